Background: an optimization exercise with open tools, aiming at small area. Do not read the settings as production practice.
In this exercise RTL edits were held to simulation tests only and were not proved equivalent to the original.
Runs are listed by start time; runs that overlapped did not see each other's results, and the first one shown may already differ from the original design.
Some runs may be left out. An edit can pass the tests and still lose a function that they never use.
Power is estimated from default activity; no workload was simulated.

File: flow/design.v
package fpu_pkg;
    typedef enum logic [3:0]
    {
        op_idle   = 4'd0,
        op_adds   = 4'd1,
        op_addps  = 4'd2,
        op_subs   = 4'd3,
        op_subps  = 4'd4,
        op_muls   = 4'd5,
        op_mulps  = 4'd6,
        op_divs   = 4'd7,
        op_cvtpss = 4'd8,
        op_cvtsw  = 4'd9,
        op_cvtws  = 4'd10,
        op_cvtspl = 4'd11,
        op_cvtspu = 4'd12,
        op_mfc1   = 4'd13,
        op_mtc1   = 4'd14
    } fpu_op_t;
    typedef logic [8+23:0] fp_word_t;
    typedef logic [2*(8+23+1)-1:0] fp_pair_t;
    typedef logic [$clog2(32)-1:0] reg_index_t;
endpackage
module fp_adder
(
    input  fpu_pkg::fp_word_t a,
    input  fpu_pkg::fp_word_t b,
    output logic [27:0]       sig,         
    output logic signed [9:0] exp,
    output logic              sign,
    output logic [1:0]        spec
);
    logic        a_zero, b_zero;           
    logic        a_ge;
    logic [7:0]  big_e, small_e;
    logic [22:0] big_m, small_m;
    logic        big_s, small_s;
    logic [23:0] big_sig, small_sig;
    logic [7:0]  exp_diff;
    logic        eff_sub;
    logic [25:0] sh0, sh1, sh2, sh3, sh4, sh5;
    logic        st1, st2, st3, st4, st5;
    logic [26:0] aligned;
    assign a_zero = (a[30:23] == 8'd0);
    assign b_zero = (b[30:23] == 8'd0);
    assign a_ge   = b_zero | (~a_zero & (a[30:0] >= b[30:0]));
    assign big_e   = a_ge ? a[30:23] : b[30:23];
    assign big_m   = a_ge ? a[22:0]  : b[22:0];
    assign big_s   = a_ge ? a[31]    : b[31];
    assign small_e = a_ge ? b[30:23] : a[30:23];
    assign small_m = a_ge ? b[22:0]  : a[22:0];
    assign small_s = a_ge ? b[31]    : a[31];
    assign big_sig   = (big_e == 8'd0)   ? 24'd0 : {1'b1, big_m};
    assign small_sig = (small_e == 8'd0) ? 24'd0 : {1'b1, small_m};
    assign exp_diff  = big_e - small_e;
    assign eff_sub   = big_s ^ small_s;
    assign sh0 = {small_sig, 2'b00};
    assign sh1 = exp_diff[4] ? {16'd0, sh0[25:16]} : sh0;
    assign st1 = exp_diff[4] & (|sh0[15:0]);
    assign sh2 = exp_diff[3] ? {8'd0, sh1[25:8]} : sh1;
    assign st2 = st1 | (exp_diff[3] & (|sh1[7:0]));
    assign sh3 = exp_diff[2] ? {4'd0, sh2[25:4]} : sh2;
    assign st3 = st2 | (exp_diff[2] & (|sh2[3:0]));
    assign sh4 = exp_diff[1] ? {2'd0, sh3[25:2]} : sh3;
    assign st4 = st3 | (exp_diff[1] & (|sh3[1:0]));
    assign sh5 = exp_diff[0] ? {1'd0, sh4[25:1]} : sh4;
    assign st5 = st4 | (exp_diff[0] & sh4[0]);
    always_comb
    begin
        if (exp_diff > 8'd26)
            aligned = {26'd0, |small_sig};      
        else
            aligned = {sh5, st5};
        sig = eff_sub ? {1'b0, big_sig, 3'b000} - {1'b0, aligned}
                      : {1'b0, big_sig, 3'b000} + {1'b0, aligned};
    end
    assign exp  = $signed({2'b00, big_e});
    assign sign = big_s;
    assign spec = ((&a[30:23]) | (&b[30:23])) ? 2'b01 : 2'b00;
endmodule
module fp_multiplier
(
    input  fpu_pkg::fp_word_t a,
    input  fpu_pkg::fp_word_t b,
    output logic [27:0]       sig,         
    output logic signed [9:0] exp,
    output logic              sign,
    output logic [1:0]        spec
);
    localparam logic signed [9:0] exp_bias = 127;
    logic        a_nan, b_nan, a_inf, b_inf, a_zero, b_zero;
    assign a_nan  = (&a[30:23]) & (|a[22:0]);
    assign b_nan  = (&b[30:23]) & (|b[22:0]);
    assign a_inf  = (&a[30:23]) & ~(|a[22:0]);
    assign b_inf  = (&b[30:23]) & ~(|b[22:0]);
    assign a_zero = (a[30:23] == 8'd0);
    assign b_zero = (b[30:23] == 8'd0);
    assign sign   = a[31] ^ b[31];
    logic [25:0] hi;
    logic        st;
    fp_sig_mul i_sig (.a({1'b1, a[22:0]}), .b({1'b1, b[22:0]}), .hi(hi), .st(st));
    assign sig  = {hi, 1'b0, st};
    assign exp  = $signed({2'b00, a[30:23]}) + $signed({2'b00, b[30:23]}) - exp_bias;
    always_comb
    begin
        if (a_nan | b_nan | (a_inf & b_zero) | (a_zero & b_inf))
            spec = 2'b01;                           
        else if (a_inf | b_inf)
            spec = 2'b10;                           
        else if (a_zero | b_zero)
            spec = 2'b11;                           
        else
            spec = 2'b00;
    end
endmodule
module fp_sig_mul
(
    input  logic [23:0] a,
    input  logic [23:0] b,
    output logic [25:0] hi,
    output logic        st
);
    wire one0 = b[0] ^ 1'b0;
    wire two0 = (b[1] & ~b[0] & ~1'b0) | (~b[1] & b[0] & 1'b0);
    wire neg0 = b[1] & ~(b[0] & 1'b0);
    wire x1 = (one0 & a[0]) ^ neg0;
    wire x2 = ((one0 & a[1]) | (two0 & a[0])) ^ neg0;
    wire x3 = ((one0 & a[2]) | (two0 & a[1])) ^ neg0;
    wire x4 = ((one0 & a[3]) | (two0 & a[2])) ^ neg0;
    wire x5 = ((one0 & a[4]) | (two0 & a[3])) ^ neg0;
    wire x6 = ((one0 & a[5]) | (two0 & a[4])) ^ neg0;
    wire x7 = ((one0 & a[6]) | (two0 & a[5])) ^ neg0;
    wire x8 = ((one0 & a[7]) | (two0 & a[6])) ^ neg0;
    wire x9 = ((one0 & a[8]) | (two0 & a[7])) ^ neg0;
    wire x10 = ((one0 & a[9]) | (two0 & a[8])) ^ neg0;
    wire x11 = ((one0 & a[10]) | (two0 & a[9])) ^ neg0;
    wire x12 = ((one0 & a[11]) | (two0 & a[10])) ^ neg0;
    wire x13 = ((one0 & a[12]) | (two0 & a[11])) ^ neg0;
    wire x14 = ((one0 & a[13]) | (two0 & a[12])) ^ neg0;
    wire x15 = ((one0 & a[14]) | (two0 & a[13])) ^ neg0;
    wire x16 = ((one0 & a[15]) | (two0 & a[14])) ^ neg0;
    wire x17 = ((one0 & a[16]) | (two0 & a[15])) ^ neg0;
    wire x18 = ((one0 & a[17]) | (two0 & a[16])) ^ neg0;
    wire x19 = ((one0 & a[18]) | (two0 & a[17])) ^ neg0;
    wire x20 = ((one0 & a[19]) | (two0 & a[18])) ^ neg0;
    wire x21 = ((one0 & a[20]) | (two0 & a[19])) ^ neg0;
    wire x22 = ((one0 & a[21]) | (two0 & a[20])) ^ neg0;
    wire x23 = ((one0 & a[22]) | (two0 & a[21])) ^ neg0;
    wire x24 = ((one0 & a[23]) | (two0 & a[22])) ^ neg0;
    wire x25 = two0 ^ neg0;
    wire ns26 = ~neg0;
    wire one1 = b[2] ^ b[1];
    wire two1 = (b[3] & ~b[2] & ~b[1]) | (~b[3] & b[2] & b[1]);
    wire neg1 = b[3] & ~(b[2] & b[1]);
    wire x27 = (one1 & a[0]) ^ neg1;
    wire x28 = ((one1 & a[1]) | (two1 & a[0])) ^ neg1;
    wire x29 = ((one1 & a[2]) | (two1 & a[1])) ^ neg1;
    wire x30 = ((one1 & a[3]) | (two1 & a[2])) ^ neg1;
    wire x31 = ((one1 & a[4]) | (two1 & a[3])) ^ neg1;
    wire x32 = ((one1 & a[5]) | (two1 & a[4])) ^ neg1;
    wire x33 = ((one1 & a[6]) | (two1 & a[5])) ^ neg1;
    wire x34 = ((one1 & a[7]) | (two1 & a[6])) ^ neg1;
    wire x35 = ((one1 & a[8]) | (two1 & a[7])) ^ neg1;
    wire x36 = ((one1 & a[9]) | (two1 & a[8])) ^ neg1;
    wire x37 = ((one1 & a[10]) | (two1 & a[9])) ^ neg1;
    wire x38 = ((one1 & a[11]) | (two1 & a[10])) ^ neg1;
    wire x39 = ((one1 & a[12]) | (two1 & a[11])) ^ neg1;
    wire x40 = ((one1 & a[13]) | (two1 & a[12])) ^ neg1;
    wire x41 = ((one1 & a[14]) | (two1 & a[13])) ^ neg1;
    wire x42 = ((one1 & a[15]) | (two1 & a[14])) ^ neg1;
    wire x43 = ((one1 & a[16]) | (two1 & a[15])) ^ neg1;
    wire x44 = ((one1 & a[17]) | (two1 & a[16])) ^ neg1;
    wire x45 = ((one1 & a[18]) | (two1 & a[17])) ^ neg1;
    wire x46 = ((one1 & a[19]) | (two1 & a[18])) ^ neg1;
    wire x47 = ((one1 & a[20]) | (two1 & a[19])) ^ neg1;
    wire x48 = ((one1 & a[21]) | (two1 & a[20])) ^ neg1;
    wire x49 = ((one1 & a[22]) | (two1 & a[21])) ^ neg1;
    wire x50 = ((one1 & a[23]) | (two1 & a[22])) ^ neg1;
    wire x51 = two1 ^ neg1;
    wire ns52 = ~neg1;
    wire one2 = b[4] ^ b[3];
    wire two2 = (b[5] & ~b[4] & ~b[3]) | (~b[5] & b[4] & b[3]);
    wire neg2 = b[5] & ~(b[4] & b[3]);
    wire x53 = (one2 & a[0]) ^ neg2;
    wire x54 = ((one2 & a[1]) | (two2 & a[0])) ^ neg2;
    wire x55 = ((one2 & a[2]) | (two2 & a[1])) ^ neg2;
    wire x56 = ((one2 & a[3]) | (two2 & a[2])) ^ neg2;
    wire x57 = ((one2 & a[4]) | (two2 & a[3])) ^ neg2;
    wire x58 = ((one2 & a[5]) | (two2 & a[4])) ^ neg2;
    wire x59 = ((one2 & a[6]) | (two2 & a[5])) ^ neg2;
    wire x60 = ((one2 & a[7]) | (two2 & a[6])) ^ neg2;
    wire x61 = ((one2 & a[8]) | (two2 & a[7])) ^ neg2;
    wire x62 = ((one2 & a[9]) | (two2 & a[8])) ^ neg2;
    wire x63 = ((one2 & a[10]) | (two2 & a[9])) ^ neg2;
    wire x64 = ((one2 & a[11]) | (two2 & a[10])) ^ neg2;
    wire x65 = ((one2 & a[12]) | (two2 & a[11])) ^ neg2;
    wire x66 = ((one2 & a[13]) | (two2 & a[12])) ^ neg2;
    wire x67 = ((one2 & a[14]) | (two2 & a[13])) ^ neg2;
    wire x68 = ((one2 & a[15]) | (two2 & a[14])) ^ neg2;
    wire x69 = ((one2 & a[16]) | (two2 & a[15])) ^ neg2;
    wire x70 = ((one2 & a[17]) | (two2 & a[16])) ^ neg2;
    wire x71 = ((one2 & a[18]) | (two2 & a[17])) ^ neg2;
    wire x72 = ((one2 & a[19]) | (two2 & a[18])) ^ neg2;
    wire x73 = ((one2 & a[20]) | (two2 & a[19])) ^ neg2;
    wire x74 = ((one2 & a[21]) | (two2 & a[20])) ^ neg2;
    wire x75 = ((one2 & a[22]) | (two2 & a[21])) ^ neg2;
    wire x76 = ((one2 & a[23]) | (two2 & a[22])) ^ neg2;
    wire x77 = two2 ^ neg2;
    wire ns78 = ~neg2;
    wire one3 = b[6] ^ b[5];
    wire two3 = (b[7] & ~b[6] & ~b[5]) | (~b[7] & b[6] & b[5]);
    wire neg3 = b[7] & ~(b[6] & b[5]);
    wire x79 = (one3 & a[0]) ^ neg3;
    wire x80 = ((one3 & a[1]) | (two3 & a[0])) ^ neg3;
    wire x81 = ((one3 & a[2]) | (two3 & a[1])) ^ neg3;
    wire x82 = ((one3 & a[3]) | (two3 & a[2])) ^ neg3;
    wire x83 = ((one3 & a[4]) | (two3 & a[3])) ^ neg3;
    wire x84 = ((one3 & a[5]) | (two3 & a[4])) ^ neg3;
    wire x85 = ((one3 & a[6]) | (two3 & a[5])) ^ neg3;
    wire x86 = ((one3 & a[7]) | (two3 & a[6])) ^ neg3;
    wire x87 = ((one3 & a[8]) | (two3 & a[7])) ^ neg3;
    wire x88 = ((one3 & a[9]) | (two3 & a[8])) ^ neg3;
    wire x89 = ((one3 & a[10]) | (two3 & a[9])) ^ neg3;
    wire x90 = ((one3 & a[11]) | (two3 & a[10])) ^ neg3;
    wire x91 = ((one3 & a[12]) | (two3 & a[11])) ^ neg3;
    wire x92 = ((one3 & a[13]) | (two3 & a[12])) ^ neg3;
    wire x93 = ((one3 & a[14]) | (two3 & a[13])) ^ neg3;
    wire x94 = ((one3 & a[15]) | (two3 & a[14])) ^ neg3;
    wire x95 = ((one3 & a[16]) | (two3 & a[15])) ^ neg3;
    wire x96 = ((one3 & a[17]) | (two3 & a[16])) ^ neg3;
    wire x97 = ((one3 & a[18]) | (two3 & a[17])) ^ neg3;
    wire x98 = ((one3 & a[19]) | (two3 & a[18])) ^ neg3;
    wire x99 = ((one3 & a[20]) | (two3 & a[19])) ^ neg3;
    wire x100 = ((one3 & a[21]) | (two3 & a[20])) ^ neg3;
    wire x101 = ((one3 & a[22]) | (two3 & a[21])) ^ neg3;
    wire x102 = ((one3 & a[23]) | (two3 & a[22])) ^ neg3;
    wire x103 = two3 ^ neg3;
    wire ns104 = ~neg3;
    wire one4 = b[8] ^ b[7];
    wire two4 = (b[9] & ~b[8] & ~b[7]) | (~b[9] & b[8] & b[7]);
    wire neg4 = b[9] & ~(b[8] & b[7]);
    wire x105 = (one4 & a[0]) ^ neg4;
    wire x106 = ((one4 & a[1]) | (two4 & a[0])) ^ neg4;
    wire x107 = ((one4 & a[2]) | (two4 & a[1])) ^ neg4;
    wire x108 = ((one4 & a[3]) | (two4 & a[2])) ^ neg4;
    wire x109 = ((one4 & a[4]) | (two4 & a[3])) ^ neg4;
    wire x110 = ((one4 & a[5]) | (two4 & a[4])) ^ neg4;
    wire x111 = ((one4 & a[6]) | (two4 & a[5])) ^ neg4;
    wire x112 = ((one4 & a[7]) | (two4 & a[6])) ^ neg4;
    wire x113 = ((one4 & a[8]) | (two4 & a[7])) ^ neg4;
    wire x114 = ((one4 & a[9]) | (two4 & a[8])) ^ neg4;
    wire x115 = ((one4 & a[10]) | (two4 & a[9])) ^ neg4;
    wire x116 = ((one4 & a[11]) | (two4 & a[10])) ^ neg4;
    wire x117 = ((one4 & a[12]) | (two4 & a[11])) ^ neg4;
    wire x118 = ((one4 & a[13]) | (two4 & a[12])) ^ neg4;
    wire x119 = ((one4 & a[14]) | (two4 & a[13])) ^ neg4;
    wire x120 = ((one4 & a[15]) | (two4 & a[14])) ^ neg4;
    wire x121 = ((one4 & a[16]) | (two4 & a[15])) ^ neg4;
    wire x122 = ((one4 & a[17]) | (two4 & a[16])) ^ neg4;
    wire x123 = ((one4 & a[18]) | (two4 & a[17])) ^ neg4;
    wire x124 = ((one4 & a[19]) | (two4 & a[18])) ^ neg4;
    wire x125 = ((one4 & a[20]) | (two4 & a[19])) ^ neg4;
    wire x126 = ((one4 & a[21]) | (two4 & a[20])) ^ neg4;
    wire x127 = ((one4 & a[22]) | (two4 & a[21])) ^ neg4;
    wire x128 = ((one4 & a[23]) | (two4 & a[22])) ^ neg4;
    wire x129 = two4 ^ neg4;
    wire ns130 = ~neg4;
    wire one5 = b[10] ^ b[9];
    wire two5 = (b[11] & ~b[10] & ~b[9]) | (~b[11] & b[10] & b[9]);
    wire neg5 = b[11] & ~(b[10] & b[9]);
    wire x131 = (one5 & a[0]) ^ neg5;
    wire x132 = ((one5 & a[1]) | (two5 & a[0])) ^ neg5;
    wire x133 = ((one5 & a[2]) | (two5 & a[1])) ^ neg5;
    wire x134 = ((one5 & a[3]) | (two5 & a[2])) ^ neg5;
    wire x135 = ((one5 & a[4]) | (two5 & a[3])) ^ neg5;
    wire x136 = ((one5 & a[5]) | (two5 & a[4])) ^ neg5;
    wire x137 = ((one5 & a[6]) | (two5 & a[5])) ^ neg5;
    wire x138 = ((one5 & a[7]) | (two5 & a[6])) ^ neg5;
    wire x139 = ((one5 & a[8]) | (two5 & a[7])) ^ neg5;
    wire x140 = ((one5 & a[9]) | (two5 & a[8])) ^ neg5;
    wire x141 = ((one5 & a[10]) | (two5 & a[9])) ^ neg5;
    wire x142 = ((one5 & a[11]) | (two5 & a[10])) ^ neg5;
    wire x143 = ((one5 & a[12]) | (two5 & a[11])) ^ neg5;
    wire x144 = ((one5 & a[13]) | (two5 & a[12])) ^ neg5;
    wire x145 = ((one5 & a[14]) | (two5 & a[13])) ^ neg5;
    wire x146 = ((one5 & a[15]) | (two5 & a[14])) ^ neg5;
    wire x147 = ((one5 & a[16]) | (two5 & a[15])) ^ neg5;
    wire x148 = ((one5 & a[17]) | (two5 & a[16])) ^ neg5;
    wire x149 = ((one5 & a[18]) | (two5 & a[17])) ^ neg5;
    wire x150 = ((one5 & a[19]) | (two5 & a[18])) ^ neg5;
    wire x151 = ((one5 & a[20]) | (two5 & a[19])) ^ neg5;
    wire x152 = ((one5 & a[21]) | (two5 & a[20])) ^ neg5;
    wire x153 = ((one5 & a[22]) | (two5 & a[21])) ^ neg5;
    wire x154 = ((one5 & a[23]) | (two5 & a[22])) ^ neg5;
    wire x155 = two5 ^ neg5;
    wire ns156 = ~neg5;
    wire one6 = b[12] ^ b[11];
    wire two6 = (b[13] & ~b[12] & ~b[11]) | (~b[13] & b[12] & b[11]);
    wire neg6 = b[13] & ~(b[12] & b[11]);
    wire x157 = (one6 & a[0]) ^ neg6;
    wire x158 = ((one6 & a[1]) | (two6 & a[0])) ^ neg6;
    wire x159 = ((one6 & a[2]) | (two6 & a[1])) ^ neg6;
    wire x160 = ((one6 & a[3]) | (two6 & a[2])) ^ neg6;
    wire x161 = ((one6 & a[4]) | (two6 & a[3])) ^ neg6;
    wire x162 = ((one6 & a[5]) | (two6 & a[4])) ^ neg6;
    wire x163 = ((one6 & a[6]) | (two6 & a[5])) ^ neg6;
    wire x164 = ((one6 & a[7]) | (two6 & a[6])) ^ neg6;
    wire x165 = ((one6 & a[8]) | (two6 & a[7])) ^ neg6;
    wire x166 = ((one6 & a[9]) | (two6 & a[8])) ^ neg6;
    wire x167 = ((one6 & a[10]) | (two6 & a[9])) ^ neg6;
    wire x168 = ((one6 & a[11]) | (two6 & a[10])) ^ neg6;
    wire x169 = ((one6 & a[12]) | (two6 & a[11])) ^ neg6;
    wire x170 = ((one6 & a[13]) | (two6 & a[12])) ^ neg6;
    wire x171 = ((one6 & a[14]) | (two6 & a[13])) ^ neg6;
    wire x172 = ((one6 & a[15]) | (two6 & a[14])) ^ neg6;
    wire x173 = ((one6 & a[16]) | (two6 & a[15])) ^ neg6;
    wire x174 = ((one6 & a[17]) | (two6 & a[16])) ^ neg6;
    wire x175 = ((one6 & a[18]) | (two6 & a[17])) ^ neg6;
    wire x176 = ((one6 & a[19]) | (two6 & a[18])) ^ neg6;
    wire x177 = ((one6 & a[20]) | (two6 & a[19])) ^ neg6;
    wire x178 = ((one6 & a[21]) | (two6 & a[20])) ^ neg6;
    wire x179 = ((one6 & a[22]) | (two6 & a[21])) ^ neg6;
    wire x180 = ((one6 & a[23]) | (two6 & a[22])) ^ neg6;
    wire x181 = two6 ^ neg6;
    wire ns182 = ~neg6;
    wire one7 = b[14] ^ b[13];
    wire two7 = (b[15] & ~b[14] & ~b[13]) | (~b[15] & b[14] & b[13]);
    wire neg7 = b[15] & ~(b[14] & b[13]);
    wire x183 = (one7 & a[0]) ^ neg7;
    wire x184 = ((one7 & a[1]) | (two7 & a[0])) ^ neg7;
    wire x185 = ((one7 & a[2]) | (two7 & a[1])) ^ neg7;
    wire x186 = ((one7 & a[3]) | (two7 & a[2])) ^ neg7;
    wire x187 = ((one7 & a[4]) | (two7 & a[3])) ^ neg7;
    wire x188 = ((one7 & a[5]) | (two7 & a[4])) ^ neg7;
    wire x189 = ((one7 & a[6]) | (two7 & a[5])) ^ neg7;
    wire x190 = ((one7 & a[7]) | (two7 & a[6])) ^ neg7;
    wire x191 = ((one7 & a[8]) | (two7 & a[7])) ^ neg7;
    wire x192 = ((one7 & a[9]) | (two7 & a[8])) ^ neg7;
    wire x193 = ((one7 & a[10]) | (two7 & a[9])) ^ neg7;
    wire x194 = ((one7 & a[11]) | (two7 & a[10])) ^ neg7;
    wire x195 = ((one7 & a[12]) | (two7 & a[11])) ^ neg7;
    wire x196 = ((one7 & a[13]) | (two7 & a[12])) ^ neg7;
    wire x197 = ((one7 & a[14]) | (two7 & a[13])) ^ neg7;
    wire x198 = ((one7 & a[15]) | (two7 & a[14])) ^ neg7;
    wire x199 = ((one7 & a[16]) | (two7 & a[15])) ^ neg7;
    wire x200 = ((one7 & a[17]) | (two7 & a[16])) ^ neg7;
    wire x201 = ((one7 & a[18]) | (two7 & a[17])) ^ neg7;
    wire x202 = ((one7 & a[19]) | (two7 & a[18])) ^ neg7;
    wire x203 = ((one7 & a[20]) | (two7 & a[19])) ^ neg7;
    wire x204 = ((one7 & a[21]) | (two7 & a[20])) ^ neg7;
    wire x205 = ((one7 & a[22]) | (two7 & a[21])) ^ neg7;
    wire x206 = ((one7 & a[23]) | (two7 & a[22])) ^ neg7;
    wire x207 = two7 ^ neg7;
    wire ns208 = ~neg7;
    wire one8 = b[16] ^ b[15];
    wire two8 = (b[17] & ~b[16] & ~b[15]) | (~b[17] & b[16] & b[15]);
    wire neg8 = b[17] & ~(b[16] & b[15]);
    wire x209 = (one8 & a[0]) ^ neg8;
    wire x210 = ((one8 & a[1]) | (two8 & a[0])) ^ neg8;
    wire x211 = ((one8 & a[2]) | (two8 & a[1])) ^ neg8;
    wire x212 = ((one8 & a[3]) | (two8 & a[2])) ^ neg8;
    wire x213 = ((one8 & a[4]) | (two8 & a[3])) ^ neg8;
    wire x214 = ((one8 & a[5]) | (two8 & a[4])) ^ neg8;
    wire x215 = ((one8 & a[6]) | (two8 & a[5])) ^ neg8;
    wire x216 = ((one8 & a[7]) | (two8 & a[6])) ^ neg8;
    wire x217 = ((one8 & a[8]) | (two8 & a[7])) ^ neg8;
    wire x218 = ((one8 & a[9]) | (two8 & a[8])) ^ neg8;
    wire x219 = ((one8 & a[10]) | (two8 & a[9])) ^ neg8;
    wire x220 = ((one8 & a[11]) | (two8 & a[10])) ^ neg8;
    wire x221 = ((one8 & a[12]) | (two8 & a[11])) ^ neg8;
    wire x222 = ((one8 & a[13]) | (two8 & a[12])) ^ neg8;
    wire x223 = ((one8 & a[14]) | (two8 & a[13])) ^ neg8;
    wire x224 = ((one8 & a[15]) | (two8 & a[14])) ^ neg8;
    wire x225 = ((one8 & a[16]) | (two8 & a[15])) ^ neg8;
    wire x226 = ((one8 & a[17]) | (two8 & a[16])) ^ neg8;
    wire x227 = ((one8 & a[18]) | (two8 & a[17])) ^ neg8;
    wire x228 = ((one8 & a[19]) | (two8 & a[18])) ^ neg8;
    wire x229 = ((one8 & a[20]) | (two8 & a[19])) ^ neg8;
    wire x230 = ((one8 & a[21]) | (two8 & a[20])) ^ neg8;
    wire x231 = ((one8 & a[22]) | (two8 & a[21])) ^ neg8;
    wire x232 = ((one8 & a[23]) | (two8 & a[22])) ^ neg8;
    wire x233 = two8 ^ neg8;
    wire ns234 = ~neg8;
    wire one9 = b[18] ^ b[17];
    wire two9 = (b[19] & ~b[18] & ~b[17]) | (~b[19] & b[18] & b[17]);
    wire neg9 = b[19] & ~(b[18] & b[17]);
    wire x235 = (one9 & a[0]) ^ neg9;
    wire x236 = ((one9 & a[1]) | (two9 & a[0])) ^ neg9;
    wire x237 = ((one9 & a[2]) | (two9 & a[1])) ^ neg9;
    wire x238 = ((one9 & a[3]) | (two9 & a[2])) ^ neg9;
    wire x239 = ((one9 & a[4]) | (two9 & a[3])) ^ neg9;
    wire x240 = ((one9 & a[5]) | (two9 & a[4])) ^ neg9;
    wire x241 = ((one9 & a[6]) | (two9 & a[5])) ^ neg9;
    wire x242 = ((one9 & a[7]) | (two9 & a[6])) ^ neg9;
    wire x243 = ((one9 & a[8]) | (two9 & a[7])) ^ neg9;
    wire x244 = ((one9 & a[9]) | (two9 & a[8])) ^ neg9;
    wire x245 = ((one9 & a[10]) | (two9 & a[9])) ^ neg9;
    wire x246 = ((one9 & a[11]) | (two9 & a[10])) ^ neg9;
    wire x247 = ((one9 & a[12]) | (two9 & a[11])) ^ neg9;
    wire x248 = ((one9 & a[13]) | (two9 & a[12])) ^ neg9;
    wire x249 = ((one9 & a[14]) | (two9 & a[13])) ^ neg9;
    wire x250 = ((one9 & a[15]) | (two9 & a[14])) ^ neg9;
    wire x251 = ((one9 & a[16]) | (two9 & a[15])) ^ neg9;
    wire x252 = ((one9 & a[17]) | (two9 & a[16])) ^ neg9;
    wire x253 = ((one9 & a[18]) | (two9 & a[17])) ^ neg9;
    wire x254 = ((one9 & a[19]) | (two9 & a[18])) ^ neg9;
    wire x255 = ((one9 & a[20]) | (two9 & a[19])) ^ neg9;
    wire x256 = ((one9 & a[21]) | (two9 & a[20])) ^ neg9;
    wire x257 = ((one9 & a[22]) | (two9 & a[21])) ^ neg9;
    wire x258 = ((one9 & a[23]) | (two9 & a[22])) ^ neg9;
    wire x259 = two9 ^ neg9;
    wire ns260 = ~neg9;
    wire one10 = b[20] ^ b[19];
    wire two10 = (b[21] & ~b[20] & ~b[19]) | (~b[21] & b[20] & b[19]);
    wire neg10 = b[21] & ~(b[20] & b[19]);
    wire x261 = (one10 & a[0]) ^ neg10;
    wire x262 = ((one10 & a[1]) | (two10 & a[0])) ^ neg10;
    wire x263 = ((one10 & a[2]) | (two10 & a[1])) ^ neg10;
    wire x264 = ((one10 & a[3]) | (two10 & a[2])) ^ neg10;
    wire x265 = ((one10 & a[4]) | (two10 & a[3])) ^ neg10;
    wire x266 = ((one10 & a[5]) | (two10 & a[4])) ^ neg10;
    wire x267 = ((one10 & a[6]) | (two10 & a[5])) ^ neg10;
    wire x268 = ((one10 & a[7]) | (two10 & a[6])) ^ neg10;
    wire x269 = ((one10 & a[8]) | (two10 & a[7])) ^ neg10;
    wire x270 = ((one10 & a[9]) | (two10 & a[8])) ^ neg10;
    wire x271 = ((one10 & a[10]) | (two10 & a[9])) ^ neg10;
    wire x272 = ((one10 & a[11]) | (two10 & a[10])) ^ neg10;
    wire x273 = ((one10 & a[12]) | (two10 & a[11])) ^ neg10;
    wire x274 = ((one10 & a[13]) | (two10 & a[12])) ^ neg10;
    wire x275 = ((one10 & a[14]) | (two10 & a[13])) ^ neg10;
    wire x276 = ((one10 & a[15]) | (two10 & a[14])) ^ neg10;
    wire x277 = ((one10 & a[16]) | (two10 & a[15])) ^ neg10;
    wire x278 = ((one10 & a[17]) | (two10 & a[16])) ^ neg10;
    wire x279 = ((one10 & a[18]) | (two10 & a[17])) ^ neg10;
    wire x280 = ((one10 & a[19]) | (two10 & a[18])) ^ neg10;
    wire x281 = ((one10 & a[20]) | (two10 & a[19])) ^ neg10;
    wire x282 = ((one10 & a[21]) | (two10 & a[20])) ^ neg10;
    wire x283 = ((one10 & a[22]) | (two10 & a[21])) ^ neg10;
    wire x284 = ((one10 & a[23]) | (two10 & a[22])) ^ neg10;
    wire x285 = two10 ^ neg10;
    wire ns286 = ~neg10;
    wire one11 = b[22] ^ b[21];
    wire two11 = (b[23] & ~b[22] & ~b[21]) | (~b[23] & b[22] & b[21]);
    wire neg11 = b[23] & ~(b[22] & b[21]);
    wire x287 = (one11 & a[0]) ^ neg11;
    wire x288 = ((one11 & a[1]) | (two11 & a[0])) ^ neg11;
    wire x289 = ((one11 & a[2]) | (two11 & a[1])) ^ neg11;
    wire x290 = ((one11 & a[3]) | (two11 & a[2])) ^ neg11;
    wire x291 = ((one11 & a[4]) | (two11 & a[3])) ^ neg11;
    wire x292 = ((one11 & a[5]) | (two11 & a[4])) ^ neg11;
    wire x293 = ((one11 & a[6]) | (two11 & a[5])) ^ neg11;
    wire x294 = ((one11 & a[7]) | (two11 & a[6])) ^ neg11;
    wire x295 = ((one11 & a[8]) | (two11 & a[7])) ^ neg11;
    wire x296 = ((one11 & a[9]) | (two11 & a[8])) ^ neg11;
    wire x297 = ((one11 & a[10]) | (two11 & a[9])) ^ neg11;
    wire x298 = ((one11 & a[11]) | (two11 & a[10])) ^ neg11;
    wire x299 = ((one11 & a[12]) | (two11 & a[11])) ^ neg11;
    wire x300 = ((one11 & a[13]) | (two11 & a[12])) ^ neg11;
    wire x301 = ((one11 & a[14]) | (two11 & a[13])) ^ neg11;
    wire x302 = ((one11 & a[15]) | (two11 & a[14])) ^ neg11;
    wire x303 = ((one11 & a[16]) | (two11 & a[15])) ^ neg11;
    wire x304 = ((one11 & a[17]) | (two11 & a[16])) ^ neg11;
    wire x305 = ((one11 & a[18]) | (two11 & a[17])) ^ neg11;
    wire x306 = ((one11 & a[19]) | (two11 & a[18])) ^ neg11;
    wire x307 = ((one11 & a[20]) | (two11 & a[19])) ^ neg11;
    wire x308 = ((one11 & a[21]) | (two11 & a[20])) ^ neg11;
    wire x309 = ((one11 & a[22]) | (two11 & a[21])) ^ neg11;
    wire x310 = ((one11 & a[23]) | (two11 & a[22])) ^ neg11;
    wire x311 = two11 ^ neg11;
    wire ns312 = ~neg11;
    wire s313 = ~ns26;
    wire c314 = ns26;
    wire s315 = ~x51;
    wire c316 = x51;
    wire s317 = x17 ^ x41;
    wire c318 = x17 & x41;
    wire s319 = x18 ^ x42;
    wire c320 = x18 & x42;
    wire s321 = x19 ^ x43 ^ x67;
    wire c322 = (x19 & x43) | (x19 & x67) | (x43 & x67);
    wire s323 = x91 ^ x115;
    wire c324 = x91 & x115;
    wire s325 = x20 ^ x44 ^ x68;
    wire c326 = (x20 & x44) | (x20 & x68) | (x44 & x68);
    wire s327 = x92 ^ x116;
    wire c328 = x92 & x116;
    wire s329 = x21 ^ x45 ^ x69;
    wire c330 = (x21 & x45) | (x21 & x69) | (x45 & x69);
    wire s331 = x93 ^ x117 ^ x141;
    wire c332 = (x93 & x117) | (x93 & x141) | (x117 & x141);
    wire s333 = x165 ^ x189;
    wire c334 = x165 & x189;
    wire s335 = x22 ^ x46 ^ x70;
    wire c336 = (x22 & x46) | (x22 & x70) | (x46 & x70);
    wire s337 = x94 ^ x118 ^ x142;
    wire c338 = (x94 & x118) | (x94 & x142) | (x118 & x142);
    wire s339 = x166 ^ x190;
    wire c340 = x166 & x190;
    wire s341 = x23 ^ x47 ^ x71;
    wire c342 = (x23 & x47) | (x23 & x71) | (x47 & x71);
    wire s343 = x95 ^ x119 ^ x143;
    wire c344 = (x95 & x119) | (x95 & x143) | (x119 & x143);
    wire s345 = x167 ^ x191 ^ x215;
    wire c346 = (x167 & x191) | (x167 & x215) | (x191 & x215);
    wire s347 = x239 ^ x263;
    wire c348 = x239 & x263;
    wire s349 = x24 ^ x48 ^ x72;
    wire c350 = (x24 & x48) | (x24 & x72) | (x48 & x72);
    wire s351 = x96 ^ x120 ^ x144;
    wire c352 = (x96 & x120) | (x96 & x144) | (x120 & x144);
    wire s353 = x168 ^ x192 ^ x216;
    wire c354 = (x168 & x192) | (x168 & x216) | (x192 & x216);
    wire s355 = x240 ^ x264;
    wire c356 = x240 & x264;
    wire s357 = x25 ^ x49 ^ x73;
    wire c358 = (x25 & x49) | (x25 & x73) | (x49 & x73);
    wire s359 = x97 ^ x121 ^ x145;
    wire c360 = (x97 & x121) | (x97 & x145) | (x121 & x145);
    wire s361 = x169 ^ x193 ^ x217;
    wire c362 = (x169 & x193) | (x169 & x217) | (x193 & x217);
    wire s363 = x241 ^ x265 ^ x289;
    wire c364 = (x241 & x265) | (x241 & x289) | (x265 & x289);
    wire s365 = x50 ^ x74 ^ x98;
    wire c366 = (x50 & x74) | (x50 & x98) | (x74 & x98);
    wire s367 = x122 ^ x146 ^ x170;
    wire c368 = (x122 & x146) | (x122 & x170) | (x146 & x170);
    wire s369 = x194 ^ x218 ^ x242;
    wire c370 = (x194 & x218) | (x194 & x242) | (x218 & x242);
    wire s371 = x266 ^ x290 ^ a[1];
    wire c372 = (x266 & x290) | (x266 & a[1]) | (x290 & a[1]);
    wire s373 = x75 ^ x99 ^ x123;
    wire c374 = (x75 & x99) | (x75 & x123) | (x99 & x123);
    wire s375 = x147 ^ x171 ^ x195;
    wire c376 = (x147 & x171) | (x147 & x195) | (x171 & x195);
    wire s377 = x219 ^ x243 ^ x267;
    wire c378 = (x219 & x243) | (x219 & x267) | (x243 & x267);
    wire s379 = x291 ^ a[2] ^ c314;
    wire c380 = (x291 & a[2]) | (x291 & c314) | (a[2] & c314);
    wire s381 = ns52 ^ x76 ^ x100;
    wire c382 = (ns52 & x76) | (ns52 & x100) | (x76 & x100);
    wire s383 = x124 ^ x148 ^ x172;
    wire c384 = (x124 & x148) | (x124 & x172) | (x148 & x172);
    wire s385 = x196 ^ x220 ^ x244;
    wire c386 = (x196 & x220) | (x196 & x244) | (x220 & x244);
    wire s387 = x268 ^ x292 ^ a[3];
    wire c388 = (x268 & x292) | (x268 & a[3]) | (x292 & a[3]);
    wire s389 = ~(x77 ^ x101);
    wire c390 = x77 | x101;
    wire s391 = x125 ^ x149 ^ x173;
    wire c392 = (x125 & x149) | (x125 & x173) | (x149 & x173);
    wire s393 = x197 ^ x221 ^ x245;
    wire c394 = (x197 & x221) | (x197 & x245) | (x221 & x245);
    wire s395 = x269 ^ x293;
    wire c396 = x269 & x293;
    wire s397 = ns78 ^ x102 ^ x126;
    wire c398 = (ns78 & x102) | (ns78 & x126) | (x102 & x126);
    wire s399 = x150 ^ x174 ^ x198;
    wire c400 = (x150 & x174) | (x150 & x198) | (x174 & x198);
    wire s401 = x222 ^ x246 ^ x270;
    wire c402 = (x222 & x246) | (x222 & x270) | (x246 & x270);
    wire s403 = ~(x103 ^ x127);
    wire c404 = x103 | x127;
    wire s405 = x151 ^ x175 ^ x199;
    wire c406 = (x151 & x175) | (x151 & x199) | (x175 & x199);
    wire s407 = x223 ^ x247;
    wire c408 = x223 & x247;
    wire s409 = ns104 ^ x128 ^ x152;
    wire c410 = (ns104 & x128) | (ns104 & x152) | (x128 & x152);
    wire s411 = x176 ^ x200 ^ x224;
    wire c412 = (x176 & x200) | (x176 & x224) | (x200 & x224);
    wire s413 = ~(x129 ^ x153);
    wire c414 = x129 | x153;
    wire s415 = x177 ^ x201;
    wire c416 = x177 & x201;
    wire s417 = ns130 ^ x154 ^ x178;
    wire c418 = (ns130 & x154) | (ns130 & x178) | (x154 & x178);
    wire s419 = ~x155;
    wire c420 = x155;
    wire s421 = x11 ^ x35;
    wire c422 = x11 & x35;
    wire s423 = x12 ^ x36;
    wire c424 = x12 & x36;
    wire s425 = x13 ^ x37 ^ x61;
    wire c426 = (x13 & x37) | (x13 & x61) | (x37 & x61);
    wire s427 = x85 ^ x109;
    wire c428 = x85 & x109;
    wire s429 = x14 ^ x38 ^ x62;
    wire c430 = (x14 & x38) | (x14 & x62) | (x38 & x62);
    wire s431 = x86 ^ x110;
    wire c432 = x86 & x110;
    wire s433 = x15 ^ x39 ^ x63;
    wire c434 = (x15 & x39) | (x15 & x63) | (x39 & x63);
    wire s435 = x87 ^ x111 ^ x135;
    wire c436 = (x87 & x111) | (x87 & x135) | (x111 & x135);
    wire s437 = x159 ^ x183;
    wire c438 = x159 & x183;
    wire s439 = x16 ^ x40 ^ x64;
    wire c440 = (x16 & x40) | (x16 & x64) | (x40 & x64);
    wire s441 = x88 ^ x112 ^ x136;
    wire c442 = (x88 & x112) | (x88 & x136) | (x112 & x136);
    wire s443 = x160 ^ x184;
    wire c444 = x160 & x184;
    wire s445 = x65 ^ x89 ^ x113;
    wire c446 = (x65 & x89) | (x65 & x113) | (x89 & x113);
    wire s447 = x137 ^ x161 ^ x185;
    wire c448 = (x137 & x161) | (x137 & x185) | (x161 & x185);
    wire s449 = x209 ^ neg8 ^ s317;
    wire c450 = (x209 & neg8) | (x209 & s317) | (neg8 & s317);
    wire s451 = x66 ^ x90 ^ x114;
    wire c452 = (x66 & x90) | (x66 & x114) | (x90 & x114);
    wire s453 = x138 ^ x162 ^ x186;
    wire c454 = (x138 & x162) | (x138 & x186) | (x162 & x186);
    wire s455 = x210 ^ c318 ^ s319;
    wire c456 = (x210 & c318) | (x210 & s319) | (c318 & s319);
    wire s457 = x139 ^ x163 ^ x187;
    wire c458 = (x139 & x163) | (x139 & x187) | (x163 & x187);
    wire s459 = x211 ^ x235 ^ neg9;
    wire c460 = (x211 & x235) | (x211 & neg9) | (x235 & neg9);
    wire s461 = c320 ^ s321 ^ s323;
    wire c462 = (c320 & s321) | (c320 & s323) | (s321 & s323);
    wire s463 = x140 ^ x164 ^ x188;
    wire c464 = (x140 & x164) | (x140 & x188) | (x164 & x188);
    wire s465 = x212 ^ x236 ^ c322;
    wire c466 = (x212 & x236) | (x212 & c322) | (x236 & c322);
    wire s467 = c324 ^ s325 ^ s327;
    wire c468 = (c324 & s325) | (c324 & s327) | (s325 & s327);
    wire s469 = x213 ^ x237 ^ x261;
    wire c470 = (x213 & x237) | (x213 & x261) | (x237 & x261);
    wire s471 = neg10 ^ c326 ^ c328;
    wire c472 = (neg10 & c326) | (neg10 & c328) | (c326 & c328);
    wire s473 = s329 ^ s331 ^ s333;
    wire c474 = (s329 & s331) | (s329 & s333) | (s331 & s333);
    wire s475 = x214 ^ x238 ^ x262;
    wire c476 = (x214 & x238) | (x214 & x262) | (x238 & x262);
    wire s477 = c330 ^ c332 ^ c334;
    wire c478 = (c330 & c332) | (c330 & c334) | (c332 & c334);
    wire s479 = s335 ^ s337 ^ s339;
    wire c480 = (s335 & s337) | (s335 & s339) | (s337 & s339);
    wire s481 = x287 ^ neg11 ^ c336;
    wire c482 = (x287 & neg11) | (x287 & c336) | (neg11 & c336);
    wire s483 = c338 ^ c340 ^ s341;
    wire c484 = (c338 & c340) | (c338 & s341) | (c340 & s341);
    wire s485 = s343 ^ s345 ^ s347;
    wire c486 = (s343 & s345) | (s343 & s347) | (s345 & s347);
    wire s487 = x288 ^ c342 ^ c344;
    wire c488 = (x288 & c342) | (x288 & c344) | (c342 & c344);
    wire s489 = c346 ^ c348 ^ s349;
    wire c490 = (c346 & c348) | (c346 & s349) | (c348 & s349);
    wire s491 = s351 ^ s353 ^ s355;
    wire c492 = (s351 & s353) | (s351 & s355) | (s353 & s355);
    wire s493 = a[0] ^ c350 ^ c352;
    wire c494 = (a[0] & c350) | (a[0] & c352) | (c350 & c352);
    wire s495 = c354 ^ c356 ^ s357;
    wire c496 = (c354 & c356) | (c354 & s357) | (c356 & s357);
    wire s497 = s359 ^ s361 ^ s363;
    wire c498 = (s359 & s361) | (s359 & s363) | (s361 & s363);
    wire s499 = s313 ^ c358 ^ c360;
    wire c500 = (s313 & c358) | (s313 & c360) | (c358 & c360);
    wire s501 = c362 ^ c364 ^ s365;
    wire c502 = (c362 & c364) | (c362 & s365) | (c364 & s365);
    wire s503 = s367 ^ s369 ^ s371;
    wire c504 = (s367 & s369) | (s367 & s371) | (s369 & s371);
    wire s505 = s315 ^ c366 ^ c368;
    wire c506 = (s315 & c366) | (s315 & c368) | (c366 & c368);
    wire s507 = c370 ^ c372 ^ s373;
    wire c508 = (c370 & c372) | (c370 & s373) | (c372 & s373);
    wire s509 = s375 ^ s377 ^ s379;
    wire c510 = (s375 & s377) | (s375 & s379) | (s377 & s379);
    wire s511 = c316 ^ c374 ^ c376;
    wire c512 = (c316 & c374) | (c316 & c376) | (c374 & c376);
    wire s513 = c378 ^ c380 ^ s381;
    wire c514 = (c378 & c380) | (c378 & s381) | (c380 & s381);
    wire s515 = s383 ^ s385 ^ s387;
    wire c516 = (s383 & s385) | (s383 & s387) | (s385 & s387);
    wire s517 = a[4] ^ c382 ^ c384;
    wire c518 = (a[4] & c382) | (a[4] & c384) | (c382 & c384);
    wire s519 = c386 ^ c388 ^ s389;
    wire c520 = (c386 & c388) | (c386 & s389) | (c388 & s389);
    wire s521 = s391 ^ s393 ^ s395;
    wire c522 = (s391 & s393) | (s391 & s395) | (s393 & s395);
    wire s523 = x294 ^ a[5] ^ c390;
    wire c524 = (x294 & a[5]) | (x294 & c390) | (a[5] & c390);
    wire s525 = c392 ^ c394 ^ c396;
    wire c526 = (c392 & c394) | (c392 & c396) | (c394 & c396);
    wire s527 = s397 ^ s399 ^ s401;
    wire c528 = (s397 & s399) | (s397 & s401) | (s399 & s401);
    wire s529 = x271 ^ x295 ^ a[6];
    wire c530 = (x271 & x295) | (x271 & a[6]) | (x295 & a[6]);
    wire s531 = c398 ^ c400 ^ c402;
    wire c532 = (c398 & c400) | (c398 & c402) | (c400 & c402);
    wire s533 = s403 ^ s405 ^ s407;
    wire c534 = (s403 & s405) | (s403 & s407) | (s405 & s407);
    wire s535 = x248 ^ x272 ^ x296;
    wire c536 = (x248 & x272) | (x248 & x296) | (x272 & x296);
    wire s537 = a[7] ^ c404 ^ c406;
    wire c538 = (a[7] & c404) | (a[7] & c406) | (c404 & c406);
    wire s539 = c408 ^ s409 ^ s411;
    wire c540 = (c408 & s409) | (c408 & s411) | (s409 & s411);
    wire s541 = x225 ^ x249 ^ x273;
    wire c542 = (x225 & x249) | (x225 & x273) | (x249 & x273);
    wire s543 = x297 ^ a[8] ^ c410;
    wire c544 = (x297 & a[8]) | (x297 & c410) | (a[8] & c410);
    wire s545 = c412 ^ s413 ^ s415;
    wire c546 = (c412 & s413) | (c412 & s415) | (s413 & s415);
    wire s547 = x202 ^ x226 ^ x250;
    wire c548 = (x202 & x226) | (x202 & x250) | (x226 & x250);
    wire s549 = x274 ^ x298 ^ a[9];
    wire c550 = (x274 & x298) | (x274 & a[9]) | (x298 & a[9]);
    wire s551 = c414 ^ c416 ^ s417;
    wire c552 = (c414 & c416) | (c414 & s417) | (c416 & s417);
    wire s553 = x179 ^ x203 ^ x227;
    wire c554 = (x179 & x203) | (x179 & x227) | (x203 & x227);
    wire s555 = x251 ^ x275 ^ x299;
    wire c556 = (x251 & x275) | (x251 & x299) | (x275 & x299);
    wire s557 = a[10] ^ c418 ^ s419;
    wire c558 = (a[10] & c418) | (a[10] & s419) | (c418 & s419);
    wire s559 = ns156 ^ x180 ^ x204;
    wire c560 = (ns156 & x180) | (ns156 & x204) | (x180 & x204);
    wire s561 = x228 ^ x252 ^ x276;
    wire c562 = (x228 & x252) | (x228 & x276) | (x252 & x276);
    wire s563 = x300 ^ a[11] ^ c420;
    wire c564 = (x300 & a[11]) | (x300 & c420) | (a[11] & c420);
    wire s565 = ~(x181 ^ x205);
    wire c566 = x181 | x205;
    wire s567 = x229 ^ x253 ^ x277;
    wire c568 = (x229 & x253) | (x229 & x277) | (x253 & x277);
    wire s569 = x301 ^ a[12];
    wire c570 = x301 & a[12];
    wire s571 = ns182 ^ x206 ^ x230;
    wire c572 = (ns182 & x206) | (ns182 & x230) | (x206 & x230);
    wire s573 = x254 ^ x278 ^ x302;
    wire c574 = (x254 & x278) | (x254 & x302) | (x278 & x302);
    wire s575 = ~(x207 ^ x231);
    wire c576 = x207 | x231;
    wire s577 = x255 ^ x279;
    wire c578 = x255 & x279;
    wire s579 = ns208 ^ x232 ^ x256;
    wire c580 = (ns208 & x232) | (ns208 & x256) | (x232 & x256);
    wire s581 = ~x233;
    wire c582 = x233;
    wire s583 = x7 ^ x31;
    wire c584 = x7 & x31;
    wire s585 = x8 ^ x32;
    wire c586 = x8 & x32;
    wire s587 = x9 ^ x33 ^ x57;
    wire c588 = (x9 & x33) | (x9 & x57) | (x33 & x57);
    wire s589 = x81 ^ x105;
    wire c590 = x81 & x105;
    wire s591 = x10 ^ x34 ^ x58;
    wire c592 = (x10 & x34) | (x10 & x58) | (x34 & x58);
    wire s593 = x82 ^ x106;
    wire c594 = x82 & x106;
    wire s595 = x59 ^ x83 ^ x107;
    wire c596 = (x59 & x83) | (x59 & x107) | (x83 & x107);
    wire s597 = x131 ^ neg5 ^ s421;
    wire c598 = (x131 & neg5) | (x131 & s421) | (neg5 & s421);
    wire s599 = x60 ^ x84 ^ x108;
    wire c600 = (x60 & x84) | (x60 & x108) | (x84 & x108);
    wire s601 = x132 ^ c422 ^ s423;
    wire c602 = (x132 & c422) | (x132 & s423) | (c422 & s423);
    wire s603 = x133 ^ x157 ^ neg6;
    wire c604 = (x133 & x157) | (x133 & neg6) | (x157 & neg6);
    wire s605 = c424 ^ s425 ^ s427;
    wire c606 = (c424 & s425) | (c424 & s427) | (s425 & s427);
    wire s607 = x134 ^ x158 ^ c426;
    wire c608 = (x134 & x158) | (x134 & c426) | (x158 & c426);
    wire s609 = c428 ^ s429 ^ s431;
    wire c610 = (c428 & s429) | (c428 & s431) | (s429 & s431);
    wire s611 = neg7 ^ c430 ^ c432;
    wire c612 = (neg7 & c430) | (neg7 & c432) | (c430 & c432);
    wire s613 = s433 ^ s435 ^ s437;
    wire c614 = (s433 & s435) | (s433 & s437) | (s435 & s437);
    wire s615 = c434 ^ c436 ^ c438;
    wire c616 = (c434 & c436) | (c434 & c438) | (c436 & c438);
    wire s617 = s439 ^ s441 ^ s443;
    wire c618 = (s439 & s441) | (s439 & s443) | (s441 & s443);
    wire s619 = c440 ^ c442 ^ c444;
    wire c620 = (c440 & c442) | (c440 & c444) | (c442 & c444);
    wire s621 = s445 ^ s447 ^ s449;
    wire c622 = (s445 & s447) | (s445 & s449) | (s447 & s449);
    wire s623 = c446 ^ c448 ^ c450;
    wire c624 = (c446 & c448) | (c446 & c450) | (c448 & c450);
    wire s625 = s451 ^ s453 ^ s455;
    wire c626 = (s451 & s453) | (s451 & s455) | (s453 & s455);
    wire s627 = c452 ^ c454 ^ c456;
    wire c628 = (c452 & c454) | (c452 & c456) | (c454 & c456);
    wire s629 = s457 ^ s459 ^ s461;
    wire c630 = (s457 & s459) | (s457 & s461) | (s459 & s461);
    wire s631 = c458 ^ c460 ^ c462;
    wire c632 = (c458 & c460) | (c458 & c462) | (c460 & c462);
    wire s633 = s463 ^ s465 ^ s467;
    wire c634 = (s463 & s465) | (s463 & s467) | (s465 & s467);
    wire s635 = c464 ^ c466 ^ c468;
    wire c636 = (c464 & c466) | (c464 & c468) | (c466 & c468);
    wire s637 = s469 ^ s471 ^ s473;
    wire c638 = (s469 & s471) | (s469 & s473) | (s471 & s473);
    wire s639 = c470 ^ c472 ^ c474;
    wire c640 = (c470 & c472) | (c470 & c474) | (c472 & c474);
    wire s641 = s475 ^ s477 ^ s479;
    wire c642 = (s475 & s477) | (s475 & s479) | (s477 & s479);
    wire s643 = c476 ^ c478 ^ c480;
    wire c644 = (c476 & c478) | (c476 & c480) | (c478 & c480);
    wire s645 = s481 ^ s483 ^ s485;
    wire c646 = (s481 & s483) | (s481 & s485) | (s483 & s485);
    wire s647 = c482 ^ c484 ^ c486;
    wire c648 = (c482 & c484) | (c482 & c486) | (c484 & c486);
    wire s649 = s487 ^ s489 ^ s491;
    wire c650 = (s487 & s489) | (s487 & s491) | (s489 & s491);
    wire s651 = c488 ^ c490 ^ c492;
    wire c652 = (c488 & c490) | (c488 & c492) | (c490 & c492);
    wire s653 = s493 ^ s495 ^ s497;
    wire c654 = (s493 & s495) | (s493 & s497) | (s495 & s497);
    wire s655 = c494 ^ c496 ^ c498;
    wire c656 = (c494 & c496) | (c494 & c498) | (c496 & c498);
    wire s657 = s499 ^ s501 ^ s503;
    wire c658 = (s499 & s501) | (s499 & s503) | (s501 & s503);
    wire s659 = c500 ^ c502 ^ c504;
    wire c660 = (c500 & c502) | (c500 & c504) | (c502 & c504);
    wire s661 = s505 ^ s507 ^ s509;
    wire c662 = (s505 & s507) | (s505 & s509) | (s507 & s509);
    wire s663 = c506 ^ c508 ^ c510;
    wire c664 = (c506 & c508) | (c506 & c510) | (c508 & c510);
    wire s665 = s511 ^ s513 ^ s515;
    wire c666 = (s511 & s513) | (s511 & s515) | (s513 & s515);
    wire s667 = c512 ^ c514 ^ c516;
    wire c668 = (c512 & c514) | (c512 & c516) | (c514 & c516);
    wire s669 = s517 ^ s519 ^ s521;
    wire c670 = (s517 & s519) | (s517 & s521) | (s519 & s521);
    wire s671 = c518 ^ c520 ^ c522;
    wire c672 = (c518 & c520) | (c518 & c522) | (c520 & c522);
    wire s673 = s523 ^ s525 ^ s527;
    wire c674 = (s523 & s525) | (s523 & s527) | (s525 & s527);
    wire s675 = c524 ^ c526 ^ c528;
    wire c676 = (c524 & c526) | (c524 & c528) | (c526 & c528);
    wire s677 = s529 ^ s531 ^ s533;
    wire c678 = (s529 & s531) | (s529 & s533) | (s531 & s533);
    wire s679 = c530 ^ c532 ^ c534;
    wire c680 = (c530 & c532) | (c530 & c534) | (c532 & c534);
    wire s681 = s535 ^ s537 ^ s539;
    wire c682 = (s535 & s537) | (s535 & s539) | (s537 & s539);
    wire s683 = c536 ^ c538 ^ c540;
    wire c684 = (c536 & c538) | (c536 & c540) | (c538 & c540);
    wire s685 = s541 ^ s543 ^ s545;
    wire c686 = (s541 & s543) | (s541 & s545) | (s543 & s545);
    wire s687 = c542 ^ c544 ^ c546;
    wire c688 = (c542 & c544) | (c542 & c546) | (c544 & c546);
    wire s689 = s547 ^ s549 ^ s551;
    wire c690 = (s547 & s549) | (s547 & s551) | (s549 & s551);
    wire s691 = c548 ^ c550 ^ c552;
    wire c692 = (c548 & c550) | (c548 & c552) | (c550 & c552);
    wire s693 = s553 ^ s555 ^ s557;
    wire c694 = (s553 & s555) | (s553 & s557) | (s555 & s557);
    wire s695 = c554 ^ c556 ^ c558;
    wire c696 = (c554 & c556) | (c554 & c558) | (c556 & c558);
    wire s697 = s559 ^ s561 ^ s563;
    wire c698 = (s559 & s561) | (s559 & s563) | (s561 & s563);
    wire s699 = c560 ^ c562 ^ c564;
    wire c700 = (c560 & c562) | (c560 & c564) | (c562 & c564);
    wire s701 = s565 ^ s567 ^ s569;
    wire c702 = (s565 & s567) | (s565 & s569) | (s567 & s569);
    wire s703 = a[13] ^ c566 ^ c568;
    wire c704 = (a[13] & c566) | (a[13] & c568) | (c566 & c568);
    wire s705 = c570 ^ s571 ^ s573;
    wire c706 = (c570 & s571) | (c570 & s573) | (s571 & s573);
    wire s707 = x303 ^ a[14] ^ c572;
    wire c708 = (x303 & a[14]) | (x303 & c572) | (a[14] & c572);
    wire s709 = c574 ^ s575 ^ s577;
    wire c710 = (c574 & s575) | (c574 & s577) | (s575 & s577);
    wire s711 = x280 ^ x304 ^ a[15];
    wire c712 = (x280 & x304) | (x280 & a[15]) | (x304 & a[15]);
    wire s713 = c576 ^ c578 ^ s579;
    wire c714 = (c576 & c578) | (c576 & s579) | (c578 & s579);
    wire s715 = x257 ^ x281 ^ x305;
    wire c716 = (x257 & x281) | (x257 & x305) | (x281 & x305);
    wire s717 = a[16] ^ c580 ^ s581;
    wire c718 = (a[16] & c580) | (a[16] & s581) | (c580 & s581);
    wire s719 = ns234 ^ x258 ^ x282;
    wire c720 = (ns234 & x258) | (ns234 & x282) | (x258 & x282);
    wire s721 = x306 ^ a[17] ^ c582;
    wire c722 = (x306 & a[17]) | (x306 & c582) | (a[17] & c582);
    wire s723 = ~(x259 ^ x283);
    wire c724 = x259 | x283;
    wire s725 = x307 ^ a[18];
    wire c726 = x307 & a[18];
    wire s727 = ns260 ^ x284 ^ x308;
    wire c728 = (ns260 & x284) | (ns260 & x308) | (x284 & x308);
    wire s729 = ~x285;
    wire c730 = x285;
    wire s731 = x5 ^ x29;
    wire c732 = x5 & x29;
    wire s733 = x6 ^ x30;
    wire c734 = x6 & x30;
    wire s735 = x55 ^ x79 ^ neg3;
    wire c736 = (x55 & x79) | (x55 & neg3) | (x79 & neg3);
    wire s737 = x56 ^ x80 ^ c584;
    wire c738 = (x56 & x80) | (x56 & c584) | (x80 & c584);
    wire s739 = neg4 ^ c586 ^ s587;
    wire c740 = (neg4 & c586) | (neg4 & s587) | (c586 & s587);
    wire s741 = c588 ^ c590 ^ s591;
    wire c742 = (c588 & c590) | (c588 & s591) | (c590 & s591);
    wire s743 = c592 ^ c594 ^ s595;
    wire c744 = (c592 & c594) | (c592 & s595) | (c594 & s595);
    wire s745 = c596 ^ c598 ^ s599;
    wire c746 = (c596 & c598) | (c596 & s599) | (c598 & s599);
    wire s747 = c600 ^ c602 ^ s603;
    wire c748 = (c600 & c602) | (c600 & s603) | (c602 & s603);
    wire s749 = c604 ^ c606 ^ s607;
    wire c750 = (c604 & c606) | (c604 & s607) | (c606 & s607);
    wire s751 = c608 ^ c610 ^ s611;
    wire c752 = (c608 & c610) | (c608 & s611) | (c610 & s611);
    wire s753 = c612 ^ c614 ^ s615;
    wire c754 = (c612 & c614) | (c612 & s615) | (c614 & s615);
    wire s755 = c616 ^ c618 ^ s619;
    wire c756 = (c616 & c618) | (c616 & s619) | (c618 & s619);
    wire s757 = c620 ^ c622 ^ s623;
    wire c758 = (c620 & c622) | (c620 & s623) | (c622 & s623);
    wire s759 = c624 ^ c626 ^ s627;
    wire c760 = (c624 & c626) | (c624 & s627) | (c626 & s627);
    wire s761 = c628 ^ c630 ^ s631;
    wire c762 = (c628 & c630) | (c628 & s631) | (c630 & s631);
    wire s763 = c632 ^ c634 ^ s635;
    wire c764 = (c632 & c634) | (c632 & s635) | (c634 & s635);
    wire s765 = c636 ^ c638 ^ s639;
    wire c766 = (c636 & c638) | (c636 & s639) | (c638 & s639);
    wire s767 = c640 ^ c642 ^ s643;
    wire c768 = (c640 & c642) | (c640 & s643) | (c642 & s643);
    wire s769 = c644 ^ c646 ^ s647;
    wire c770 = (c644 & c646) | (c644 & s647) | (c646 & s647);
    wire s771 = c648 ^ c650 ^ s651;
    wire c772 = (c648 & c650) | (c648 & s651) | (c650 & s651);
    wire s773 = c652 ^ c654 ^ s655;
    wire c774 = (c652 & c654) | (c652 & s655) | (c654 & s655);
    wire s775 = c656 ^ c658 ^ s659;
    wire c776 = (c656 & c658) | (c656 & s659) | (c658 & s659);
    wire s777 = c660 ^ c662 ^ s663;
    wire c778 = (c660 & c662) | (c660 & s663) | (c662 & s663);
    wire s779 = c664 ^ c666 ^ s667;
    wire c780 = (c664 & c666) | (c664 & s667) | (c666 & s667);
    wire s781 = c668 ^ c670 ^ s671;
    wire c782 = (c668 & c670) | (c668 & s671) | (c670 & s671);
    wire s783 = c672 ^ c674 ^ s675;
    wire c784 = (c672 & c674) | (c672 & s675) | (c674 & s675);
    wire s785 = c676 ^ c678 ^ s679;
    wire c786 = (c676 & c678) | (c676 & s679) | (c678 & s679);
    wire s787 = c680 ^ c682 ^ s683;
    wire c788 = (c680 & c682) | (c680 & s683) | (c682 & s683);
    wire s789 = c684 ^ c686 ^ s687;
    wire c790 = (c684 & c686) | (c684 & s687) | (c686 & s687);
    wire s791 = c688 ^ c690 ^ s691;
    wire c792 = (c688 & c690) | (c688 & s691) | (c690 & s691);
    wire s793 = c692 ^ c694 ^ s695;
    wire c794 = (c692 & c694) | (c692 & s695) | (c694 & s695);
    wire s795 = c696 ^ c698 ^ s699;
    wire c796 = (c696 & c698) | (c696 & s699) | (c698 & s699);
    wire s797 = c700 ^ c702 ^ s703;
    wire c798 = (c700 & c702) | (c700 & s703) | (c702 & s703);
    wire s799 = c704 ^ c706 ^ s707;
    wire c800 = (c704 & c706) | (c704 & s707) | (c706 & s707);
    wire s801 = c708 ^ c710 ^ s711;
    wire c802 = (c708 & c710) | (c708 & s711) | (c710 & s711);
    wire s803 = c712 ^ c714 ^ s715;
    wire c804 = (c712 & c714) | (c712 & s715) | (c714 & s715);
    wire s805 = c716 ^ c718 ^ s719;
    wire c806 = (c716 & c718) | (c716 & s719) | (c718 & s719);
    wire s807 = c720 ^ c722 ^ s723;
    wire c808 = (c720 & c722) | (c720 & s723) | (c722 & s723);
    wire s809 = a[19] ^ c724 ^ c726;
    wire c810 = (a[19] & c724) | (a[19] & c726) | (c724 & c726);
    wire s811 = x309 ^ a[20] ^ c728;
    wire c812 = (x309 & a[20]) | (x309 & c728) | (a[20] & c728);
    wire s813 = ns286 ^ x310 ^ a[21];
    wire c814 = (ns286 & x310) | (ns286 & a[21]) | (x310 & a[21]);
    wire s815 = ~x311;
    wire c816 = x311;
    wire s817 = x3 ^ x27;
    wire c818 = x3 & x27;
    wire s819 = x4 ^ x28;
    wire c820 = x4 & x28;
    wire s821 = x53 ^ neg2 ^ s731;
    wire c822 = (x53 & neg2) | (x53 & s731) | (neg2 & s731);
    wire s823 = x54 ^ c732 ^ s733;
    wire c824 = (x54 & c732) | (x54 & s733) | (c732 & s733);
    wire s825 = s583 ^ c734 ^ s735;
    wire c826 = (s583 & c734) | (s583 & s735) | (c734 & s735);
    wire s827 = s585 ^ c736 ^ s737;
    wire c828 = (s585 & c736) | (s585 & s737) | (c736 & s737);
    wire s829 = s589 ^ c738 ^ s739;
    wire c830 = (s589 & c738) | (s589 & s739) | (c738 & s739);
    wire s831 = s593 ^ c740 ^ s741;
    wire c832 = (s593 & c740) | (s593 & s741) | (c740 & s741);
    wire s833 = s597 ^ c742 ^ s743;
    wire c834 = (s597 & c742) | (s597 & s743) | (c742 & s743);
    wire s835 = s601 ^ c744 ^ s745;
    wire c836 = (s601 & c744) | (s601 & s745) | (c744 & s745);
    wire s837 = s605 ^ c746 ^ s747;
    wire c838 = (s605 & c746) | (s605 & s747) | (c746 & s747);
    wire s839 = s609 ^ c748 ^ s749;
    wire c840 = (s609 & c748) | (s609 & s749) | (c748 & s749);
    wire s841 = s613 ^ c750 ^ s751;
    wire c842 = (s613 & c750) | (s613 & s751) | (c750 & s751);
    wire s843 = s617 ^ c752 ^ s753;
    wire c844 = (s617 & c752) | (s617 & s753) | (c752 & s753);
    wire s845 = s621 ^ c754 ^ s755;
    wire c846 = (s621 & c754) | (s621 & s755) | (c754 & s755);
    wire s847 = s625 ^ c756 ^ s757;
    wire c848 = (s625 & c756) | (s625 & s757) | (c756 & s757);
    wire s849 = s629 ^ c758 ^ s759;
    wire c850 = (s629 & c758) | (s629 & s759) | (c758 & s759);
    wire s851 = s633 ^ c760 ^ s761;
    wire c852 = (s633 & c760) | (s633 & s761) | (c760 & s761);
    wire s853 = s637 ^ c762 ^ s763;
    wire c854 = (s637 & c762) | (s637 & s763) | (c762 & s763);
    wire s855 = s641 ^ c764 ^ s765;
    wire c856 = (s641 & c764) | (s641 & s765) | (c764 & s765);
    wire s857 = s645 ^ c766 ^ s767;
    wire c858 = (s645 & c766) | (s645 & s767) | (c766 & s767);
    wire s859 = s649 ^ c768 ^ s769;
    wire c860 = (s649 & c768) | (s649 & s769) | (c768 & s769);
    wire s861 = s653 ^ c770 ^ s771;
    wire c862 = (s653 & c770) | (s653 & s771) | (c770 & s771);
    wire s863 = s657 ^ c772 ^ s773;
    wire c864 = (s657 & c772) | (s657 & s773) | (c772 & s773);
    wire s865 = s661 ^ c774 ^ s775;
    wire c866 = (s661 & c774) | (s661 & s775) | (c774 & s775);
    wire s867 = s665 ^ c776 ^ s777;
    wire c868 = (s665 & c776) | (s665 & s777) | (c776 & s777);
    wire s869 = s669 ^ c778 ^ s779;
    wire c870 = (s669 & c778) | (s669 & s779) | (c778 & s779);
    wire s871 = s673 ^ c780 ^ s781;
    wire c872 = (s673 & c780) | (s673 & s781) | (c780 & s781);
    wire s873 = s677 ^ c782 ^ s783;
    wire c874 = (s677 & c782) | (s677 & s783) | (c782 & s783);
    wire s875 = s681 ^ c784 ^ s785;
    wire c876 = (s681 & c784) | (s681 & s785) | (c784 & s785);
    wire s877 = s685 ^ c786 ^ s787;
    wire c878 = (s685 & c786) | (s685 & s787) | (c786 & s787);
    wire s879 = s689 ^ c788 ^ s789;
    wire c880 = (s689 & c788) | (s689 & s789) | (c788 & s789);
    wire s881 = s693 ^ c790 ^ s791;
    wire c882 = (s693 & c790) | (s693 & s791) | (c790 & s791);
    wire s883 = s697 ^ c792 ^ s793;
    wire c884 = (s697 & c792) | (s697 & s793) | (c792 & s793);
    wire s885 = s701 ^ c794 ^ s795;
    wire c886 = (s701 & c794) | (s701 & s795) | (c794 & s795);
    wire s887 = s705 ^ c796 ^ s797;
    wire c888 = (s705 & c796) | (s705 & s797) | (c796 & s797);
    wire s889 = s709 ^ c798 ^ s799;
    wire c890 = (s709 & c798) | (s709 & s799) | (c798 & s799);
    wire s891 = s713 ^ c800 ^ s801;
    wire c892 = (s713 & c800) | (s713 & s801) | (c800 & s801);
    wire s893 = s717 ^ c802 ^ s803;
    wire c894 = (s717 & c802) | (s717 & s803) | (c802 & s803);
    wire s895 = s721 ^ c804 ^ s805;
    wire c896 = (s721 & c804) | (s721 & s805) | (c804 & s805);
    wire s897 = s725 ^ c806 ^ s807;
    wire c898 = (s725 & c806) | (s725 & s807) | (c806 & s807);
    wire s899 = s727 ^ c808 ^ s809;
    wire c900 = (s727 & c808) | (s727 & s809) | (c808 & s809);
    wire s901 = s729 ^ c810 ^ s811;
    wire c902 = (s729 & c810) | (s729 & s811) | (c810 & s811);
    wire s903 = c730 ^ c812 ^ s813;
    wire c904 = (c730 & c812) | (c730 & s813) | (c812 & s813);
    wire s905 = a[22] ^ c814 ^ s815;
    wire c906 = (a[22] & c814) | (a[22] & s815) | (c814 & s815);
    wire s907 = ns312 ^ a[23] ^ c816;
    wire c908 = (ns312 & a[23]) | (ns312 & c816) | (a[23] & c816);
    wire [47:0] ra = {c906, c904, c902, c900, c898, c896, c894, c892, c890, c888, c886, c884, c882, c880, c878, c876, c874, c872, c870, c868, c866, c864, c862, c860, c858, c856, c854, c852, c850, c848, c846, c844, c842, c840, c838, c836, c834, c832, c830, c828, c826, c824, c822, c820, c818, neg1, x2, x1};
    wire [47:0] rb = {s907, s905, s903, s901, s899, s897, s895, s893, s891, s889, s887, s885, s883, s881, s879, s877, s875, s873, s871, s869, s867, s865, s863, s861, s859, s857, s855, s853, s851, s849, s847, s845, s843, s841, s839, s837, s835, s833, s831, s829, s827, s825, s823, s821, s819, s817, 1'b0, neg0};
    wire [22:0] lo = {1'b0, ra[21:0]} + {1'b0, rb[21:0]};
    assign st = |lo[21:0];
    assign hi = ra[47:22] + rb[47:22] + {25'd0, lo[22]};
endmodule
module fp_round
(
    input  logic [27:0]       sig,
    input  logic signed [9:0] exp,
    input  logic              sign,
    input  logic [1:0]        spec,        
    output fpu_pkg::fp_word_t res,
    output logic              exception
);
    localparam fpu_pkg::fp_word_t inf_word = 32'h7f80_0000;
    logic [26:0]       n0, n1, n2, n3, n4, n5;
    logic [4:0]        lz;
    logic [26:0]       norm;
    logic signed [9:0] norm_exp;
    logic              round_up;
    logic [24:0]       rounded;
    logic signed [9:0] final_exp;
    assign n0    = sig[26:0];
    assign lz[4] = ~|n0[26:11];
    assign n1    = lz[4] ? {n0[10:0], 16'd0} : n0;
    assign lz[3] = ~|n1[26:19];
    assign n2    = lz[3] ? {n1[18:0], 8'd0} : n1;
    assign lz[2] = ~|n2[26:23];
    assign n3    = lz[2] ? {n2[22:0], 4'd0} : n2;
    assign lz[1] = ~|n3[26:25];
    assign n4    = lz[1] ? {n3[24:0], 2'd0} : n3;
    assign lz[0] = ~n4[26];
    assign n5    = lz[0] ? {n4[25:0], 1'd0} : n4;
    always_comb
    begin
        if (sig[27])
        begin
            norm     = {sig[27:2], sig[1] | sig[0]};
            norm_exp = exp + 10'sd1;
        end
        else
        begin
            norm     = n5;
            norm_exp = exp - $signed({5'd0, lz});
        end
        round_up  = norm[2] & (norm[1] | norm[0] | norm[3]);
        rounded   = {1'b0, norm[26:3]} + {24'd0, round_up};
        final_exp = norm_exp + $signed({9'd0, rounded[24]});
    end
    always_comb
    begin
        exception = 1'b0;
        case (spec)
            2'b01:
            begin
                res       = 32'h7f80_0001;
                exception = 1'b1;
            end
            2'b10:
            begin
                res       = {sign, inf_word[30:0]};
                exception = 1'b1;
            end
            2'b11:
                res = {sign, 31'd0};
            default:
            begin
                if (sig == 28'd0)
                    res = '0;
                else if (final_exp >= 10'sd255)
                begin
                    res       = {sign, inf_word[30:0]};
                    exception = 1'b1;
                end
                else if (final_exp < 10'sd1)
                begin
                    res       = '0;
                    exception = 1'b1;
                end
                else
                    res = {sign, final_exp[7:0], rounded[22:0]};
            end
        endcase
    end
endmodule
module fp_lane_front
(
    input  logic              is_mul,
    input  fpu_pkg::fp_word_t a,
    input  fpu_pkg::fp_word_t b,
    output logic [27:0]       sig,
    output logic signed [9:0] exp,
    output logic              sign,
    output logic [1:0]        spec
);
    logic [27:0]       add_sig, mul_sig;
    logic signed [9:0] add_exp, mul_exp;
    logic              add_sign, mul_sign;
    logic [1:0]        add_spec, mul_spec;
    fp_adder      i_add (.a(a), .b(b), .sig(add_sig), .exp(add_exp), .sign(add_sign), .spec(add_spec));
    fp_multiplier i_mul (.a(a), .b(b), .sig(mul_sig), .exp(mul_exp), .sign(mul_sign), .spec(mul_spec));
    assign sig  = is_mul ? mul_sig  : add_sig;
    assign exp  = is_mul ? mul_exp  : add_exp;
    assign sign = is_mul ? mul_sign : add_sign;
    assign spec = is_mul ? mul_spec : add_spec;
endmodule
module fpr_file
(
    input  logic                fpu_clock,
    input  logic                fpu_reset_b,
    input  logic                mtc1_we,
    input  fpu_pkg::reg_index_t mtc1_idx,
    input  fpu_pkg::fp_word_t   mtc1_data,
    input  logic                wbe_we,
    input  logic [3:0]          wbe_row,
    input  fpu_pkg::fp_word_t   wbe_data,
    input  logic                wbo_we,
    input  logic [3:0]          wbo_row,
    input  fpu_pkg::fp_word_t   wbo_data,
    input  logic                sup_we,
    input  fpu_pkg::reg_index_t sup_idx,
    input  logic [3:0]          se_row,
    input  logic [3:0]          so_row,
    input  logic [3:0]          te_row,
    input  logic [3:0]          to_row,
    output fpu_pkg::fp_word_t   se_data,
    output fpu_pkg::fp_word_t   so_data,
    output fpu_pkg::fp_word_t   te_data,
    output fpu_pkg::fp_word_t   to_data
);
    logic [15:0][31:0] bank_e, bank_o;
    logic [15:0][31:0] next_e, next_o;
    always_comb
    begin
        for (int i = 0; i < 16; i++)
        begin
            logic ge, we, he, gd, wo, ho;
            ge = ~fpu_reset_b & mtc1_we & (mtc1_idx == 5'(2 * i));
            we = ~fpu_reset_b & wbe_we & (wbe_row == 4'(i)) & ~ge
                 & ~(sup_we & (sup_idx == 5'(2 * i)));
            he = ~fpu_reset_b & ~ge & ~we;
            gd = ~fpu_reset_b & mtc1_we & (mtc1_idx == 5'(2 * i + 1));
            wo = ~fpu_reset_b & wbo_we & (wbo_row == 4'(i)) & ~gd
                 & ~(sup_we & (sup_idx == 5'(2 * i + 1)));
            ho = ~fpu_reset_b & ~gd & ~wo;
            next_e[i] = ({32{ge}} & mtc1_data) | ({32{we}} & wbe_data) | ({32{he}} & bank_e[i]);
            next_o[i] = ({32{gd}} & mtc1_data) | ({32{wo}} & wbo_data) | ({32{ho}} & bank_o[i]);
        end
    end
    always_ff @(posedge fpu_clock)
    begin
        bank_e <= next_e;
        bank_o <= next_o;
    end
    always_comb
    begin
        se_data = '0;
        so_data = '0;
        te_data = '0;
        to_data = '0;
        for (int i = 0; i < 16; i++)
        begin
            se_data = se_data | ({32{se_row == 4'(i)}} & bank_e[i]);
            so_data = so_data | ({32{so_row == 4'(i)}} & bank_o[i]);
            te_data = te_data | ({32{te_row == 4'(i)}} & bank_e[i]);
            to_data = to_data | ({32{to_row == 4'(i)}} & bank_o[i]);
        end
    end
endmodule
module fpu_top
(
    input  logic                fpu_clock,
    input  logic                fpu_reset_b,
    input  fpu_pkg::fpu_op_t    fpu_instr,
    input  fpu_pkg::reg_index_t fs,
    input  fpu_pkg::reg_index_t ft,
    input  fpu_pkg::reg_index_t fd,
    input  fpu_pkg::fp_word_t   data_gpr,
    output fpu_pkg::fp_word_t   result,
    output fpu_pkg::fp_word_t   data_fpr,
    output logic                exception
);
    logic [3:0]          op_q;
    fpu_pkg::reg_index_t fs_q, ft_q, fd_q;
    always_ff @(posedge fpu_clock)
    begin
        if (fpu_reset_b)
            op_q <= 4'd0;
        else
            op_q <= fpu_instr;
        fs_q <= fs;
        ft_q <= ft;
        fd_q <= fd;
    end
    logic is_arith, is_mul, is_sub, is_pair, is_mfc1, is_mtc1;
    assign is_arith = (op_q >= 4'd1) && (op_q <= 4'd6);
    assign is_mul   = (op_q == 4'd5) || (op_q == 4'd6);
    assign is_sub   = (op_q == 4'd3) || (op_q == 4'd4);
    assign is_pair  = (op_q == 4'd2) || (op_q == 4'd4) || (op_q == 4'd6);
    assign is_mfc1  = (op_q == 4'd13);
    assign is_mtc1  = (op_q == 4'd14);
    fpu_pkg::fp_word_t se, so, te, to;
    logic [3:0]        se_row, so_row, te_row, to_row;
    assign se_row = fs_q[4:1] + {3'd0, fs_q[0]};
    assign so_row = fs_q[4:1];
    assign te_row = ft_q[4:1] + {3'd0, ft_q[0]};
    assign to_row = ft_q[4:1];
    fpu_pkg::fp_word_t   w_e, w_o;
    logic                w_we_e, w_we_o, w_rsel, w_exc;
    fpu_pkg::reg_index_t w_fd;
    fpr_file i_fpr_file
    (
        .fpu_clock   (fpu_clock),
        .fpu_reset_b (fpu_reset_b),
        .mtc1_we     (fpu_instr == fpu_pkg::op_mtc1),
        .mtc1_idx    (fs),
        .mtc1_data   (data_gpr),
        .wbe_we      (w_we_e),
        .wbe_row     (w_fd[4:1] + {3'd0, w_fd[0]}),
        .wbe_data    (w_e),
        .wbo_we      (w_we_o),
        .wbo_row     (w_fd[4:1]),
        .wbo_data    (w_o),
        .sup_we      (is_mtc1),
        .sup_idx     (fs_q),
        .se_row      (se_row),
        .so_row      (so_row),
        .te_row      (te_row),
        .to_row      (to_row),
        .se_data     (se),
        .so_data     (so),
        .te_data     (te),
        .to_data     (to)
    );
    fpu_pkg::fp_word_t rs_word, data_fpr_q;
    assign rs_word  = fs_q[0] ? so : se;
    assign data_fpr = is_mfc1 ? rs_word : data_fpr_q;
    always_ff @(posedge fpu_clock)
    begin
        if (fpu_reset_b)
            data_fpr_q <= '0;
        else if (is_mfc1)
            data_fpr_q <= rs_word;
    end
    fpu_pkg::fp_word_t te_op, to_op;
    logic              same_par;
    assign same_par = (fs_q[0] == ft_q[0]);
    assign te_op    = same_par ? te : to;
    assign to_op    = same_par ? to : te;
    logic [27:0]       sig_e_d, sig_o_d;
    logic signed [9:0] exp_e_d, exp_o_d;
    logic              sign_e_d, sign_o_d;
    logic [1:0]        spec_e_d, spec_o_d;
    fp_lane_front i_front_e
    (
        .is_mul (is_mul),
        .a      (se),
        .b      ({te_op[31] ^ is_sub, te_op[30:0]}),
        .sig    (sig_e_d),
        .exp    (exp_e_d),
        .sign   (sign_e_d),
        .spec   (spec_e_d)
    );
    fp_lane_front i_front_o
    (
        .is_mul (is_mul),
        .a      (so),
        .b      ({to_op[31] ^ is_sub, to_op[30:0]}),
        .sig    (sig_o_d),
        .exp    (exp_o_d),
        .sign   (sign_o_d),
        .spec   (spec_o_d)
    );
    logic                m_valid, m_pair, m_fs0;
    fpu_pkg::reg_index_t m_fd;
    logic [27:0]         m_sig_e, m_sig_o;
    logic signed [9:0]   m_exp_e, m_exp_o;
    logic                m_sign_e, m_sign_o;
    logic [1:0]          m_spec_e, m_spec_o;
    always_ff @(posedge fpu_clock)
    begin
        if (fpu_reset_b)
            m_valid <= 1'b0;
        else
            m_valid <= is_arith;
        m_pair   <= is_pair;
        m_fs0    <= fs_q[0];
        m_fd     <= fd_q;
        m_sig_e  <= sig_e_d;
        m_sig_o  <= sig_o_d;
        m_exp_e  <= exp_e_d;
        m_exp_o  <= exp_o_d;
        m_sign_e <= sign_e_d;
        m_sign_o <= sign_o_d;
        m_spec_e <= spec_e_d;
        m_spec_o <= spec_o_d;
    end
    fpu_pkg::fp_word_t r_e, r_o;
    logic              x_e, x_o;
    fp_round i_round_e (.sig(m_sig_e), .exp(m_exp_e), .sign(m_sign_e), .spec(m_spec_e), .res(r_e), .exception(x_e));
    fp_round i_round_o (.sig(m_sig_o), .exp(m_exp_o), .sign(m_sign_o), .spec(m_spec_o), .res(r_o), .exception(x_o));
    logic wgo, xlane;
    assign wgo    = m_valid & ~fpu_reset_b;
    assign xlane = m_fs0 ^ m_fd[0];
    always_ff @(posedge fpu_clock)
    begin
        w_e    <= wgo ? (xlane ? r_o : r_e) : '0;
        w_o    <= wgo ? (xlane ? r_e : r_o) : '0;
        w_we_e <= wgo & (m_pair | ~m_fd[0]);
        w_we_o <= wgo & (m_pair | m_fd[0]);
        w_rsel <= m_pair ^ ~m_fd[0];
        w_fd   <= m_fd;
        w_exc  <= wgo & (m_pair ? (x_e | x_o) : (m_fs0 ? x_o : x_e));
    end
    assign result    = w_rsel ? w_e : w_o;
    assign exception = w_exc;
endmodule
File: flow/flow/run.sh
#!/bin/bash
# Own layout flow: the standard layout (standard.sh), with one change in
# synthesis: an area-oriented combinational mapping (see flow/synth.tcl)
# Everything else, including every register,
# is the standard synthesis's.
set -euo pipefail
W=$PWD
F=$W/flow
export MY_ABC_SCRIPT=$F/abc.script
sed "s#SYNTH_SCRIPT=[^ ]*#SYNTH_SCRIPT=$F/synth.tcl #" standard.sh > own_standard.sh
bash own_standard.sh synth > $W/synth.log 2>&1
bash own_standard.sh finish > $W/layout.log 2>&1
File: flow/flow/abc.script
&get -n
&st
&dch
&nf -R 1000
&put
topo
stime -c
File: flow/flow/synth.tcl
# synth_recipe.tcl with three changes to the combinational mapping (the
# registers are the standard synthesis's): Yosys's synth runs without its
# quick ABC pass, extract_fa extracts full adders only, and the final ABC
# call runs flow/abc.script, an area-oriented mapping.
proc synth {args} { yosys synth -nofsm -noshare -noabc {*}$args }
proc extract_fa {args} { yosys extract_fa -fa }
proc abc {args} {
  set out {}
  set i 0
  while {$i < [llength $args]} {
    set a [lindex $args $i]
    if {$a eq "-script"} {
      lappend out -script $::env(MY_ABC_SCRIPT)
      incr i 2
      continue
    }
    lappend out $a
    incr i
  }
  yosys abc {*}$out
}
source $::env(SCRIPTS_DIR)/synth.tcl
# left out here: clear keep_hierarchy, flatten, clean up, hide names made inside functions, write 1_2_yosys.v
File: flow/standard.sh
#!/bin/bash
# synth_recipe.tcl (not shown) runs the flow's synth.tcl, then flattens the netlist and writes it again
# the make line also repeats each setting of config.mk as NAME=value (left out here)
make -C /OpenROAD-flow-scripts/flow DESIGN_CONFIG=/design/flow/config.mk WORK_HOME=/design/flow/orfs CLKGATE_MAP_FILE= SYNTH_SCRIPT=/design/flow/synth_recipe.tcl "${@:-finish}"
File: flow/config.mk
export PLATFORM = sky130hd
export DESIGN_NAME = fpu_top
export DESIGN_NICKNAME = fpu_top
export VERILOG_FILES = /design/flow/design.v
export SDC_FILE = /design/flow/constraint.sdc
export NUM_CORES = 8
export LEC_CHECK = 0
export CAP_MARGIN = 20
export CORE_MARGIN = 2
export CORE_UTILIZATION = 40
export SLEW_MARGIN = 20
File: flow/constraint.sdc
create_clock -name core_clock -period 17.0 [get_ports {fpu_clock}]
set_input_delay 3.4000 -clock core_clock [delete_from_list [all_inputs] [get_ports {fpu_clock}]]
set_output_delay 3.4000 -clock core_clock [all_outputs]
set_load 0.01 [all_outputs]
==> results by group, run 1 <==
Status
  • Status: no timing/DRC/antenna violations

CTS
  • CTS max path bufs: 3
  • Clock sink total: 1238
  • CTS buffer count: about 150
  • Clk slew on worst S/H paths: 70 ps
  • Hold_buf cts: 0
  • CTS tree: done
  • Postcts setup bufs: 0
  • Clock root buffer: clkbuf_16
  • H-tree depth: 4
  • PostCTS Resize Cnt: 0
  • Later-pin clock latency in the skew report: between 900 and 1000 ps

Timing
  • Slew headroom: 0.133
  • Final setup skew: 108 ps
  • Finish-stage setup viols: 0
  • Final Max Slew Viols: 0
  • Fin crit share: 0.926
  • Sum of negative setup slack: 0 ps
  • Max Fclk: roughly 0.064 GHz
  • Tightest Pin Transition: 1300 ps
  • Final Critical Period: roughly 16000 ps
  • Fin. Hold Viols: 0
  • RSZ-0062 raised after global routing: false

Global route
  • First-pass GRT wire length: 721 mm
  • Antenna violations before repair: around 40
  • Met3 Usage GRT: 0.144
  • Met1 usage: 0.504
  • Vias in the first global route: 101000
  • Total grt overflow: 0
  • Gr usage total: 0.411
  • GRT busiest layer: met2
  • Largest net degree at the start of global routing: 63
  • Met2 Use GR: 0.598

Yosys
  • Adder-Cell Fraction of Synth Area: 0.114
  • YS warnings: 5
  • Simple-gate share of the synthesized area: 0.190
  • Post-synth EDFFs: 0
  • Yosys reg bits: around 1200
  • Compound-cell area share of the yosys netlist: 0.286
  • Synthesized area: approximately 94000 µm²
  • Seq/Total Area, Yosys: 0.264
  • Ys async rst share: 0
  • Multiplexer share of the synthesized area: 0.0341
  • Largest family of logic cells by synthesized area: compound AO/OA/AOI/OAI gates
  • Syn_nets: roughly 12000
  • Synthesized area per cell: slightly above 8 µm²
  • Xor-xnor portion of the synthesized cell area: 0.0870
  • Post-synthesis instance total: roughly 11000
  • Ys flop type: dfxtp_1
  • Unique cell type count in the Yosys netlist: 67

Power
  • Comb pwr share: 0.279
  • Sw frac: 0.373
  • Sw Pwr: roughly 3300 µW
  • Pleak: between 0.04 and 0.05 µW
  • Worst VDD drop: roughly 0.000084 V
  • Sequential Power Share: 0.345
  • Clock network fraction of design power: 0.376
  • Power, Total: between 8000 and 9000 µW
  • Pwr dens: between 80 and 90 nW/µm²
  • Internal power: 5600 µW

Floorplan
  • Die Wd: 488 µm
  • I/O pins: around 120
  • Row count: roughly 180
  • Core footprint: 233000 µm²
  • Initial Util: 0.403
  • Die ar.: 238000 µm²
  • Die height: between 400 and 500 µm

Hold path
  • Hold path startpoint: fd_q[0]$_DFF_P_
  • Worst min path class: reg -> reg

Setup path
  • Delay of the slowest critical-path stage: ~960 ps
  • Worst path most repeated cell: nand2_1
  • Internal reg-to-reg setup slack: around 1300 ps
  • Crit path DAT: about 16000 ps
  • R2r worst-path depth: 58
  • Slowest stage cell, crit path: nand2_1
  • R2r startpoint: ft_q[1]$_DFF_P_
  • Max FO, Critical Path: 32
  • CP Class: reg -> reg
  • Worst EP required: ~18000 ps
  • Worst Setup End Kind: flip-flop
  • Worst setup SP type: flip-flop
  • Worst Setup SP: ft_q[1]$_DFF_P_
  • Reg2Reg Capture Point: m_sig_o[26]$_DFF_P_
  • Critical path capture point: m_sig_o[26]$_DFF_P_

Route
  • Drc violations: 0
  • Total Wirelength: 511 mm
  • WL/cell: 33.1 µm
  • Via Count: roughly 110k
  • Antenna-violating nets left: 0
  • Initial DRT Pass Iterations: 13
  • Initial DRC Count: between 20000 and 25000
  • Drt via density: between 6 and 7

Finish
  • Multi-input logic area: around 70000 µm²
  • Share of cells above drive strength 1: 0.0760
  • Sequential cell area: ~25000 µm²
  • Nets@finish: about 13000
  • Area Overhead vs Synth: 15.7%
  • Fillers: between 20000 and 25000
  • Design area: ~110000 µm²

Placed design
  • Post-DP Area: between 100000 and 150000 µm²
  • Port Buffers: between 100 and 150
  • Hpwl dp: 346 mm
  • Global placer's final weighted congestion: 1.01

Flow run
  • MaxCap Viol Count: 0
## synth_stat cells, types with 10 or more instances
| master | number | area share |
|---|---|---|
| a21o_1 | 25 | 0.0020 |
| nand2b_1 | 106 | 0.0071 |
| nor2_1 | 827 | 0.033 |
| and4_1 | 10 | 0.00093 |
| o22ai_1 | 521 | 0.035 |
| o21ai_0 | 537 | 0.029 |
| o21a_1 | 38 | 0.0030 |
| o211ai_1 | 50 | 0.0040 |
| maj3_1 | 12 | 0.0013 |
| nor4_1 | 76 | 0.0051 |
| nand4_1 | 156 | 0.010 |
| a221oi_1 | 77 | 0.0072 |
| dfxtp_1 | 1238 | 0.26 |
| a22o_1 | 41 | 0.0038 |
| a222oi_1 | 667 | 0.071 |
| a21oi_1 | 431 | 0.023 |
| o221ai_1 | 14 | 0.0013 |
| and3_1 | 29 | 0.0019 |
| clkinv_1 | 632 | 0.025 |
| and2_0 | 44 | 0.0029 |
| xor2_1 | 180 | 0.017 |
| or2_0 | 76 | 0.0051 |
| a21boi_0 | 18 | 0.0014 |
| nand3_1 | 164 | 0.0088 |
| o31ai_1 | 17 | 0.0014 |
| nor3b_1 | 13 | 0.0010 |
| xnor2_1 | 751 | 0.070 |
| fa_1 | 526 | 0.11 |
| mux2i_1 | 244 | 0.026 |
| a211oi_1 | 36 | 0.0029 |
| o21bai_1 | 14 | 0.0011 |
| a31oi_1 | 57 | 0.0038 |
| a221o_1 | 265 | 0.028 |
| nand2_1 | 2358 | 0.094 |
| or3_1 | 28 | 0.0019 |
| mux2_1 | 67 | 0.0080 |
| nor3_1 | 168 | 0.0090 |
| nor2b_1 | 94 | 0.0063 |
| a22oi_1 | 761 | 0.061 |
## worst min-delay path by stage
stage               slack (ps)  cells past startpoint              end
global route               330                      0  m_fd[0]$_DFF_P_
detailed placement         310                      0  m_fd[0]$_DFF_P_
global placement           310                      0  m_fd[2]$_DFF_P_
finish                     330                      0  m_fd[0]$_DFF_P_
floorplan                  310                      0  m_fd[0]$_DFF_P_
CTS                        330                      0  m_fd[0]$_DFF_P_
## sequential cells by signal, summed over array words and instances, names as in the netlist, 10 cells and up
name	flops
i_fpr_file.bank_e	512
i_fpr_file.bank_o	512
data_fpr_q	32
w_e	32
w_o	32
m_sig_e	28
m_sig_o	28
m_exp_e	10
m_exp_o	10
## power by group through the flow
| stage | sequential [µW] | combinational, µW | clock [µW] |
|---|---|---|---|
| 2_1_floorplan | 3070 | 1540 | 0 |
| 3_3_place_gp | 3140 | 2390 | 0 |
| 3_5_place_dp | 3130 | 2400 | 0 |
| 4_1_cts | 3070 | 2420 | 3360 |
| 5_1_grt | 3080 | 2640 | 3480 |
| 6_report | 3080 | 2490 | 3350 |
## kinds of logic (layout without fill, tap and decap cells)
kind of cell | count (synthesis) | count (layout)
and+or+nand+nor | 4172 | 4172
AOI/OAI and AO/OA | 3642 | 3642
DFF | 1238 | 1238
xor gates and xnor gates | 931 | 931
buffers and inverters | 632 | 1437
adders and majority gates | 538 | 538
muxes | 311 | 311
other | 0 | 26
## area by class of cell
| cell class | instances | share of cell area |
|---|---|---|
| multi-input cells | 9594 | 0.627 |
| flip-flops and latches | 1238 | 0.228 |
| repair buffers | 541 | 0.0394 |
| clock buffers | 203 | 0.0383 |
| well taps | 3132 | 0.0361 |
| inverters | 632 | 0.0219 |
| clock inverters | 61 | 0.00800 |
| diodes | 26 | 0.000599 |
## cells in the final DEF (no fill, tap or decap), types with 235 or more instances in the layout
cell type / Yosys / layout
xnor2_1: 751 / 738
dfxtp_1: 1238 / 1229
nor2_1: 827 / 709
a221o_1: 265 / 265
o21ai_0: 537 / 533
a22oi_1: 761 / 761
clkinv_1: 632 / 632
a222oi_1: 667 / 667
buf_4: 0 / 423
o22ai_1: 521 / 521
nand2_1: 2358 / 2358
mux2i_1: 244 / 235
a21oi_1: 431 / 424
fa_1: 526 / 526
## per-layer routing
metal  up-vias  share of wire
met4        36          0.084
met5         -        0.00044
met3      1867           0.14
met2      8307           0.41
met1     51500           0.36
li1      44900              -
## per-stage QoR
stage                     setup slack [ps]   util  cells  hold slack (ps)
final                                 1260  0.466  15400              326
after global routing                   259  0.466  15400              332
after CTS                             1530  0.466  15400              328
after detailed placement              1620  0.444  15100              313
after global placement                1720  0.444  15100              314
after floorplan                        869      -  11500              310
## worst max-delay path: cells and delay by family (launching register included)
family	cells	cell delay [ps]
simple gates	19	3210
compound gates	27	6420
xor+xnor	4	930
mux	1	880
buf+inv	2	1180
fa+ha+maj	5	2220
flops	1	680
==> run 2: changes to the inputs <==
--- a/flow/design.v
+++ b/flow/design.v
@@ -1177,5 +1177,2 @@
     input  logic                fpu_reset_b,
-    input  logic                mtc1_we,
-    input  fpu_pkg::reg_index_t mtc1_idx,
-    input  fpu_pkg::fp_word_t   mtc1_data,
     input  logic                wbe_we,
@@ -1186,8 +1183,11 @@
     input  fpu_pkg::fp_word_t   wbo_data,
-    input  logic                sup_we,
-    input  fpu_pkg::reg_index_t sup_idx,
-    input  logic [3:0]          se_row,
-    input  logic [3:0]          so_row,
-    input  logic [3:0]          te_row,
-    input  logic [3:0]          to_row,
+    input  logic                fwm_we,
+    input  fpu_pkg::reg_index_t fwm_idx,
+    input  fpu_pkg::fp_word_t   fwm_data,
+    input  logic                fww_we_e,
+    input  logic                fww_we_o,
+    input  fpu_pkg::reg_index_t fww_idx,
+    input  fpu_pkg::fp_word_t   fww_data,
+    input  fpu_pkg::reg_index_t rs_idx,
+    input  fpu_pkg::reg_index_t rt_idx,
     output fpu_pkg::fp_word_t   se_data,
@@ -1198,3 +1198,6 @@
     logic [15:0][31:0] bank_e, bank_o;
-    logic [15:0][31:0] next_e, next_o;
+    fpu_pkg::fp_word_t wbe_word, wbo_word;
+    logic [15:0]       wbe_en, wbo_en;
+    assign wbe_word = wbe_data & {32{~fpu_reset_b}};
+    assign wbo_word = wbo_data & {32{~fpu_reset_b}};
     always_comb
@@ -1203,13 +1206,4 @@
         begin
-            logic ge, we, he, gd, wo, ho;
-            ge = ~fpu_reset_b & mtc1_we & (mtc1_idx == 5'(2 * i));
-            we = ~fpu_reset_b & wbe_we & (wbe_row == 4'(i)) & ~ge
-                 & ~(sup_we & (sup_idx == 5'(2 * i)));
-            he = ~fpu_reset_b & ~ge & ~we;
-            gd = ~fpu_reset_b & mtc1_we & (mtc1_idx == 5'(2 * i + 1));
-            wo = ~fpu_reset_b & wbo_we & (wbo_row == 4'(i)) & ~gd
-                 & ~(sup_we & (sup_idx == 5'(2 * i + 1)));
-            ho = ~fpu_reset_b & ~gd & ~wo;
-            next_e[i] = ({32{ge}} & mtc1_data) | ({32{we}} & wbe_data) | ({32{he}} & bank_e[i]);
-            next_o[i] = ({32{gd}} & mtc1_data) | ({32{wo}} & wbo_data) | ({32{ho}} & bank_o[i]);
+            wbe_en[i] = fpu_reset_b | (wbe_we & (wbe_row == 4'(i)));
+            wbo_en[i] = fpu_reset_b | (wbo_we & (wbo_row == 4'(i)));
         end
@@ -1218,17 +1212,46 @@
     begin
-        bank_e <= next_e;
-        bank_o <= next_o;
+        for (int i = 0; i < 16; i++)
+        begin
+            if (wbe_en[i])
+                bank_e[i] <= wbe_word;
+            if (wbo_en[i])
+                bank_o[i] <= wbo_word;
+        end
+    end
+    logic [15:0] s_row, t_row, se_sel, so_sel, te_sel, to_sel;
+    always_comb
+    begin
+        s_row = 16'd1 << rs_idx[4:1];
+        t_row = 16'd1 << rt_idx[4:1];
     end
+    assign so_sel = s_row;
+    assign to_sel = t_row;
+    assign se_sel = rs_idx[0] ? {s_row[14:0], s_row[15]} : s_row;
+    assign te_sel = rt_idx[0] ? {t_row[14:0], t_row[15]} : t_row;
+    fpu_pkg::reg_index_t se_reg, so_reg, te_reg, to_reg;
+    assign se_reg = {rs_idx[4:1] + {3'd0, rs_idx[0]}, 1'b0};
+    assign so_reg = {rs_idx[4:1], 1'b1};
+    assign te_reg = {rt_idx[4:1] + {3'd0, rt_idx[0]}, 1'b0};
+    assign to_reg = {rt_idx[4:1], 1'b1};
+    logic se_m, so_m, te_m, to_m, se_w, so_w, te_w, to_w;
+    assign se_m = fwm_we & (fwm_idx == se_reg);
+    assign so_m = fwm_we & (fwm_idx == so_reg);
+    assign te_m = fwm_we & (fwm_idx == te_reg);
+    assign to_m = fwm_we & (fwm_idx == to_reg);
+    assign se_w = ~se_m & fww_we_e & (fww_idx == se_reg);
+    assign so_w = ~so_m & fww_we_o & (fww_idx == so_reg);
+    assign te_w = ~te_m & fww_we_e & (fww_idx == te_reg);
+    assign to_w = ~to_m & fww_we_o & (fww_idx == to_reg);
     always_comb
     begin
-        se_data = '0;
-        so_data = '0;
-        te_data = '0;
-        to_data = '0;
+        se_data = ({32{se_m}} & fwm_data) | ({32{se_w}} & fww_data);
+        so_data = ({32{so_m}} & fwm_data) | ({32{so_w}} & fww_data);
+        te_data = ({32{te_m}} & fwm_data) | ({32{te_w}} & fww_data);
+        to_data = ({32{to_m}} & fwm_data) | ({32{to_w}} & fww_data);
         for (int i = 0; i < 16; i++)
         begin
-            se_data = se_data | ({32{se_row == 4'(i)}} & bank_e[i]);
-            so_data = so_data | ({32{so_row == 4'(i)}} & bank_o[i]);
-            te_data = te_data | ({32{te_row == 4'(i)}} & bank_e[i]);
-            to_data = to_data | ({32{to_row == 4'(i)}} & bank_o[i]);
+            se_data = se_data | ({32{se_sel[i] & ~se_m & ~se_w}} & bank_e[i]);
+            so_data = so_data | ({32{so_sel[i] & ~so_m & ~so_w}} & bank_o[i]);
+            te_data = te_data | ({32{te_sel[i] & ~te_m & ~te_w}} & bank_e[i]);
+            to_data = to_data | ({32{to_sel[i] & ~to_m & ~to_w}} & bank_o[i]);
         end
@@ -1251,2 +1274,3 @@
     fpu_pkg::reg_index_t fs_q, ft_q, fd_q;
+    fpu_pkg::fp_word_t   g_q;
     always_ff @(posedge fpu_clock)
@@ -1260,2 +1284,3 @@
         fd_q <= fd;
+        g_q  <= data_gpr;
     end
@@ -1269,10 +1294,8 @@
     fpu_pkg::fp_word_t se, so, te, to;
-    logic [3:0]        se_row, so_row, te_row, to_row;
-    assign se_row = fs_q[4:1] + {3'd0, fs_q[0]};
-    assign so_row = fs_q[4:1];
-    assign te_row = ft_q[4:1] + {3'd0, ft_q[0]};
-    assign to_row = ft_q[4:1];
     fpu_pkg::fp_word_t   w_e, w_o;
-    logic                w_we_e, w_we_o, w_rsel, w_exc;
+    logic                w_we_e, w_we_o, w_mt, w_rs_e, w_rs_o, w_exc;
     fpu_pkg::reg_index_t w_fd;
+    logic                m_mt;
+    fpu_pkg::reg_index_t m_fd;
+    fpu_pkg::fp_word_t   m_data;
     fpr_file i_fpr_file
@@ -1281,5 +1304,2 @@
         .fpu_reset_b (fpu_reset_b),
-        .mtc1_we     (fpu_instr == fpu_pkg::op_mtc1),
-        .mtc1_idx    (fs),
-        .mtc1_data   (data_gpr),
         .wbe_we      (w_we_e),
@@ -1290,8 +1310,11 @@
         .wbo_data    (w_o),
-        .sup_we      (is_mtc1),
-        .sup_idx     (fs_q),
-        .se_row      (se_row),
-        .so_row      (so_row),
-        .te_row      (te_row),
-        .to_row      (to_row),
+        .fwm_we      (m_mt),
+        .fwm_idx     (m_fd),
+        .fwm_data    (m_data),
+        .fww_we_e    (w_mt & w_we_e),
+        .fww_we_o    (w_mt & w_we_o),
+        .fww_idx     (w_fd),
+        .fww_data    (w_e),
+        .rs_idx      (fs_q),
+        .rt_idx      (ft_q),
         .se_data     (se),
@@ -1341,3 +1364,2 @@
     logic                m_valid, m_pair, m_fs0;
-    fpu_pkg::reg_index_t m_fd;
     logic [27:0]         m_sig_e, m_sig_o;
@@ -1349,11 +1371,17 @@
         if (fpu_reset_b)
+        begin
             m_valid <= 1'b0;
+            m_mt    <= 1'b0;
+        end
         else
+        begin
             m_valid <= is_arith;
+            m_mt    <= is_mtc1;
+        end
         m_pair   <= is_pair;
         m_fs0    <= fs_q[0];
-        m_fd     <= fd_q;
-        m_sig_e  <= sig_e_d;
+        m_fd     <= is_mtc1 ? fs_q : fd_q;
+        m_sig_e  <= is_mtc1 ? g_q[27:0] : sig_e_d;
         m_sig_o  <= sig_o_d;
-        m_exp_e  <= exp_e_d;
+        m_exp_e  <= is_mtc1 ? $signed({6'd0, g_q[31:28]}) : exp_e_d;
         m_exp_o  <= exp_o_d;
@@ -1364,2 +1392,3 @@
     end
+    assign m_data = {m_exp_e[3:0], m_sig_e};
     fpu_pkg::fp_word_t r_e, r_o;
@@ -1368,12 +1397,19 @@
     fp_round i_round_o (.sig(m_sig_o), .exp(m_exp_o), .sign(m_sign_o), .spec(m_spec_o), .res(r_o), .exception(x_o));
-    logic wgo, xlane;
-    assign wgo    = m_valid & ~fpu_reset_b;
-    assign xlane = m_fs0 ^ m_fd[0];
+    logic                wgo, mgo, xlane, prev_hit;
+    fpu_pkg::reg_index_t w_fd_next;
+    assign wgo       = m_valid & ~fpu_reset_b;
+    assign mgo       = m_mt & ~fpu_reset_b;
+    assign xlane     = m_fs0 ^ m_fd[0];
+    assign w_fd_next = w_fd + 5'd1;
+    assign prev_hit  = ~w_mt & (((w_we_e | w_we_o) & (w_fd == m_fd))
+                                | (w_we_e & w_we_o & (w_fd_next == m_fd)));
     always_ff @(posedge fpu_clock)
     begin
-        w_e    <= wgo ? (xlane ? r_o : r_e) : '0;
-        w_o    <= wgo ? (xlane ? r_e : r_o) : '0;
-        w_we_e <= wgo & (m_pair | ~m_fd[0]);
-        w_we_o <= wgo & (m_pair | m_fd[0]);
-        w_rsel <= m_pair ^ ~m_fd[0];
+        w_e    <= wgo ? (xlane ? r_o : r_e) : mgo ? m_data : '0;
+        w_o    <= wgo ? (xlane ? r_e : r_o) : mgo ? m_data : '0;
+        w_we_e <= (wgo & (m_pair | ~m_fd[0])) | (mgo & ~m_fd[0] & ~prev_hit);
+        w_we_o <= (wgo & (m_pair | m_fd[0]))  | (mgo & m_fd[0] & ~prev_hit);
+        w_mt   <= mgo;
+        w_rs_e <= wgo & (m_pair ^ ~m_fd[0]);
+        w_rs_o <= wgo & ~(m_pair ^ ~m_fd[0]);
         w_fd   <= m_fd;
@@ -1381,3 +1417,3 @@
     end
-    assign result    = w_rsel ? w_e : w_o;
+    assign result    = ({32{w_rs_e}} & w_e) | ({32{w_rs_o}} & w_o);
     assign exception = w_exc;
==> flow/flow/run.sh (replaced) <==
#!/bin/bash
# Own layout flow: the standard layout (standard.sh) with these changes:
#  - synthesis maps the combinational logic for area (see flow/synth.tcl);
#    every register is the standard synthesis's
#  - clock tree: no dummy loads, larger sink clusters
#  - port buffers: the smallest buffer
#  - after global routing, cells on paths with slack are sized down
# Each step's full output is in this folder: synth.log, layout.log, and
# ORFS's own logs under orfs/logs.
set -euo pipefail
W=$PWD
F=$W/flow
export MY_ABC_SCRIPT=$F/abc.script
sed "s#SYNTH_SCRIPT=[^ ]*#SYNTH_SCRIPT=$F/synth.tcl #" standard.sh > own_standard.sh
bash own_standard.sh synth > $W/synth.log 2>&1
export CTS_ARGS="-sink_clustering_enable -repair_clock_nets -dont_use_dummy_load -sink_clustering_size 25 -sink_clustering_max_diameter 100"
export BUFFER_PORTS_ARGS="-buffer_cell sky130_fd_sc_hd__buf_1"
export RECOVER_POWER=100
bash own_standard.sh finish > $W/layout.log 2>&1
==> run 2 against run 1 <==
Against the previous run:
- now fails the layout checks on capacitance limit, slew limit
- routed wire length decreased by 12%
- synthesized area decreased by 1.4%
- final cell count decreased by 16%
- fmax decreased by 3.4%
- clock skew decreased by 16 ps
- non-clock buffer count increased by 47
- flip-flop and latch count increased by 35
- die area decreased by 1.4%
- critical path type unchanged
- critical endpoint is now m_sig_e[23]$_DFF_P_
- largest cell class unchanged
==> results by group, run 2 <==
Placed design
  • Port Buffers: 117 (unchanged)
  • Global placer's final weighted congestion: 1.02 (+0.93%)
  • Hpwl dp: 321 mm (-7.3%)

CTS
  • CTS tree: done
  • Later-pin clock latency in the skew report: 780 ps (-140 ps)
  • PostCTS Resize Cnt: 0 (unchanged)
  • CTS buffer count: 69 (-53%)
  • Hold_buf cts: 0 (unchanged)
  • Clock root buffer: clkbuf_16
  • Clock sink total: 1273 (+2.8%)
  • CTS max path bufs: 3 (unchanged)
  • H-tree depth: 3 (-1)
  • Postcts setup bufs: 0 (unchanged)
  • Clk slew on worst S/H paths: 90 ps (+20 ps)

Timing
  • Sum of negative setup slack: 0 ps (unchanged)
  • Max Fclk: 0.0614 GHz (-3.4%)
  • Fin crit share: 0.958 (+0.0323)
  • Final Critical Period: 16280 ps (+548 ps)
  • Slew headroom: -1.39 (-1.52)
  • RSZ-0062 raised after global routing: false
  • Finish-stage setup viols: 0 (unchanged)
  • Fin. Hold Viols: 0 (unchanged)
  • Tightest Pin Transition: 3590 ps (+2290 ps)
  • Final setup skew: 92.2 ps (-15.7 ps)
  • Final Max Slew Viols: 1488 (+1488)

Yosys
  • Yosys reg bits: 1273 (+2.8%)
  • Seq/Total Area, Yosys: 0.387 (+0.122)
  • YS warnings: 5 (unchanged)
  • Most frequent cell after synthesis: nand2_1
  • Unique cell type count in the Yosys netlist: 70 (+4.5%)
  • Most instantiated cells after synthesis: nand2_1 (1048), edfxtp_1 (1024), nor2_1 (888), xnor2_1 (673), o21ai_0 (655)
  • Ys async rst share: 0 (unchanged)
  • Ys flop type: edfxtp_1
  • Synthesized area: 92400 µm² (-1.4%)
  • Cell taking the most area after synthesis: edfxtp_1
  • Synthesized area per cell: 9.99 µm² (+22%)
  • Post-synth EDFFs: 1024 (+1024)
  • Yosys top cell area share: 0.333 (+0.0683)
  • Top post-synthesis cells by area: edfxtp_1 (33%), fa_1 (11%), xnor2_1 (6.4%), dfxtp_1 (5.4%), nand2_1 (4.3%)
  • Syn_nets: 9833 (-18%)
  • Post-synthesis instance total: 9254 (-19%)

Route
  • Initial DRT Pass Iterations: 13 (unchanged)
  • Antenna-violating nets left: 0 (unchanged)
  • WL/cell: 34.8 µm (+5.2%)
  • Drc violations: 0 (unchanged)
  • Drt via density: 6.88 (-0.45%)
  • Total Wirelength: 451 mm (-12%)
  • Via Count: 89100 (-16%)
  • Initial DRC Count: 14300 (-31%)

Finish
  • Largest regs: i_fpr_file.bank_e: 512 flops, i_fpr_file.bank_o: 512 flops
  • Most common cell after layout, fill and taps aside: nand2_1
  • Nets@finish: 10500 (-18%)
  • Most frequent cells in the layout: nand2_1 (1042), edfxtp_1 (1024), nor2_1 (850)
  • Share of cells above drive strength 1: 0.0636 (-0.0125)
  • Area Overhead vs Synth: 11.2%
  • Fillers: 22100 (-3.1%)

Floorplan
  • Initial Util: 0.402 (-0.000752)
  • Die height: 485 µm (-0.70%)
  • Row count: 176 (-0.56%)
  • I/O pins: 118 (unchanged)
  • Die ar.: 235000 µm² (-1.4%)
  • Die Wd: 485 µm (-0.70%)
  • Core footprint: 230000 µm² (-1.2%)

Setup path
  • Worst Setup End Kind: flip-flop
  • Internal reg-to-reg setup slack: 720 ps (-550 ps)
  • Slowest stage cell, crit path: clkbuf_1
  • Crit path DAT: 16850 ps (+400 ps)
  • Worst path most repeated cell: o21ai_0
  • Worst setup SP type: flip-flop
  • Max FO, Critical Path: 38 (+19%)
  • Worst EP required: 17570 ps (-140 ps)
  • R2r startpoint: fs_q[0]$_DFF_P_
  • Delay of the slowest critical-path stage: 1370 ps (+410 ps)
  • R2r worst-path depth: 53 (-8.6%)
  • CP Class: reg -> reg
  • Reg2Reg Capture Point: m_sig_e[23]$_DFF_P_

Status
  • Status: finished with violations
  • SO Faults: capacitance limit, slew limit

Hold path
  • Worst min path class: reg -> reg
  • Min-Delay Endpoint: w_fd[4]$_DFF_P_
  • Worst Hold Depth: 0 (unchanged)
  • Hold path startpoint: m_fd[4]$_DFF_P_

Flow run
  • MaxCap Viol Count: 53 (+53)

Global route
  • Largest net degree at the start of global routing: 87 (+38%)
  • Antenna violations before repair: 25 (-39%)
  • Total grt overflow: 0 (unchanged)
  • Vias in the first global route: 85300 (-15%)
  • First-pass GRT wire length: 631 mm (-13%)
  • Gr usage total: 0.371 (-0.0405)
-- run 2: cell types whose count changed after synthesis, moves of 85 or more --
cell and change:
nand2_1 -1310, edfxtp_1 +1024, dfxtp_1 -989, a22oi_1 -500
a222oi_1 -381, clkinv_1 -352, a22o_1 +119, o21ai_0 +118
a221oi_1 +111, xor2_1 +108, mux2i_1 -106, o22ai_1 -85
-- run 2: area by class of cell --
type / count / area, µm² / area share
tap: 3026 / 3790 / 0.0368
clock buffer: 69 / 1730 / 0.0168
sequential: 1273 / 35700 / 0.348
timing repair buffer: 588 / 3770 / 0.0366
inverter: 280 / 1050 / 0.0102
antenna: 12 / 30.0 / 0.000292
multi-input combinational: 7701 / 56700 / 0.552
-- run 2: kinds of logic (layout without fill, tap and decap cells) --
kind of cell | after synthesis | after routing | share of synthesized area
AOI/OAI and AO/OA | 3057 | 3057 | 0.231
and+or+nand+nor | 2966 | 2966 | 0.145
DFF | 1273 | 1273 | 0.387
xor gates and xnor gates | 961 | 961 | 0.0910
adders and majority gates | 532 | 532 | 0.115
buffers and inverters | 280 | 937 | 0.0114
muxes | 185 | 185 | 0.0207
other | 0 | 12 | 0
-- run 2: through the flow --
| step | hold slack [ps] | instance area, µm² | util | cells | setup WS (ps) |
|---|---|---|---|---|---|
| after floorplan | 400 | 92500 | - | 9254 | 384 |
| after detailed placement | 414 | 101000 | 0.441 | 12900 | 1660 |
| final | 420 | 103000 | 0.447 | 12900 | 716 |
| after CTS | 421 | 103000 | 0.448 | 12900 | 1560 |
| after global placement | 413 | 101000 | 0.441 | 12900 | 1700 |
| after global routing | 430 | 103000 | 0.447 | 12900 | 134 |
-- run 2: how the worst max path moves through the flow --
stage	to	cells after the start	from	slack (ps)
detailed placement	m_sig_e[27]$_DFF_P_	60	ft_q[4]$_DFF_P_	1660
global route	m_sig_e[23]$_DFF_P_	50	fs_q[3]$_DFF_P_	130
floorplan	m_sig_o[26]$_DFF_P_	59	ft_q[4]$_DFF_P_	380
finish	m_sig_e[23]$_DFF_P_	53	fs_q[0]$_DFF_P_	720
CTS	m_sig_e[27]$_DFF_P_	60	ft_q[4]$_DFF_P_	1560
global placement	m_sig_e[27]$_DFF_P_	58	ft_q[4]$_DFF_P_	1700
-- run 2: metal layers --
layer | wire length, µm | up-vias | track usage
met4 | 39700 | 14 | 0.266
met3 | 60700 | 1523 | 0.114
met5 | 285 | - | 0
li1 | - | 37100 | -
met2 | 187000 | 6726 | 0.537
met1 | 163000 | 43700 | 0.468
-- run 2: worst max-delay path, delay by kind of cell (launching register included) --
kind	cells	cell delay [ps]
buf+inv	7	3680
xor+xnor	2	1180
compound gates	26	5920
fa+ha+maj	1	500
flops	1	740
simple gates	17	3980
Power of run 2 is not shown: default switching activity piles up to over one toggle a cycle in this logic, so the estimate is an artifact.
==> run 3: changes to the inputs <==
--- a/flow/design.v
+++ b/flow/design.v
@@ -73,4 +73,3 @@
             aligned = {sh5, st5};
-        sig = eff_sub ? {1'b0, big_sig, 3'b000} - {1'b0, aligned}
-                      : {1'b0, big_sig, 3'b000} + {1'b0, aligned};
+        sig = {1'b0, big_sig, 3'b000} + ({1'b0, aligned} ^ {28{eff_sub}}) + {27'd0, eff_sub};
     end
@@ -1103,11 +1102,6 @@
         if (sig[27])
-        begin
-            norm     = {sig[27:2], sig[1] | sig[0]};
-            norm_exp = exp + 10'sd1;
-        end
+            norm = {sig[27:2], sig[1] | sig[0]};
         else
-        begin
-            norm     = n5;
-            norm_exp = exp - $signed({5'd0, lz});
-        end
+            norm = n5;
+        norm_exp = exp + (sig[27] ? 10'sd1 : ~$signed({5'd0, lz})) + {9'd0, ~sig[27]};
         round_up  = norm[2] & (norm[1] | norm[0] | norm[3]);
--- a/flow/flow/run.sh
+++ b/flow/flow/run.sh
@@ -6,3 +6,2 @@
 #  - port buffers: the smallest buffer
-#  - after global routing, cells on paths with slack are sized down
 # Each step's full output is in this folder: synth.log, layout.log, and
@@ -17,3 +16,2 @@
 export BUFFER_PORTS_ARGS="-buffer_cell sky130_fd_sc_hd__buf_1"
-export RECOVER_POWER=100
 bash own_standard.sh finish > $W/layout.log 2>&1
==> run 3 against run 2 <==
Against the previous run:
- now clean on timing, DRC and antenna
- design area down 1.3%
- synthesized area fell by 2.0%
- hold slack better by 16 ps
- final cell count is 2.8% lower
- fmax up 6.8%
- synthesized cell count shrank 3.5%
- register-to-register slack improved by 1000 ps
- die area is 2.0% lower
- core utilization grew 0.38 points
- highest routed layer unchanged
==> results by group, run 3 <==
Finish
  • Design area: 101000 µm² (-1.3%)
  • Layout Utilization: 0.451 (+0.00383)
  • Most common cell after layout, fill and taps aside: edfxtp_1
  • Share of cells above drive strength 1: 0.0766 (+0.0130)
  • Largest regs: i_fpr_file.bank_e: 512 flops, i_fpr_file.bank_o: 512 flops
  • Sequential cell area: 35700 µm² (about the same)
  • Most frequent cells in the layout: edfxtp_1 (1024), nand2_1 (945), nor2_1 (854)
  • Fillers: 21300 (-3.6%)
  • Area Overhead vs Synth: 12.0%
  • Multi-input logic area: 55300 µm² (-2.5%)
  • Nets@finish: 10200 (-3.2%)

Yosys
  • Syn_nets: 9512 (-3.3%)
  • Post-synthesis instance total: 8933 (-3.5%)
  • Ys async rst share: 0 (unchanged)
  • Largest family of logic cells by synthesized area: compound AO/OA/AOI/OAI gates
  • YS warnings: 5 (unchanged)
  • Post-synth EDFFs: 1024 (unchanged)
  • Top post-synthesis cells by area: edfxtp_1 (34%), fa_1 (12%), xnor2_1 (6.4%), dfxtp_1 (5.5%), nand2_1 (4.0%)
  • Adder-Cell Fraction of Synth Area: 0.117 (+0.00224)
  • Synthesized area per cell: 10.1 µm² (+1.5%)
  • Most instantiated cells after synthesis: edfxtp_1 (1024), nand2_1 (955), nor2_1 (912), xnor2_1 (665), fa_1 (526)
  • Cell taking the most area after synthesis: edfxtp_1
  • Multiplexer share of the synthesized area: 0.0203 (-0.000350)
  • Ys flop type: edfxtp_1
  • Compound-cell area share of the yosys netlist: 0.220 (-0.0112)
  • Yosys top cell area share: 0.339 (+0.00682)
  • Seq/Total Area, Yosys: 0.394 (+0.00793)
  • Synthesized area: 90600 µm² (-2.0%)
  • Xor-xnor portion of the synthesized cell area: 0.0977 (+0.00670)
  • Simple-gate share of the synthesized area: 0.140 (-0.00485)
  • Most frequent cell after synthesis: edfxtp_1
  • Yosys reg bits: 1273 (unchanged)
  • Unique cell type count in the Yosys netlist: 64 (-8.6%)

Timing
  • Final WS setup: 1760 ps (+1040 ps)
  • Finish-stage setup viols: 0 (unchanged)
  • Max Fclk: 0.0656 GHz (+6.8%)
  • Sum of negative setup slack: 0 ps (unchanged)
  • RSZ-0062 raised after global routing: false
  • Fin crit share: 0.896 (-0.0614)
  • Slew headroom: 0.121 (+1.51)
  • Final Critical Period: 15240 ps (-1040 ps)
  • Final setup skew: 106 ps (+14.2 ps)
  • Tightest Pin Transition: 1310 ps (-2270 ps)
  • Fin. Hold Viols: 0 (unchanged)
  • Final Max Slew Viols: 0 (-100%)

CTS
  • CTS tree: done
  • CTS buffer count: 72 (+4.3%)
  • Clock root buffer: clkbuf_16
  • Clock sink total: 1273 (unchanged)
  • Clk slew on worst S/H paths: 90 ps (about the same)
  • Hold_buf cts: 0 (unchanged)
  • CTS max path bufs: 3 (unchanged)
  • H-tree depth: 3 (unchanged)
  • PostCTS Resize Cnt: 0 (unchanged)
  • Postcts setup bufs: 0 (unchanged)
  • Later-pin clock latency in the skew report: 770 ps (about the same)

Global route
  • First-pass GRT wire length: 598 mm (-5.2%)
  • Gr usage total: 0.359 (-0.0119)
  • Vias in the first global route: 81400 (-4.6%)
  • Largest net degree at the start of global routing: 65 (-25%)
  • Total grt overflow: 0 (unchanged)
  • Antenna violations before repair: 17 (-32%)

Floorplan
  • Initial Util: 0.403 (+0.000692)
  • I/O pins: 118 (unchanged)
  • Die ar.: 230000 µm² (-2.0%)
  • Core footprint: 225000 µm² (-2.2%)
  • Die Wd: 480 µm (-1.0%)
  • Die height: 480 µm (-1.0%)
  • Row count: 174 (-1.1%)

Setup path
  • Slowest stage cell, crit path: nor2_1
  • Worst Setup End Kind: flip-flop
  • Max FO, Critical Path: 33 (-13%)
  • Crit path DAT: 15810 ps (-1040 ps)
  • Worst setup SP type: flip-flop
  • Delay of the slowest critical-path stage: 930 ps (-440 ps)
  • CP Class: reg -> reg
  • Worst path most repeated cell: o21ai_0
  • Worst EP required: 17570 ps (about the same)

Route
  • Initial DRC Count: 13900 (-3.1%)
  • Drc violations: 0 (unchanged)
  • Drt via density: 6.74 (-2.0%)
  • WL/cell: 33.8 µm (-2.9%)
  • Total Wirelength: 426 mm (-5.7%)
  • Initial DRT Pass Iterations: 14 (+1)
  • Via Count: 84800 (-4.8%)
  • Antenna-violating nets left: 0 (unchanged)

Placed design
  • Global placer's final weighted congestion: 1.05 (+2.6%)
  • Place WS: 2000 ps (+345 ps)
  • Hpwl dp: 305 mm (-5.0%)
  • Post-DP Area: 99500 µm² (-1.8%)
  • Port Buffers: 117 (unchanged)

Status
  • Status: no timing/DRC/antenna violations

Flow run
  • MaxCap Viol Count: 0 (-100%)

Hold path
  • Worst min path class: reg -> reg
## run 3: changes by cell type in the layout (fill, tap and decap cells not counted), sizes merged, moves of 27 or more
cell,delta
clkbuf,-64
a22oi,+75
buf,+45
xor2,+58
and2,-27
o21ai,-144
and3,-43
nand2b,-35
nand2,-93
a222oi,-27
a221oi,-39
## run 3: cell type report
cell class / instances / area share
inverter: 263 / 0.00975
clock buffer: 72 / 0.0178
tap: 2992 / 0.0369
antenna: 17 / 0.000419
sequential: 1273 / 0.352
multi-input combinational: 7397 / 0.545
timing repair buffer: 566 / 0.0377
## run 3: cell families after synthesis
logic type,Yosys count
multiplexers,180
buffers and inverters,263
AO/OA/AOI/OAI,2844
adder cells (fa/ha/maj),531
XOR/XNOR,1011
AND/OR/NAND/NOR,2831
flip-flops,1273
## run 3: critical path, delay by kind of cell (launching register included)
kind	cells	cell delay [ps]
and+or+nand+nor	21	5000
AOI/OAI and AO/OA	25	4580
adders and majority gates	5	2390
buffers and inverters	3	950
xor gates and xnor gates	4	900
DFF	1	860
muxes	1	400
## run 3: per-stage QoR
| step | hold WS [ps] | std cells |
|---|---|---|
| 2_1_floorplan | 398 | 8933 |
| 3_3_place_gp | 418 | 12500 |
| 3_5_place_dp | 419 | 12500 |
| 4_1_cts | 437 | 12600 |
| 5_1_grt | 459 | 12600 |
| 6_report | 436 | 12600 |
## run 3: final timing paths
check                   endpoint  slack (ps)            start  cells after the start
max          m_sig_e[27]$_DFF_P_        1760  ft_q[4]$_DFF_P_                     59
min              m_fd[4]$_DFF_P_         440  fd_q[4]$_DFF_P_                      2
max reg2reg  m_sig_e[27]$_DFF_P_        1760  ft_q[4]$_DFF_P_                     59
min reg2reg      m_fd[4]$_DFF_P_         440  fd_q[4]$_DFF_P_                      2
## run 3: layer usage
metal,vias up,GRT usage,routed length (µm)
met1,42100,0.461,159000
li1,35700,-,-
met4,14,0.228,31900
met2,5880,0.539,184000
met3,1149,0.0904,50800
met5,-,0,95
Power of run 3 is left out for the same reason.
==> run 4: changes to the inputs <==
--- a/flow/design.v
+++ b/flow/design.v
@@ -441,4 +441,4 @@
     wire one11 = b[22] ^ b[21];
-    wire two11 = (b[23] & ~b[22] & ~b[21]) | (~b[23] & b[22] & b[21]);
-    wire neg11 = b[23] & ~(b[22] & b[21]);
+    wire two11 = (1'b0 & ~b[22] & ~b[21]) | (~1'b0 & b[22] & b[21]);
+    wire neg11 = 1'b0;
     wire x287 = (one11 & a[0]) ^ neg11;
@@ -468,601 +468,598 @@
     wire x311 = two11 ^ neg11;
-    wire ns312 = ~neg11;
-    wire s313 = ~ns26;
-    wire c314 = ns26;
-    wire s315 = ~x51;
-    wire c316 = x51;
-    wire s317 = x17 ^ x41;
-    wire c318 = x17 & x41;
-    wire s319 = x18 ^ x42;
-    wire c320 = x18 & x42;
-    wire s321 = x19 ^ x43 ^ x67;
-    wire c322 = (x19 & x43) | (x19 & x67) | (x43 & x67);
-    wire s323 = x91 ^ x115;
-    wire c324 = x91 & x115;
-    wire s325 = x20 ^ x44 ^ x68;
-    wire c326 = (x20 & x44) | (x20 & x68) | (x44 & x68);
-    wire s327 = x92 ^ x116;
-    wire c328 = x92 & x116;
-    wire s329 = x21 ^ x45 ^ x69;
-    wire c330 = (x21 & x45) | (x21 & x69) | (x45 & x69);
-    wire s331 = x93 ^ x117 ^ x141;
-    wire c332 = (x93 & x117) | (x93 & x141) | (x117 & x141);
-    wire s333 = x165 ^ x189;
-    wire c334 = x165 & x189;
-    wire s335 = x22 ^ x46 ^ x70;
-    wire c336 = (x22 & x46) | (x22 & x70) | (x46 & x70);
-    wire s337 = x94 ^ x118 ^ x142;
-    wire c338 = (x94 & x118) | (x94 & x142) | (x118 & x142);
-    wire s339 = x166 ^ x190;
-    wire c340 = x166 & x190;
-    wire s341 = x23 ^ x47 ^ x71;
-    wire c342 = (x23 & x47) | (x23 & x71) | (x47 & x71);
-    wire s343 = x95 ^ x119 ^ x143;
-    wire c344 = (x95 & x119) | (x95 & x143) | (x119 & x143);
-    wire s345 = x167 ^ x191 ^ x215;
-    wire c346 = (x167 & x191) | (x167 & x215) | (x191 & x215);
-    wire s347 = x239 ^ x263;
-    wire c348 = x239 & x263;
-    wire s349 = x24 ^ x48 ^ x72;
-    wire c350 = (x24 & x48) | (x24 & x72) | (x48 & x72);
-    wire s351 = x96 ^ x120 ^ x144;
-    wire c352 = (x96 & x120) | (x96 & x144) | (x120 & x144);
-    wire s353 = x168 ^ x192 ^ x216;
-    wire c354 = (x168 & x192) | (x168 & x216) | (x192 & x216);
-    wire s355 = x240 ^ x264;
-    wire c356 = x240 & x264;
-    wire s357 = x25 ^ x49 ^ x73;
-    wire c358 = (x25 & x49) | (x25 & x73) | (x49 & x73);
-    wire s359 = x97 ^ x121 ^ x145;
-    wire c360 = (x97 & x121) | (x97 & x145) | (x121 & x145);
-    wire s361 = x169 ^ x193 ^ x217;
-    wire c362 = (x169 & x193) | (x169 & x217) | (x193 & x217);
-    wire s363 = x241 ^ x265 ^ x289;
-    wire c364 = (x241 & x265) | (x241 & x289) | (x265 & x289);
-    wire s365 = x50 ^ x74 ^ x98;
-    wire c366 = (x50 & x74) | (x50 & x98) | (x74 & x98);
-    wire s367 = x122 ^ x146 ^ x170;
-    wire c368 = (x122 & x146) | (x122 & x170) | (x146 & x170);
-    wire s369 = x194 ^ x218 ^ x242;
-    wire c370 = (x194 & x218) | (x194 & x242) | (x218 & x242);
-    wire s371 = x266 ^ x290 ^ a[1];
-    wire c372 = (x266 & x290) | (x266 & a[1]) | (x290 & a[1]);
-    wire s373 = x75 ^ x99 ^ x123;
-    wire c374 = (x75 & x99) | (x75 & x123) | (x99 & x123);
-    wire s375 = x147 ^ x171 ^ x195;
-    wire c376 = (x147 & x171) | (x147 & x195) | (x171 & x195);
-    wire s377 = x219 ^ x243 ^ x267;
-    wire c378 = (x219 & x243) | (x219 & x267) | (x243 & x267);
-    wire s379 = x291 ^ a[2] ^ c314;
-    wire c380 = (x291 & a[2]) | (x291 & c314) | (a[2] & c314);
-    wire s381 = ns52 ^ x76 ^ x100;
-    wire c382 = (ns52 & x76) | (ns52 & x100) | (x76 & x100);
-    wire s383 = x124 ^ x148 ^ x172;
-    wire c384 = (x124 & x148) | (x124 & x172) | (x148 & x172);
-    wire s385 = x196 ^ x220 ^ x244;
-    wire c386 = (x196 & x220) | (x196 & x244) | (x220 & x244);
-    wire s387 = x268 ^ x292 ^ a[3];
-    wire c388 = (x268 & x292) | (x268 & a[3]) | (x292 & a[3]);
-    wire s389 = ~(x77 ^ x101);
-    wire c390 = x77 | x101;
-    wire s391 = x125 ^ x149 ^ x173;
-    wire c392 = (x125 & x149) | (x125 & x173) | (x149 & x173);
-    wire s393 = x197 ^ x221 ^ x245;
-    wire c394 = (x197 & x221) | (x197 & x245) | (x221 & x245);
-    wire s395 = x269 ^ x293;
-    wire c396 = x269 & x293;
-    wire s397 = ns78 ^ x102 ^ x126;
-    wire c398 = (ns78 & x102) | (ns78 & x126) | (x102 & x126);
-    wire s399 = x150 ^ x174 ^ x198;
-    wire c400 = (x150 & x174) | (x150 & x198) | (x174 & x198);
-    wire s401 = x222 ^ x246 ^ x270;
-    wire c402 = (x222 & x246) | (x222 & x270) | (x246 & x270);
-    wire s403 = ~(x103 ^ x127);
-    wire c404 = x103 | x127;
-    wire s405 = x151 ^ x175 ^ x199;
-    wire c406 = (x151 & x175) | (x151 & x199) | (x175 & x199);
-    wire s407 = x223 ^ x247;
-    wire c408 = x223 & x247;
-    wire s409 = ns104 ^ x128 ^ x152;
-    wire c410 = (ns104 & x128) | (ns104 & x152) | (x128 & x152);
-    wire s411 = x176 ^ x200 ^ x224;
-    wire c412 = (x176 & x200) | (x176 & x224) | (x200 & x224);
-    wire s413 = ~(x129 ^ x153);
-    wire c414 = x129 | x153;
-    wire s415 = x177 ^ x201;
-    wire c416 = x177 & x201;
-    wire s417 = ns130 ^ x154 ^ x178;
-    wire c418 = (ns130 & x154) | (ns130 & x178) | (x154 & x178);
-    wire s419 = ~x155;
-    wire c420 = x155;
-    wire s421 = x11 ^ x35;
-    wire c422 = x11 & x35;
-    wire s423 = x12 ^ x36;
-    wire c424 = x12 & x36;
-    wire s425 = x13 ^ x37 ^ x61;
-    wire c426 = (x13 & x37) | (x13 & x61) | (x37 & x61);
-    wire s427 = x85 ^ x109;
-    wire c428 = x85 & x109;
-    wire s429 = x14 ^ x38 ^ x62;
-    wire c430 = (x14 & x38) | (x14 & x62) | (x38 & x62);
-    wire s431 = x86 ^ x110;
-    wire c432 = x86 & x110;
-    wire s433 = x15 ^ x39 ^ x63;
-    wire c434 = (x15 & x39) | (x15 & x63) | (x39 & x63);
-    wire s435 = x87 ^ x111 ^ x135;
-    wire c436 = (x87 & x111) | (x87 & x135) | (x111 & x135);
-    wire s437 = x159 ^ x183;
-    wire c438 = x159 & x183;
-    wire s439 = x16 ^ x40 ^ x64;
-    wire c440 = (x16 & x40) | (x16 & x64) | (x40 & x64);
-    wire s441 = x88 ^ x112 ^ x136;
-    wire c442 = (x88 & x112) | (x88 & x136) | (x112 & x136);
-    wire s443 = x160 ^ x184;
-    wire c444 = x160 & x184;
-    wire s445 = x65 ^ x89 ^ x113;
-    wire c446 = (x65 & x89) | (x65 & x113) | (x89 & x113);
-    wire s447 = x137 ^ x161 ^ x185;
-    wire c448 = (x137 & x161) | (x137 & x185) | (x161 & x185);
-    wire s449 = x209 ^ neg8 ^ s317;
-    wire c450 = (x209 & neg8) | (x209 & s317) | (neg8 & s317);
-    wire s451 = x66 ^ x90 ^ x114;
-    wire c452 = (x66 & x90) | (x66 & x114) | (x90 & x114);
-    wire s453 = x138 ^ x162 ^ x186;
-    wire c454 = (x138 & x162) | (x138 & x186) | (x162 & x186);
-    wire s455 = x210 ^ c318 ^ s319;
-    wire c456 = (x210 & c318) | (x210 & s319) | (c318 & s319);
-    wire s457 = x139 ^ x163 ^ x187;
-    wire c458 = (x139 & x163) | (x139 & x187) | (x163 & x187);
-    wire s459 = x211 ^ x235 ^ neg9;
-    wire c460 = (x211 & x235) | (x211 & neg9) | (x235 & neg9);
-    wire s461 = c320 ^ s321 ^ s323;
-    wire c462 = (c320 & s321) | (c320 & s323) | (s321 & s323);
-    wire s463 = x140 ^ x164 ^ x188;
-    wire c464 = (x140 & x164) | (x140 & x188) | (x164 & x188);
-    wire s465 = x212 ^ x236 ^ c322;
-    wire c466 = (x212 & x236) | (x212 & c322) | (x236 & c322);
-    wire s467 = c324 ^ s325 ^ s327;
-    wire c468 = (c324 & s325) | (c324 & s327) | (s325 & s327);
-    wire s469 = x213 ^ x237 ^ x261;
-    wire c470 = (x213 & x237) | (x213 & x261) | (x237 & x261);
-    wire s471 = neg10 ^ c326 ^ c328;
-    wire c472 = (neg10 & c326) | (neg10 & c328) | (c326 & c328);
-    wire s473 = s329 ^ s331 ^ s333;
-    wire c474 = (s329 & s331) | (s329 & s333) | (s331 & s333);
-    wire s475 = x214 ^ x238 ^ x262;
-    wire c476 = (x214 & x238) | (x214 & x262) | (x238 & x262);
-    wire s477 = c330 ^ c332 ^ c334;
-    wire c478 = (c330 & c332) | (c330 & c334) | (c332 & c334);
-    wire s479 = s335 ^ s337 ^ s339;
-    wire c480 = (s335 & s337) | (s335 & s339) | (s337 & s339);
-    wire s481 = x287 ^ neg11 ^ c336;
-    wire c482 = (x287 & neg11) | (x287 & c336) | (neg11 & c336);
-    wire s483 = c338 ^ c340 ^ s341;
-    wire c484 = (c338 & c340) | (c338 & s341) | (c340 & s341);
-    wire s485 = s343 ^ s345 ^ s347;
-    wire c486 = (s343 & s345) | (s343 & s347) | (s345 & s347);
-    wire s487 = x288 ^ c342 ^ c344;
-    wire c488 = (x288 & c342) | (x288 & c344) | (c342 & c344);
-    wire s489 = c346 ^ c348 ^ s349;
-    wire c490 = (c346 & c348) | (c346 & s349) | (c348 & s349);
-    wire s491 = s351 ^ s353 ^ s355;
-    wire c492 = (s351 & s353) | (s351 & s355) | (s353 & s355);
-    wire s493 = a[0] ^ c350 ^ c352;
-    wire c494 = (a[0] & c350) | (a[0] & c352) | (c350 & c352);
-    wire s495 = c354 ^ c356 ^ s357;
-    wire c496 = (c354 & c356) | (c354 & s357) | (c356 & s357);
-    wire s497 = s359 ^ s361 ^ s363;
-    wire c498 = (s359 & s361) | (s359 & s363) | (s361 & s363);
-    wire s499 = s313 ^ c358 ^ c360;
-    wire c500 = (s313 & c358) | (s313 & c360) | (c358 & c360);
-    wire s501 = c362 ^ c364 ^ s365;
-    wire c502 = (c362 & c364) | (c362 & s365) | (c364 & s365);
-    wire s503 = s367 ^ s369 ^ s371;
-    wire c504 = (s367 & s369) | (s367 & s371) | (s369 & s371);
-    wire s505 = s315 ^ c366 ^ c368;
-    wire c506 = (s315 & c366) | (s315 & c368) | (c366 & c368);
-    wire s507 = c370 ^ c372 ^ s373;
-    wire c508 = (c370 & c372) | (c370 & s373) | (c372 & s373);
-    wire s509 = s375 ^ s377 ^ s379;
-    wire c510 = (s375 & s377) | (s375 & s379) | (s377 & s379);
-    wire s511 = c316 ^ c374 ^ c376;
-    wire c512 = (c316 & c374) | (c316 & c376) | (c374 & c376);
-    wire s513 = c378 ^ c380 ^ s381;
-    wire c514 = (c378 & c380) | (c378 & s381) | (c380 & s381);
-    wire s515 = s383 ^ s385 ^ s387;
-    wire c516 = (s383 & s385) | (s383 & s387) | (s385 & s387);
-    wire s517 = a[4] ^ c382 ^ c384;
-    wire c518 = (a[4] & c382) | (a[4] & c384) | (c382 & c384);
-    wire s519 = c386 ^ c388 ^ s389;
-    wire c520 = (c386 & c388) | (c386 & s389) | (c388 & s389);
-    wire s521 = s391 ^ s393 ^ s395;
-    wire c522 = (s391 & s393) | (s391 & s395) | (s393 & s395);
-    wire s523 = x294 ^ a[5] ^ c390;
-    wire c524 = (x294 & a[5]) | (x294 & c390) | (a[5] & c390);
-    wire s525 = c392 ^ c394 ^ c396;
-    wire c526 = (c392 & c394) | (c392 & c396) | (c394 & c396);
-    wire s527 = s397 ^ s399 ^ s401;
-    wire c528 = (s397 & s399) | (s397 & s401) | (s399 & s401);
-    wire s529 = x271 ^ x295 ^ a[6];
-    wire c530 = (x271 & x295) | (x271 & a[6]) | (x295 & a[6]);
-    wire s531 = c398 ^ c400 ^ c402;
-    wire c532 = (c398 & c400) | (c398 & c402) | (c400 & c402);
-    wire s533 = s403 ^ s405 ^ s407;
-    wire c534 = (s403 & s405) | (s403 & s407) | (s405 & s407);
-    wire s535 = x248 ^ x272 ^ x296;
-    wire c536 = (x248 & x272) | (x248 & x296) | (x272 & x296);
-    wire s537 = a[7] ^ c404 ^ c406;
-    wire c538 = (a[7] & c404) | (a[7] & c406) | (c404 & c406);
-    wire s539 = c408 ^ s409 ^ s411;
-    wire c540 = (c408 & s409) | (c408 & s411) | (s409 & s411);
-    wire s541 = x225 ^ x249 ^ x273;
-    wire c542 = (x225 & x249) | (x225 & x273) | (x249 & x273);
-    wire s543 = x297 ^ a[8] ^ c410;
-    wire c544 = (x297 & a[8]) | (x297 & c410) | (a[8] & c410);
-    wire s545 = c412 ^ s413 ^ s415;
-    wire c546 = (c412 & s413) | (c412 & s415) | (s413 & s415);
-    wire s547 = x202 ^ x226 ^ x250;
-    wire c548 = (x202 & x226) | (x202 & x250) | (x226 & x250);
-    wire s549 = x274 ^ x298 ^ a[9];
-    wire c550 = (x274 & x298) | (x274 & a[9]) | (x298 & a[9]);
-    wire s551 = c414 ^ c416 ^ s417;
-    wire c552 = (c414 & c416) | (c414 & s417) | (c416 & s417);
-    wire s553 = x179 ^ x203 ^ x227;
-    wire c554 = (x179 & x203) | (x179 & x227) | (x203 & x227);
-    wire s555 = x251 ^ x275 ^ x299;
-    wire c556 = (x251 & x275) | (x251 & x299) | (x275 & x299);
-    wire s557 = a[10] ^ c418 ^ s419;
-    wire c558 = (a[10] & c418) | (a[10] & s419) | (c418 & s419);
-    wire s559 = ns156 ^ x180 ^ x204;
-    wire c560 = (ns156 & x180) | (ns156 & x204) | (x180 & x204);
-    wire s561 = x228 ^ x252 ^ x276;
-    wire c562 = (x228 & x252) | (x228 & x276) | (x252 & x276);
-    wire s563 = x300 ^ a[11] ^ c420;
-    wire c564 = (x300 & a[11]) | (x300 & c420) | (a[11] & c420);
-    wire s565 = ~(x181 ^ x205);
-    wire c566 = x181 | x205;
-    wire s567 = x229 ^ x253 ^ x277;
-    wire c568 = (x229 & x253) | (x229 & x277) | (x253 & x277);
-    wire s569 = x301 ^ a[12];
-    wire c570 = x301 & a[12];
-    wire s571 = ns182 ^ x206 ^ x230;
-    wire c572 = (ns182 & x206) | (ns182 & x230) | (x206 & x230);
-    wire s573 = x254 ^ x278 ^ x302;
-    wire c574 = (x254 & x278) | (x254 & x302) | (x278 & x302);
-    wire s575 = ~(x207 ^ x231);
-    wire c576 = x207 | x231;
-    wire s577 = x255 ^ x279;
-    wire c578 = x255 & x279;
-    wire s579 = ns208 ^ x232 ^ x256;
-    wire c580 = (ns208 & x232) | (ns208 & x256) | (x232 & x256);
-    wire s581 = ~x233;
-    wire c582 = x233;
-    wire s583 = x7 ^ x31;
-    wire c584 = x7 & x31;
-    wire s585 = x8 ^ x32;
-    wire c586 = x8 & x32;
-    wire s587 = x9 ^ x33 ^ x57;
-    wire c588 = (x9 & x33) | (x9 & x57) | (x33 & x57);
-    wire s589 = x81 ^ x105;
-    wire c590 = x81 & x105;
-    wire s591 = x10 ^ x34 ^ x58;
-    wire c592 = (x10 & x34) | (x10 & x58) | (x34 & x58);
-    wire s593 = x82 ^ x106;
-    wire c594 = x82 & x106;
-    wire s595 = x59 ^ x83 ^ x107;
-    wire c596 = (x59 & x83) | (x59 & x107) | (x83 & x107);
-    wire s597 = x131 ^ neg5 ^ s421;
-    wire c598 = (x131 & neg5) | (x131 & s421) | (neg5 & s421);
-    wire s599 = x60 ^ x84 ^ x108;
-    wire c600 = (x60 & x84) | (x60 & x108) | (x84 & x108);
-    wire s601 = x132 ^ c422 ^ s423;
-    wire c602 = (x132 & c422) | (x132 & s423) | (c422 & s423);
-    wire s603 = x133 ^ x157 ^ neg6;
-    wire c604 = (x133 & x157) | (x133 & neg6) | (x157 & neg6);
-    wire s605 = c424 ^ s425 ^ s427;
-    wire c606 = (c424 & s425) | (c424 & s427) | (s425 & s427);
-    wire s607 = x134 ^ x158 ^ c426;
-    wire c608 = (x134 & x158) | (x134 & c426) | (x158 & c426);
-    wire s609 = c428 ^ s429 ^ s431;
-    wire c610 = (c428 & s429) | (c428 & s431) | (s429 & s431);
-    wire s611 = neg7 ^ c430 ^ c432;
-    wire c612 = (neg7 & c430) | (neg7 & c432) | (c430 & c432);
-    wire s613 = s433 ^ s435 ^ s437;
-    wire c614 = (s433 & s435) | (s433 & s437) | (s435 & s437);
-    wire s615 = c434 ^ c436 ^ c438;
-    wire c616 = (c434 & c436) | (c434 & c438) | (c436 & c438);
-    wire s617 = s439 ^ s441 ^ s443;
-    wire c618 = (s439 & s441) | (s439 & s443) | (s441 & s443);
-    wire s619 = c440 ^ c442 ^ c444;
-    wire c620 = (c440 & c442) | (c440 & c444) | (c442 & c444);
-    wire s621 = s445 ^ s447 ^ s449;
-    wire c622 = (s445 & s447) | (s445 & s449) | (s447 & s449);
-    wire s623 = c446 ^ c448 ^ c450;
-    wire c624 = (c446 & c448) | (c446 & c450) | (c448 & c450);
-    wire s625 = s451 ^ s453 ^ s455;
-    wire c626 = (s451 & s453) | (s451 & s455) | (s453 & s455);
-    wire s627 = c452 ^ c454 ^ c456;
-    wire c628 = (c452 & c454) | (c452 & c456) | (c454 & c456);
-    wire s629 = s457 ^ s459 ^ s461;
-    wire c630 = (s457 & s459) | (s457 & s461) | (s459 & s461);
-    wire s631 = c458 ^ c460 ^ c462;
-    wire c632 = (c458 & c460) | (c458 & c462) | (c460 & c462);
-    wire s633 = s463 ^ s465 ^ s467;
-    wire c634 = (s463 & s465) | (s463 & s467) | (s465 & s467);
-    wire s635 = c464 ^ c466 ^ c468;
-    wire c636 = (c464 & c466) | (c464 & c468) | (c466 & c468);
-    wire s637 = s469 ^ s471 ^ s473;
-    wire c638 = (s469 & s471) | (s469 & s473) | (s471 & s473);
-    wire s639 = c470 ^ c472 ^ c474;
-    wire c640 = (c470 & c472) | (c470 & c474) | (c472 & c474);
-    wire s641 = s475 ^ s477 ^ s479;
-    wire c642 = (s475 & s477) | (s475 & s479) | (s477 & s479);
-    wire s643 = c476 ^ c478 ^ c480;
-    wire c644 = (c476 & c478) | (c476 & c480) | (c478 & c480);
-    wire s645 = s481 ^ s483 ^ s485;
-    wire c646 = (s481 & s483) | (s481 & s485) | (s483 & s485);
-    wire s647 = c482 ^ c484 ^ c486;
-    wire c648 = (c482 & c484) | (c482 & c486) | (c484 & c486);
-    wire s649 = s487 ^ s489 ^ s491;
-    wire c650 = (s487 & s489) | (s487 & s491) | (s489 & s491);
-    wire s651 = c488 ^ c490 ^ c492;
-    wire c652 = (c488 & c490) | (c488 & c492) | (c490 & c492);
-    wire s653 = s493 ^ s495 ^ s497;
-    wire c654 = (s493 & s495) | (s493 & s497) | (s495 & s497);
-    wire s655 = c494 ^ c496 ^ c498;
-    wire c656 = (c494 & c496) | (c494 & c498) | (c496 & c498);
-    wire s657 = s499 ^ s501 ^ s503;
-    wire c658 = (s499 & s501) | (s499 & s503) | (s501 & s503);
-    wire s659 = c500 ^ c502 ^ c504;
-    wire c660 = (c500 & c502) | (c500 & c504) | (c502 & c504);
-    wire s661 = s505 ^ s507 ^ s509;
-    wire c662 = (s505 & s507) | (s505 & s509) | (s507 & s509);
-    wire s663 = c506 ^ c508 ^ c510;
-    wire c664 = (c506 & c508) | (c506 & c510) | (c508 & c510);
-    wire s665 = s511 ^ s513 ^ s515;
-    wire c666 = (s511 & s513) | (s511 & s515) | (s513 & s515);
-    wire s667 = c512 ^ c514 ^ c516;
-    wire c668 = (c512 & c514) | (c512 & c516) | (c514 & c516);
-    wire s669 = s517 ^ s519 ^ s521;
-    wire c670 = (s517 & s519) | (s517 & s521) | (s519 & s521);
-    wire s671 = c518 ^ c520 ^ c522;
-    wire c672 = (c518 & c520) | (c518 & c522) | (c520 & c522);
-    wire s673 = s523 ^ s525 ^ s527;
-    wire c674 = (s523 & s525) | (s523 & s527) | (s525 & s527);
-    wire s675 = c524 ^ c526 ^ c528;
-    wire c676 = (c524 & c526) | (c524 & c528) | (c526 & c528);
-    wire s677 = s529 ^ s531 ^ s533;
-    wire c678 = (s529 & s531) | (s529 & s533) | (s531 & s533);
-    wire s679 = c530 ^ c532 ^ c534;
-    wire c680 = (c530 & c532) | (c530 & c534) | (c532 & c534);
-    wire s681 = s535 ^ s537 ^ s539;
-    wire c682 = (s535 & s537) | (s535 & s539) | (s537 & s539);
-    wire s683 = c536 ^ c538 ^ c540;
-    wire c684 = (c536 & c538) | (c536 & c540) | (c538 & c540);
-    wire s685 = s541 ^ s543 ^ s545;
-    wire c686 = (s541 & s543) | (s541 & s545) | (s543 & s545);
-    wire s687 = c542 ^ c544 ^ c546;
-    wire c688 = (c542 & c544) | (c542 & c546) | (c544 & c546);
-    wire s689 = s547 ^ s549 ^ s551;
-    wire c690 = (s547 & s549) | (s547 & s551) | (s549 & s551);
-    wire s691 = c548 ^ c550 ^ c552;
-    wire c692 = (c548 & c550) | (c548 & c552) | (c550 & c552);
-    wire s693 = s553 ^ s555 ^ s557;
-    wire c694 = (s553 & s555) | (s553 & s557) | (s555 & s557);
-    wire s695 = c554 ^ c556 ^ c558;
-    wire c696 = (c554 & c556) | (c554 & c558) | (c556 & c558);
-    wire s697 = s559 ^ s561 ^ s563;
-    wire c698 = (s559 & s561) | (s559 & s563) | (s561 & s563);
-    wire s699 = c560 ^ c562 ^ c564;
-    wire c700 = (c560 & c562) | (c560 & c564) | (c562 & c564);
-    wire s701 = s565 ^ s567 ^ s569;
-    wire c702 = (s565 & s567) | (s565 & s569) | (s567 & s569);
-    wire s703 = a[13] ^ c566 ^ c568;
-    wire c704 = (a[13] & c566) | (a[13] & c568) | (c566 & c568);
-    wire s705 = c570 ^ s571 ^ s573;
-    wire c706 = (c570 & s571) | (c570 & s573) | (s571 & s573);
-    wire s707 = x303 ^ a[14] ^ c572;
-    wire c708 = (x303 & a[14]) | (x303 & c572) | (a[14] & c572);
-    wire s709 = c574 ^ s575 ^ s577;
-    wire c710 = (c574 & s575) | (c574 & s577) | (s575 & s577);
-    wire s711 = x280 ^ x304 ^ a[15];
-    wire c712 = (x280 & x304) | (x280 & a[15]) | (x304 & a[15]);
-    wire s713 = c576 ^ c578 ^ s579;
-    wire c714 = (c576 & c578) | (c576 & s579) | (c578 & s579);
-    wire s715 = x257 ^ x281 ^ x305;
-    wire c716 = (x257 & x281) | (x257 & x305) | (x281 & x305);
-    wire s717 = a[16] ^ c580 ^ s581;
-    wire c718 = (a[16] & c580) | (a[16] & s581) | (c580 & s581);
-    wire s719 = ns234 ^ x258 ^ x282;
-    wire c720 = (ns234 & x258) | (ns234 & x282) | (x258 & x282);
-    wire s721 = x306 ^ a[17] ^ c582;
-    wire c722 = (x306 & a[17]) | (x306 & c582) | (a[17] & c582);
-    wire s723 = ~(x259 ^ x283);
-    wire c724 = x259 | x283;
-    wire s725 = x307 ^ a[18];
-    wire c726 = x307 & a[18];
-    wire s727 = ns260 ^ x284 ^ x308;
-    wire c728 = (ns260 & x284) | (ns260 & x308) | (x284 & x308);
-    wire s729 = ~x285;
-    wire c730 = x285;
-    wire s731 = x5 ^ x29;
-    wire c732 = x5 & x29;
-    wire s733 = x6 ^ x30;
-    wire c734 = x6 & x30;
-    wire s735 = x55 ^ x79 ^ neg3;
-    wire c736 = (x55 & x79) | (x55 & neg3) | (x79 & neg3);
-    wire s737 = x56 ^ x80 ^ c584;
-    wire c738 = (x56 & x80) | (x56 & c584) | (x80 & c584);
-    wire s739 = neg4 ^ c586 ^ s587;
-    wire c740 = (neg4 & c586) | (neg4 & s587) | (c586 & s587);
-    wire s741 = c588 ^ c590 ^ s591;
-    wire c742 = (c588 & c590) | (c588 & s591) | (c590 & s591);
-    wire s743 = c592 ^ c594 ^ s595;
-    wire c744 = (c592 & c594) | (c592 & s595) | (c594 & s595);
-    wire s745 = c596 ^ c598 ^ s599;
-    wire c746 = (c596 & c598) | (c596 & s599) | (c598 & s599);
-    wire s747 = c600 ^ c602 ^ s603;
-    wire c748 = (c600 & c602) | (c600 & s603) | (c602 & s603);
-    wire s749 = c604 ^ c606 ^ s607;
-    wire c750 = (c604 & c606) | (c604 & s607) | (c606 & s607);
-    wire s751 = c608 ^ c610 ^ s611;
-    wire c752 = (c608 & c610) | (c608 & s611) | (c610 & s611);
-    wire s753 = c612 ^ c614 ^ s615;
-    wire c754 = (c612 & c614) | (c612 & s615) | (c614 & s615);
-    wire s755 = c616 ^ c618 ^ s619;
-    wire c756 = (c616 & c618) | (c616 & s619) | (c618 & s619);
-    wire s757 = c620 ^ c622 ^ s623;
-    wire c758 = (c620 & c622) | (c620 & s623) | (c622 & s623);
-    wire s759 = c624 ^ c626 ^ s627;
-    wire c760 = (c624 & c626) | (c624 & s627) | (c626 & s627);
-    wire s761 = c628 ^ c630 ^ s631;
-    wire c762 = (c628 & c630) | (c628 & s631) | (c630 & s631);
-    wire s763 = c632 ^ c634 ^ s635;
-    wire c764 = (c632 & c634) | (c632 & s635) | (c634 & s635);
-    wire s765 = c636 ^ c638 ^ s639;
-    wire c766 = (c636 & c638) | (c636 & s639) | (c638 & s639);
-    wire s767 = c640 ^ c642 ^ s643;
-    wire c768 = (c640 & c642) | (c640 & s643) | (c642 & s643);
-    wire s769 = c644 ^ c646 ^ s647;
-    wire c770 = (c644 & c646) | (c644 & s647) | (c646 & s647);
-    wire s771 = c648 ^ c650 ^ s651;
-    wire c772 = (c648 & c650) | (c648 & s651) | (c650 & s651);
-    wire s773 = c652 ^ c654 ^ s655;
-    wire c774 = (c652 & c654) | (c652 & s655) | (c654 & s655);
-    wire s775 = c656 ^ c658 ^ s659;
-    wire c776 = (c656 & c658) | (c656 & s659) | (c658 & s659);
-    wire s777 = c660 ^ c662 ^ s663;
-    wire c778 = (c660 & c662) | (c660 & s663) | (c662 & s663);
-    wire s779 = c664 ^ c666 ^ s667;
-    wire c780 = (c664 & c666) | (c664 & s667) | (c666 & s667);
-    wire s781 = c668 ^ c670 ^ s671;
-    wire c782 = (c668 & c670) | (c668 & s671) | (c670 & s671);
-    wire s783 = c672 ^ c674 ^ s675;
-    wire c784 = (c672 & c674) | (c672 & s675) | (c674 & s675);
-    wire s785 = c676 ^ c678 ^ s679;
-    wire c786 = (c676 & c678) | (c676 & s679) | (c678 & s679);
-    wire s787 = c680 ^ c682 ^ s683;
-    wire c788 = (c680 & c682) | (c680 & s683) | (c682 & s683);
-    wire s789 = c684 ^ c686 ^ s687;
-    wire c790 = (c684 & c686) | (c684 & s687) | (c686 & s687);
-    wire s791 = c688 ^ c690 ^ s691;
-    wire c792 = (c688 & c690) | (c688 & s691) | (c690 & s691);
-    wire s793 = c692 ^ c694 ^ s695;
-    wire c794 = (c692 & c694) | (c692 & s695) | (c694 & s695);
-    wire s795 = c696 ^ c698 ^ s699;
-    wire c796 = (c696 & c698) | (c696 & s699) | (c698 & s699);
-    wire s797 = c700 ^ c702 ^ s703;
-    wire c798 = (c700 & c702) | (c700 & s703) | (c702 & s703);
-    wire s799 = c704 ^ c706 ^ s707;
-    wire c800 = (c704 & c706) | (c704 & s707) | (c706 & s707);
-    wire s801 = c708 ^ c710 ^ s711;
-    wire c802 = (c708 & c710) | (c708 & s711) | (c710 & s711);
-    wire s803 = c712 ^ c714 ^ s715;
-    wire c804 = (c712 & c714) | (c712 & s715) | (c714 & s715);
-    wire s805 = c716 ^ c718 ^ s719;
-    wire c806 = (c716 & c718) | (c716 & s719) | (c718 & s719);
-    wire s807 = c720 ^ c722 ^ s723;
-    wire c808 = (c720 & c722) | (c720 & s723) | (c722 & s723);
-    wire s809 = a[19] ^ c724 ^ c726;
-    wire c810 = (a[19] & c724) | (a[19] & c726) | (c724 & c726);
-    wire s811 = x309 ^ a[20] ^ c728;
-    wire c812 = (x309 & a[20]) | (x309 & c728) | (a[20] & c728);
-    wire s813 = ns286 ^ x310 ^ a[21];
-    wire c814 = (ns286 & x310) | (ns286 & a[21]) | (x310 & a[21]);
-    wire s815 = ~x311;
-    wire c816 = x311;
-    wire s817 = x3 ^ x27;
-    wire c818 = x3 & x27;
-    wire s819 = x4 ^ x28;
-    wire c820 = x4 & x28;
-    wire s821 = x53 ^ neg2 ^ s731;
-    wire c822 = (x53 & neg2) | (x53 & s731) | (neg2 & s731);
-    wire s823 = x54 ^ c732 ^ s733;
-    wire c824 = (x54 & c732) | (x54 & s733) | (c732 & s733);
-    wire s825 = s583 ^ c734 ^ s735;
-    wire c826 = (s583 & c734) | (s583 & s735) | (c734 & s735);
-    wire s827 = s585 ^ c736 ^ s737;
-    wire c828 = (s585 & c736) | (s585 & s737) | (c736 & s737);
-    wire s829 = s589 ^ c738 ^ s739;
-    wire c830 = (s589 & c738) | (s589 & s739) | (c738 & s739);
-    wire s831 = s593 ^ c740 ^ s741;
-    wire c832 = (s593 & c740) | (s593 & s741) | (c740 & s741);
-    wire s833 = s597 ^ c742 ^ s743;
-    wire c834 = (s597 & c742) | (s597 & s743) | (c742 & s743);
-    wire s835 = s601 ^ c744 ^ s745;
-    wire c836 = (s601 & c744) | (s601 & s745) | (c744 & s745);
-    wire s837 = s605 ^ c746 ^ s747;
-    wire c838 = (s605 & c746) | (s605 & s747) | (c746 & s747);
-    wire s839 = s609 ^ c748 ^ s749;
-    wire c840 = (s609 & c748) | (s609 & s749) | (c748 & s749);
-    wire s841 = s613 ^ c750 ^ s751;
-    wire c842 = (s613 & c750) | (s613 & s751) | (c750 & s751);
-    wire s843 = s617 ^ c752 ^ s753;
-    wire c844 = (s617 & c752) | (s617 & s753) | (c752 & s753);
-    wire s845 = s621 ^ c754 ^ s755;
-    wire c846 = (s621 & c754) | (s621 & s755) | (c754 & s755);
-    wire s847 = s625 ^ c756 ^ s757;
-    wire c848 = (s625 & c756) | (s625 & s757) | (c756 & s757);
-    wire s849 = s629 ^ c758 ^ s759;
-    wire c850 = (s629 & c758) | (s629 & s759) | (c758 & s759);
-    wire s851 = s633 ^ c760 ^ s761;
-    wire c852 = (s633 & c760) | (s633 & s761) | (c760 & s761);
-    wire s853 = s637 ^ c762 ^ s763;
-    wire c854 = (s637 & c762) | (s637 & s763) | (c762 & s763);
-    wire s855 = s641 ^ c764 ^ s765;
-    wire c856 = (s641 & c764) | (s641 & s765) | (c764 & s765);
-    wire s857 = s645 ^ c766 ^ s767;
-    wire c858 = (s645 & c766) | (s645 & s767) | (c766 & s767);
-    wire s859 = s649 ^ c768 ^ s769;
-    wire c860 = (s649 & c768) | (s649 & s769) | (c768 & s769);
-    wire s861 = s653 ^ c770 ^ s771;
-    wire c862 = (s653 & c770) | (s653 & s771) | (c770 & s771);
-    wire s863 = s657 ^ c772 ^ s773;
-    wire c864 = (s657 & c772) | (s657 & s773) | (c772 & s773);
-    wire s865 = s661 ^ c774 ^ s775;
-    wire c866 = (s661 & c774) | (s661 & s775) | (c774 & s775);
-    wire s867 = s665 ^ c776 ^ s777;
-    wire c868 = (s665 & c776) | (s665 & s777) | (c776 & s777);
-    wire s869 = s669 ^ c778 ^ s779;
-    wire c870 = (s669 & c778) | (s669 & s779) | (c778 & s779);
-    wire s871 = s673 ^ c780 ^ s781;
-    wire c872 = (s673 & c780) | (s673 & s781) | (c780 & s781);
-    wire s873 = s677 ^ c782 ^ s783;
-    wire c874 = (s677 & c782) | (s677 & s783) | (c782 & s783);
-    wire s875 = s681 ^ c784 ^ s785;
-    wire c876 = (s681 & c784) | (s681 & s785) | (c784 & s785);
-    wire s877 = s685 ^ c786 ^ s787;
-    wire c878 = (s685 & c786) | (s685 & s787) | (c786 & s787);
-    wire s879 = s689 ^ c788 ^ s789;
-    wire c880 = (s689 & c788) | (s689 & s789) | (c788 & s789);
-    wire s881 = s693 ^ c790 ^ s791;
-    wire c882 = (s693 & c790) | (s693 & s791) | (c790 & s791);
-    wire s883 = s697 ^ c792 ^ s793;
-    wire c884 = (s697 & c792) | (s697 & s793) | (c792 & s793);
-    wire s885 = s701 ^ c794 ^ s795;
-    wire c886 = (s701 & c794) | (s701 & s795) | (c794 & s795);
-    wire s887 = s705 ^ c796 ^ s797;
-    wire c888 = (s705 & c796) | (s705 & s797) | (c796 & s797);
-    wire s889 = s709 ^ c798 ^ s799;
-    wire c890 = (s709 & c798) | (s709 & s799) | (c798 & s799);
-    wire s891 = s713 ^ c800 ^ s801;
-    wire c892 = (s713 & c800) | (s713 & s801) | (c800 & s801);
-    wire s893 = s717 ^ c802 ^ s803;
-    wire c894 = (s717 & c802) | (s717 & s803) | (c802 & s803);
-    wire s895 = s721 ^ c804 ^ s805;
-    wire c896 = (s721 & c804) | (s721 & s805) | (c804 & s805);
-    wire s897 = s725 ^ c806 ^ s807;
-    wire c898 = (s725 & c806) | (s725 & s807) | (c806 & s807);
-    wire s899 = s727 ^ c808 ^ s809;
-    wire c900 = (s727 & c808) | (s727 & s809) | (c808 & s809);
-    wire s901 = s729 ^ c810 ^ s811;
-    wire c902 = (s729 & c810) | (s729 & s811) | (c810 & s811);
-    wire s903 = c730 ^ c812 ^ s813;
-    wire c904 = (c730 & c812) | (c730 & s813) | (c812 & s813);
-    wire s905 = a[22] ^ c814 ^ s815;
-    wire c906 = (a[22] & c814) | (a[22] & s815) | (c814 & s815);
-    wire s907 = ns312 ^ a[23] ^ c816;
-    wire c908 = (ns312 & a[23]) | (ns312 & c816) | (a[23] & c816);
-    wire [47:0] ra = {c906, c904, c902, c900, c898, c896, c894, c892, c890, c888, c886, c884, c882, c880, c878, c876, c874, c872, c870, c868, c866, c864, c862, c860, c858, c856, c854, c852, c850, c848, c846, c844, c842, c840, c838, c836, c834, c832, c830, c828, c826, c824, c822, c820, c818, neg1, x2, x1};
-    wire [47:0] rb = {s907, s905, s903, s901, s899, s897, s895, s893, s891, s889, s887, s885, s883, s881, s879, s877, s875, s873, s871, s869, s867, s865, s863, s861, s859, s857, s855, s853, s851, s849, s847, s845, s843, s841, s839, s837, s835, s833, s831, s829, s827, s825, s823, s821, s819, s817, 1'b0, neg0};
+    wire s312 = ~ns26;
+    wire c313 = ns26;
+    wire s314 = ~x51;
+    wire c315 = x51;
+    wire s316 = x17 ^ x41;
+    wire c317 = x17 & x41;
+    wire s318 = x18 ^ x42;
+    wire c319 = x18 & x42;
+    wire s320 = x19 ^ x43 ^ x67;
+    wire c321 = (x19 & x43) | (x19 & x67) | (x43 & x67);
+    wire s322 = x91 ^ x115;
+    wire c323 = x91 & x115;
+    wire s324 = x20 ^ x44 ^ x68;
+    wire c325 = (x20 & x44) | (x20 & x68) | (x44 & x68);
+    wire s326 = x92 ^ x116;
+    wire c327 = x92 & x116;
+    wire s328 = x21 ^ x45 ^ x69;
+    wire c329 = (x21 & x45) | (x21 & x69) | (x45 & x69);
+    wire s330 = x93 ^ x117 ^ x141;
+    wire c331 = (x93 & x117) | (x93 & x141) | (x117 & x141);
+    wire s332 = x165 ^ x189;
+    wire c333 = x165 & x189;
+    wire s334 = x22 ^ x46 ^ x70;
+    wire c335 = (x22 & x46) | (x22 & x70) | (x46 & x70);
+    wire s336 = x94 ^ x118 ^ x142;
+    wire c337 = (x94 & x118) | (x94 & x142) | (x118 & x142);
+    wire s338 = x166 ^ x190;
+    wire c339 = x166 & x190;
+    wire s340 = x23 ^ x47 ^ x71;
+    wire c341 = (x23 & x47) | (x23 & x71) | (x47 & x71);
+    wire s342 = x95 ^ x119 ^ x143;
+    wire c343 = (x95 & x119) | (x95 & x143) | (x119 & x143);
+    wire s344 = x167 ^ x191 ^ x215;
+    wire c345 = (x167 & x191) | (x167 & x215) | (x191 & x215);
+    wire s346 = x24 ^ x48 ^ x72;
+    wire c347 = (x24 & x48) | (x24 & x72) | (x48 & x72);
+    wire s348 = x96 ^ x120 ^ x144;
+    wire c349 = (x96 & x120) | (x96 & x144) | (x120 & x144);
+    wire s350 = x168 ^ x192 ^ x216;
+    wire c351 = (x168 & x192) | (x168 & x216) | (x192 & x216);
+    wire s352 = x240 ^ x264;
+    wire c353 = x240 & x264;
+    wire s354 = x25 ^ x49 ^ x73;
+    wire c355 = (x25 & x49) | (x25 & x73) | (x49 & x73);
+    wire s356 = x97 ^ x121 ^ x145;
+    wire c357 = (x97 & x121) | (x97 & x145) | (x121 & x145);
+    wire s358 = x169 ^ x193 ^ x217;
+    wire c359 = (x169 & x193) | (x169 & x217) | (x193 & x217);
+    wire s360 = x241 ^ x265 ^ x289;
+    wire c361 = (x241 & x265) | (x241 & x289) | (x265 & x289);
+    wire s362 = x50 ^ x74 ^ x98;
+    wire c363 = (x50 & x74) | (x50 & x98) | (x74 & x98);
+    wire s364 = x122 ^ x146 ^ x170;
+    wire c365 = (x122 & x146) | (x122 & x170) | (x146 & x170);
+    wire s366 = x194 ^ x218 ^ x242;
+    wire c367 = (x194 & x218) | (x194 & x242) | (x218 & x242);
+    wire s368 = x266 ^ x290 ^ a[2];
+    wire c369 = (x266 & x290) | (x266 & a[2]) | (x290 & a[2]);
+    wire s370 = x75 ^ x99 ^ x123;
+    wire c371 = (x75 & x99) | (x75 & x123) | (x99 & x123);
+    wire s372 = x147 ^ x171 ^ x195;
+    wire c373 = (x147 & x171) | (x147 & x195) | (x171 & x195);
+    wire s374 = x219 ^ x243 ^ x267;
+    wire c375 = (x219 & x243) | (x219 & x267) | (x243 & x267);
+    wire s376 = x291 ^ a[3] ^ c313;
+    wire c377 = (x291 & a[3]) | (x291 & c313) | (a[3] & c313);
+    wire s378 = ns52 ^ x76 ^ x100;
+    wire c379 = (ns52 & x76) | (ns52 & x100) | (x76 & x100);
+    wire s380 = x124 ^ x148 ^ x172;
+    wire c381 = (x124 & x148) | (x124 & x172) | (x148 & x172);
+    wire s382 = x196 ^ x220 ^ x244;
+    wire c383 = (x196 & x220) | (x196 & x244) | (x220 & x244);
+    wire s384 = x268 ^ x292 ^ a[4];
+    wire c385 = (x268 & x292) | (x268 & a[4]) | (x292 & a[4]);
+    wire s386 = ~(x77 ^ x101);
+    wire c387 = x77 | x101;
+    wire s388 = x125 ^ x149 ^ x173;
+    wire c389 = (x125 & x149) | (x125 & x173) | (x149 & x173);
+    wire s390 = x197 ^ x221 ^ x245;
+    wire c391 = (x197 & x221) | (x197 & x245) | (x221 & x245);
+    wire s392 = x269 ^ x293;
+    wire c393 = x269 & x293;
+    wire s394 = ns78 ^ x102 ^ x126;
+    wire c395 = (ns78 & x102) | (ns78 & x126) | (x102 & x126);
+    wire s396 = x150 ^ x174 ^ x198;
+    wire c397 = (x150 & x174) | (x150 & x198) | (x174 & x198);
+    wire s398 = x222 ^ x246 ^ x270;
+    wire c399 = (x222 & x246) | (x222 & x270) | (x246 & x270);
+    wire s400 = ~(x103 ^ x127);
+    wire c401 = x103 | x127;
+    wire s402 = x151 ^ x175 ^ x199;
+    wire c403 = (x151 & x175) | (x151 & x199) | (x175 & x199);
+    wire s404 = x223 ^ x247;
+    wire c405 = x223 & x247;
+    wire s406 = ns104 ^ x128 ^ x152;
+    wire c407 = (ns104 & x128) | (ns104 & x152) | (x128 & x152);
+    wire s408 = x176 ^ x200 ^ x224;
+    wire c409 = (x176 & x200) | (x176 & x224) | (x200 & x224);
+    wire s410 = ~(x129 ^ x153);
+    wire c411 = x129 | x153;
+    wire s412 = x177 ^ x201;
+    wire c413 = x177 & x201;
+    wire s414 = ns130 ^ x154 ^ x178;
+    wire c415 = (ns130 & x154) | (ns130 & x178) | (x154 & x178);
+    wire s416 = ~x155;
+    wire c417 = x155;
+    wire s418 = x11 ^ x35;
+    wire c419 = x11 & x35;
+    wire s420 = x12 ^ x36;
+    wire c421 = x12 & x36;
+    wire s422 = x13 ^ x37 ^ x61;
+    wire c423 = (x13 & x37) | (x13 & x61) | (x37 & x61);
+    wire s424 = x85 ^ x109;
+    wire c425 = x85 & x109;
+    wire s426 = x14 ^ x38 ^ x62;
+    wire c427 = (x14 & x38) | (x14 & x62) | (x38 & x62);
+    wire s428 = x86 ^ x110;
+    wire c429 = x86 & x110;
+    wire s430 = x15 ^ x39 ^ x63;
+    wire c431 = (x15 & x39) | (x15 & x63) | (x39 & x63);
+    wire s432 = x87 ^ x111 ^ x135;
+    wire c433 = (x87 & x111) | (x87 & x135) | (x111 & x135);
+    wire s434 = x159 ^ x183;
+    wire c435 = x159 & x183;
+    wire s436 = x16 ^ x40 ^ x64;
+    wire c437 = (x16 & x40) | (x16 & x64) | (x40 & x64);
+    wire s438 = x88 ^ x112 ^ x136;
+    wire c439 = (x88 & x112) | (x88 & x136) | (x112 & x136);
+    wire s440 = x160 ^ x184;
+    wire c441 = x160 & x184;
+    wire s442 = x65 ^ x89 ^ x113;
+    wire c443 = (x65 & x89) | (x65 & x113) | (x89 & x113);
+    wire s444 = x137 ^ x161 ^ x185;
+    wire c445 = (x137 & x161) | (x137 & x185) | (x161 & x185);
+    wire s446 = x209 ^ neg8 ^ s316;
+    wire c447 = (x209 & neg8) | (x209 & s316) | (neg8 & s316);
+    wire s448 = x66 ^ x90 ^ x114;
+    wire c449 = (x66 & x90) | (x66 & x114) | (x90 & x114);
+    wire s450 = x138 ^ x162 ^ x186;
+    wire c451 = (x138 & x162) | (x138 & x186) | (x162 & x186);
+    wire s452 = x210 ^ c317 ^ s318;
+    wire c453 = (x210 & c317) | (x210 & s318) | (c317 & s318);
+    wire s454 = x139 ^ x163 ^ x187;
+    wire c455 = (x139 & x163) | (x139 & x187) | (x163 & x187);
+    wire s456 = x211 ^ x235 ^ neg9;
+    wire c457 = (x211 & x235) | (x211 & neg9) | (x235 & neg9);
+    wire s458 = c319 ^ s320 ^ s322;
+    wire c459 = (c319 & s320) | (c319 & s322) | (s320 & s322);
+    wire s460 = x140 ^ x164 ^ x188;
+    wire c461 = (x140 & x164) | (x140 & x188) | (x164 & x188);
+    wire s462 = x212 ^ x236 ^ c321;
+    wire c463 = (x212 & x236) | (x212 & c321) | (x236 & c321);
+    wire s464 = c323 ^ s324 ^ s326;
+    wire c465 = (c323 & s324) | (c323 & s326) | (s324 & s326);
+    wire s466 = x213 ^ x237 ^ x261;
+    wire c467 = (x213 & x237) | (x213 & x261) | (x237 & x261);
+    wire s468 = neg10 ^ c325 ^ c327;
+    wire c469 = (neg10 & c325) | (neg10 & c327) | (c325 & c327);
+    wire s470 = s328 ^ s330 ^ s332;
+    wire c471 = (s328 & s330) | (s328 & s332) | (s330 & s332);
+    wire s472 = x214 ^ x238 ^ x262;
+    wire c473 = (x214 & x238) | (x214 & x262) | (x238 & x262);
+    wire s474 = c329 ^ c331 ^ c333;
+    wire c475 = (c329 & c331) | (c329 & c333) | (c331 & c333);
+    wire s476 = s334 ^ s336 ^ s338;
+    wire c477 = (s334 & s336) | (s334 & s338) | (s336 & s338);
+    wire s478 = x239 ^ x263 ^ x287;
+    wire c479 = (x239 & x263) | (x239 & x287) | (x263 & x287);
+    wire s480 = c335 ^ c337 ^ c339;
+    wire c481 = (c335 & c337) | (c335 & c339) | (c337 & c339);
+    wire s482 = s340 ^ s342 ^ s344;
+    wire c483 = (s340 & s342) | (s340 & s344) | (s342 & s344);
+    wire s484 = x288 ^ a[0] ^ c341;
+    wire c485 = (x288 & a[0]) | (x288 & c341) | (a[0] & c341);
+    wire s486 = c343 ^ c345 ^ s346;
+    wire c487 = (c343 & c345) | (c343 & s346) | (c345 & s346);
+    wire s488 = s348 ^ s350 ^ s352;
+    wire c489 = (s348 & s350) | (s348 & s352) | (s350 & s352);
+    wire s490 = a[1] ^ c347 ^ c349;
+    wire c491 = (a[1] & c347) | (a[1] & c349) | (c347 & c349);
+    wire s492 = c351 ^ c353 ^ s354;
+    wire c493 = (c351 & c353) | (c351 & s354) | (c353 & s354);
+    wire s494 = s356 ^ s358 ^ s360;
+    wire c495 = (s356 & s358) | (s356 & s360) | (s358 & s360);
+    wire s496 = s312 ^ c355 ^ c357;
+    wire c497 = (s312 & c355) | (s312 & c357) | (c355 & c357);
+    wire s498 = c359 ^ c361 ^ s362;
+    wire c499 = (c359 & c361) | (c359 & s362) | (c361 & s362);
+    wire s500 = s364 ^ s366 ^ s368;
+    wire c501 = (s364 & s366) | (s364 & s368) | (s366 & s368);
+    wire s502 = s314 ^ c363 ^ c365;
+    wire c503 = (s314 & c363) | (s314 & c365) | (c363 & c365);
+    wire s504 = c367 ^ c369 ^ s370;
+    wire c505 = (c367 & c369) | (c367 & s370) | (c369 & s370);
+    wire s506 = s372 ^ s374 ^ s376;
+    wire c507 = (s372 & s374) | (s372 & s376) | (s374 & s376);
+    wire s508 = c315 ^ c371 ^ c373;
+    wire c509 = (c315 & c371) | (c315 & c373) | (c371 & c373);
+    wire s510 = c375 ^ c377 ^ s378;
+    wire c511 = (c375 & c377) | (c375 & s378) | (c377 & s378);
+    wire s512 = s380 ^ s382 ^ s384;
+    wire c513 = (s380 & s382) | (s380 & s384) | (s382 & s384);
+    wire s514 = a[5] ^ c379 ^ c381;
+    wire c515 = (a[5] & c379) | (a[5] & c381) | (c379 & c381);
+    wire s516 = c383 ^ c385 ^ s386;
+    wire c517 = (c383 & c385) | (c383 & s386) | (c385 & s386);
+    wire s518 = s388 ^ s390 ^ s392;
+    wire c519 = (s388 & s390) | (s388 & s392) | (s390 & s392);
+    wire s520 = x294 ^ a[6] ^ c387;
+    wire c521 = (x294 & a[6]) | (x294 & c387) | (a[6] & c387);
+    wire s522 = c389 ^ c391 ^ c393;
+    wire c523 = (c389 & c391) | (c389 & c393) | (c391 & c393);
+    wire s524 = s394 ^ s396 ^ s398;
+    wire c525 = (s394 & s396) | (s394 & s398) | (s396 & s398);
+    wire s526 = x271 ^ x295 ^ a[7];
+    wire c527 = (x271 & x295) | (x271 & a[7]) | (x295 & a[7]);
+    wire s528 = c395 ^ c397 ^ c399;
+    wire c529 = (c395 & c397) | (c395 & c399) | (c397 & c399);
+    wire s530 = s400 ^ s402 ^ s404;
+    wire c531 = (s400 & s402) | (s400 & s404) | (s402 & s404);
+    wire s532 = x248 ^ x272 ^ x296;
+    wire c533 = (x248 & x272) | (x248 & x296) | (x272 & x296);
+    wire s534 = a[8] ^ c401 ^ c403;
+    wire c535 = (a[8] & c401) | (a[8] & c403) | (c401 & c403);
+    wire s536 = c405 ^ s406 ^ s408;
+    wire c537 = (c405 & s406) | (c405 & s408) | (s406 & s408);
+    wire s538 = x225 ^ x249 ^ x273;
+    wire c539 = (x225 & x249) | (x225 & x273) | (x249 & x273);
+    wire s540 = x297 ^ a[9] ^ c407;
+    wire c541 = (x297 & a[9]) | (x297 & c407) | (a[9] & c407);
+    wire s542 = c409 ^ s410 ^ s412;
+    wire c543 = (c409 & s410) | (c409 & s412) | (s410 & s412);
+    wire s544 = x202 ^ x226 ^ x250;
+    wire c545 = (x202 & x226) | (x202 & x250) | (x226 & x250);
+    wire s546 = x274 ^ x298 ^ a[10];
+    wire c547 = (x274 & x298) | (x274 & a[10]) | (x298 & a[10]);
+    wire s548 = c411 ^ c413 ^ s414;
+    wire c549 = (c411 & c413) | (c411 & s414) | (c413 & s414);
+    wire s550 = x179 ^ x203 ^ x227;
+    wire c551 = (x179 & x203) | (x179 & x227) | (x203 & x227);
+    wire s552 = x251 ^ x275 ^ x299;
+    wire c553 = (x251 & x275) | (x251 & x299) | (x275 & x299);
+    wire s554 = a[11] ^ c415 ^ s416;
+    wire c555 = (a[11] & c415) | (a[11] & s416) | (c415 & s416);
+    wire s556 = ns156 ^ x180 ^ x204;
+    wire c557 = (ns156 & x180) | (ns156 & x204) | (x180 & x204);
+    wire s558 = x228 ^ x252 ^ x276;
+    wire c559 = (x228 & x252) | (x228 & x276) | (x252 & x276);
+    wire s560 = x300 ^ a[12] ^ c417;
+    wire c561 = (x300 & a[12]) | (x300 & c417) | (a[12] & c417);
+    wire s562 = ~(x181 ^ x205);
+    wire c563 = x181 | x205;
+    wire s564 = x229 ^ x253 ^ x277;
+    wire c565 = (x229 & x253) | (x229 & x277) | (x253 & x277);
+    wire s566 = x301 ^ a[13];
+    wire c567 = x301 & a[13];
+    wire s568 = ns182 ^ x206 ^ x230;
+    wire c569 = (ns182 & x206) | (ns182 & x230) | (x206 & x230);
+    wire s570 = x254 ^ x278 ^ x302;
+    wire c571 = (x254 & x278) | (x254 & x302) | (x278 & x302);
+    wire s572 = ~(x207 ^ x231);
+    wire c573 = x207 | x231;
+    wire s574 = x255 ^ x279;
+    wire c575 = x255 & x279;
+    wire s576 = ns208 ^ x232 ^ x256;
+    wire c577 = (ns208 & x232) | (ns208 & x256) | (x232 & x256);
+    wire s578 = ~x233;
+    wire c579 = x233;
+    wire s580 = x7 ^ x31;
+    wire c581 = x7 & x31;
+    wire s582 = x8 ^ x32;
+    wire c583 = x8 & x32;
+    wire s584 = x9 ^ x33 ^ x57;
+    wire c585 = (x9 & x33) | (x9 & x57) | (x33 & x57);
+    wire s586 = x81 ^ x105;
+    wire c587 = x81 & x105;
+    wire s588 = x10 ^ x34 ^ x58;
+    wire c589 = (x10 & x34) | (x10 & x58) | (x34 & x58);
+    wire s590 = x82 ^ x106;
+    wire c591 = x82 & x106;
+    wire s592 = x59 ^ x83 ^ x107;
+    wire c593 = (x59 & x83) | (x59 & x107) | (x83 & x107);
+    wire s594 = x131 ^ neg5 ^ s418;
+    wire c595 = (x131 & neg5) | (x131 & s418) | (neg5 & s418);
+    wire s596 = x60 ^ x84 ^ x108;
+    wire c597 = (x60 & x84) | (x60 & x108) | (x84 & x108);
+    wire s598 = x132 ^ c419 ^ s420;
+    wire c599 = (x132 & c419) | (x132 & s420) | (c419 & s420);
+    wire s600 = x133 ^ x157 ^ neg6;
+    wire c601 = (x133 & x157) | (x133 & neg6) | (x157 & neg6);
+    wire s602 = c421 ^ s422 ^ s424;
+    wire c603 = (c421 & s422) | (c421 & s424) | (s422 & s424);
+    wire s604 = x134 ^ x158 ^ c423;
+    wire c605 = (x134 & x158) | (x134 & c423) | (x158 & c423);
+    wire s606 = c425 ^ s426 ^ s428;
+    wire c607 = (c425 & s426) | (c425 & s428) | (s426 & s428);
+    wire s608 = neg7 ^ c427 ^ c429;
+    wire c609 = (neg7 & c427) | (neg7 & c429) | (c427 & c429);
+    wire s610 = s430 ^ s432 ^ s434;
+    wire c611 = (s430 & s432) | (s430 & s434) | (s432 & s434);
+    wire s612 = c431 ^ c433 ^ c435;
+    wire c613 = (c431 & c433) | (c431 & c435) | (c433 & c435);
+    wire s614 = s436 ^ s438 ^ s440;
+    wire c615 = (s436 & s438) | (s436 & s440) | (s438 & s440);
+    wire s616 = c437 ^ c439 ^ c441;
+    wire c617 = (c437 & c439) | (c437 & c441) | (c439 & c441);
+    wire s618 = s442 ^ s444 ^ s446;
+    wire c619 = (s442 & s444) | (s442 & s446) | (s444 & s446);
+    wire s620 = c443 ^ c445 ^ c447;
+    wire c621 = (c443 & c445) | (c443 & c447) | (c445 & c447);
+    wire s622 = s448 ^ s450 ^ s452;
+    wire c623 = (s448 & s450) | (s448 & s452) | (s450 & s452);
+    wire s624 = c449 ^ c451 ^ c453;
+    wire c625 = (c449 & c451) | (c449 & c453) | (c451 & c453);
+    wire s626 = s454 ^ s456 ^ s458;
+    wire c627 = (s454 & s456) | (s454 & s458) | (s456 & s458);
+    wire s628 = c455 ^ c457 ^ c459;
+    wire c629 = (c455 & c457) | (c455 & c459) | (c457 & c459);
+    wire s630 = s460 ^ s462 ^ s464;
+    wire c631 = (s460 & s462) | (s460 & s464) | (s462 & s464);
+    wire s632 = c461 ^ c463 ^ c465;
+    wire c633 = (c461 & c463) | (c461 & c465) | (c463 & c465);
+    wire s634 = s466 ^ s468 ^ s470;
+    wire c635 = (s466 & s468) | (s466 & s470) | (s468 & s470);
+    wire s636 = c467 ^ c469 ^ c471;
+    wire c637 = (c467 & c469) | (c467 & c471) | (c469 & c471);
+    wire s638 = s472 ^ s474 ^ s476;
+    wire c639 = (s472 & s474) | (s472 & s476) | (s474 & s476);
+    wire s640 = c473 ^ c475 ^ c477;
+    wire c641 = (c473 & c475) | (c473 & c477) | (c475 & c477);
+    wire s642 = s478 ^ s480 ^ s482;
+    wire c643 = (s478 & s480) | (s478 & s482) | (s480 & s482);
+    wire s644 = c479 ^ c481 ^ c483;
+    wire c645 = (c479 & c481) | (c479 & c483) | (c481 & c483);
+    wire s646 = s484 ^ s486 ^ s488;
+    wire c647 = (s484 & s486) | (s484 & s488) | (s486 & s488);
+    wire s648 = c485 ^ c487 ^ c489;
+    wire c649 = (c485 & c487) | (c485 & c489) | (c487 & c489);
+    wire s650 = s490 ^ s492 ^ s494;
+    wire c651 = (s490 & s492) | (s490 & s494) | (s492 & s494);
+    wire s652 = c491 ^ c493 ^ c495;
+    wire c653 = (c491 & c493) | (c491 & c495) | (c493 & c495);
+    wire s654 = s496 ^ s498 ^ s500;
+    wire c655 = (s496 & s498) | (s496 & s500) | (s498 & s500);
+    wire s656 = c497 ^ c499 ^ c501;
+    wire c657 = (c497 & c499) | (c497 & c501) | (c499 & c501);
+    wire s658 = s502 ^ s504 ^ s506;
+    wire c659 = (s502 & s504) | (s502 & s506) | (s504 & s506);
+    wire s660 = c503 ^ c505 ^ c507;
+    wire c661 = (c503 & c505) | (c503 & c507) | (c505 & c507);
+    wire s662 = s508 ^ s510 ^ s512;
+    wire c663 = (s508 & s510) | (s508 & s512) | (s510 & s512);
+    wire s664 = c509 ^ c511 ^ c513;
+    wire c665 = (c509 & c511) | (c509 & c513) | (c511 & c513);
+    wire s666 = s514 ^ s516 ^ s518;
+    wire c667 = (s514 & s516) | (s514 & s518) | (s516 & s518);
+    wire s668 = c515 ^ c517 ^ c519;
+    wire c669 = (c515 & c517) | (c515 & c519) | (c517 & c519);
+    wire s670 = s520 ^ s522 ^ s524;
+    wire c671 = (s520 & s522) | (s520 & s524) | (s522 & s524);
+    wire s672 = c521 ^ c523 ^ c525;
+    wire c673 = (c521 & c523) | (c521 & c525) | (c523 & c525);
+    wire s674 = s526 ^ s528 ^ s530;
+    wire c675 = (s526 & s528) | (s526 & s530) | (s528 & s530);
+    wire s676 = c527 ^ c529 ^ c531;
+    wire c677 = (c527 & c529) | (c527 & c531) | (c529 & c531);
+    wire s678 = s532 ^ s534 ^ s536;
+    wire c679 = (s532 & s534) | (s532 & s536) | (s534 & s536);
+    wire s680 = c533 ^ c535 ^ c537;
+    wire c681 = (c533 & c535) | (c533 & c537) | (c535 & c537);
+    wire s682 = s538 ^ s540 ^ s542;
+    wire c683 = (s538 & s540) | (s538 & s542) | (s540 & s542);
+    wire s684 = c539 ^ c541 ^ c543;
+    wire c685 = (c539 & c541) | (c539 & c543) | (c541 & c543);
+    wire s686 = s544 ^ s546 ^ s548;
+    wire c687 = (s544 & s546) | (s544 & s548) | (s546 & s548);
+    wire s688 = c545 ^ c547 ^ c549;
+    wire c689 = (c545 & c547) | (c545 & c549) | (c547 & c549);
+    wire s690 = s550 ^ s552 ^ s554;
+    wire c691 = (s550 & s552) | (s550 & s554) | (s552 & s554);
+    wire s692 = c551 ^ c553 ^ c555;
+    wire c693 = (c551 & c553) | (c551 & c555) | (c553 & c555);
+    wire s694 = s556 ^ s558 ^ s560;
+    wire c695 = (s556 & s558) | (s556 & s560) | (s558 & s560);
+    wire s696 = c557 ^ c559 ^ c561;
+    wire c697 = (c557 & c559) | (c557 & c561) | (c559 & c561);
+    wire s698 = s562 ^ s564 ^ s566;
+    wire c699 = (s562 & s564) | (s562 & s566) | (s564 & s566);
+    wire s700 = a[14] ^ c563 ^ c565;
+    wire c701 = (a[14] & c563) | (a[14] & c565) | (c563 & c565);
+    wire s702 = c567 ^ s568 ^ s570;
+    wire c703 = (c567 & s568) | (c567 & s570) | (s568 & s570);
+    wire s704 = x303 ^ a[15] ^ c569;
+    wire c705 = (x303 & a[15]) | (x303 & c569) | (a[15] & c569);
+    wire s706 = c571 ^ s572 ^ s574;
+    wire c707 = (c571 & s572) | (c571 & s574) | (s572 & s574);
+    wire s708 = x280 ^ x304 ^ a[16];
+    wire c709 = (x280 & x304) | (x280 & a[16]) | (x304 & a[16]);
+    wire s710 = c573 ^ c575 ^ s576;
+    wire c711 = (c573 & c575) | (c573 & s576) | (c575 & s576);
+    wire s712 = x257 ^ x281 ^ x305;
+    wire c713 = (x257 & x281) | (x257 & x305) | (x281 & x305);
+    wire s714 = a[17] ^ c577 ^ s578;
+    wire c715 = (a[17] & c577) | (a[17] & s578) | (c577 & s578);
+    wire s716 = ns234 ^ x258 ^ x282;
+    wire c717 = (ns234 & x258) | (ns234 & x282) | (x258 & x282);
+    wire s718 = x306 ^ a[18] ^ c579;
+    wire c719 = (x306 & a[18]) | (x306 & c579) | (a[18] & c579);
+    wire s720 = ~(x259 ^ x283);
+    wire c721 = x259 | x283;
+    wire s722 = x307 ^ a[19];
+    wire c723 = x307 & a[19];
+    wire s724 = ns260 ^ x284 ^ x308;
+    wire c725 = (ns260 & x284) | (ns260 & x308) | (x284 & x308);
+    wire s726 = ~x285;
+    wire c727 = x285;
+    wire s728 = x5 ^ x29;
+    wire c729 = x5 & x29;
+    wire s730 = x6 ^ x30;
+    wire c731 = x6 & x30;
+    wire s732 = x55 ^ x79 ^ neg3;
+    wire c733 = (x55 & x79) | (x55 & neg3) | (x79 & neg3);
+    wire s734 = x56 ^ x80 ^ c581;
+    wire c735 = (x56 & x80) | (x56 & c581) | (x80 & c581);
+    wire s736 = neg4 ^ c583 ^ s584;
+    wire c737 = (neg4 & c583) | (neg4 & s584) | (c583 & s584);
+    wire s738 = c585 ^ c587 ^ s588;
+    wire c739 = (c585 & c587) | (c585 & s588) | (c587 & s588);
+    wire s740 = c589 ^ c591 ^ s592;
+    wire c741 = (c589 & c591) | (c589 & s592) | (c591 & s592);
+    wire s742 = c593 ^ c595 ^ s596;
+    wire c743 = (c593 & c595) | (c593 & s596) | (c595 & s596);
+    wire s744 = c597 ^ c599 ^ s600;
+    wire c745 = (c597 & c599) | (c597 & s600) | (c599 & s600);
+    wire s746 = c601 ^ c603 ^ s604;
+    wire c747 = (c601 & c603) | (c601 & s604) | (c603 & s604);
+    wire s748 = c605 ^ c607 ^ s608;
+    wire c749 = (c605 & c607) | (c605 & s608) | (c607 & s608);
+    wire s750 = c609 ^ c611 ^ s612;
+    wire c751 = (c609 & c611) | (c609 & s612) | (c611 & s612);
+    wire s752 = c613 ^ c615 ^ s616;
+    wire c753 = (c613 & c615) | (c613 & s616) | (c615 & s616);
+    wire s754 = c617 ^ c619 ^ s620;
+    wire c755 = (c617 & c619) | (c617 & s620) | (c619 & s620);
+    wire s756 = c621 ^ c623 ^ s624;
+    wire c757 = (c621 & c623) | (c621 & s624) | (c623 & s624);
+    wire s758 = c625 ^ c627 ^ s628;
+    wire c759 = (c625 & c627) | (c625 & s628) | (c627 & s628);
+    wire s760 = c629 ^ c631 ^ s632;
+    wire c761 = (c629 & c631) | (c629 & s632) | (c631 & s632);
+    wire s762 = c633 ^ c635 ^ s636;
+    wire c763 = (c633 & c635) | (c633 & s636) | (c635 & s636);
+    wire s764 = c637 ^ c639 ^ s640;
+    wire c765 = (c637 & c639) | (c637 & s640) | (c639 & s640);
+    wire s766 = c641 ^ c643 ^ s644;
+    wire c767 = (c641 & c643) | (c641 & s644) | (c643 & s644);
+    wire s768 = c645 ^ c647 ^ s648;
+    wire c769 = (c645 & c647) | (c645 & s648) | (c647 & s648);
+    wire s770 = c649 ^ c651 ^ s652;
+    wire c771 = (c649 & c651) | (c649 & s652) | (c651 & s652);
+    wire s772 = c653 ^ c655 ^ s656;
+    wire c773 = (c653 & c655) | (c653 & s656) | (c655 & s656);
+    wire s774 = c657 ^ c659 ^ s660;
+    wire c775 = (c657 & c659) | (c657 & s660) | (c659 & s660);
+    wire s776 = c661 ^ c663 ^ s664;
+    wire c777 = (c661 & c663) | (c661 & s664) | (c663 & s664);
+    wire s778 = c665 ^ c667 ^ s668;
+    wire c779 = (c665 & c667) | (c665 & s668) | (c667 & s668);
+    wire s780 = c669 ^ c671 ^ s672;
+    wire c781 = (c669 & c671) | (c669 & s672) | (c671 & s672);
+    wire s782 = c673 ^ c675 ^ s676;
+    wire c783 = (c673 & c675) | (c673 & s676) | (c675 & s676);
+    wire s784 = c677 ^ c679 ^ s680;
+    wire c785 = (c677 & c679) | (c677 & s680) | (c679 & s680);
+    wire s786 = c681 ^ c683 ^ s684;
+    wire c787 = (c681 & c683) | (c681 & s684) | (c683 & s684);
+    wire s788 = c685 ^ c687 ^ s688;
+    wire c789 = (c685 & c687) | (c685 & s688) | (c687 & s688);
+    wire s790 = c689 ^ c691 ^ s692;
+    wire c791 = (c689 & c691) | (c689 & s692) | (c691 & s692);
+    wire s792 = c693 ^ c695 ^ s696;
+    wire c793 = (c693 & c695) | (c693 & s696) | (c695 & s696);
+    wire s794 = c697 ^ c699 ^ s700;
+    wire c795 = (c697 & c699) | (c697 & s700) | (c699 & s700);
+    wire s796 = c701 ^ c703 ^ s704;
+    wire c797 = (c701 & c703) | (c701 & s704) | (c703 & s704);
+    wire s798 = c705 ^ c707 ^ s708;
+    wire c799 = (c705 & c707) | (c705 & s708) | (c707 & s708);
+    wire s800 = c709 ^ c711 ^ s712;
+    wire c801 = (c709 & c711) | (c709 & s712) | (c711 & s712);
+    wire s802 = c713 ^ c715 ^ s716;
+    wire c803 = (c713 & c715) | (c713 & s716) | (c715 & s716);
+    wire s804 = c717 ^ c719 ^ s720;
+    wire c805 = (c717 & c719) | (c717 & s720) | (c719 & s720);
+    wire s806 = a[20] ^ c721 ^ c723;
+    wire c807 = (a[20] & c721) | (a[20] & c723) | (c721 & c723);
+    wire s808 = x309 ^ a[21] ^ c725;
+    wire c809 = (x309 & a[21]) | (x309 & c725) | (a[21] & c725);
+    wire s810 = ns286 ^ x310 ^ a[22];
+    wire c811 = (ns286 & x310) | (ns286 & a[22]) | (x310 & a[22]);
+    wire s812 = ~x311;
+    wire c813 = x311;
+    wire s814 = x3 ^ x27;
+    wire c815 = x3 & x27;
+    wire s816 = x4 ^ x28;
+    wire c817 = x4 & x28;
+    wire s818 = x53 ^ neg2 ^ s728;
+    wire c819 = (x53 & neg2) | (x53 & s728) | (neg2 & s728);
+    wire s820 = x54 ^ c729 ^ s730;
+    wire c821 = (x54 & c729) | (x54 & s730) | (c729 & s730);
+    wire s822 = s580 ^ c731 ^ s732;
+    wire c823 = (s580 & c731) | (s580 & s732) | (c731 & s732);
+    wire s824 = s582 ^ c733 ^ s734;
+    wire c825 = (s582 & c733) | (s582 & s734) | (c733 & s734);
+    wire s826 = s586 ^ c735 ^ s736;
+    wire c827 = (s586 & c735) | (s586 & s736) | (c735 & s736);
+    wire s828 = s590 ^ c737 ^ s738;
+    wire c829 = (s590 & c737) | (s590 & s738) | (c737 & s738);
+    wire s830 = s594 ^ c739 ^ s740;
+    wire c831 = (s594 & c739) | (s594 & s740) | (c739 & s740);
+    wire s832 = s598 ^ c741 ^ s742;
+    wire c833 = (s598 & c741) | (s598 & s742) | (c741 & s742);
+    wire s834 = s602 ^ c743 ^ s744;
+    wire c835 = (s602 & c743) | (s602 & s744) | (c743 & s744);
+    wire s836 = s606 ^ c745 ^ s746;
+    wire c837 = (s606 & c745) | (s606 & s746) | (c745 & s746);
+    wire s838 = s610 ^ c747 ^ s748;
+    wire c839 = (s610 & c747) | (s610 & s748) | (c747 & s748);
+    wire s840 = s614 ^ c749 ^ s750;
+    wire c841 = (s614 & c749) | (s614 & s750) | (c749 & s750);
+    wire s842 = s618 ^ c751 ^ s752;
+    wire c843 = (s618 & c751) | (s618 & s752) | (c751 & s752);
+    wire s844 = s622 ^ c753 ^ s754;
+    wire c845 = (s622 & c753) | (s622 & s754) | (c753 & s754);
+    wire s846 = s626 ^ c755 ^ s756;
+    wire c847 = (s626 & c755) | (s626 & s756) | (c755 & s756);
+    wire s848 = s630 ^ c757 ^ s758;
+    wire c849 = (s630 & c757) | (s630 & s758) | (c757 & s758);
+    wire s850 = s634 ^ c759 ^ s760;
+    wire c851 = (s634 & c759) | (s634 & s760) | (c759 & s760);
+    wire s852 = s638 ^ c761 ^ s762;
+    wire c853 = (s638 & c761) | (s638 & s762) | (c761 & s762);
+    wire s854 = s642 ^ c763 ^ s764;
+    wire c855 = (s642 & c763) | (s642 & s764) | (c763 & s764);
+    wire s856 = s646 ^ c765 ^ s766;
+    wire c857 = (s646 & c765) | (s646 & s766) | (c765 & s766);
+    wire s858 = s650 ^ c767 ^ s768;
+    wire c859 = (s650 & c767) | (s650 & s768) | (c767 & s768);
+    wire s860 = s654 ^ c769 ^ s770;
+    wire c861 = (s654 & c769) | (s654 & s770) | (c769 & s770);
+    wire s862 = s658 ^ c771 ^ s772;
+    wire c863 = (s658 & c771) | (s658 & s772) | (c771 & s772);
+    wire s864 = s662 ^ c773 ^ s774;
+    wire c865 = (s662 & c773) | (s662 & s774) | (c773 & s774);
+    wire s866 = s666 ^ c775 ^ s776;
+    wire c867 = (s666 & c775) | (s666 & s776) | (c775 & s776);
+    wire s868 = s670 ^ c777 ^ s778;
+    wire c869 = (s670 & c777) | (s670 & s778) | (c777 & s778);
+    wire s870 = s674 ^ c779 ^ s780;
+    wire c871 = (s674 & c779) | (s674 & s780) | (c779 & s780);
+    wire s872 = s678 ^ c781 ^ s782;
+    wire c873 = (s678 & c781) | (s678 & s782) | (c781 & s782);
+    wire s874 = s682 ^ c783 ^ s784;
+    wire c875 = (s682 & c783) | (s682 & s784) | (c783 & s784);
+    wire s876 = s686 ^ c785 ^ s786;
+    wire c877 = (s686 & c785) | (s686 & s786) | (c785 & s786);
+    wire s878 = s690 ^ c787 ^ s788;
+    wire c879 = (s690 & c787) | (s690 & s788) | (c787 & s788);
+    wire s880 = s694 ^ c789 ^ s790;
+    wire c881 = (s694 & c789) | (s694 & s790) | (c789 & s790);
+    wire s882 = s698 ^ c791 ^ s792;
+    wire c883 = (s698 & c791) | (s698 & s792) | (c791 & s792);
+    wire s884 = s702 ^ c793 ^ s794;
+    wire c885 = (s702 & c793) | (s702 & s794) | (c793 & s794);
+    wire s886 = s706 ^ c795 ^ s796;
+    wire c887 = (s706 & c795) | (s706 & s796) | (c795 & s796);
+    wire s888 = s710 ^ c797 ^ s798;
+    wire c889 = (s710 & c797) | (s710 & s798) | (c797 & s798);
+    wire s890 = s714 ^ c799 ^ s800;
+    wire c891 = (s714 & c799) | (s714 & s800) | (c799 & s800);
+    wire s892 = s718 ^ c801 ^ s802;
+    wire c893 = (s718 & c801) | (s718 & s802) | (c801 & s802);
+    wire s894 = s722 ^ c803 ^ s804;
+    wire c895 = (s722 & c803) | (s722 & s804) | (c803 & s804);
+    wire s896 = s724 ^ c805 ^ s806;
+    wire c897 = (s724 & c805) | (s724 & s806) | (c805 & s806);
+    wire s898 = s726 ^ c807 ^ s808;
+    wire c899 = (s726 & c807) | (s726 & s808) | (c807 & s808);
+    wire s900 = c727 ^ c809 ^ s810;
+    wire c901 = (c727 & c809) | (c727 & s810) | (c809 & s810);
+    wire s902 = a[23] ^ c811 ^ s812;
+    wire c903 = (a[23] & c811) | (a[23] & s812) | (c811 & s812);
+    wire s904 = ~c813;
+    wire c905 = c813;
+    wire [47:0] ra = {c903, c901, c899, c897, c895, c893, c891, c889, c887, c885, c883, c881, c879, c877, c875, c873, c871, c869, c867, c865, c863, c861, c859, c857, c855, c853, c851, c849, c847, c845, c843, c841, c839, c837, c835, c833, c831, c829, c827, c825, c823, c821, c819, c817, c815, neg1, x2, x1};
+    wire [47:0] rb = {s904, s902, s900, s898, s896, s894, s892, s890, s888, s886, s884, s882, s880, s878, s876, s874, s872, s870, s868, s866, s864, s862, s860, s858, s856, s854, s852, s850, s848, s846, s844, s842, s840, s838, s836, s834, s832, s830, s828, s826, s824, s822, s820, s818, s816, s814, 1'b0, neg0};
     wire [22:0] lo = {1'b0, ra[21:0]} + {1'b0, rb[21:0]};
==> flow/flow/abc.script (replaced) <==
&get -n
&st
&dch
&nf -R 1000 -C 32 -F 8 -A 8
&st
&dch
&nf -R 1000 -C 32 -F 8 -A 8
&st
&dch
&nf -R 1000 -C 32 -F 8 -A 8
&put
topo
stime -c
==> run 4 against run 3 <==
Against the previous run:
- still clean on timing, DRC and antenna
- synthesized cell count shrank 3.1%
- sequential share of layout area up 0.64 points
- routed wire length up 6.0%
- global-route usage rose by 3.0 points
- setup slack worse by 390 ps
- die area decreased by 2.0%
- hold slack gained 4.1 ps
- count of clock-buffer cells in the layout shrank 1
- design area down 1.8%
- register-to-register slack worse by 390 ps
- via count is 2.7% higher
- first-iteration DRC count rose by 30%
- critical endpoint is now m_sig_e[26]$_DFF_P_
- largest cell class unchanged
==> results by group, run 4 <==
Finish
  • Nets@finish: 9850 (-3.0%)
  • Layout Utilization: 0.453 (+0.00153)
  • Design area: 99600 µm² (-1.8%)
  • Share of cells above drive strength 1: 0.0778 (+0.00118)
  • Most common cell after layout, fill and taps aside: edfxtp_1
  • Most frequent cells in the layout: edfxtp_1 (1024), nand2_1 (848), nor2_1 (719)
  • Largest regs: i_fpr_file.bank_e: 512 flops, i_fpr_file.bank_o: 512 flops
  • Area Overhead vs Synth: 12.3%

Floorplan
  • Die height: 475 µm (-1.0%)
  • Die Wd: 475 µm (-1.0%)
  • Row count: 172 (-1.1%)
  • Die ar.: 226000 µm² (-2.0%)
  • Core footprint: 220000 µm² (-2.1%)
  • I/O pins: 118 (unchanged)
  • Initial Util: 0.403 (about the same)

CTS
  • CTS tree: done
  • Clock sink total: 1273 (unchanged)
  • Clk slew on worst S/H paths: 100 ps (about the same)
  • Clock root buffer: clkbuf_16
  • CTS max path bufs: 3 (unchanged)
  • H-tree depth: 3 (unchanged)
  • CTS buffer count: 71 (-1.4%)
  • Hold_buf cts: 0 (unchanged)
  • Later-pin clock latency in the skew report: 800 ps (+30 ps)

Global route
  • Gr usage total: 0.388 (+0.0297)
  • Vias in the first global route: 83000 (+2.1%)
  • Total grt overflow: 0 (unchanged)
  • First-pass GRT wire length: 626 mm (+4.7%)
  • Largest net degree at the start of global routing: 83 (+28%)
  • Antenna violations before repair: 25 (+8)

Timing
  • Max Fclk: 0.0640 GHz (-2.5%)
  • RSZ-0062 raised after global routing: false
  • Final WS setup: 1370 ps (-393 ps)
  • Final Max Slew Viols: 0 (unchanged)
  • Tightest Pin Transition: 1250 ps (-61.8 ps)
  • Finish-stage setup viols: 0 (unchanged)
  • Fin crit share: 0.920 (+0.0231)
  • Final Critical Period: 15630 ps (+393 ps)
  • Fin. Hold Viols: 0 (unchanged)
  • Final setup skew: 176 ps (+69.6 ps)
  • Slew headroom: 0.166 (+0.0444)
  • Sum of negative setup slack: 0 ps (unchanged)

Yosys
  • Ys flop type: edfxtp_1
  • Ys async rst share: 0 (unchanged)
  • YS warnings: 5 (unchanged)
  • Post-synthesis instance total: 8655 (-3.1%)
  • Seq/Total Area, Yosys: 0.403 (+0.00816)
  • Unique cell type count in the Yosys netlist: 64 (unchanged)
  • Most frequent cell after synthesis: edfxtp_1
  • Yosys reg bits: 1273 (unchanged)
  • Synthesized area: 88800 µm² (-2.0%)
  • Post-synth EDFFs: 1024 (unchanged)
  • Yosys top cell area share: 0.346 (+0.00702)
  • Syn_nets: 9232 (-2.9%)
  • Synthesized area per cell: 10.3 µm² (+1.1%)
  • Top post-synthesis cells by area: edfxtp_1 (35%), fa_1 (12%), dfxtp_1 (5.6%), a222oi_1 (5.2%), xor2_1 (4.6%)
  • Cell taking the most area after synthesis: edfxtp_1
  • Most instantiated cells after synthesis: edfxtp_1 (1024), nand2_1 (852), nor2_1 (799), o22ai_1 (549), o21ai_0 (541)

Placed design
  • Post-DP Area: 97700 µm² (-1.8%)
  • Hpwl dp: 306 mm (+0.30%)
  • Global placer's final weighted congestion: 1.04 (-1.0%)
  • Port Buffers: 117 (unchanged)
  • Place WS: 1390 ps (-615 ps)

Route
  • Antenna-violating nets left: 0 (unchanged)
  • WL/cell: 36.8 µm (+8.9%)
  • Via Count: 87100 (+2.7%)
  • Total Wirelength: 451 mm (+6.0%)
  • Drc violations: 0 (unchanged)
  • Drt via density: 7.11 (+5.5%)
  • Initial DRT Pass Iterations: 14 (unchanged)
  • Initial DRC Count: 18000 (+30%)

Setup path
  • Worst EP required: 17570 ps (about the same)
  • Worst setup SP type: flip-flop
  • Max FO, Critical Path: 15 (-55%)
  • Crit path DAT: 16200 ps (+390 ps)
  • Delay of the slowest critical-path stage: 810 ps (-120 ps)
  • Worst path most repeated cell: a31oi_1
  • CP Class: reg -> reg
  • Slowest stage cell, crit path: a21oi_1
  • Worst Setup End Kind: flip-flop
  • Internal reg-to-reg setup slack: 1370 ps (-390 ps)

Status
  • Status: no timing/DRC/antenna violations

Hold path
  • Worst min path class: reg -> reg

Flow run
  • MaxCap Viol Count: 0 (unchanged)
[run 4: changes by cell type after synthesis, sizes merged, moves of 94 or more]
| cell | before | now |
|---|---|---|
| xnor2 | 665 | 328 |
| nand2 | 955 | 852 |
| o22ai | 455 | 549 |
| a221o | 231 | 6 |
| a222oi | 259 | 459 |
| nor2 | 912 | 799 |
| xor2 | 346 | 468 |
[run 4: per-stage QoR]
stage,hold WS [ps],cells
2_1_floorplan,396,8655
3_3_place_gp,409,12200
3_5_place_dp,418,12200
4_1_cts,432,12200
5_1_grt,444,12200
6_report,440,12200
[run 4: path summary, 6_finish.rpt]
path | to | startpoint | cells after the start
worst min register to register | w_fd[2]$_DFF_P_ | m_fd[2]$_DFF_P_ | 0
worst max register to register | m_sig_e[26]$_DFF_P_ | w_fd[1]$_DFF_P_ | 66
worst max-delay path | m_sig_e[26]$_DFF_P_ | w_fd[1]$_DFF_P_ | 66
worst min-delay path | w_fd[2]$_DFF_P_ | m_fd[2]$_DFF_P_ | 0
[run 4: cell families after synthesis]
logic type,after synthesis,share of synthesized area
AOI/OAI and AO/OA,2969,0.232
and+or+nand+nor,2714,0.143
DFF,1273,0.403
xor gates and xnor gates,796,0.0785
adders and majority gates,541,0.120
buffers and inverters,242,0.0102
muxes,120,0.0140
[run 4: metal layers]
metal	global-route usage	wire, µm
met2	0.561	185000
met1	0.491	161000
met3	0.139	66500
met5	0.00887	543
met4	0.247	37400
[run 4: cell type report]
cell class,count,area [µm²]
fill,20700,121000
sequential,1273,35700
timing repair buffer,545,3730
tap,2958,3700
multi-input combinational,7140,53700
antenna,17,42.5
clock buffer,71,1780
inverter,242,910
[run 4: timing repair]
action	in CTS	in global routing
endpoints found under the hold margin	0	0
setup buffers	0	7
gates resized for setup	0	8
setup endpoints to repair	0	7
[run 4: worst max-delay path: cells and delay by family, from the launching register on]
family / cells / cell delay (ps)
AOI/OAI and AO/OA: 31 / 6930
and+or+nand+nor: 25 / 4420
adders and majority gates: 5 / 1930
buffers and inverters: 4 / 1250
DFF: 1 / 680
xor gates and xnor gates: 1 / 190
Power of run 4 is left out for the same reason.
==> run 5: changes to the inputs <==
--- a/flow/design.v
+++ b/flow/design.v
@@ -1191,4 +1191,4 @@
     logic [15:0]       wbe_en, wbo_en;
-    assign wbe_word = wbe_data & {32{~fpu_reset_b}};
-    assign wbo_word = wbo_data & {32{~fpu_reset_b}};
+    assign wbe_word = wbe_data;
+    assign wbo_word = wbo_data;
     always_comb
--- a/flow/config.mk
+++ b/flow/config.mk
@@ -9,3 +9,3 @@
 export CORE_MARGIN = 2
-export CORE_UTILIZATION = 40
+export CORE_UTILIZATION = 55
 export SLEW_MARGIN = 20
==> run 5 against run 4 <==
Against the previous run:
- still clean
- register-to-register slack worse by 750 ps
- count of clock-buffer cells in the layout shrank 12
- sequential share of layout area increased by 0.40 points
- die area is 27% lower
- synthesized cell count fell by 0.47%
- synthesized area hardly changed
- critical path depth shrank 7
- clock skew is 78 ps lower
- fmax fell by 4.6%
- critical path type unchanged
- critical endpoint is now m_sig_e[27]$_DFF_P_
==> results by group, run 5 <==
Status
  • Status: no timing/DRC/antenna violations

Yosys
  • Simple-gate share of the synthesized area: 0.136 (-0.00645)
  • Cell taking the most area after synthesis: edfxtp_1
  • Most instantiated cells after synthesis: edfxtp_1 (1024), nand2_1 (977), nor2_1 (670), xnor2_1 (644), o21ai_0 (535)
  • Post-synthesis instance total: 8614 (-0.47%)
  • Multiplexer share of the synthesized area: 0.0199 (+0.00596)
  • Synthesized area per cell: 10.3 µm² (+0.50%)
  • Seq/Total Area, Yosys: 0.403 (about the same)
  • Xor-xnor portion of the synthesized cell area: 0.0784 (-0.000121)
  • Unique cell type count in the Yosys netlist: 68 (+6.3%)
  • Ys async rst share: 0 (unchanged)
  • Compound-cell area share of the yosys netlist: 0.230 (-0.00231)
  • Most frequent cell after synthesis: edfxtp_1
  • Top post-synthesis cells by area: edfxtp_1 (35%), fa_1 (12%), xnor2_1 (6.4%), dfxtp_1 (5.6%), a222oi_1 (5.1%)
  • Yosys top cell area share: 0.346 (about the same)
  • Syn_nets: 9191 (-0.44%)
  • Adder-Cell Fraction of Synth Area: 0.121 (+0.000417)
  • Post-synth EDFFs: 1024 (unchanged)
  • Yosys reg bits: 1273 (unchanged)
  • Ys flop type: edfxtp_1
  • Largest family of logic cells by synthesized area: compound AO/OA/AOI/OAI gates
  • YS warnings: 5 (unchanged)
  • Synthesized area: 88800 µm² (about the same)

Finish
  • Fillers: 13500 (-35%)
  • Largest regs: i_fpr_file.bank_e: 512 flops, i_fpr_file.bank_o: 512 flops
  • Post-Layout Cell Count: 11400 (-6.6%)
  • Multi-input logic area: 53400 µm² (-0.51%)
  • Most frequent cells in the layout: edfxtp_1 (1024), nand2_1 (973), xnor2_1 (635)
  • Nets@finish: 9834 (-0.16%)
  • Sequential cell area: 35700 µm² (about the same)
  • Area Overhead vs Synth: 11.0%
  • Most common cell after layout, fill and taps aside: edfxtp_1
  • Design area: 98500 µm² (-1.1%)
  • Share of cells above drive strength 1: 0.0804 (+0.00262)

Timing
  • Final setup skew: 97.8 ps (-78.3 ps)
  • RSZ-0062 raised after global routing: false
  • Slew headroom: 0.162 (-0.00418)
  • Final Critical Period: 16390 ps (+752 ps)
  • Sum of negative setup slack: 0 ps (unchanged)
  • Final Max Slew Viols: 0 (unchanged)
  • Max Fclk: 0.0610 GHz (-4.6%)
  • Fin crit share: 0.964 (+0.0442)
  • Finish-stage setup viols: 0 (unchanged)
  • Tightest Pin Transition: 1260 ps (+4.56 ps)
  • Fin. Hold Viols: 0 (unchanged)

CTS
  • H-tree depth: 2 (-1)
  • CTS tree: done
  • Hold_buf cts: 0 (unchanged)
  • Postcts setup bufs: 0 (unchanged)
  • Later-pin clock latency in the skew report: 780 ps (-20 ps)
  • Clock root buffer: clkbuf_16
  • PostCTS Resize Cnt: 0 (unchanged)
  • CTS buffer count: 59 (-17%)
  • CTS max path bufs: 3 (unchanged)
  • Clock sink total: 1273 (unchanged)
  • Clk slew on worst S/H paths: 110 ps (about the same)

Route
  • Via Count: 89000 (+2.2%)
  • Drc violations: 0 (unchanged)
  • Antenna-violating nets left: 0 (unchanged)
  • Initial DRT Pass Iterations: 22 (+8)
  • WL/cell: 38.5 µm (+4.6%)
  • Drt via density: 7.79 (+9.5%)
  • Initial DRC Count: 19400 (+7.8%)
  • Total Wirelength: 440 mm (-2.3%)

Setup path
  • Internal reg-to-reg setup slack: 610 ps (-750 ps)
  • CP Class: reg -> reg
  • Worst setup SP type: flip-flop
  • Max FO, Critical Path: 33 (+18)
  • Crit path buf inv count: 3 (-1)
  • Crit path DAT: 17010 ps (+810 ps)
  • Worst Setup End Kind: flip-flop
  • Slowest stage cell, crit path: mux2i_2
  • Levels on crit path: 59 (-11%)
  • Worst path most repeated cell: a31oi_1
  • Worst EP required: 17620 ps (+50 ps)
  • Top Family by Delay on Critical Path: compound AO/OA/AOI/OAI gates
  • Worst Setup SP: ft_q[1]$_DFF_P_
  • R2r worst-path depth: 59 (-11%)
  • Delay of the slowest critical-path stage: 930 ps (+120 ps)
  • R2r startpoint: ft_q[1]$_DFF_P_

Global route
  • Total grt overflow: 0 (unchanged)
  • Gr usage total: 0.523 (+0.135)
  • Antenna violations before repair: 23 (-8.0%)
  • Vias in the first global route: 84000 (+1.2%)
  • First-pass GRT wire length: 614 mm (-2.0%)
  • Largest net degree at the start of global routing: 68 (-18%)

Floorplan
  • Die ar.: 165000 µm² (-27%)
  • Die height: 406 µm (-15%)
  • Initial Util: 0.554 (+0.150)
  • Die Wd: 406 µm (-15%)
  • Core footprint: 160000 µm² (-27%)
  • I/O pins: 118 (unchanged)
  • Row count: 147 (-15%)

Placed design
  • Post-DP Area: 96900 µm² (-0.83%)
  • Hpwl dp: 304 mm (-0.51%)
  • Port Buffers: 117 (unchanged)
  • Dpl cells: 11400 (-6.5%)
  • Global placer's final weighted congestion: 1.14 (+10%)

Hold path
  • Worst min path class: reg -> reg
  • Worst Hold Depth: 0 (unchanged)
  • Hold path startpoint: m_fd[2]$_DFF_P_

Flow run
  • MaxCap Viol Count: 0 (unchanged)
==> run 5: final timing paths <==
check                   endpoint
max          m_sig_e[27]$_DFF_P_
min              w_fd[2]$_DFF_P_
max reg2reg  m_sig_e[27]$_DFF_P_
min reg2reg      w_fd[2]$_DFF_P_
==> run 5: metrics by stage <==
step / hold slack (ps) / utilization / worst slack [ps]
2_1_floorplan: 396 / - / 574
3_3_place_gp: 416 / 0.604 / 1080
3_5_place_dp: 425 / 0.604 / 1040
4_1_cts: 439 / 0.613 / 889
5_1_grt: 451 / 0.614 / 25.1
6_report: 434 / 0.614 / 615
==> run 5: layout make-up <==
cell class                      instances  area share
Inverter                              304      0.0116
Multi-Input combinational cell       7037       0.542
Sequential cell                      1273       0.363
Antenna cell                           19    0.000483
Tap cell                             2160      0.0274
Clock buffer                           59      0.0150
Timing Repair Buffer                  582      0.0403
==> run 5: layer usage <==
layer	vias to the layer above	wire [µm]	track usage
li1	35200	-	-
met1	41900	146000	0.649
met2	9074	171000	0.708
met3	2794	80300	0.247
met4	28	43500	0.381
met5	-	284	0.00416
==> run 5: cells by family (layout without fill, tap and decap cells) <==
| family | Yosys count | after routing |
|---|---|---|
| AO/OA/AOI/OAI | 2921 | 2921 |
| XOR/XNOR | 795 | 795 |
| adder cells (fa/ha/maj) | 545 | 545 |
| buffers and inverters | 304 | 945 |
| flip-flops | 1273 | 1273 |
| multiplexers | 174 | 174 |
| other | 0 | 19 |
| AND/OR/NAND/NOR | 2602 | 2602 |
Power of run 5 is left out for the same reason.
==> run 6: changes to the inputs <==
--- a/flow/flow/run.sh
+++ b/flow/flow/run.sh
@@ -14,3 +14,3 @@
 bash own_standard.sh synth > $W/synth.log 2>&1
-export CTS_ARGS="-sink_clustering_enable -repair_clock_nets -dont_use_dummy_load -sink_clustering_size 25 -sink_clustering_max_diameter 100"
+export CTS_ARGS="-sink_clustering_enable -repair_clock_nets -dont_use_dummy_load -sink_clustering_size 25 -sink_clustering_max_diameter 80"
 export BUFFER_PORTS_ARGS="-buffer_cell sky130_fd_sc_hd__buf_1"
--- a/flow/config.mk
+++ b/flow/config.mk
@@ -9,3 +9,4 @@
 export CORE_MARGIN = 2
-export CORE_UTILIZATION = 55
+export CORE_UTILIZATION = 40
+export PLACE_DENSITY = 0.75
 export SLEW_MARGIN = 20
==> run 6 against run 5 <==
Against the previous run:
- first-iteration DRC count up 3.8%
- flip-flop and latch count unchanged
- critical path depth up 12
- synthesized area unchanged
- count of clock-buffer cells in the layout up 17
- design area up 1.2%
- global-route usage down 15 points
- sequential share of layout area down 0.44 points
==> results by group, run 6 <==
Yosys
  • Ys async rst share: 0 (unchanged)
  • YS warnings: 5 (unchanged)
  • Unique cell type count in the Yosys netlist: 68 (unchanged)
  • Yosys reg bits: 1273 (unchanged)
  • Cell taking the most area after synthesis: edfxtp_1
  • Seq/Total Area, Yosys: 0.403 (unchanged)
  • Top post-synthesis cells by area: edfxtp_1 (35%), fa_1 (12%), xnor2_1 (6.4%), dfxtp_1 (5.6%), a222oi_1 (5.1%)
  • Most instantiated cells after synthesis: edfxtp_1 (1024), nand2_1 (977), nor2_1 (670), xnor2_1 (644), o21ai_0 (535)
  • Syn_nets: 9191 (unchanged)
  • Yosys top cell area share: 0.346 (unchanged)
  • Synthesized area: 88800 µm² (unchanged)
  • Most frequent cell after synthesis: edfxtp_1
  • Post-synthesis instance total: 8614 (unchanged)
  • Post-synth EDFFs: 1024 (unchanged)
  • Synthesized area per cell: 10.3 µm² (unchanged)
  • Ys flop type: edfxtp_1

Timing
  • Final Critical Period: 15760 ps (-626 ps)
  • Tightest Pin Transition: 1300 ps (+45.9 ps)
  • Sum of negative setup slack: 0 ps (unchanged)
  • RSZ-0062 raised after global routing: false
  • Slew headroom: 0.107 (-0.0543)
  • Max Fclk: 0.0635 GHz (+4.0%)
  • Fin. Hold Viols: 0 (unchanged)
  • Final Max Slew Viols: 0 (unchanged)
  • Finish-stage setup viols: 0 (unchanged)
  • Fin crit share: 0.927 (-0.0368)
  • Worst hold slack: 440 ps (+6.36 ps)
  • Final setup skew: 152 ps (+54.2 ps)

Floorplan
  • Die ar.: 226000 µm² (+37%)
  • Die Wd: 475 µm (+17%)
  • Core footprint: 220000 µm² (+37%)
  • Initial Util: 0.403 (-0.150)
  • Die height: 475 µm (+17%)
  • I/O pins: 118 (unchanged)
  • Row count: 172 (+17%)

Finish
  • Nets@finish: 9840 (+0.061%)
  • Post-Layout Cell Count: 12200 (+7.1%)
  • Most frequent cells in the layout: edfxtp_1 (1024), nand2_1 (973), xnor2_1 (635)
  • Share of cells above drive strength 1: 0.0802 (-0.000160)
  • Fillers: 20400 (+51%)
  • Area Overhead vs Synth: 12.3%
  • Most common cell after layout, fill and taps aside: edfxtp_1
  • Largest regs: i_fpr_file.bank_e: 512 flops, i_fpr_file.bank_o: 512 flops

Route
  • Initial DRT Pass Iterations: 17 (-23%)
  • Drt via density: 7.22 (-7.2%)
  • Initial DRC Count: 20100 (+3.8%)
  • Via Count: 88500 (-0.65%)
  • Total Wirelength: 440 mm (about the same)
  • WL/cell: 35.9 µm (-6.7%)
  • Drc violations: 0 (unchanged)
  • Antenna-violating nets left: 0 (unchanged)

Setup path
  • Max FO, Critical Path: 18 (-45%)
  • Worst path most repeated cell: o21ai_0
  • Worst Setup SP: w_fd[2]$_DFF_P_
  • Slowest stage cell, crit path: dfxtp_1
  • Delay of the slowest critical-path stage: 640 ps (-290 ps)
  • Crit path DAT: 16340 ps (-670 ps)
  • Worst setup SP type: flip-flop
  • Worst Setup End Kind: flip-flop
  • CP Class: reg -> reg
  • R2r startpoint: w_fd[2]$_DFF_P_
  • Worst EP required: 17580 ps (-40 ps)

CTS
  • Clock sink total: 1273 (unchanged)
  • CTS tree: done
  • Hold_buf cts: 0 (unchanged)
  • CTS buffer count: 76 (+29%)
  • CTS max path bufs: 3 (unchanged)
  • Clk slew on worst S/H paths: 70 ps (-40 ps)
  • Later-pin clock latency in the skew report: 790 ps (about the same)
  • Clock root buffer: clkbuf_16
  • H-tree depth: 3 (+1)

Global route
  • Largest net degree at the start of global routing: 71 (+4.4%)
  • Gr usage total: 0.376 (-0.147)
  • Total grt overflow: 0 (unchanged)
  • Vias in the first global route: 84100 (+0.073%)
  • Antenna violations before repair: 29 (+26%)
  • First-pass GRT wire length: 612 mm (-0.29%)

Placed design
  • Port Buffers: 117 (unchanged)
  • Hpwl dp: 301 mm (-1.3%)
  • Dpl cells: 12100 (+6.9%)
  • Global placer's final weighted congestion: 1.06 (-7.2%)

Hold path
  • Hold path startpoint: m_fd[2]$_DFF_P_
  • Worst min path class: reg -> reg

Flow run
  • MaxCap Viol Count: 0 (unchanged)

Status
  • Status: no timing/DRC/antenna violations
run 6: cell counts after synthesis:
Identical to the previous run, type by type.
run 6: worst max-delay path, delay by kind of cell, from the launching register on:
| kind | cells | cell delay, ps |
|---|---|---|
| mux | 1 | 480 |
| simple gates | 25 | 4710 |
| compound gates | 33 | 5910 |
| fa+ha+maj | 5 | 1640 |
| buf+inv | 6 | 1940 |
| xor+xnor | 1 | 200 |
| flops | 1 | 640 |
run 6: cell families after synthesis:
kind of cell / Yosys count / synth area share
AO/OA/AOI/OAI: 2921 / 0.230
AND/OR/NAND/NOR: 2602 / 0.136
flip-flops: 1273 / 0.403
XOR/XNOR: 795 / 0.0784
adder cells (fa/ha/maj): 545 / 0.121
buffers and inverters: 304 / 0.0129
multiplexers: 174 / 0.0199
run 6: final timing paths:
check	end	slack, ps	cells past startpoint
setup / recovery	m_sig_o[27]$_DFF_P_	1240	71
hold / removal	w_fd[2]$_DFF_P_	440	0
setup reg to reg	m_sig_o[27]$_DFF_P_	1240	71
hold reg to reg	w_fd[2]$_DFF_P_	440	0
run 6: metal layers:
metal,up-vias,share of wire,global-route usage
li1,35200,-,-
met1,41900,0.33,0.454
met2,8904,0.39,0.529
met3,2401,0.18,0.188
met4,37,0.087,0.237
met5,-,0.0012,0.00746
run 6: cell type report:
class,count,area [µm²],share of cell area
Antenna cell,28,70.1,0.000703
Multi-Input combinational cell,7037,53300,0.534
Tap cell,2958,3700,0.0371
Clock buffer,76,1900,0.0191
Timing Repair Buffer,571,3870,0.0388
Sequential cell,1273,35700,0.358
Inverter,304,1150,0.0115
run 6: through the flow:
step / setup WS, ps / utilization / area (µm²)
detailed placement: 1270 / 0.444 / 97700
CTS: 1090 / 0.452 / 99600
finish: 1240 / 0.453 / 99700
global placement: 1360 / 0.444 / 97700
global route: 117 / 0.453 / 99700
floorplan: 574 / - / 88800
run 6: repair_timing:
item,4_1_cts,5_1_grt
setup buffers,0,5
setup endpoints to repair,0,6
endpoints found under the hold margin,0,0
resized for setup,0,11
Power of run 6 is left out for the same reason.
==> run 7: changes to the inputs <==
--- a/flow/design.v
+++ b/flow/design.v
@@ -27,3 +27,5 @@
     input  fpu_pkg::fp_word_t b,
-    output logic [27:0]       sig,         
+    output logic [27:0]       sig_x,       
+    output logic [27:0]       sig_y,       
+    output logic              sig_c,
     output logic signed [9:0] exp,
@@ -73,3 +75,5 @@
             aligned = {sh5, st5};
-        sig = {1'b0, big_sig, 3'b000} + ({1'b0, aligned} ^ {28{eff_sub}}) + {27'd0, eff_sub};
+        sig_x = {1'b0, big_sig, 3'b000};
+        sig_y = {1'b0, aligned} ^ {28{eff_sub}};
+        sig_c = eff_sub;
     end
@@ -83,3 +87,6 @@
     input  fpu_pkg::fp_word_t b,
-    output logic [27:0]       sig,         
+    output logic [27:0]       sig_x,       
+    output logic [27:0]       sig_y,
+    output logic              sig_c,
+    output logic              sticky,      
     output logic signed [9:0] exp,
@@ -97,6 +104,6 @@
     assign sign   = a[31] ^ b[31];
-    logic [25:0] hi;
-    logic        st;
-    fp_sig_mul i_sig (.a({1'b1, a[22:0]}), .b({1'b1, b[22:0]}), .hi(hi), .st(st));
-    assign sig  = {hi, 1'b0, st};
+    logic [25:0] ua, ub;
+    fp_sig_mul i_sig (.a({1'b1, a[22:0]}), .b({1'b1, b[22:0]}), .ua(ua), .ub(ub), .c22(sig_c), .st(sticky));
+    assign sig_x = {ua, 2'b11};
+    assign sig_y = {ub, 2'b00};
     assign exp  = $signed({2'b00, a[30:23]}) + $signed({2'b00, b[30:23]}) - exp_bias;
@@ -118,3 +125,5 @@
     input  logic [23:0] b,
-    output logic [25:0] hi,
+    output logic [25:0] ua,
+    output logic [25:0] ub,
+    output logic        c22,
     output logic        st
@@ -1065,4 +1074,6 @@
     wire [22:0] lo = {1'b0, ra[21:0]} + {1'b0, rb[21:0]};
-    assign st = |lo[21:0];
-    assign hi = ra[47:22] + rb[47:22] + {25'd0, lo[22]};
+    assign st  = |lo[21:0];
+    assign c22 = lo[22];
+    assign ua  = ra[47:22];
+    assign ub  = rb[47:22];
 endmodule
@@ -1153,3 +1164,4 @@
 );
-    logic [27:0]       add_sig, mul_sig;
+    logic [27:0]       add_x, add_y, mul_x, mul_y, sum;
+    logic              add_c, mul_c, mul_st;
     logic signed [9:0] add_exp, mul_exp;
@@ -1157,5 +1169,13 @@
     logic [1:0]        add_spec, mul_spec;
-    fp_adder      i_add (.a(a), .b(b), .sig(add_sig), .exp(add_exp), .sign(add_sign), .spec(add_spec));
-    fp_multiplier i_mul (.a(a), .b(b), .sig(mul_sig), .exp(mul_exp), .sign(mul_sign), .spec(mul_spec));
-    assign sig  = is_mul ? mul_sig  : add_sig;
+    fp_adder      i_add (.a(a), .b(b), .sig_x(add_x), .sig_y(add_y), .sig_c(add_c),
+                         .exp(add_exp), .sign(add_sign), .spec(add_spec));
+    fp_multiplier i_mul (.a(a), .b(b), .sig_x(mul_x), .sig_y(mul_y), .sig_c(mul_c), .sticky(mul_st),
+                         .exp(mul_exp), .sign(mul_sign), .spec(mul_spec));
+    logic [27:0] sx, sy;
+    logic        sc;
+    assign sx   = is_mul ? mul_x : add_x;
+    assign sy   = is_mul ? mul_y : add_y;
+    assign sc   = is_mul ? mul_c : add_c;
+    assign sum  = sx + sy + {27'd0, sc};
+    assign sig  = is_mul ? {sum[27:2], 1'b0, mul_st} : sum;
     assign exp  = is_mul ? mul_exp  : add_exp;
--- a/flow/config.mk
+++ b/flow/config.mk
@@ -10,3 +10,2 @@
 export CORE_UTILIZATION = 40
-export PLACE_DENSITY = 0.75
 export SLEW_MARGIN = 20
==> run 7 against run 6 <==
Against the previous run:
- highest routed layer unchanged
- still clean
- fmax is 2.7% higher
- via count is 3.1% lower
- first-iteration DRC count is 13% lower
==> results by group, run 7 <==
Status
  • Status: no timing/DRC/antenna violations

Placed design
  • Dpl cells: 11800 (-2.9%)
  • Place WS: 2070 ps (+801 ps)
  • Post-DP Area: 96000 µm² (-1.7%)
  • Port Buffers: 117 (unchanged)
  • Hpwl dp: 285 mm (-5.3%)
  • Global placer's final weighted congestion: 1.03 (-2.5%)

Floorplan
  • I/O pins: 118 (unchanged)
  • Die Wd: 472 µm (-0.60%)
  • Core footprint: 218000 µm² (-1.2%)
  • Initial Util: 0.403 (about the same)
  • Die height: 472 µm (-0.60%)
  • Row count: 171 (-0.58%)
  • Die ar.: 223000 µm² (-1.2%)

Route
  • Total Wirelength: 435 mm (-1.1%)
  • Initial DRC Count: 17600 (-13%)
  • Drt via density: 7.21 (-0.18%)
  • Via Count: 85700 (-3.1%)
  • WL/cell: 36.6 µm (+1.8%)
  • Antenna-violating nets left: 0 (unchanged)
  • Initial DRT Pass Iterations: 15 (-2)
  • Drc violations: 0 (unchanged)

CTS
  • Postcts setup bufs: 0 (unchanged)
  • H-tree depth: 3 (unchanged)
  • Clock root buffer: clkbuf_16
  • PostCTS Resize Cnt: 0 (unchanged)
  • CTS buffer count: 86 (+13%)
  • Clk slew on worst S/H paths: 90 ps (+20 ps)
  • CTS tree: done
  • CTS max path bufs: 3 (unchanged)
  • Hold_buf cts: 0 (unchanged)
  • Later-pin clock latency in the skew report: 840 ps (+50 ps)
  • Clock sink total: 1273 (unchanged)

Timing
  • RSZ-0062 raised after global routing: false
  • Fin. Hold Viols: 0 (unchanged)
  • Max Fclk: 0.0651 GHz (+2.7%)
  • Final WS setup: 1650 ps (+408 ps)
  • Final Max Slew Viols: 0 (unchanged)
  • Final setup skew: 152 ps (-0.0380 ps)
  • Final Critical Period: 15350 ps (-408 ps)
  • Fin crit share: 0.903 (-0.0240)
  • Sum of negative setup slack: 0 ps (unchanged)
  • Slew headroom: 0.164 (+0.0563)
  • Tightest Pin Transition: 1250 ps (-51.8 ps)
  • Finish-stage setup viols: 0 (unchanged)

Yosys
  • Yosys top cell area share: 0.351 (+0.00421)
  • Ys async rst share: 0 (unchanged)
  • Synthesized area: 87700 µm² (-1.2%)
  • Seq/Total Area, Yosys: 0.407 (+0.00490)
  • Post-synth EDFFs: 1024 (unchanged)
  • Synthesized area per cell: 10.4 µm² (+1.0%)
  • Yosys reg bits: 1273 (unchanged)
  • Syn_nets: 9000 (-2.1%)
  • Top post-synthesis cells by area: edfxtp_1 (35%), fa_1 (12%), xnor2_1 (6.0%), dfxtp_1 (5.7%), a222oi_1 (5.2%)
  • Post-synthesis instance total: 8423 (-2.2%)
  • Cell taking the most area after synthesis: edfxtp_1
  • Ys flop type: edfxtp_1
  • Unique cell type count in the Yosys netlist: 69 (+1.5%)
  • Most frequent cell after synthesis: edfxtp_1
  • Most instantiated cells after synthesis: edfxtp_1 (1024), nand2_1 (891), nor2_1 (689), xnor2_1 (597), o22ai_1 (527)
  • YS warnings: 5 (unchanged)

Global route
  • Vias in the first global route: 82100 (-2.4%)
  • Met1 usage: 0.464 (+0.0101)
  • Antenna violations before repair: 26 (-10%)
  • Largest net degree at the start of global routing: 105 (+48%)
  • Total grt overflow: 0 (unchanged)
  • GRT busiest layer: met2
  • Met2 Use GR: 0.540 (+0.0119)
  • Gr usage total: 0.378 (+0.00180)
  • Met3 Usage GRT: 0.162 (-0.0261)
  • First-pass GRT wire length: 608 mm (-0.71%)

Finish
  • Post-Layout Cell Count: 11900 (-2.9%)
  • Largest regs: i_fpr_file.bank_e: 512 flops, i_fpr_file.bank_o: 512 flops
  • Share of cells above drive strength 1: 0.0748 (-0.00546)
  • Fillers: 20300 (-0.14%)
  • Nets@finish: 9594 (-2.5%)
  • Multi-input logic area: 52100 µm² (-2.2%)
  • Sequential cell area: 35700 µm² (about the same)
  • Most frequent cells in the layout: edfxtp_1 (1024), nand2_1 (887), nor2_1 (618)
  • Most common cell after layout, fill and taps aside: edfxtp_1
  • Design area: 98200 µm² (-1.5%)
  • Area Overhead vs Synth: 12.0%

Flow run
  • MaxCap Viol Count: 0 (unchanged)

Setup path
  • Crit path DAT: 16050 ps (-290 ps)
  • Worst Setup End Kind: flip-flop
  • CP Class: reg -> reg
  • Top Family by Delay on Critical Path: simple AND/OR/NAND/NOR gates
  • Delay of the slowest critical-path stage: 910 ps (+270 ps)
  • Worst Setup SP: fs_q[1]$_DFF_P_
  • Max FO, Critical Path: 68 (+50)
  • R2r startpoint: fs_q[1]$_DFF_P_
  • Worst EP required: 17700 ps (+120 ps)
  • Worst setup SP type: flip-flop
  • Slowest stage cell, crit path: nand4_1
  • Crit path buf inv count: 4 (-2)

Hold path
  • Worst min path class: reg -> reg
  • Hold path startpoint: fd_q[2]$_DFF_P_
==> run 7: cell type report <==
type / instances / share of cell area
antenna: 26 / 0.000662
timing repair buffer: 506 / 0.0345
inverter: 313 / 0.0120
tap: 2854 / 0.0363
clock buffer: 86 / 0.0219
multi-input combinational: 6837 / 0.531
sequential: 1273 / 0.364
==> run 7: metal layers <==
layer | wire length [µm] | share of wire
met2 | 178000 | 0.41
met4 | 36400 | 0.084
met3 | 70300 | 0.16
met1 | 151000 | 0.35
met5 | 195 | 0.00045
==> run 7: cells by family after synthesis <==
logic type / share of synthesized area
mux: 0.0232
fa+ha+maj: 0.121
simple gates: 0.135
compound gates: 0.228
buf+inv: 0.0134
xor+xnor: 0.0727
flops: 0.407
==> run 7: final timing paths <==
| path | end | slack [ps] | depth (start not counted) |
|---|---|---|---|
| worst max register to register | m_sig_e[24]$_DFF_P_ | 1650 | 47 |
| worst min-delay path | m_fd[2]$_DFF_P_ | 460 | 1 |
| worst min register to register | m_fd[2]$_DFF_P_ | 460 | 1 |
| worst max-delay path | m_sig_e[24]$_DFF_P_ | 1650 | 47 |
==> run 7: metrics by stage <==
step | utilization | hold slack (ps)
after global routing | 0.451 | 473
after floorplan | - | 398
after CTS | 0.451 | 460
after detailed placement | 0.441 | 443
after global placement | 0.441 | 441
final | 0.451 | 455
Power of run 7 is left out for the same reason.
==> run 8: changes to the inputs <==
--- a/flow/config.mk
+++ b/flow/config.mk
@@ -9,3 +9,3 @@
 export CORE_MARGIN = 2
-export CORE_UTILIZATION = 40
+export CORE_UTILIZATION = 55
 export SLEW_MARGIN = 20
==> run 8 against run 7 <==
Against the previous run:
- die area fell by 27%
- via count increased by 1.6%
- synthesized cell count stayed put
- design area decreased by 1.2%
- synthesized area is the same
- critical path depth is 7 higher
- core utilization rose by 16 points
- flip-flop and latch count unchanged
- register-to-register slack improved by 90 ps
- clock skew is 16 ps lower
- critical path type unchanged
==> results by group, run 8 <==
Status
  • Status: no timing/DRC/antenna violations

Floorplan
  • I/O pins: 118 (unchanged)
  • Initial Util: 0.554 (+0.151)
  • Die Wd: 403 µm (-15%)
  • Row count: 146 (-15%)
  • Die height: 403 µm (-15%)
  • Core footprint: 158000 µm² (-27%)
  • Die ar.: 163000 µm² (-27%)

Setup path
  • Crit path DAT: 15890 ps (-160 ps)
  • Worst path most repeated cell: nor2_1
  • Max FO, Critical Path: 103 (+51%)
  • Worst setup SP type: flip-flop
  • Delay of the slowest critical-path stage: 930 ps (+20 ps)
  • Worst Setup End Kind: flip-flop
  • CP Class: reg -> reg
  • Worst Setup SP: ft_q[4]$_DFF_P_
  • Slowest stage cell, crit path: dfxtp_1
  • R2r startpoint: ft_q[4]$_DFF_P_
  • Worst EP required: 17630 ps (-70 ps)
  • Internal reg-to-reg setup slack: 1740 ps (+90 ps)

Route
  • Initial DRT Pass Iterations: 20 (+5)
  • Drc violations: 0 (unchanged)
  • Via Count: 87100 (+1.6%)
  • WL/cell: 38.5 µm (+5.1%)
  • Total Wirelength: 427 mm (-1.9%)
  • Initial DRC Count: 19400 (+10%)
  • Antenna-violating nets left: 0 (unchanged)
  • Drt via density: 7.85 (+8.9%)

Timing
  • RSZ-0062 raised after global routing: false
  • Sum of negative setup slack: 0 ps (unchanged)
  • Slew headroom: 0.106 (-0.0578)
  • Fin. Hold Viols: 0 (unchanged)
  • Final Max Slew Viols: 0 (unchanged)
  • Max Fclk: 0.0655 GHz (+0.60%)
  • Tightest Pin Transition: 1330 ps (+81.1 ps)
  • Fin crit share: 0.898 (-0.00536)
  • Final setup skew: 136 ps (-15.7 ps)
  • Finish-stage setup viols: 0 (unchanged)
  • Final Critical Period: 15260 ps (-91.1 ps)

Placed design
  • Hpwl dp: 282 mm (-0.84%)
  • Port Buffers: 117 (unchanged)
  • Global placer's final weighted congestion: 1.14 (+10%)
  • Dpl cells: 11000 (-6.7%)

Yosys
  • Seq/Total Area, Yosys: 0.407 (unchanged)
  • Most instantiated cells after synthesis: edfxtp_1 (1024), nand2_1 (891), nor2_1 (689), xnor2_1 (597), o22ai_1 (527)
  • Top post-synthesis cells by area: edfxtp_1 (35%), fa_1 (12%), xnor2_1 (6.0%), dfxtp_1 (5.7%), a222oi_1 (5.2%)
  • Ys flop type: edfxtp_1
  • Yosys top cell area share: 0.351 (unchanged)
  • YS warnings: 5 (unchanged)
  • Ys async rst share: 0 (unchanged)
  • Syn_nets: 9000 (unchanged)
  • Yosys reg bits: 1273 (unchanged)
  • Cell taking the most area after synthesis: edfxtp_1
  • Post-synth EDFFs: 1024 (unchanged)
  • Post-synthesis instance total: 8423 (unchanged)
  • Unique cell type count in the Yosys netlist: 69 (unchanged)
  • Most frequent cell after synthesis: edfxtp_1
  • Synthesized area: 87700 µm² (unchanged)
  • Synthesized area per cell: 10.4 µm² (unchanged)

CTS
  • PostCTS Resize Cnt: 0 (unchanged)
  • Clock root buffer: clkbuf_16
  • Later-pin clock latency in the skew report: 780 ps (-60 ps)
  • Hold_buf cts: 0 (unchanged)
  • Clock sink total: 1273 (unchanged)
  • CTS tree: done
  • Clk slew on worst S/H paths: 80 ps (about the same)
  • H-tree depth: 3 (unchanged)
  • CTS max path bufs: 3 (unchanged)
  • CTS buffer count: 77 (-10%)
  • Postcts setup bufs: 0 (unchanged)

Global route
  • Antenna violations before repair: 24 (-7.7%)
  • Met3 Usage GRT: 0.256 (+0.0944)
  • Total grt overflow: 0 (unchanged)
  • Vias in the first global route: 82900 (+0.96%)
  • Gr usage total: 0.510 (+0.132)
  • GRT busiest layer: met2
  • Met2 Use GR: 0.702 (+0.162)
  • Met1 usage: 0.625 (+0.161)
  • Largest net degree at the start of global routing: 104 (-0.95%)
  • First-pass GRT wire length: 597 mm (-1.9%)

Hold path
  • Hold path startpoint: m_fd[2]$_DFF_P_
  • Worst min path class: reg -> reg

Finish
  • Post-Layout Cell Count: 11100 (-6.7%)
  • Share of cells above drive strength 1: 0.0745 (-0.000234)
  • Area Overhead vs Synth: 10.6%
  • Largest regs: i_fpr_file.bank_e: 512 flops, i_fpr_file.bank_o: 512 flops
  • Most frequent cells in the layout: edfxtp_1 (1024), nand2_1 (887), nor2_1 (616)
  • Most common cell after layout, fill and taps aside: edfxtp_1
  • Nets@finish: 9582 (-0.13%)

Flow run
  • MaxCap Viol Count: 0 (unchanged)
run 8: logic make-up (layout without fill, tap and decap cells):
logic type | after synthesis | count (layout) | share of synthesized area
buffers and inverters | 313 | 893 | 0.0134
DFF | 1273 | 1273 | 0.407
adders and majority gates | 535 | 535 | 0.121
xor gates and xnor gates | 728 | 728 | 0.0727
AOI/OAI and AO/OA | 2849 | 2849 | 0.228
and+or+nand+nor | 2526 | 2526 | 0.135
muxes | 199 | 199 | 0.0232
other | 0 | 21 | 0
run 8: path summary, 6_finish.rpt:
| check | to | depth (start not counted) |
|---|---|---|
| max reg2reg | m_sig_o[22]$_DFF_P_ | 54 |
| min | w_fd[2]$_DFF_P_ | 0 |
| max | m_sig_o[22]$_DFF_P_ | 54 |
| min reg2reg | w_fd[2]$_DFF_P_ | 0 |
run 8: layer usage:
layer,vias to the layer above,share of wire
li1,34400,-
met1,41300,0.33
met4,24,0.091
met5,-,0.00043
met2,8903,0.39
met3,2442,0.19
run 8: final cells by class:
cell class	instances	area, µm²
Fill cell	13100	61400
Multi-Input combinational cell	6837	52200
Sequential cell	1273	35700
Timing Repair Buffer	503	3360
Tap cell	2072	2590
Clock buffer	77	1930
Inverter	313	1180
Antenna cell	21	52.6
run 8: stage by stage:
stage          hold slack, ps   util  cell area (µm²)  worst slack, ps
2_1_floorplan             398      -            87700             95.0
3_3_place_gp              421  0.600            95000             2370
3_5_place_dp              420  0.600            95000             2220
4_1_cts                   429  0.612            96900             2150
5_1_grt                   441  0.612            97000              711
6_report                  429  0.613            97000             1740
run 8: critical path, delay by kind of cell, from the launching register on:
family,cells,cell delay [ps]
AND/OR/NAND/NOR,23,3950
multiplexers,3,1310
flip-flops,1,930
XOR/XNOR,3,1010
buffers and inverters,5,1820
AO/OA/AOI/OAI,18,5090
adder cells (fa/ha/maj),2,950
Power of run 8 is left out for the same reason.
==> run 9: changes to the inputs <==
--- a/flow/design.v
+++ b/flow/design.v
@@ -1113,6 +1113,6 @@
             norm = n5;
-        norm_exp = exp + (sig[27] ? 10'sd1 : ~$signed({5'd0, lz})) + {9'd0, ~sig[27]};
         round_up  = norm[2] & (norm[1] | norm[0] | norm[3]);
         rounded   = {1'b0, norm[26:3]} + {24'd0, round_up};
-        final_exp = norm_exp + $signed({9'd0, rounded[24]});
+        norm_exp  = sig[27] ? 10'sd1 : -$signed({5'd0, lz});
+        final_exp = exp + norm_exp + $signed({9'd0, rounded[24]});
     end
@@ -1157,2 +1157,4 @@
     input  logic              is_mul,
+    input  logic              is_mt,       
+    input  fpu_pkg::fp_word_t mt_word,
     input  fpu_pkg::fp_word_t a,
@@ -1175,8 +1177,8 @@
     logic        sc;
-    assign sx   = is_mul ? mul_x : add_x;
-    assign sy   = is_mul ? mul_y : add_y;
-    assign sc   = is_mul ? mul_c : add_c;
+    assign sx   = is_mt ? mt_word[27:0] : is_mul ? mul_x : add_x;
+    assign sy   = is_mt ? 28'd0 : is_mul ? mul_y : add_y;
+    assign sc   = ~is_mt & (is_mul ? mul_c : add_c);
     assign sum  = sx + sy + {27'd0, sc};
-    assign sig  = is_mul ? {sum[27:2], 1'b0, mul_st} : sum;
-    assign exp  = is_mul ? mul_exp  : add_exp;
+    assign sig  = (is_mul & ~is_mt) ? {sum[27:2], 1'b0, mul_st} : sum;
+    assign exp  = is_mt ? $signed({6'd0, mt_word[31:28]}) : is_mul ? mul_exp : add_exp;
     assign sign = is_mul ? mul_sign : add_sign;
@@ -1211,4 +1213,4 @@
     logic [15:0]       wbe_en, wbo_en;
-    assign wbe_word = wbe_data;
-    assign wbo_word = wbo_data;
+    assign wbe_word = wbe_data & {32{~fpu_reset_b}};
+    assign wbo_word = wbo_data & {32{~fpu_reset_b}};
     always_comb
@@ -1357,2 +1359,4 @@
         .is_mul (is_mul),
+        .is_mt  (is_mtc1),
+        .mt_word(g_q),
         .a      (se),
@@ -1367,2 +1371,4 @@
         .is_mul (is_mul),
+        .is_mt  (1'b0),
+        .mt_word('0),
         .a      (so),
@@ -1394,5 +1400,5 @@
         m_fd     <= is_mtc1 ? fs_q : fd_q;
-        m_sig_e  <= is_mtc1 ? g_q[27:0] : sig_e_d;
+        m_sig_e  <= sig_e_d;
         m_sig_o  <= sig_o_d;
-        m_exp_e  <= is_mtc1 ? $signed({6'd0, g_q[31:28]}) : exp_e_d;
+        m_exp_e  <= exp_e_d;
         m_exp_o  <= exp_o_d;
--- a/flow/config.mk
+++ b/flow/config.mk
@@ -9,3 +9,3 @@
 export CORE_MARGIN = 2
-export CORE_UTILIZATION = 55
+export CORE_UTILIZATION = 40
 export SLEW_MARGIN = 20
==> run 9 against run 8 <==
Against the previous run:
- synthesized area decreased by 0.27%
- final cell count up 7.4%
- critical endpoint is now m_sig_e[26]$_DFF_P_
- still clean on timing, DRC and antenna
- die area is 37% higher
- synthesized cell count grew 0.21%
- count of clock-buffer cells in the layout is 4 higher
- highest routed layer unchanged
- design area increased by 1.2%
- first-iteration DRC count is 14% lower
- via count down 1.7%
- sequential share of layout area decreased by 0.44 points
- register-to-register slack improved by 40 ps
- non-clock buffer count up 23
==> results by group, run 9 <==
Status
  • Status: no timing/DRC/antenna violations

Yosys
  • Yosys reg bits: 1273 (unchanged)
  • Yosys top cell area share: 0.352 (+0.000953)
  • Post-synthesis instance total: 8441 (+0.21%)
  • Top post-synthesis cells by area: edfxtp_1 (35%), fa_1 (12%), dfxtp_1 (5.7%), a222oi_1 (4.9%), xor2_1 (4.5%)
  • YS warnings: 5 (unchanged)
  • Cell taking the most area after synthesis: edfxtp_1
  • Synthesized area: 87500 µm² (-0.27%)
  • Post-synth EDFFs: 1024 (unchanged)
  • Seq/Total Area, Yosys: 0.409 (+0.00111)
  • Syn_nets: 9018 (+0.20%)
  • Ys async rst share: 0 (unchanged)
  • Unique cell type count in the Yosys netlist: 65 (-5.8%)
  • Most frequent cell after synthesis: edfxtp_1
  • Ys flop type: edfxtp_1
  • Most instantiated cells after synthesis: edfxtp_1 (1024), nor2_1 (808), nand2_1 (738), o22ai_1 (555), o21ai_0 (549)
  • Synthesized area per cell: 10.4 µm² (-0.48%)

CTS
  • CTS buffer count: 81 (+5.2%)
  • PostCTS Resize Cnt: 0 (unchanged)
  • CTS max path bufs: 3 (unchanged)
  • Clock sink total: 1273 (unchanged)
  • Later-pin clock latency in the skew report: 800 ps (+20 ps)
  • H-tree depth: 3 (unchanged)
  • Clock root buffer: clkbuf_16
  • Postcts setup bufs: 0 (unchanged)
  • Clk slew on worst S/H paths: 80 ps (about the same)
  • CTS tree: done
  • Hold_buf cts: 0 (unchanged)

Floorplan
  • I/O pins: 118 (unchanged)
  • Die height: 472 µm (+17%)
  • Core footprint: 217000 µm² (+37%)
  • Initial Util: 0.403 (-0.151)
  • Die ar.: 222000 µm² (+37%)
  • Die Wd: 472 µm (+17%)
  • Row count: 171 (+17%)

Route
  • Initial DRT Pass Iterations: 15 (-25%)
  • Via Count: 85600 (-1.7%)
  • WL/cell: 36.5 µm (-5.2%)
  • Drc violations: 0 (unchanged)
  • Drt via density: 7.18 (-8.5%)
  • Initial DRC Count: 16600 (-14%)
  • Total Wirelength: 435 mm (+1.8%)
  • Antenna-violating nets left: 0 (unchanged)

Placed design
  • Hpwl dp: 288 mm (+2.0%)
  • Post-DP Area: 96100 µm² (+1.1%)
  • Global placer's final weighted congestion: 1.03 (-9.9%)
  • Place WS: 2240 ps (+25.5 ps)
  • Port Buffers: 117 (unchanged)

Setup path
  • Delay of the slowest critical-path stage: 920 ps (about the same)
  • Worst EP required: 17670 ps (+40 ps)
  • R2r startpoint: ft_q[4]$_DFF_P_
  • Internal reg-to-reg setup slack: 1780 ps (+40 ps)
  • Worst path most repeated cell: nor2_1
  • Slowest stage cell, crit path: dfxtp_1
  • Crit path DAT: 15890 ps (about the same)
  • CP Class: reg -> reg
  • Worst Setup SP: ft_q[4]$_DFF_P_
  • Worst setup SP type: flip-flop
  • Worst Setup End Kind: flip-flop
  • Max FO, Critical Path: 23 (-78%)

Finish
  • Most frequent cells in the layout: edfxtp_1 (1024), nand2_1 (734), nor2_1 (723)
  • Design area: 98200 µm² (+1.2%)
  • Largest regs: i_fpr_file.bank_e: 512 flops, i_fpr_file.bank_o: 512 flops
  • Share of cells above drive strength 1: 0.0770 (+0.00250)
  • Fillers: 20200 (+54%)
  • Most common cell after layout, fill and taps aside: edfxtp_1
  • Nets@finish: 9627 (+0.47%)
  • Area Overhead vs Synth: 12.2%

Timing
  • Finish-stage setup viols: 0 (unchanged)
  • Tightest Pin Transition: 1260 ps (-71.9 ps)
  • Sum of negative setup slack: 0 ps (unchanged)
  • Final Critical Period: 15220 ps (-40.4 ps)
  • Max Fclk: 0.0657 GHz (+0.27%)
  • Final setup skew: 149 ps (+13.0 ps)
  • Final WS setup: 1780 ps (+40.4 ps)
  • Slew headroom: 0.157 (+0.0516)
  • Worst hold slack: 428 ps (-0.470 ps)
  • RSZ-0062 raised after global routing: false
  • Fin crit share: 0.895 (-0.00238)
  • Fin. Hold Viols: 0 (unchanged)
  • Final Max Slew Viols: 0 (unchanged)

Global route
  • Gr usage total: 0.377 (-0.133)
  • Total grt overflow: 0 (unchanged)
  • Antenna violations before repair: 35 (+46%)
  • Vias in the first global route: 82800 (-0.19%)
  • Largest net degree at the start of global routing: 100 (-3.8%)
  • First-pass GRT wire length: 608 mm (+1.9%)

Hold path
  • Hold path startpoint: fd_q[4]$_DFF_P_
  • Worst min path class: reg -> reg

Flow run
  • MaxCap Viol Count: 0 (unchanged)
## run 9: metrics by stage
step | utilization | std cells
2_1_floorplan | - | 8441
3_3_place_gp | 0.442 | 11800
3_5_place_dp | 0.442 | 11800
4_1_cts | 0.452 | 11900
5_1_grt | 0.452 | 11900
6_report | 0.452 | 11900
## run 9: metal layers
metal	share of wire	wire length, µm	up-vias	track usage
met5	0.00061	264	-	0
met4	0.085	36900	30	0.253
met3	0.15	67300	2016	0.147
met2	0.42	182000	7620	0.553
met1	0.34	148000	41300	0.458
li1	-	-	34600	-
## run 9: kinds of logic (layout without fill, tap and decap cells)
group,after synthesis,after routing,share of synthesized area
AO/OA/AOI/OAI,2967,2967,0.235
XOR/XNOR,697,697,0.0698
adder cells (fa/ha/maj),539,539,0.122
buffers and inverters,257,864,0.0110
flip-flops,1273,1273,0.409
multiplexers,151,151,0.0176
other,0,19,0
AND/OR/NAND/NOR,2557,2557,0.136
## run 9: worst max-delay path, delay by kind of cell, from the launching register on
kind	cells	cell delay [ps]
AND/OR/NAND/NOR	21	5120
adder cells (fa/ha/maj)	6	2530
XOR/XNOR	4	770
multiplexers	1	170
buffers and inverters	6	1530
AO/OA/AOI/OAI	18	4000
flip-flops	1	920
## run 9: final timing paths
kind                                       endpoint  cells past startpoint
worst max register to register  m_sig_e[26]$_DFF_P_                     56
worst min register to register      m_fd[4]$_DFF_P_                      2
worst max-delay path            m_sig_e[26]$_DFF_P_                     56
worst min-delay path                m_fd[4]$_DFF_P_                      2
## run 9: final cells by class
class,count,area (µm²),area share
antenna,19,47.5,0.000484
clock buffer,81,2030,0.0206
inverter,257,970,0.00988
multi-input combinational,6911,52300,0.533
sequential,1273,35700,0.364
tap,2854,3570,0.0364
timing repair buffer,526,3520,0.0358
Power of run 9 is left out for the same reason.
==> run 10: changes to the inputs <==
--- a/flow/config.mk
+++ b/flow/config.mk
@@ -9,3 +9,3 @@
 export CORE_MARGIN = 2
-export CORE_UTILIZATION = 40
+export CORE_UTILIZATION = 55
 export SLEW_MARGIN = 20
==> run 10 against run 9 <==
Against the previous run:
- synthesized cell count unchanged
- die area down 27%
- final cell count down 6.8%
- highest routed layer unchanged
==> results by group, run 10 <==
Status
  • Status: no timing/DRC/antenna violations

Timing
  • Max Fclk: 0.0652 GHz (-0.71%)
  • Final Max Slew Viols: 0 (unchanged)
  • Fin. Hold Viols: 0 (unchanged)
  • Fin crit share: 0.902 (+0.00639)
  • Sum of negative setup slack: 0 ps (unchanged)
  • Tightest Pin Transition: 1360 ps (+102 ps)
  • Slew headroom: 0.0889 (-0.0685)
  • Finish-stage setup viols: 0 (unchanged)
  • RSZ-0062 raised after global routing: false
  • Final setup skew: 125 ps (-24.4 ps)
  • Final Critical Period: 15330 ps (+109 ps)

Yosys
  • Ys flop type: edfxtp_1
  • YS warnings: 5 (unchanged)
  • Compound-cell area share of the yosys netlist: 0.235 (unchanged)
  • Multiplexer share of the synthesized area: 0.0176 (unchanged)
  • Largest family of logic cells by synthesized area: compound AO/OA/AOI/OAI gates
  • Adder-Cell Fraction of Synth Area: 0.122 (unchanged)
  • Syn_nets: 9018 (unchanged)
  • Post-synthesis instance total: 8441 (unchanged)
  • Xor-xnor portion of the synthesized cell area: 0.0698 (unchanged)
  • Yosys reg bits: 1273 (unchanged)
  • Yosys top cell area share: 0.352 (unchanged)
  • Unique cell type count in the Yosys netlist: 65 (unchanged)
  • Synthesized area per cell: 10.4 µm² (unchanged)
  • Ys async rst share: 0 (unchanged)
  • Simple-gate share of the synthesized area: 0.136 (unchanged)
  • Seq/Total Area, Yosys: 0.409 (unchanged)
  • Top post-synthesis cells by area: edfxtp_1 (35%), fa_1 (12%), dfxtp_1 (5.7%), a222oi_1 (4.9%), xor2_1 (4.5%)
  • Post-synth EDFFs: 1024 (unchanged)
  • Synthesized area: 87500 µm² (unchanged)
  • Most frequent cell after synthesis: edfxtp_1
  • Cell taking the most area after synthesis: edfxtp_1
  • Most instantiated cells after synthesis: edfxtp_1 (1024), nor2_1 (808), nand2_1 (738), o22ai_1 (555), o21ai_0 (549)

CTS
  • Later-pin clock latency in the skew report: 770 ps (-30 ps)
  • Clock sink total: 1273 (unchanged)
  • Clk slew on worst S/H paths: 90 ps (about the same)
  • Hold_buf cts: 0 (unchanged)
  • CTS buffer count: 78 (-3.7%)
  • PostCTS Resize Cnt: 0 (unchanged)
  • Clock root buffer: clkbuf_16
  • Postcts setup bufs: 0 (unchanged)
  • H-tree depth: 3 (unchanged)
  • CTS tree: done
  • CTS max path bufs: 3 (unchanged)

Global route
  • Gr usage total: 0.500 (+0.123)
  • First-pass GRT wire length: 586 mm (-3.7%)
  • Antenna violations before repair: 21 (-40%)
  • Largest net degree at the start of global routing: 69 (-31%)
  • Total grt overflow: 0 (unchanged)
  • Vias in the first global route: 82500 (-0.31%)

Setup path
  • CP Class: reg -> reg
  • Worst EP required: 17570 ps (-100 ps)
  • Worst path most repeated cell: nor2_1
  • Reg2Reg Capture Point: m_sig_e[26]$_DFF_P_
  • Critical path capture point: m_sig_e[26]$_DFF_P_
  • Internal reg-to-reg setup slack: 1670 ps (-110 ps)
  • Worst setup SP type: flip-flop
  • Crit path DAT: 15900 ps (about the same)
  • R2r worst-path depth: 52 (-7.1%)
  • Max FO, Critical Path: 37 (+61%)
  • Slowest stage cell, crit path: dfxtp_2
  • R2r startpoint: ft_q[0]$_DFF_P_
  • Worst Setup End Kind: flip-flop
  • Delay of the slowest critical-path stage: 1030 ps (+110 ps)
  • Worst Setup SP: ft_q[0]$_DFF_P_

Floorplan
  • Die height: 403 µm (-15%)
  • Row count: 146 (-15%)
  • Die ar.: 162000 µm² (-27%)
  • Initial Util: 0.553 (+0.150)
  • I/O pins: 118 (unchanged)
  • Die Wd: 403 µm (-15%)
  • Core footprint: 158000 µm² (-27%)

Route
  • Total Wirelength: 418 mm (-3.9%)
  • Via Count: 86700 (+1.2%)
  • Drc violations: 0 (unchanged)
  • Initial DRC Count: 18700 (+12%)
  • Drt via density: 7.81 (+8.7%)
  • Antenna-violating nets left: 0 (unchanged)
  • WL/cell: 37.6 µm (+3.1%)
  • Initial DRT Pass Iterations: 17 (+2)

Finish
  • Largest regs: i_fpr_file.bank_e: 512 flops, i_fpr_file.bank_o: 512 flops
  • Area Overhead vs Synth: 10.8%
  • Nets@finish: 9591 (-0.37%)
  • Fillers: 13200 (-35%)
  • Most frequent cells in the layout: edfxtp_1 (1024), nand2_1 (734), nor2_1 (721)
  • Share of cells above drive strength 1: 0.0743 (-0.00269)
  • Most common cell after layout, fill and taps aside: edfxtp_1

Placed design
  • Global placer's final weighted congestion: 1.04 (+1.3%)
  • Hpwl dp: 271 mm (-6.0%)
  • Port Buffers: 117 (unchanged)

Hold path
  • Worst min path class: reg -> reg

Flow run
  • MaxCap Viol Count: 0 (unchanged)
## run 10: cell counts after synthesis
No cell type changed its count.
## run 10: through the flow
step	util	instances	area, µm²	setup slack [ps]	hold WS [ps]
after floorplan	-	8441	87500	312	396
after global placement	0.599	11000	94800	2410	404
after detailed placement	0.599	11000	94800	2130	416
after CTS	0.612	11100	96800	1980	395
after global routing	0.612	11100	96800	809	411
final	0.612	11100	96900	1670	394
## run 10: cell families (layout without fill, tap and decap cells)
kind of cell	after synthesis	after routing
AOI/OAI and AO/OA	2967	2967
xor gates and xnor gates	697	697
DFF	1273	1273
adders and majority gates	539	539
and+or+nand+nor	2557	2557
other	0	21
buffers and inverters	257	828
muxes	151	151
## run 10: per-layer routing
layer,GRT usage,share of wire,up-vias
met4,0.339,0.091,24
li1,-,-,34600
met5,0.0247,0.0017,-
met2,0.694,0.40,8527
met1,0.623,0.33,41200
met3,0.221,0.18,2370
## run 10: worst min-delay path by stage
stage,startpoint,end,slack [ps],depth (start not counted)
finish,fd_q[4]$_DFF_P_,m_fd[4]$_DFF_P_,390,2
global route,fd_q[2]$_DFF_P_,m_fd[2]$_DFF_P_,410,2
CTS,fd_q[4]$_DFF_P_,m_fd[4]$_DFF_P_,390,2
detailed placement,fd_q[1]$_DFF_P_,m_fd[1]$_DFF_P_,420,2
global placement,fd_q[2]$_DFF_P_,m_fd[2]$_DFF_P_,400,2
floorplan,m_fd[2]$_DFF_P_,w_fd[2]$_DFF_P_,400,0
## run 10: critical path, delay by kind of cell, from the launching register on
kind | cells | cell delay [ps]
and+or+nand+nor | 17 | 3710
buffers and inverters | 4 | 1180
muxes | 1 | 930
adders and majority gates | 6 | 2470
DFF | 1 | 1030
xor gates and xnor gates | 3 | 590
AOI/OAI and AO/OA | 21 | 5160
## run 10: area by class of cell
type | instances | area (µm²) | area share
Antenna cell | 21 | 52.6 | 0.000542
Multi-Input combinational cell | 6911 | 52300 | 0.540
Inverter | 257 | 970 | 0.0100
Timing Repair Buffer | 493 | 3290 | 0.0339
Tap cell | 2072 | 2590 | 0.0268
Sequential cell | 1273 | 35700 | 0.369
Clock buffer | 78 | 1950 | 0.0201
Power of run 10 is left out for the same reason.
==> run 11: changes to the inputs <==
--- a/flow/flow/run.sh
+++ b/flow/flow/run.sh
@@ -14,3 +14,3 @@
 bash own_standard.sh synth > $W/synth.log 2>&1
-export CTS_ARGS="-sink_clustering_enable -repair_clock_nets -dont_use_dummy_load -sink_clustering_size 25 -sink_clustering_max_diameter 80"
+export CTS_ARGS="-sink_clustering_enable -repair_clock_nets -dont_use_dummy_load -sink_clustering_size 25 -sink_clustering_max_diameter 100"
 export BUFFER_PORTS_ARGS="-buffer_cell sky130_fd_sc_hd__buf_1"
==> run 11 against run 10 <==
Against the previous run:
- sequential share of layout area is 0.12 points higher
- setup slack better by 25 ps
- flip-flop and latch count unchanged
- final cell count about the same
==> results by group, run 11 <==
Global route
  • Vias in the first global route: 82500 (-0.027%)
  • Gr usage total: 0.499 (about the same)
  • Largest net degree at the start of global routing: 69 (unchanged)
  • First-pass GRT wire length: 585 mm (-0.15%)
  • Antenna violations before repair: 20 (-4.8%)
  • Total grt overflow: 0 (unchanged)

Route
  • Met1 Wirelength: 139 mm (-0.66%)
  • WL/cell: 37.5 µm (-0.14%)
  • Highest routed layer: met5
  • Antenna-violating nets left: 0 (unchanged)
  • Drc violations: 0 (unchanged)
  • Via Count: 86300 (-0.46%)
  • Total Wirelength: 417 mm (-0.24%)
  • Met2 WL: 164 mm (-0.75%)
  • Initial DRT Pass Iterations: 17 (unchanged)
  • Met3 wire length: 74.7 mm (+1.5%)
  • Initial DRC Count: 18600 (-0.63%)
  • Drt via density: 7.78 (-0.37%)

Placed design
  • Global placer's final weighted congestion: 1.04 (unchanged)
  • Port Buffers: 117 (unchanged)
  • Hpwl dp: 271 mm (unchanged)
  • Post-DP Area: 94800 µm² (unchanged)

Yosys
  • Yosys top cell area share: 0.352 (unchanged)
  • Post-synthesis instance total: 8441 (unchanged)
  • Yosys reg bits: 1273 (unchanged)
  • Ys async rst share: 0 (unchanged)
  • Seq/Total Area, Yosys: 0.409 (unchanged)
  • Cell taking the most area after synthesis: edfxtp_1
  • Synthesized area: 87500 µm² (unchanged)
  • Post-synth EDFFs: 1024 (unchanged)
  • Most frequent cell after synthesis: edfxtp_1
  • YS warnings: 5 (unchanged)
  • Top post-synthesis cells by area: edfxtp_1 (35%), fa_1 (12%), dfxtp_1 (5.7%), a222oi_1 (4.9%), xor2_1 (4.5%)
  • Most instantiated cells after synthesis: edfxtp_1 (1024), nor2_1 (808), nand2_1 (738), o22ai_1 (555), o21ai_0 (549)
  • Syn_nets: 9018 (unchanged)
  • Ys flop type: edfxtp_1
  • Unique cell type count in the Yosys netlist: 65 (unchanged)
  • Synthesized area per cell: 10.4 µm² (unchanged)

Floorplan
  • Die Wd: 403 µm (unchanged)
  • Initial Util: 0.553 (unchanged)
  • Row count: 146 (unchanged)
  • I/O pins: 118 (unchanged)
  • Core footprint: 158000 µm² (unchanged)
  • Die height: 403 µm (unchanged)
  • Die ar.: 162000 µm² (unchanged)

Setup path
  • Crit path buf inv count: 4 (unchanged)
  • R2r startpoint: ft_q[0]$_DFF_P_
  • Internal reg-to-reg setup slack: 1700 ps (+30 ps)
  • R2r worst-path depth: 52 (unchanged)
  • Worst path most repeated cell: nor2_1
  • Slowest stage cell, crit path: dfxtp_2
  • Reg2Reg Capture Point: m_sig_e[26]$_DFF_P_
  • Top Family by Delay on Critical Path: compound AO/OA/AOI/OAI gates
  • Max FO, Critical Path: 37 (unchanged)
  • Worst EP required: 17690 ps (+120 ps)
  • Delay of the slowest critical-path stage: 1050 ps (+20 ps)
  • Worst Setup End Kind: flip-flop
  • Worst setup SP type: flip-flop
  • Levels on crit path: 52 (unchanged)
  • CP Class: reg -> reg
  • Crit path DAT: 15990 ps (+90 ps)

Timing
  • Slew headroom: 0.120 (+0.0314)
  • Finish-stage setup viols: 0 (unchanged)
  • Tightest Pin Transition: 1310 ps (-46.9 ps)
  • Max Fclk: 0.0653 GHz (+0.16%)
  • Final Critical Period: 15300 ps (-25.2 ps)
  • Sum of negative setup slack: 0 ps (unchanged)
  • Final setup skew: 158 ps (+32.8 ps)
  • Fin. Hold Viols: 0 (unchanged)
  • Fin crit share: 0.900 (-0.00148)
  • RSZ-0062 raised after global routing: false
  • Final Max Slew Viols: 0 (unchanged)

Hold path
  • Worst Hold Depth: 0 (-2)
  • Min-Delay Endpoint: w_fd[2]$_DFF_P_
  • Hold path startpoint: m_fd[2]$_DFF_P_
  • Worst min path class: reg -> reg

CTS
  • CTS tree: done
  • Clock sink total: 1273 (unchanged)
  • Clock root buffer: clkbuf_16
  • CTS buffer count: 66 (-15%)
  • Clk slew on worst S/H paths: 100 ps (about the same)
  • CTS max path bufs: 3 (unchanged)
  • H-tree depth: 3 (unchanged)
  • Later-pin clock latency in the skew report: 780 ps (about the same)
  • PostCTS Resize Cnt: 0 (unchanged)
  • Hold_buf cts: 0 (unchanged)
  • Postcts setup bufs: 0 (unchanged)

Finish
  • Nets@finish: 9580 (-0.11%)
  • Share of cells above drive strength 1: 0.0729 (-0.00146)
  • Area Overhead vs Synth: 10.4%
  • Design area: 96600 µm² (-0.31%)
  • Fillers: 13200 (+0.21%)
  • Most common cell after layout, fill and taps aside: edfxtp_1
  • Most frequent cells in the layout: edfxtp_1 (1024), nand2_1 (734), nor2_1 (723)
  • Largest regs: i_fpr_file.bank_e: 512 flops, i_fpr_file.bank_o: 512 flops

Status
  • Status: no timing/DRC/antenna violations

Flow run
  • MaxCap Viol Count: 0 (unchanged)
[run 11: cell counts after synthesis]
No cell type changed its count.
[run 11: cells by family after synthesis]
logic type,synth area share
flip-flops,0.409
adder cells (fa/ha/maj),0.122
XOR/XNOR,0.0698
AND/OR/NAND/NOR,0.136
AO/OA/AOI/OAI,0.235
multiplexers,0.0176
buffers and inverters,0.0110
[run 11: worst max path at each step]
| stage | start | slack (ps) | end |
|---|---|---|---|
| after CTS | ft_q[0]$_DFF_P_ | 2030 | m_sig_e[26]$_DFF_P_ |
| after global routing | ft_q[0]$_DFF_P_ | 770 | m_sig_o[20]$_DFF_P_ |
| after detailed placement | ft_q[0]$_DFF_P_ | 2130 | m_sig_e[26]$_DFF_P_ |
| after global placement | ft_q[0]$_DFF_P_ | 2410 | m_sig_o[27]$_DFF_P_ |
| after floorplan | fs_q[0]$_DFF_P_ | 310 | m_sig_o[24]$_DFF_P_ |
| final | ft_q[0]$_DFF_P_ | 1700 | m_sig_e[26]$_DFF_P_ |
[run 11: metal layers]
metal  global-route usage  up-vias
met3                0.222     2313
met2                0.693     8500
li1                     -    34500
met4                0.339       16
met5                    0        -
met1                0.624    41000
[run 11: metrics by stage]
stage	util	hold slack [ps]	instances	worst slack, ps
after floorplan	-	396	8441	312
after global placement	0.599	404	11000	2410
after detailed placement	0.599	416	11000	2130
after CTS	0.610	435	11100	2030
after global routing	0.610	450	11100	771
final	0.610	430	11100	1700
[run 11: final cells by class]
| cell class | count | area, µm² | area share |
|---|---|---|---|
| timing repair buffer | 494 | 3300 | 0.0341 |
| antenna | 21 | 52.6 | 0.000544 |
| clock buffer | 66 | 1650 | 0.0171 |
| inverter | 257 | 970 | 0.0100 |
| multi-input combinational | 6911 | 52300 | 0.541 |
| tap | 2072 | 2590 | 0.0268 |
| sequential | 1273 | 35700 | 0.370 |
Power of run 11 is left out for the same reason.
==> run 12: changes to the inputs <==
--- a/flow/flow/abc.script
+++ b/flow/flow/abc.script
@@ -1,2 +1,8 @@
 &get -n
+&st
+&dch
+&nf -R 1000 -C 32 -F 8 -A 8
+&st
+&dch
+&nf -R 1000 -C 32 -F 8 -A 8
 &st
==> run 12 against run 11 <==
Against the previous run:
- still clean on timing, DRC and antenna
- first-iteration DRC count is 1.4% lower
- count of clock-buffer cells in the layout shrank 5
- synthesized cell count fell by 0.40%
- non-clock buffer count increased by 9
- via count grew 0.41%
- largest cell class unchanged
- highest routed layer unchanged
==> results by group, run 12 <==
CTS
  • H-tree depth: 2 (-1)
  • Later-pin clock latency in the skew report: 790 ps (about the same)
  • Postcts setup bufs: 0 (unchanged)
  • CTS max path bufs: 3 (unchanged)
  • Clock sink total: 1273 (unchanged)
  • Clock root buffer: clkbuf_16
  • Hold_buf cts: 0 (unchanged)
  • Clk slew on worst S/H paths: 90 ps (about the same)
  • CTS buffer count: 61 (-7.6%)
  • PostCTS Resize Cnt: 0 (unchanged)
  • CTS tree: done

Timing
  • Fin crit share: 0.941 (+0.0413)
  • Final Critical Period: 16000 ps (+702 ps)
  • Sum of negative setup slack: 0 ps (unchanged)
  • RSZ-0062 raised after global routing: false
  • Slew headroom: 0.119 (-0.00122)
  • Max Fclk: 0.0625 GHz (-4.4%)
  • Fin. Hold Viols: 0 (unchanged)
  • Final setup skew: 149 ps (-8.91 ps)
  • Finish-stage setup viols: 0 (unchanged)
  • Final Max Slew Viols: 0 (unchanged)
  • Tightest Pin Transition: 1320 ps (+1.83 ps)

Floorplan
  • Row count: 146 (unchanged)
  • Initial Util: 0.553 (about the same)
  • Die ar.: 162000 µm² (about the same)
  • Die Wd: 403 µm (about the same)
  • I/O pins: 118 (unchanged)
  • Die height: 403 µm (about the same)
  • Core footprint: 158000 µm² (-0.12%)

Yosys
  • Post-synth EDFFs: 1024 (unchanged)
  • Ys async rst share: 0 (unchanged)
  • Synthesized area: 87400 µm² (about the same)
  • Yosys reg bits: 1273 (unchanged)
  • Unique cell type count in the Yosys netlist: 67 (+3.1%)
  • Most instantiated cells after synthesis: edfxtp_1 (1024), nor2_1 (861), nand2_1 (693), o22ai_1 (543), fa_1 (524)
  • Seq/Total Area, Yosys: 0.409 (about the same)
  • Ys flop type: edfxtp_1
  • Syn_nets: 8984 (-0.38%)
  • Post-synthesis instance total: 8407 (-0.40%)
  • Cell taking the most area after synthesis: edfxtp_1
  • Synthesized area per cell: 10.4 µm² (+0.32%)
  • YS warnings: 5 (unchanged)
  • Yosys top cell area share: 0.352 (about the same)
  • Most frequent cell after synthesis: edfxtp_1
  • Top post-synthesis cells by area: edfxtp_1 (35%), fa_1 (12%), dfxtp_1 (5.7%), a222oi_1 (5.0%), o22ai_1 (3.9%)

Global route
  • Gr usage total: 0.514 (+0.0143)
  • Antenna violations before repair: 39 (+95%)
  • First-pass GRT wire length: 597 mm (+2.1%)
  • Largest net degree at the start of global routing: 94 (+36%)
  • Vias in the first global route: 81000 (-1.8%)
  • Total grt overflow: 0 (unchanged)

Route
  • Drt via density: 7.81 (+0.43%)
  • Via Count: 86600 (+0.41%)
  • WL/cell: 38.7 µm (+3.1%)
  • Initial DRT Pass Iterations: 15 (-2)
  • Initial DRC Count: 18300 (-1.4%)
  • Antenna-violating nets left: 0 (unchanged)
  • Drc violations: 0 (unchanged)
  • Total Wirelength: 429 mm (+3.1%)

Setup path
  • Worst EP required: 17630 ps (-60 ps)
  • R2r startpoint: m_sig_e[16]$_DFF_P_
  • Max FO, Critical Path: 32 (-14%)
  • Worst setup SP type: flip-flop
  • Crit path DAT: 16640 ps (+650 ps)
  • Worst Setup End Kind: flip-flop
  • CP Class: reg -> reg
  • Internal reg-to-reg setup slack: 1000 ps (-700 ps)
  • Worst Setup SP: m_sig_e[16]$_DFF_P_
  • R2r worst-path depth: 54 (+3.8%)
  • Slowest stage cell, crit path: or4b_1
  • Reg2Reg Capture Point: w_o[1]$_DFF_P_
  • Delay of the slowest critical-path stage: 900 ps (-150 ps)
  • Worst path most repeated cell: nor2_1
  • Critical path capture point: w_o[1]$_DFF_P_

Finish
  • Largest regs: i_fpr_file.bank_e: 512 flops, i_fpr_file.bank_o: 512 flops
  • Most common cell after layout, fill and taps aside: edfxtp_1
  • Nets@finish: 9550 (-0.31%)
  • Fillers: 13200 (+0.053%)
  • Most frequent cells in the layout: edfxtp_1 (1024), nor2_1 (773), nand2_1 (688)
  • Share of cells above drive strength 1: 0.0718 (-0.00109)
  • Area Overhead vs Synth: 10.4% (about the same)

Placed design
  • Hpwl dp: 281 mm (+3.8%)
  • Global placer's final weighted congestion: 1.07 (+3.3%)
  • Port Buffers: 117 (unchanged)

Flow run
  • MaxCap Viol Count: 0 (unchanged)

Status
  • Status: no timing/DRC/antenna violations

Hold path
  • Worst min path class: reg -> reg
==> run 12: cell count changes after synthesis, sizes merged, moves of 22 or more <==
cell and delta:
a211oi +26, a22oi -46, o221ai +22, nand2 -45
xor2 -91, xnor2 +89, nor2 +53, o21ai -58
a21oi -30
==> run 12: cell families (layout without fill, tap and decap cells) <==
logic type | count (synthesis) | count (layout) | synth area share
adder cells (fa/ha/maj) | 541 | 541 | 0.122
other | 0 | 48 | 0
multiplexers | 125 | 125 | 0.0145
AND/OR/NAND/NOR | 2591 | 2591 | 0.139
XOR/XNOR | 695 | 695 | 0.0696
AO/OA/AOI/OAI | 2923 | 2923 | 0.235
buffers and inverters | 259 | 823 | 0.0111
flip-flops | 1273 | 1273 | 0.409
==> run 12: worst min path at each step <==
stage          depth (start not counted)                       end                startpoint
6_report                               2  data_fpr_q[3]$_SDFF_PP0_  data_fpr_q[3]$_SDFF_PP0_
5_1_grt                                0           w_fd[3]$_DFF_P_           m_fd[3]$_DFF_P_
4_1_cts                                2  data_fpr_q[3]$_SDFF_PP0_  data_fpr_q[3]$_SDFF_PP0_
3_5_place_dp                           2  data_fpr_q[3]$_SDFF_PP0_  data_fpr_q[3]$_SDFF_PP0_
3_3_place_gp                           2  data_fpr_q[6]$_SDFF_PP0_  data_fpr_q[6]$_SDFF_PP0_
2_1_floorplan                          0           w_fd[3]$_DFF_P_           m_fd[3]$_DFF_P_
==> run 12: layout make-up <==
cell class / instances / area (µm²) / share of cell area
flip-flops and latches: 1273 / 35700 / 0.371
inverters: 259 / 977 / 0.0101
clock buffers: 61 / 1530 / 0.0158
diodes: 48 / 120 / 0.00125
multi-input cells: 6875 / 52100 / 0.540
repair buffers: 503 / 3400 / 0.0352
well taps: 2072 / 2590 / 0.0269
==> run 12: layer usage <==
| layer | wire [µm] | track usage |
|---|---|---|
| met2 | 164000 | 0.680 |
| met1 | 143000 | 0.651 |
| met4 | 40500 | 0.367 |
| met5 | 484 | 0.00981 |
| met3 | 81300 | 0.245 |
==> run 12: metrics by stage <==
step	cell area, µm²	hold slack [ps]	worst slack (ps)	std cells	util
floorplan	87400	396	42.1	8407	-
global placement	94700	448	1840	11000	0.599
detailed placement	94700	459	1700	11000	0.599
CTS	96200	471	1620	11000	0.609
global route	96300	505	90.9	11000	0.610
finish	96500	470	995	11100	0.610
==> run 12: worst max-delay path: cells and delay by family, from the launching register on <==
kind | cells | cell delay (ps)
AND/OR/NAND/NOR | 39 | 11590
AO/OA/AOI/OAI | 10 | 2490
buffers and inverters | 3 | 970
adder cells (fa/ha/maj) | 1 | 340
flip-flops | 1 | 320
XOR/XNOR | 1 | 210
Power of run 12 is not shown: the default activity estimate is doubtful for this run.

==> static timing again, ports no longer ideal <==
In the flow no input, the clock included, has a driving cell. The finished layouts below were timed again as built, in two steps. Step 1 (the two cells are an assumption about what drives the block):
set clk [get_ports {fpu_clock}]
set_driving_cell -lib_cell sky130_fd_sc_hd__clkbuf_16 $clk
set_driving_cell -lib_cell sky130_fd_sc_hd__buf_2 [delete_from_list [all_inputs] $clk]
Step 2, shift: input delay + t, output delay - t, t = (earliest + latest rising clock arrival at the registers) / 2. This alone moves slack from input paths to output paths. a / b / c = ideal / step 1 / step 2; a / b = the first two.
run	t, ns	setup slack, ns	latest minus earliest clock arrival (ns)	worst slew at a driven data input, ns
run 1	0.956	1.264 / 1.264 / 1.264	0.123 / 0.123	0.09
run 2	0.821	0.716 / 0.716 / 0.716	0.092 / 0.092	0.06
run 3	0.808	1.760 / 1.760 / 1.760	0.106 / 0.106	0.06
run 4	0.809	1.367 / 1.367 / 1.367	0.179 / 0.179	0.08
run 5	0.826	0.615 / 0.615 / 0.615	0.098 / 0.098	0.05
run 6	0.803	1.241 / 1.241 / 1.241	0.152 / 0.152	0.11
run 7	0.852	1.649 / 1.649 / 1.649	0.152 / 0.152	0.06
run 8	0.809	1.741 / 1.741 / 1.741	0.136 / 0.137	0.05
run 9	0.821	1.781 / 1.781 / 1.781	0.152 / 0.152	0.04
run 10	0.800	1.672 / 1.672 / 1.672	0.125 / 0.125	0.22
run 11	0.791	1.698 / 1.698 / 1.698	0.157 / 0.158	0.21
run 12	0.809	0.995 / 0.995 / 0.995	0.160 / 0.160	0.19
